Background: an optimization exercise with open tools, aiming at small area. Do not read the settings as production practice. At most, simulation tests tie the RTL to the original design; equivalence was not proved. The runs stand in the order in which they began. Some may have run side by side, so a run need not build on the results above it, and the first need not be the original design. The series may have gaps, and a smaller design here may also do less where the tests do not look. Function not checked in runs 18 to 20, 22 and 24: the RTL went through the layout flow alone. In runs 8 and 10 to 27 the design's own scripts or RTL, not TritonCTS, make the clock network. The flow treats the clock pin as an ideal source. Dropping or thinning the clock tree relies on that and would not hold on a real chip. Power figures rest on the tool's default switching activity, not on a simulated workload.

<file path="design/flow/run.sh">
#!/bin/bash
# synth_recipe.tcl (not shown) runs the flow's synth.tcl, then flattens the netlist and writes it again
# the make line also repeats each setting of config.mk as NAME=value (left out here)
make -C /OpenROAD-flow-scripts/flow DESIGN_CONFIG=/design/flow/config.mk WORK_HOME=/design/flow/orfs CLKGATE_MAP_FILE= SYNTH_SCRIPT=/design/flow/synth_recipe.tcl finish
</file>
<file path="design/flow/config.mk">
export PLATFORM = sky130hd
export DESIGN_NAME = tcp_syn_os_fingerprinter_top
export DESIGN_NICKNAME = tcp_syn_os_fingerprinter_top
export VERILOG_FILES = /design/flow/design.v
export SDC_FILE = /design/flow/constraint.sdc
export NUM_CORES = 4
export LEC_CHECK = 0
export CAP_MARGIN = 20
export CORE_MARGIN = 2
export CORE_UTILIZATION = 40
export SLEW_MARGIN = 20
</file>
<file path="design/flow/constraint.sdc">
create_clock -name core_clock -period 6.0 [get_ports {clk_i}]
set_input_delay 1.2000 -clock core_clock [delete_from_list [all_inputs] [get_ports {clk_i}]]
set_output_delay 1.2000 -clock core_clock [all_outputs]
set_load 0.01 [all_outputs]
</file>
<file path="design/flow/design.v">
`timescale 1ns / 1ps
package tsf_pkg;
  typedef enum logic {
    OP_HEADER = 1'b0,
    OP_OPTION = 1'b1
  } tsf_op_e;
  typedef enum logic [2:0] {
    CLS_UNKNOWN = 3'd0,
    CLS_A       = 3'd1,
    CLS_B       = 3'd2,
    CLS_C       = 3'd3,
    CLS_D       = 3'd4,
    CLS_E       = 3'd5
  } tsf_class_e;
  localparam int unsigned NUM_CHECK = 14;
  localparam int unsigned NUM_CLASS = 6;
  localparam int unsigned POS_W     = 6;
  localparam int unsigned TOTAL_W   = 32;
  localparam logic [7:0] PROTO_UDP = 8'd17;
  localparam logic [7:0] PROTO_TCP = 8'd6;
  localparam logic [3:0] DOFF_MIN  = 4'd5;
  localparam logic [POS_W-1:0] HDR_BYTES = 6'd20;
  localparam logic [NUM_CHECK*POS_W-1:0] CHK_POS = {
    6'd20, 6'd17, 6'd16, 6'd10, 6'd10, 6'd9, 6'd8,
    6'd6, 6'd6, 6'd5, 6'd5, 6'd4, 6'd4, 6'd0
  };
  localparam logic [NUM_CHECK*8-1:0] CHK_VAL = {
    8'd4, 8'd3, 8'd1, 8'd8, 8'd4, 8'd1, 8'd1,
    8'd8, 8'd4, 8'd3, 8'd1, 8'd4, 8'd1, 8'd2
  };
  localparam logic [NUM_CHECK-1:0] SIG_A = 14'b00_0000_0010_1011;
  localparam logic [NUM_CHECK-1:0] SIG_B = 14'b00_0011_1001_0011;
  localparam logic [NUM_CHECK-1:0] SIG_C = 14'b10_0101_1001_0011;
  localparam logic [NUM_CHECK-1:0] SIG_D = 14'b01_1000_0100_0101;
  localparam logic [NUM_CHECK-1:0] SIG_E = 14'b01_1000_0100_1011;
  localparam logic [POS_W-1:0] LEN_A  = 6'd8;
  localparam logic [POS_W-1:0] LEN_B  = 6'd12;
  localparam logic [POS_W-1:0] LEN_C  = 6'd24;
  localparam logic [POS_W-1:0] LEN_DE = 6'd20;
  typedef struct packed {
    tsf_op_e    op;
    logic [7:0] protocol;
    logic       syn_flag;
    logic       ack_flag;
    logic [3:0] data_offset;
    logic [7:0] option_byte;
  } tsf_item_t;
  typedef struct packed {
    logic [NUM_CHECK-1:0] bits;
    logic [POS_W-1:0]     pos;
    logic                 last;
    tsf_class_e           os_class;
  } tsf_match_t;
  typedef struct packed {
    tsf_class_e         os_class;
    logic               classified;
    logic [TOTAL_W-1:0] pkt_total;
    logic [TOTAL_W-1:0] tcp_total;
    logic [TOTAL_W-1:0] udp_total;
    logic [TOTAL_W-1:0] class_total;
  } tsf_result_t;
endpackage
`timescale 1ns / 1ps
module tsf_classify (
  input  logic [tsf_pkg::POS_W-1:0]     pos_i,
  input  logic [tsf_pkg::POS_W-1:0]     len_i,
  input  logic [tsf_pkg::NUM_CHECK-1:0] bits_i,
  input  logic [7:0]                    byte_i,
  output tsf_pkg::tsf_match_t           match_o
);
  logic [tsf_pkg::NUM_CHECK-1:0] bits_nx;
  logic [tsf_pkg::POS_W-1:0]     pos_nx;
  always_comb begin
    bits_nx = bits_i;
    for (int k = 0; k < tsf_pkg::NUM_CHECK; k++) begin
      if (pos_i == tsf_pkg::CHK_POS[k*tsf_pkg::POS_W +: tsf_pkg::POS_W]
          && byte_i == tsf_pkg::CHK_VAL[k*8 +: 8]) begin
        bits_nx[k] = 1'b1;
      end
    end
  end
  assign pos_nx = pos_i + 1'b1;
  always_comb begin
    match_o.bits = bits_nx;
    match_o.pos  = pos_nx;
    match_o.last = (pos_nx >= len_i);
    if (len_i == tsf_pkg::LEN_A && (bits_nx & tsf_pkg::SIG_A) == tsf_pkg::SIG_A) begin
      match_o.os_class = tsf_pkg::CLS_A;
    end else if (len_i == tsf_pkg::LEN_B && (bits_nx & tsf_pkg::SIG_B) == tsf_pkg::SIG_B) begin
      match_o.os_class = tsf_pkg::CLS_B;
    end else if (len_i == tsf_pkg::LEN_C && (bits_nx & tsf_pkg::SIG_C) == tsf_pkg::SIG_C) begin
      match_o.os_class = tsf_pkg::CLS_C;
    end else if (len_i == tsf_pkg::LEN_DE
                 && (bits_nx & tsf_pkg::SIG_D) == tsf_pkg::SIG_D) begin
      match_o.os_class = tsf_pkg::CLS_D;
    end else if (len_i == tsf_pkg::LEN_DE
                 && (bits_nx & tsf_pkg::SIG_E) == tsf_pkg::SIG_E) begin
      match_o.os_class = tsf_pkg::CLS_E;
    end else begin
      match_o.os_class = tsf_pkg::CLS_UNKNOWN;
    end
  end
endmodule
`timescale 1ns / 1ps
module tsf_core #(
  parameter int unsigned COUNT_WIDTH = 32
) (
  input  logic                clk_i,
  input  logic                rst_ni,
  input  logic                item_valid_i,
  input  tsf_pkg::tsf_item_t  item_i,
  output logic                take_o,
  output logic                res_valid_o,
  input  logic                res_ready_i,
  output tsf_pkg::tsf_result_t res_o
);
  localparam int unsigned EXT_W = 64;
  logic                          cap_q, cap_d;
  logic [tsf_pkg::POS_W-1:0]     len_q, len_d;
  logic [tsf_pkg::POS_W-1:0]     pos_q, pos_d;
  logic [tsf_pkg::NUM_CHECK-1:0] bits_q, bits_d;
  logic [COUNT_WIDTH-1:0]        ip_q, ip_d, tcp_q, tcp_d, udp_q, udp_d;
  logic [COUNT_WIDTH-1:0]        cls_cnt_q [tsf_pkg::NUM_CLASS];
  logic [COUNT_WIDTH-1:0]        cls_cnt_d [tsf_pkg::NUM_CLASS];
  logic                          res_valid_q, res_valid_d;
  tsf_pkg::tsf_result_t          res_q, res_d;
  tsf_pkg::tsf_match_t  match;
  tsf_pkg::tsf_class_e  cls_sel;
  logic                 cls_inc;
  logic                 emit;
  logic                 is_hdr;
  logic [COUNT_WIDTH-1:0] cls_new;
  logic [EXT_W-1:0]     ip_ext, tcp_ext, udp_ext, cls_ext;
  tsf_classify u_classify (
    .pos_i   (pos_q),
    .len_i   (len_q),
    .bits_i  (bits_q),
    .byte_i  (item_i.option_byte),
    .match_o (match)
  );
  assign is_hdr = (item_i.op == tsf_pkg::OP_HEADER);
  assign take_o = item_valid_i && (!res_valid_q || res_ready_i);
  always_comb begin
    cap_d   = cap_q;
    len_d   = len_q;
    pos_d   = pos_q;
    bits_d  = bits_q;
    ip_d    = ip_q;
    tcp_d   = tcp_q;
    udp_d   = udp_q;
    cls_sel = tsf_pkg::CLS_UNKNOWN;
    cls_inc = 1'b0;
    emit    = 1'b0;
    if (is_hdr) begin
      emit  = 1'b1;
      cap_d = 1'b0;
      ip_d  = ip_q + 1'b1;
      if (item_i.protocol == tsf_pkg::PROTO_UDP) begin
        udp_d = udp_q + 1'b1;
      end else if (item_i.protocol == tsf_pkg::PROTO_TCP) begin
        tcp_d = tcp_q + 1'b1;
        if (item_i.syn_flag && !item_i.ack_flag) begin
          pos_d  = '0;
          bits_d = '0;
          if (item_i.data_offset >= tsf_pkg::DOFF_MIN) begin
            len_d = {item_i.data_offset, 2'b00} - tsf_pkg::HDR_BYTES;
          end else begin
            len_d = '0;
          end
          if (len_d == '0) begin
            cls_inc = 1'b1;    
          end else begin
            cap_d = 1'b1;
          end
        end
      end
    end else if (cap_q) begin
      bits_d = match.bits;
      pos_d  = match.pos;
      if (match.last) begin
        cap_d   = 1'b0;
        emit    = 1'b1;
        cls_inc = 1'b1;
        cls_sel = match.os_class;
      end
    end
  end
  assign cls_new = cls_cnt_q[cls_sel] + 1'b1;
  always_comb begin
    for (int i = 0; i < tsf_pkg::NUM_CLASS; i++) begin
      cls_cnt_d[i] = cls_cnt_q[i];
    end
    if (cls_inc) begin
      cls_cnt_d[cls_sel] = cls_new;
    end
  end
  assign ip_ext  = EXT_W'(ip_d);
  assign tcp_ext = EXT_W'(tcp_d);
  assign udp_ext = EXT_W'(udp_d);
  assign cls_ext = EXT_W'(cls_new);
  always_comb begin
    res_d.os_class    = cls_sel;
    res_d.classified  = cls_inc;
    res_d.pkt_total   = ip_ext[tsf_pkg::TOTAL_W-1:0];
    res_d.tcp_total   = tcp_ext[tsf_pkg::TOTAL_W-1:0];
    res_d.udp_total   = udp_ext[tsf_pkg::TOTAL_W-1:0];
    res_d.class_total = cls_inc ? cls_ext[tsf_pkg::TOTAL_W-1:0] : '0;
  end
  always_comb begin
    res_valid_d = res_valid_q && !res_ready_i;
    if (take_o) begin
      res_valid_d = emit;
    end
  end
  always_ff @(posedge clk_i or negedge rst_ni) begin
    if (!rst_ni) begin
      cap_q       <= 1'b0;
      len_q       <= '0;
      pos_q       <= '0;
      bits_q      <= '0;
      ip_q        <= '0;
      tcp_q       <= '0;
      udp_q       <= '0;
      res_valid_q <= 1'b0;
      for (int i = 0; i < tsf_pkg::NUM_CLASS; i++) begin
        cls_cnt_q[i] <= '0;
      end
    end else begin
      res_valid_q <= res_valid_d;
      if (take_o) begin
        cap_q  <= cap_d;
        len_q  <= len_d;
        pos_q  <= pos_d;
        bits_q <= bits_d;
        ip_q   <= ip_d;
        tcp_q  <= tcp_d;
        udp_q  <= udp_d;
        for (int i = 0; i < tsf_pkg::NUM_CLASS; i++) begin
          cls_cnt_q[i] <= cls_cnt_d[i];
        end
      end
    end
  end
  always_ff @(posedge clk_i) begin
    if (take_o && emit) begin
      res_q <= res_d;
    end
  end
  assign res_valid_o = res_valid_q;
  assign res_o       = res_q;
endmodule
`timescale 1ns / 1ps
module tcp_syn_os_fingerprinter_top #(
  parameter int unsigned COUNT_WIDTH = 16
) (
  input  logic         clk_i,
  input  logic         rst_ni,
  input  logic         s_axis_tvalid,
  output logic         s_axis_tready,
  input  logic [23:0]  s_axis_tdata,
  input  logic [0:0]   s_axis_tuser,
  output logic         m_axis_tvalid,
  input  logic         m_axis_tready,
  output logic [135:0] m_axis_tdata,
  output logic [0:0]   m_axis_tuser
);
  logic                 in_valid_q, in_valid_d;
  tsf_pkg::tsf_item_t   item_q, item_in;
  logic                 take;
  tsf_pkg::tsf_result_t res;
  always_comb begin
    item_in.op          = tsf_pkg::tsf_op_e'(s_axis_tuser[0]);
    item_in.protocol    = s_axis_tdata[7:0];
    item_in.syn_flag    = s_axis_tdata[8];
    item_in.ack_flag    = s_axis_tdata[9];
    item_in.data_offset = s_axis_tdata[13:10];
    item_in.option_byte = s_axis_tdata[21:14];
  end
  assign s_axis_tready = !in_valid_q || take;
  always_comb begin
    in_valid_d = in_valid_q && !take;
    if (s_axis_tvalid && s_axis_tready) begin
      in_valid_d = 1'b1;
    end
  end
  always_ff @(posedge clk_i or negedge rst_ni) begin
    if (!rst_ni) begin
      in_valid_q <= 1'b0;
    end else begin
      in_valid_q <= in_valid_d;
    end
  end
  always_ff @(posedge clk_i) begin
    if (s_axis_tvalid && s_axis_tready) begin
      item_q <= item_in;
    end
  end
  tsf_core #(
    .COUNT_WIDTH (COUNT_WIDTH)
  ) u_core (
    .clk_i        (clk_i),
    .rst_ni       (rst_ni),
    .item_valid_i (in_valid_q),
    .item_i       (item_q),
    .take_o       (take),
    .res_valid_o  (m_axis_tvalid),
    .res_ready_i  (m_axis_tready),
    .res_o        (res)
  );
  assign m_axis_tdata = {5'b0, res.class_total, res.udp_total, res.tcp_total,
                         res.pkt_total, res.os_class};
  assign m_axis_tuser = res.classified;
endmodule
</file>
==> flow_summary.toml, run 1 <==
[cells_and_area]
drive_gt1_share_pct = 9.978
multi_input_area_mm2 = 0.005405
diodes = 0
final_cell_mix = "nand2_1 (196), dfrtp_1 (171), o21ai_0 (102)"
seq_area_mm2 = 0.007012
n_fill_cell = 2918
areaGrowthSynthToFinish_pct = 18.46
layout_commonest_cell = "nand2_1"
finalNetCount = 1363
fin_area_mm2 = 0.01535

[critical_path]
rr_worst_depth = 17
crit_type = "reg -> reg"
rrSetupSlack_ns = 0.86
crit_path_end_kind = "flip-flop"
critPathArrivalTime_ns = 5.43
worstPathRequired_ns = 6.29
startpoint_type = "flip-flop"
cp_max_fo = 12

[floorplanning]
fp.coreArea_mm2 = 0.03172
initial_core_util_pct = 40.87
dieArea_mm2 = 0.03386
fp.dieW_um = 184.0
row_count = 65
num_io_pins = 168
chipHeight_um = 184.0

[power_and_ir_drop]
power_frac_clock_pct = 49.2
p_sw_uw = 923.9
switching_share_pct = 21.32
pwr-share-seq_pct = 45.3
p_per_area_mw_per_mm2 = 282.2
peakVddDrop_v = 0.0002144
power_leakage_uw = 0.006507
power.share.combinational_pct = 5.5
internal_power_uw = 3409

[clock_tree]
cts_hold_buffers = 0
cts-buffers-inserted = 30
h-tree-depth = 1
post_cts_buffers = 0
path_clk_slew_ns = 0.06
cts_tree = "built"
cts_root_buf = "clkbuf_16"
post_cts_resized = 0
cts.sinks = 262
clock_latency_ns = 0.55
cts_buffer_depth = 3

[yosys]
yosysUniqueCellTypes = 80
synth_ff_type = "dfrtp_1"
ys_warn_count = 5
syn_area_mm2 = 0.01296
yosysSeqAreaShare_pct = 54.09
synthCells = 1218
synth_area_per_cell_um2 = 10.64
synthArstFlopShare_pct = 65.27
synth-edff-count = 91
ys_ff_latch = 262

[place]
io_buffers = 96
hpwl_mm = 20.50
placed_area_mm2 = 0.01417
dp_slack_ns = 0.9692
gp_congestion = 0.8597

[grt]
track_usage_pct = 17.73
first_global_vias = 8653
antenna_found_initial = 0
grt_max_degree = 106
grt_pass1_wl_mm = 47.69
grt_overflow_total = 0

[routing]
met3WireLength_mm = 1.687
vias_per_cell = 5.158
drtPass1Iterations = 5
wl_met2_mm = 13.90
wl_mm = 29.54
routedWlPerCell_um = 16.93
drtIter0Drc = 574
drc_errors = 0
top_layer = "met4"
wl_met1_mm = 13.37
vias = 9000
antenna_left = 0

[worst_hold_path]
hold_path_class = "reg -> reg"
whs_path_depth = 2

[run]
maxCapViolations = 0

[sta]
rsz0062_at_grt = "no"
setup_slack_ns = 0.8595
period_share_pct = 85.67
hold_ws_ns = 0.4753
setup_violations = 0
slew_viol_final = 0
worst_slew_pin_slew_ns = 1.050
hold_viol_final = 0
period_needed_ns = 5.140
max_freq_mhz = 194.5
finClkSkew_ns = 0.01270
tns_ns = 0
max-slew-margin-rel_pct = 29.98

[run_status]
status = "timing/DRC/antenna clean"
-- cell type report --
type | count | share of cell area, %
repair buffers | 122 | 7.782
inverters | 16 | 0.3911
clock buffers | 36 | 5.508
multi-input cells | 887 | 35.20
clock inverters | 20 | 2.176
flip-flops and latches | 262 | 45.66
well taps | 402 | 3.276
-- worst max-delay path: stages (launching register included) --
cell	delay [ns]
dfrtp_1	0.44
inv_1	0.15
ha_1	0.16
nor3b_1	0.53
a41o_1	0.37
o211ai_1	0.28
a211oi_1	0.57
o211ai_2	0.40
nand2_1	0.28
nor2_1	0.06
nor2_1	0.14
ha_1	0.25
o311ai_2	0.18
nor4b_4	0.36
nand2_2	0.15
nor3_2	0.25
xnor2_2	0.22
nor2_1	0.09
-- state kept, by name, indices dropped and copies added, names as in the netlist --
register            count
u_core.cls_cnt_q       96
u_core.res_q           68
item_q                 23
u_core.ip_q            16
u_core.tcp_q           16
u_core.udp_q           16
u_core.bits_q          14
u_core.pos_q            6
u_core.len_q            4
in_valid_q              1
u_core.cap_q            1
u_core.res_valid_q      1
-- per-layer routing --
layer / vias to the layer above / track usage, %
met5: - / 0
met4: 0 / 4.224
met3: 47 / 2.417
met2: 259 / 29.80
met1: 4350 / 24.35
li1: 4344 / -
-- worst paths after layout --
| kind | endpoint | startpoint |
|---|---|---|
| max | u_core.res_q[12] | u_core.pos_q[0] |
| min in group asynchronous | u_core.udp_q[9] | rst_ni |
| min | u_core.cls_cnt_q[2][3] | u_core.cls_cnt_q[2][3] |
| max reg2reg | u_core.res_q[12] | u_core.pos_q[0] |
| max in group asynchronous | u_core.cls_cnt_q[1][3] | rst_ni |
| min reg2reg | u_core.cls_cnt_q[2][3] | u_core.cls_cnt_q[2][3] |
-- cells by family (layout without fill, tap and decap cells) --
logic type	after synthesis	in the layout	synth area share [%]
AO/OA/AOI/OAI	233	233	11.75
multiplexers	19	19	1.583
flip-flops	262	262	54.09
XOR/XNOR	111	111	7.732
buffers and inverters	137	194	6.371
other	1	69	0.02893
AND/OR/NAND/NOR	440	440	17.00
adder cells (fa/ha/maj)	15	15	1.448
-- power by group through the flow --
| stage | registers [uW] | clock network (uW) | logic [uW] |
|---|---|---|---|
| CTS | 1960 | 2180 | 240 |
| floorplan | 2000 | 0 | 137 |
| detailed placement | 2000 | 0 | 240 |
| global placement | 2000 | 0 | 234 |
| global route | 1970 | 2250 | 261 |
| finish | 1960 | 2130 | 236 |
-- Yosys cell counts, types with 4 or more instances --
cell type,number,area [um^2]
dfrtp_1,171,4279
a41o_1,8,80.08
nor2b_1,12,75.07
a31oi_1,6,37.54
nand3_1,33,165.2
ha_1,15,187.7
nor3_2,4,40.04
inv_1,15,56.30
nor2_1,81,304.0
nor3_1,11,55.05
nand4_1,15,93.84
o21ai_1,25,125.1
xnor2_1,61,534.3
clkbuf_1,33,123.9
nand2b_1,7,43.79
a22oi_1,4,30.03
and2_1,8,50.05
a21oi_1,17,85.08
buf_1,5,18.77
and3_1,22,137.6
buf_6,4,45.04
o21ai_0,102,510.5
xor2_1,46,402.9
edfxtp_1,91,2733
a2bb2oi_1,10,87.58
or3_1,8,50.05
nand2_1,196,735.7
and4_1,7,61.31
nor4bb_1,4,40.04
o21a_1,8,60.06
o221ai_1,4,35.03
mux2_2,12,135.1
o221a_2,4,45.04
buf_2,6,30.03
buf_4,73,548.0
nor4_1,5,31.28
mux2i_1,7,70.07
o31ai_1,8,60.06
-- per-stage QoR --
step	util, %	instances	power (uW)
2_1_floorplan	-	1286	2140
3_3_place_gp	44.69	1689	2230
3_5_place_dp	44.69	1689	2238
4_1_cts	48.41	1745	4381
5_1_grt	48.41	1745	4480
6_report	48.41	1745	4333
==> run 2: changes to the inputs <==
==> design/flow/design.v (replaced) <==
`timescale 1ns / 1ps
package tsf_pkg;
  localparam logic [2:0] B_OTHER = 3'd0;
  localparam logic [2:0] B_1     = 3'd1;
  localparam logic [2:0] B_2     = 3'd2;
  localparam logic [2:0] B_3     = 3'd3;
  localparam logic [2:0] B_4     = 3'd4;
  localparam logic [2:0] B_8     = 3'd5;
  localparam logic [1:0] K_OTHER  = 2'd0;
  localparam logic [1:0] K_UDP    = 2'd1;
  localparam logic [1:0] K_TCP    = 2'd2;
  localparam logic [1:0] K_TCPSYN = 2'd3;
  localparam logic [2:0] C_IDLE  = 3'd0;
  localparam logic [2:0] C_A     = 3'd1;
  localparam logic [2:0] C_B     = 3'd2;
  localparam logic [2:0] C_C     = 3'd3;
  localparam logic [2:0] C_D     = 3'd4;
  localparam logic [2:0] C_E     = 3'd5;
  localparam logic [2:0] C_DE    = 3'd6;
  localparam logic [2:0] C_OTHER = 3'd7;
  localparam logic [2:0] R_NONE = 3'd7;
endpackage
`timescale 1ns / 1ps
module tsf_classify (
  input  logic [2:0] code_i,
  input  logic [5:0] cnt_i,
  input  logic [2:0] byte_i,
  output logic [2:0] code_o
);
  logic [2:0] need;    
  logic       chk;
  always_comb begin
    need = tsf_pkg::B_OTHER;
    case (code_i)
      tsf_pkg::C_A: case (cnt_i)
        6'd28: need = tsf_pkg::B_2;
        6'd24: need = tsf_pkg::B_1;
        6'd23: need = tsf_pkg::B_1;
        6'd22: need = tsf_pkg::B_4;
        default: need = tsf_pkg::B_OTHER;
      endcase
      tsf_pkg::C_B: case (cnt_i)
        6'd32: need = tsf_pkg::B_2;
        6'd28: need = tsf_pkg::B_1;
        6'd27: need = tsf_pkg::B_3;
        6'd24: need = tsf_pkg::B_1;
        6'd23: need = tsf_pkg::B_1;
        6'd22: need = tsf_pkg::B_4;
        default: need = tsf_pkg::B_OTHER;
      endcase
      tsf_pkg::C_C: case (cnt_i)
        6'd44: need = tsf_pkg::B_2;
        6'd40: need = tsf_pkg::B_1;
        6'd39: need = tsf_pkg::B_3;
        6'd36: need = tsf_pkg::B_1;
        6'd35: need = tsf_pkg::B_1;
        6'd34: need = tsf_pkg::B_8;
        6'd24: need = tsf_pkg::B_4;
        default: need = tsf_pkg::B_OTHER;
      endcase
      tsf_pkg::C_DE: case (cnt_i)
        6'd40: need = tsf_pkg::B_2;
        default: need = tsf_pkg::B_OTHER;
      endcase
      tsf_pkg::C_D: case (cnt_i)
        6'd34: need = tsf_pkg::B_8;
        6'd24: need = tsf_pkg::B_1;
        6'd23: need = tsf_pkg::B_3;
        default: need = tsf_pkg::B_OTHER;
      endcase
      tsf_pkg::C_E: case (cnt_i)
        6'd35: need = tsf_pkg::B_1;
        6'd34: need = tsf_pkg::B_8;
        6'd24: need = tsf_pkg::B_1;
        6'd23: need = tsf_pkg::B_3;
        default: need = tsf_pkg::B_OTHER;
      endcase
      default: need = tsf_pkg::B_OTHER;
    endcase
  end
  assign chk = (need == tsf_pkg::B_OTHER) || (need == byte_i);
  always_comb begin
    if (code_i == tsf_pkg::C_DE && cnt_i == 6'd36) begin
      if (byte_i == tsf_pkg::B_4)      code_o = tsf_pkg::C_D;
      else if (byte_i == tsf_pkg::B_1) code_o = tsf_pkg::C_E;
      else                    code_o = tsf_pkg::C_OTHER;
    end else if (chk) begin
      code_o = code_i;
    end else begin
      code_o = tsf_pkg::C_OTHER;
    end
  end
endmodule
`timescale 1ns / 1ps
module tsf_core (
  input  logic        clk_i,
  input  logic        rst_ni,
  input  logic        item_valid_i,
  input  logic        op_i,         
  input  logic [5:0]  pl_i,         
  output logic        take_o,
  output logic        res_valid_o,
  input  logic        res_ready_i,
  output logic [2:0]  cls_o,
  output logic        classified_o,
  output logic [15:0] pkt_o,
  output logic [15:0] tcp_o,
  output logic [15:0] udp_o,
  output logic [15:0] cls_total_o
);
  logic [2:0]  code_q, code_d, code_step;
  logic [5:0]  cnt_q, cnt_d;
  logic [15:0] ip_q, tcp_q, udp_q;
  logic [15:0] cc_q [6];
  logic [15:0] cc_sel, cc_inc;
  logic        res_valid_q;
  logic [2:0]  res_q, res_d;
  logic        inc_q;
  logic        emit;
  logic        is_hdr;
  logic [1:0]  kind;
  logic [3:0]  doff;
  assign is_hdr = !op_i;
  assign kind   = pl_i[1:0];
  assign doff   = pl_i[5:2];
  assign take_o = item_valid_i && (!res_valid_q || res_ready_i);
  tsf_classify u_classify (
    .code_i (code_q),
    .cnt_i  (cnt_q),
    .byte_i (pl_i[2:0]),
    .code_o (code_step)
  );
  always_comb begin
    code_d = code_q;
    cnt_d  = cnt_q;
    res_d  = tsf_pkg::R_NONE;
    emit   = 1'b0;
    if (is_hdr) begin
      emit   = 1'b1;
      code_d = tsf_pkg::C_IDLE;
      cnt_d  = {doff, 2'b00};
      if (kind == tsf_pkg::K_TCPSYN) begin
        if (doff <= 4'd5) begin
          res_d = 3'd0;        
        end else begin
          case (doff)
            4'd7:    code_d = tsf_pkg::C_A;
            4'd8:    code_d = tsf_pkg::C_B;
            4'd11:   code_d = tsf_pkg::C_C;
            4'd10:   code_d = tsf_pkg::C_DE;
            default: code_d = tsf_pkg::C_OTHER;
          endcase
        end
      end
    end else if (code_q != tsf_pkg::C_IDLE) begin
      cnt_d  = cnt_q - 1'b1;
      code_d = code_step;
      if (cnt_q == 6'd21) begin
        emit   = 1'b1;
        code_d = tsf_pkg::C_IDLE;
        res_d  = (code_q == tsf_pkg::C_DE || code_q == tsf_pkg::C_OTHER) ? 3'd0 : code_q;
      end
    end
  end
  always_ff @(posedge clk_i or negedge rst_ni) begin
    if (!rst_ni) begin
      code_q      <= tsf_pkg::C_IDLE;
      res_valid_q <= 1'b0;
      inc_q       <= 1'b0;
    end else begin
      if (take_o) begin
        code_q <= code_d;
        res_valid_q <= emit;
      end else if (res_ready_i) begin
        res_valid_q <= 1'b0;
      end
      inc_q <= take_o && emit && (res_d != tsf_pkg::R_NONE);
    end
  end
  always_ff @(posedge clk_i) begin
    if (take_o) begin
      cnt_q <= cnt_d;
    end
    if (take_o && emit) begin
      res_q <= res_d;
    end
  end
  always_ff @(posedge clk_i or negedge rst_ni) begin
    if (!rst_ni) begin
      ip_q  <= '0;
      tcp_q <= '0;
      udp_q <= '0;
    end else begin
      ip_q  <= ip_q  + 16'(take_o && is_hdr);
      tcp_q <= tcp_q + 16'(take_o && is_hdr && kind[1]);
      udp_q <= udp_q + 16'(take_o && is_hdr && kind == tsf_pkg::K_UDP);
    end
  end
  always_comb begin
    case (res_q)
      3'd0:    cc_sel = cc_q[0];
      3'd1:    cc_sel = cc_q[1];
      3'd2:    cc_sel = cc_q[2];
      3'd3:    cc_sel = cc_q[3];
      3'd4:    cc_sel = cc_q[4];
      3'd5:    cc_sel = cc_q[5];
      default: cc_sel = '0;
    endcase
  end
  assign cc_inc = cc_sel + 16'(inc_q);
  always_ff @(posedge clk_i or negedge rst_ni) begin
    if (!rst_ni) begin
      for (int i = 0; i < 6; i++) cc_q[i] <= '0;
    end else if (inc_q) begin
      for (int i = 0; i < 6; i++) begin
        if (res_q == 3'(i)) cc_q[i] <= cc_inc;
      end
    end
  end
  assign res_valid_o  = res_valid_q;
  assign classified_o = (res_q != tsf_pkg::R_NONE);
  assign cls_o        = (res_q == tsf_pkg::R_NONE) ? 3'd0 : res_q;
  assign pkt_o        = ip_q;
  assign tcp_o        = tcp_q;
  assign udp_o        = udp_q;
  assign cls_total_o  = cc_inc;
endmodule
`timescale 1ns / 1ps
module tcp_syn_os_fingerprinter_top #(
  parameter int unsigned COUNT_WIDTH = 16
) (
  input  logic         clk_i,
  input  logic         rst_ni,
  input  logic         s_axis_tvalid,
  output logic         s_axis_tready,
  input  logic [23:0]  s_axis_tdata,
  input  logic [0:0]   s_axis_tuser,
  output logic         m_axis_tvalid,
  input  logic         m_axis_tready,
  output logic [135:0] m_axis_tdata,
  output logic [0:0]   m_axis_tuser
);
  logic        in_valid_q;
  logic        op_q;
  logic [5:0]  pl_q, pl_in;
  logic [1:0]  kind_in;
  logic [2:0]  bcode_in;
  logic [7:0]  proto, obyte;
  logic        take;
  logic [2:0]  cls;
  logic        classified;
  logic [15:0] pkt, tcp, udp, cls_total;
  assign proto = s_axis_tdata[7:0];
  assign obyte = s_axis_tdata[21:14];
  always_comb begin
    if (proto == 8'd17)     kind_in = tsf_pkg::K_UDP;
    else if (proto == 8'd6) kind_in = (s_axis_tdata[8] && !s_axis_tdata[9]) ? tsf_pkg::K_TCPSYN : tsf_pkg::K_TCP;
    else                    kind_in = tsf_pkg::K_OTHER;
    case (obyte)
      8'd1:    bcode_in = tsf_pkg::B_1;
      8'd2:    bcode_in = tsf_pkg::B_2;
      8'd3:    bcode_in = tsf_pkg::B_3;
      8'd4:    bcode_in = tsf_pkg::B_4;
      8'd8:    bcode_in = tsf_pkg::B_8;
      default: bcode_in = tsf_pkg::B_OTHER;
    endcase
    if (s_axis_tuser[0]) pl_in = {3'b000, bcode_in};
    else                 pl_in = {s_axis_tdata[13:10], kind_in};
  end
  assign s_axis_tready = !in_valid_q || take;
  always_ff @(posedge clk_i or negedge rst_ni) begin
    if (!rst_ni) begin
      in_valid_q <= 1'b0;
    end else begin
      in_valid_q <= !s_axis_tready || s_axis_tvalid;
    end
  end
  always_ff @(posedge clk_i) begin
    if (s_axis_tready) begin
      op_q <= s_axis_tuser[0];
      pl_q <= pl_in;
    end
  end
  tsf_core u_core (
    .clk_i        (clk_i),
    .rst_ni       (rst_ni),
    .item_valid_i (in_valid_q),
    .op_i         (op_q),
    .pl_i         (pl_q),
    .take_o       (take),
    .res_valid_o  (m_axis_tvalid),
    .res_ready_i  (m_axis_tready),
    .cls_o        (cls),
    .classified_o (classified),
    .pkt_o        (pkt),
    .tcp_o        (tcp),
    .udp_o        (udp),
    .cls_total_o  (cls_total)
  );
  assign m_axis_tdata = {5'b0, 16'b0, cls_total, 16'b0, udp, 16'b0, tcp, 16'b0, pkt, cls};
  assign m_axis_tuser = classified;
endmodule
==> flow_summary.toml, run 2 <==
[run_status]
status = "timing/DRC/antenna clean"

[clock_tree]
clock_latency_ns = 0.43
cts_hold_buffers = 0
post_cts_buffers = 0
h-tree-depth = 4
cts-buffers-inserted = 17
post_cts_resized = 0
path_clk_slew_ns = 0.07
cts.sinks = 166
cts_root_buf = "clkbuf_16"
cts_tree = "built"
cts_buffer_depth = 2

[critical_path]
worstPathRequired_ns = 4.80
cpPeakStageDelay_ns = 1.01
crit_buf_inv = 3
slowest_stage = "edfxtp_1"
path_cells = "buf_4 -> nor2b_1 -> a2bb2oi_1 -> o221a_2 -> nor2_1 -> and4bb_1 -> nor3b_2 -> xor2_2 -> inv_1 -> clkdlybuf4s50_1"
crit_path_end_kind = "output port"
startpoint_type = "flip-flop"
crit_family = "simple AND/OR/NAND/NOR gates"
crit_type = "reg -> out"
cp_max_fo = 21
critPathArrivalTime_ns = 4.14

[floorplanning]
dieArea_mm2 = 0.02305
fp.coreArea_mm2 = 0.02162
chipHeight_um = 151.8
num_io_pins = 168
initial_core_util_pct = 40.42
row_count = 54
fp.dieW_um = 151.8

[cells_and_area]
fin_area_mm2 = 0.01032
drive_gt1_share_pct = 9.856
n_fill_cell = 2092
diodes = 0
regMostFlops = "u_core.cc_q"
areaGrowthSynthToFinish_pct = 18.07
finalNetCount = 1003
layout_commonest_cell = "dfrtp_1"
final_cell_mix = "dfrtp_1 (150), nand2_1 (125), clkdlybuf4s50_1 (95)"
largest_register_ffs = 96

[power_and_ir_drop]
internal_power_uw = 2088
peakVddDrop_v = 0.0001787
power_frac_clock_pct = 36.6
power_leakage_uw = 0.004632
pwr-share-seq_pct = 46.4
p_sw_uw = 860.2
fin_total_pwr_uw = 2948
switching_share_pct = 29.18
power.share.combinational_pct = 17.0
p_per_area_mw_per_mm2 = 285.7

[routing]
routedWlPerCell_um = 15.14
wl_mm = 18.99
vias_per_cell = 4.962
drtIter0Drc = 253
drtPass1Iterations = 4
drc_errors = 0
antenna_left = 0
vias = 6222

[yosys]
synthTopCellsByCount = "dfrtp_1 (150), nand2_1 (125), o21ai_0 (85), buf_4 (73), nor2_1 (40)"
synth_most_common_cell = "dfrtp_1"
yosysUniqueCellTypes = 71
syn_area_mm2 = 0.008740
ys_warn_count = 4
synth_top_area_cell = "dfrtp_1"
yosysTopAreaCellShare_pct = 42.95
synth_comb_area_leader = "simple AND/OR/NAND/NOR gates"
ys_ff_latch = 166
synthXorXnorAreaFrac_pct = 6.485
synth_mux_area_share_pct = 6.099
synthArstFlopShare_pct = 90.36
yosys-top-cells-area = "dfrtp_1 (43%), buf_4 (6.3%), edfxtp_1 (5.5%)"
synth_area_per_cell_um2 = 10.05
synthAdderAreaFrac_pct = 1.861
synth_ff_type = "dfrtp_1"
synth-edff-count = 16
synthCells = 870
synth-compound-area-share_pct = 11.83
yosys.area_share.simple_pct = 15.71
yosysSeqAreaShare_pct = 48.45

[grt]
track_usage_pct = 16.54
antenna_found_initial = 0
grt_pass1_wl_mm = 31.28
grt_overflow_total = 0
grt_max_degree = 112
first_global_vias = 6026

[sta]
setup_violations = 0
finClkSkew_ns = 0.01949
max-slew-margin-rel_pct = 32.96
hold_ws_ns = 0.4733
period_needed_ns = 5.342
setup_slack_ns = 0.6581
max_freq_mhz = 187.2
slew_viol_final = 0
period_share_pct = 89.03
worst_slew_pin_slew_ns = 1.006
rsz0062_at_grt = "no"
tns_ns = 0
hold_viol_final = 0

[run]
maxCapViolations = 0

[place]
dp_slack_ns = 1.092
placed_area_mm2 = 0.009731
gp_congestion = 0.8581
io_buffers = 96
hpwl_mm = 12.95

[worst_hold_path]
hold_path_class = "reg -> reg"
-- run 2: cell types whose count changed in the layout (fill, tap and decap cells not counted), sizes merged, moves of 15 or more --
cell / previous run / this run
edfxtp: 91 / 16
nor2: 81 / 40
xnor2: 64 / 37
xor2: 47 / 26
inv: 16 / 32
mux2: 12 / 27
nand2: 198 / 125
o21ai: 127 / 93
dfrtp: 171 / 150
clkbuf: 36 / 21
-- run 2: tightest hold or removal path, delay by kind of cell, from the launching register on --
| family | cells | cell delay (ns) |
|---|---|---|
| DFF | 1 | 0.34 |
| and+or+nand+nor | 1 | 0.04 |
| AOI/OAI and AO/OA | 1 | 0.06 |
-- run 2: per-stage QoR --
| step | cells | utilization (%) |
|---|---|---|
| after global placement | 1221 | 44.88 |
| final | 1254 | 47.73 |
| after CTS | 1254 | 47.71 |
| after floorplan | 938 | - |
| after detailed placement | 1222 | 45.01 |
| after global routing | 1254 | 47.73 |
-- run 2: logic make-up (layout without fill, tap and decap cells) --
logic type / after synthesis / after routing
AOI/OAI and AO/OA: 170 / 170
xor gates and xnor gates: 63 / 63
adders and majority gates: 13 / 13
buffers and inverters: 138 / 174
DFF: 166 / 166
muxes: 42 / 42
other: 1 / 69
and+or+nand+nor: 277 / 277
-- run 2: final timing paths --
check                                   from                 end  slack (ns)  depth (start not counted)
hold reg to reg            u_core.cc_q[2][2]   u_core.cc_q[2][2]        0.47                          2
setup reg to reg             u_core.res_q[0]  u_core.cc_q[1][10]        2.56                          9
max in group asynchronous             rst_ni   u_core.cc_q[0][8]        3.99                          2
min in group asynchronous             rst_ni   u_core.cc_q[2][2]        0.89                          1
hold / removal             u_core.cc_q[2][2]   u_core.cc_q[2][2]        0.47                          2
setup / recovery             u_core.res_q[0]   m_axis_tdata[114]        0.66                         10
-- run 2: routing by layer --
| metal | track usage [%] | up-vias | part of all wire, % |
|---|---|---|---|
| met3 | 3.451 | 9 | 3.8 |
| met1 | 22.14 | 3040 | 47 |
| li1 | - | 3049 | - |
| met4 | 3.961 | 0 | 0.79 |
| met5 | 0 | - | 0 |
| met2 | 27.67 | 124 | 49 |
-- run 2: power groups by stage --
| stage | clock network, uW | logic, uW | registers [uW] |
|---|---|---|---|
| after floorplan | 0 | 377 | 1340 |
| after CTS | 1110 | 507 | 1370 |
| after detailed placement | 0 | 504 | 1390 |
| final | 1080 | 501 | 1370 |
| after global routing | 1150 | 556 | 1390 |
| after global placement | 0 | 502 | 1390 |
-- run 2: layout make-up --
cell class / instances / area (um^2) / share of cell area [%]
Clock buffer: 20 / 467.9 / 4.535
Inverter: 29 / 108.9 / 1.055
Clock inverter: 12 / 117.6 / 1.140
Timing Repair Buffer: 113 / 1112 / 10.78
Sequential cell: 166 / 4234 / 41.03
Tap cell: 280 / 350.3 / 3.395
Multi-Input combinational cell: 634 / 3928 / 38.06
==> run 3: changes to the inputs <==
--- a/design/flow/design.v
+++ b/design/flow/design.v
@@ -114,2 +114,3 @@
   logic [15:0] cc_q [6];
+  logic [5:0]  cc_z_q;
   logic [15:0] cc_sel, cc_inc;
@@ -200,8 +201,8 @@
     case (res_q)
-      3'd0:    cc_sel = cc_q[0];
-      3'd1:    cc_sel = cc_q[1];
-      3'd2:    cc_sel = cc_q[2];
-      3'd3:    cc_sel = cc_q[3];
-      3'd4:    cc_sel = cc_q[4];
-      3'd5:    cc_sel = cc_q[5];
+      3'd0:    cc_sel = cc_z_q[0] ? '0 : cc_q[0];
+      3'd1:    cc_sel = cc_z_q[1] ? '0 : cc_q[1];
+      3'd2:    cc_sel = cc_z_q[2] ? '0 : cc_q[2];
+      3'd3:    cc_sel = cc_z_q[3] ? '0 : cc_q[3];
+      3'd4:    cc_sel = cc_z_q[4] ? '0 : cc_q[4];
+      3'd5:    cc_sel = cc_z_q[5] ? '0 : cc_q[5];
       default: cc_sel = '0;
@@ -212,5 +213,12 @@
     if (!rst_ni) begin
-      for (int i = 0; i < 6; i++) cc_q[i] <= '0;
+      cc_z_q <= '1;
     end else if (inc_q) begin
       for (int i = 0; i < 6; i++) begin
+        if (res_q == 3'(i)) cc_z_q[i] <= 1'b0;
+      end
+    end
+  end
+  always_ff @(posedge clk_i) begin
+    if (inc_q) begin
+      for (int i = 0; i < 6; i++) begin
         if (res_q == 3'(i)) cc_q[i] <= cc_inc;
--- a/design/flow/config.mk
+++ b/design/flow/config.mk
@@ -7,2 +7,3 @@
 export LEC_CHECK = 0
+export ABC_AREA = 1
 export CAP_MARGIN = 20
@@ -10,2 +11,5 @@
 export CORE_UTILIZATION = 40
+export CTS_BUF_LIST = sky130_fd_sc_hd__clkbuf_4 sky130_fd_sc_hd__clkbuf_8
+export CTS_CLUSTER_DIAMETER = 100
+export CTS_CLUSTER_SIZE = 40
 export SLEW_MARGIN = 20
==> flow_summary.toml, run 3 <==
[run_status]
status = "timing/DRC/antenna clean"

[critical_path]
r2r-end = "u_core.cc_q[3][6]"
crit_type = "reg -> out"
rr_startpoint = "u_core.res_q[1]"
startpoint_type = "flip-flop"
worstPathRequired_ns = 4.80
rr_worst_depth = 10
slowest_stage = "clkdlybuf4s50_1"
rrSetupSlack_ns = 2.73
cpMostUsedCell = "ha_1"
path_cells = "nor2_2 -> nand2_1 -> nor2_4 -> a22oi_1 -> nand3_1 -> ha_1 -> ha_1 -> inv_1 -> nor3_1 -> xor2_1 -> clkdlybuf4s50_1"
cp_max_fo = 11
crit_buf_inv = 2
crit_path_end_kind = "output port"
crit_family = "simple AND/OR/NAND/NOR gates"
critPathArrivalTime_ns = 4.10
cpPeakStageDelay_ns = 0.64

[worst_hold_path]
hp-start = "u_core.udp_q[15]"
whs_path_depth = 1
hold-path-endpoint = "u_core.udp_q[15]"
hold_path_class = "reg -> reg"

[grt]
antenna_found_initial = 0
track_usage_pct = 16.04
grt_max_degree = 61
grt_pass1_wl_mm = 27.93
grt_overflow_total = 0
first_global_vias = 5463

[routing]
drc_errors = 0
wl_mm = 17.49
antenna_left = 0
drtPass1Iterations = 7
vias_per_cell = 4.651
vias = 5744
routedWlPerCell_um = 14.16
drtIter0Drc = 405

[sta]
slew_viol_final = 0
period_share_pct = 88.28
setup_violations = 0
max-slew-margin-rel_pct = 30.94
period_needed_ns = 5.297
finClkSkew_ns = 0.02275
tns_ns = 0
rsz0062_at_grt = "no"
hold_viol_final = 0
setup_slack_ns = 0.7032
worst_slew_pin_slew_ns = 1.032
max_freq_mhz = 188.8

[yosys]
syn_area_mm2 = 0.008588
synthCells = 831
synth_top_area_cell = "edfxtp_1"
synthArstFlopShare_pct = 34.88
synth-edff-count = 112
synth_area_per_cell_um2 = 10.33
yosys-top-cells-area = "edfxtp_1 (39%), dfrtp_1 (16%), nand2_1 (7.1%)"
ys_warn_count = 4
ys_ff_latch = 172
yosysTopAreaCellShare_pct = 39.16
synth_ff_type = "edfxtp_1"
synth_most_common_cell = "nand2_1"
synthTopCellsByCount = "nand2_1 (163), edfxtp_1 (112), nor2_1 (82), inv_1 (75), buf_4 (70)"
yosysSeqAreaShare_pct = 56.73
yosysUniqueCellTypes = 53

[clock_tree]
post_cts_buffers = 0
cts.sinks = 172
cts-buffers-inserted = 17
post_cts_resized = 0
path_clk_slew_ns = 0.09
h-tree-depth = 4
cts_tree = "built"
cts_hold_buffers = 0
cts_buffer_depth = 2
clock_latency_ns = 0.47
cts_root_buf = "clkbuf_8"

[floorplanning]
row_count = 53
dieArea_mm2 = 0.02266
initial_core_util_pct = 40.85
chipHeight_um = 150.5
fp.dieW_um = 150.5
fp.coreArea_mm2 = 0.02102
num_io_pins = 168

[place]
io_buffers = 96
dp.cells = 1203
dp_slack_ns = 1.111
hpwl_mm = 12.25
gp_congestion = 0.8219

[cells_and_area]
n_fill_cell = 2025
fin_util_pct = 47.77
final_cells = 1235
areaGrowthSynthToFinish_pct = 16.91
multi_input_area_mm2 = 0.003075
final_cell_mix = "nand2_1 (163), edfxtp_1 (112), clkdlybuf4s50_1 (95)"
layout_commonest_cell = "nand2_1"
regMostFlops = "u_core.cc_q"
finalNetCount = 989
diodes = 0
largest_register_ffs = 96
drive_gt1_share_pct = 9.896
seq_area_mm2 = 0.004872

[power_and_ir_drop]
p_per_area_mw_per_mm2 = 289.0
power_leakage_uw = 0.004373
peakVddDrop_v = 0.0002087

[run]
maxCapViolations = 0
-- run 3: changes by cell type in the layout (fill, tap and decap cells not counted), sizes merged, moves of 36 or more --
cell | before | now
dfrtp | 150 | 54
nand2 | 125 | 172
nor2 | 40 | 101
edfxtp | 16 | 112
o21ai | 93 | 18
nand3 | 23 | 59
inv | 32 | 88
-- run 3: logic make-up after synthesis --
family | count (synthesis) | synth area share [%]
compound gates | 59 | 4.225
xor+xnor | 52 | 5.303
fa+ha+maj | 13 | 1.894
buf+inv | 159 | 10.43
flops | 172 | 56.73
other cells | 1 | 0.04366
simple gates | 375 | 21.37
-- run 3: how the worst max path moves through the flow --
stage,slack [ns],cells past startpoint,endpoint,start
floorplan,2.54,12,m_axis_tdata[109],u_core.res_q[2]
global placement,1.21,11,m_axis_tdata[105],u_core.res_q[1]
detailed placement,1.11,11,m_axis_tdata[105],u_core.res_q[1]
CTS,0.59,11,m_axis_tdata[105],u_core.res_q[1]
global route,0.39,12,m_axis_tdata[109],u_core.res_q[1]
finish,0.70,11,m_axis_tdata[105],u_core.res_q[1]
-- run 3: area by class of cell --
| cell class | instances | area share (%) |
|---|---|---|
| Sequential cell | 172 | 48.52 |
| Tap cell | 275 | 3.427 |
| Multi-Input combinational cell | 568 | 30.63 |
| Timing Repair Buffer | 106 | 10.27 |
| Clock inverter | 15 | 1.757 |
| Inverter | 82 | 3.065 |
| Clock buffer | 17 | 2.330 |
-- run 3: per-layer routing --
| metal | track usage, % | part of all wire (%) |
|---|---|---|
| met1 | 20.31 | 43 |
| met2 | 27.48 | 52 |
| met3 | 3.576 | 3.8 |
| met4 | 4.764 | 1.1 |
| met5 | 0 | 0 |
-- run 3: per-stage QoR --
step,area (um^2),hold slack (ns),power [uW]
final,10040,0.4752,2902
after CTS,10040,0.4790,2937
after global routing,10040,0.4982,3062
after floorplan,8843,0.4567,1876
after global placement,9630,0.4630,2107
after detailed placement,9630,0.4618,2114
-- run 3: power by group --
part           switching, uW  leakage [uW]  internal, uW
Sequential              79.7       0.00176          1380
Combinational            376       0.00241           248
Clock                    497      0.000200           319
==> run 4: changes to the inputs <==
==> design/flow/flow/run.sh (new file) <==
#!/bin/bash
# Own layout flow: standard.sh, unchanged synthesis, then these changes:
#  - constant outputs keep the single tie cell from synthesis (no per-port tie cells),
#  - port buffers use sky130_fd_sc_hd__buf_1,
#  - CTS without dummy loads.
# Each step's full output goes to its own log here.
set -euo pipefail
bash standard.sh synth > 1_synth.log 2>&1
bash standard.sh SKIP_REPAIR_TIE_FANOUT=1 floorplan > 2_floorplan.log 2>&1
bash standard.sh SKIP_REPAIR_TIE_FANOUT=1 \
  "BUFFER_PORTS_ARGS=-buffer_cell sky130_fd_sc_hd__buf_1" \
  "CTS_ARGS=-sink_clustering_enable -repair_clock_nets -dont_use_dummy_load" \
  finish > 3_finish.log 2>&1
==> design/flow/standard.sh (new file) <==
#!/bin/bash
# synth_recipe.tcl (not shown) runs the flow's synth.tcl, then flattens the netlist and writes it again
# the make line also repeats each setting of config.mk as NAME=value (left out here)
make -C /OpenROAD-flow-scripts/flow DESIGN_CONFIG=/design/flow/config.mk WORK_HOME=/design/flow/orfs CLKGATE_MAP_FILE= SYNTH_SCRIPT=/design/flow/synth_recipe.tcl "${@:-finish}"
--- a/design/flow/config.mk
+++ b/design/flow/config.mk
@@ -7,3 +7,2 @@
 export LEC_CHECK = 0
-export ABC_AREA = 1
 export CAP_MARGIN = 20
@@ -11,5 +10,2 @@
 export CORE_UTILIZATION = 40
-export CTS_BUF_LIST = sky130_fd_sc_hd__clkbuf_4 sky130_fd_sc_hd__clkbuf_8
-export CTS_CLUSTER_DIAMETER = 100
-export CTS_CLUSTER_SIZE = 40
 export SLEW_MARGIN = 20
removed: design/flow/run.sh
==> flow_summary.toml, run 4 <==
[sta]
worst_slew_pin_slew_ns = 1.031
max-slew-margin-rel_pct = 31.02
setup_slack_ns = 0.7728
period_share_pct = 87.12
rsz0062_at_grt = "no"
setup_violations = 0
finClkSkew_ns = 0.02102
max_freq_mhz = 191.3
slew_viol_final = 0
hold_viol_final = 0
period_needed_ns = 5.227
tns_ns = 0

[power_and_ir_drop]
switching_share_pct = 27.81
power_leakage_uw = 0.003211
peakVddDrop_v = 0.0002057
power.share.combinational_pct = 15.9
power_frac_clock_pct = 31.2
p_per_area_mw_per_mm2 = 318.2
pwr-share-seq_pct = 52.9
p_sw_uw = 781.4
fin_total_pwr_uw = 2810
internal_power_uw = 2029

[routing]
vias = 5028
wl_mm = 16.66
antenna_left = 0
drtPass1Iterations = 4
routedWlPerCell_um = 17.42
drtIter0Drc = 307
vias_per_cell = 5.259
drc_errors = 0

[cells_and_area]
regMostFlops = "u_core.cc_q"
seq_area_mm2 = 0.004872
diodes = 0
largest_register_ffs = 96
final_cell_mix = "edfxtp_1 (112), buf_1 (95), dfrtp_1 (54)"
fin_area_mm2 = 0.008832
drive_gt1_share_pct = 8.746
multi_input_area_mm2 = 0.002715
n_fill_cell = 1858
layout_commonest_cell = "edfxtp_1"
areaGrowthSynthToFinish_pct = 7.361
finalNetCount = 730
final_cells = 956

[critical_path]
critPathArrivalTime_ns = 4.03
path_cells = "nor4b_4 -> a22oi_1 -> nand3_1 -> ha_1 -> nand3_1 -> nor4_2 -> nand4_1 -> xnor2_1 -> buf_1"
cpPeakStageDelay_ns = 0.78
rr_startpoint = "u_core.res_q[1]"
crit_type = "reg -> out"
slowest_stage = "edfxtp_1"
rr_worst_depth = 8
rrSetupSlack_ns = 2.32
r2r-end = "u_core.cc_q[3][15]"
cp_max_fo = 13
cpMostUsedCell = "nand3_1"
startpoint_type = "flip-flop"
crit_path_end_kind = "output port"
crit_family = "simple AND/OR/NAND/NOR gates"
crit_buf_inv = 1
worstPathRequired_ns = 4.80

[place]
io_buffers = 96
dp.cells = 938
placed_area_mm2 = 0.008392
dp_slack_ns = 1.140
gp_congestion = 0.8793
hpwl_mm = 11.23

[yosys]
synth_top_area_cell = "edfxtp_1"
syn_area_mm2 = 0.008227
synth_most_common_cell = "edfxtp_1"
yosysTopAreaCellShare_pct = 40.88
ys_warn_count = 4
synth-edff-count = 112
synthCells = 653
ys_ff_latch = 172
yosys-top-cells-area = "edfxtp_1 (41%), dfrtp_1 (16%), buf_4 (6.8%)"
yosysUniqueCellTypes = 63
synth_ff_type = "edfxtp_1"
yosysSeqAreaShare_pct = 59.22
synthArstFlopShare_pct = 34.88
synthTopCellsByCount = "edfxtp_1 (112), buf_4 (75), dfrtp_1 (54), a22oi_1 (47), nand2_1 (45)"
synth_area_per_cell_um2 = 12.60

[grt]
use_met1_pct = 20.80
grt_max_degree = 70
track_usage_pct = 15.89
first_global_vias = 5027
use_met3_pct = 4.599
grt_pass1_wl_mm = 26.95
grt.busiest_layer = "met2"
antenna_found_initial = 0
grt_use_met2_pct = 25.63
grt_overflow_total = 0

[floorplanning]
fp.coreArea_mm2 = 0.02023
initial_core_util_pct = 40.66
fp.dieW_um = 147.4
row_count = 52
num_io_pins = 168
chipHeight_um = 147.4
dieArea_mm2 = 0.02173

[clock_tree]
path_clk_slew_ns = 0.06
post_cts_resized = 0
h-tree-depth = 4
cts.sinks = 172
clock_latency_ns = 0.42
cts_hold_buffers = 0
cts_root_buf = "clkbuf_16"
cts-buffers-inserted = 17
cts_tree = "built"
post_cts_buffers = 0
cts_buffer_depth = 2

[run]
maxCapViolations = 0

[run_status]
status = "timing/DRC/antenna clean"

[worst_hold_path]
hold_path_class = "reg -> reg"
hp-start = "u_core.tcp_q[15]"
hold-path-endpoint = "u_core.tcp_q[15]"
whs_path_depth = 1
[run 4: power groups by stage]
stage | Clock [uW] | Sequential (uW) | Combinational, uW
floorplan | 0 | 1450 | 391
global placement | 0 | 1500 | 434
detailed placement | 0 | 1510 | 449
CTS | 897 | 1490 | 451
global route | 940 | 1510 | 498
finish | 876 | 1490 | 446
[run 4: cell type report]
cell class                 instances  share of cell area (%)
sequential                       172                   55.16
tap                              270                   3.825
inverter                           8                  0.3400
clock buffer                      17                   4.817
multi-input combinational        382                   30.74
timing repair buffer             107                   5.114
[run 4: per-stage QoR]
step,utilization [%],hold WS [ns]
finish,43.65,0.4718
global route,43.65,0.5007
CTS,43.58,0.4738
detailed placement,41.47,0.4602
global placement,41.47,0.4557
floorplan,-,0.4656
[run 4: routing by layer]
| layer | wire length [um] | part of all wire [%] |
|---|---|---|
| met1 | 7109 | 43 |
| met2 | 8169 | 49 |
| met3 | 1131 | 6.8 |
| met4 | 248 | 1.5 |
| met5 | 0 | 0 |
[run 4: cells by family (layout without fill, tap and decap cells)]
kind of cell             Yosys count  count (layout)  synth area share [%]
other                              1               1               0.04558
buffers and inverters             99             132                 8.335
AND/OR/NAND/NOR                  210             210                 15.04
adder cells (fa/ha/maj)           13              13                 1.977
XOR/XNOR                          62              62                 6.601
AO/OA/AOI/OAI                     91              91                 8.046
flip-flops                       172             172                 59.22
multiplexers                       5               5                0.7301
[run 4: how the worst max path moves through the flow]
stage | end | slack [ns] | start | cells past startpoint
2_1_floorplan | m_axis_tdata[114] | 2.18 | u_core.res_q[1] | 10
4_1_cts | m_axis_tdata[114] | 0.71 | u_core.res_q[1] | 9
3_3_place_gp | m_axis_tdata[114] | 1.23 | u_core.res_q[0] | 9
3_5_place_dp | m_axis_tdata[114] | 1.14 | u_core.res_q[1] | 9
5_1_grt | m_axis_tdata[114] | 0.45 | u_core.res_q[1] | 9
6_report | m_axis_tdata[114] | 0.77 | u_core.res_q[1] | 9
==> run 5: changes to the inputs <==
--- a/design/flow/flow/run.sh
+++ b/design/flow/flow/run.sh
@@ -11,3 +11,3 @@
   "BUFFER_PORTS_ARGS=-buffer_cell sky130_fd_sc_hd__buf_1" \
-  "CTS_ARGS=-sink_clustering_enable -repair_clock_nets -dont_use_dummy_load" \
+  "CTS_ARGS=-sink_clustering_enable -repair_clock_nets -dont_use_dummy_load -buf_list sky130_fd_sc_hd__clkbuf_8" \
   finish > 3_finish.log 2>&1
--- a/design/flow/config.mk
+++ b/design/flow/config.mk
@@ -9,3 +9,3 @@
 export CORE_MARGIN = 2
-export CORE_UTILIZATION = 40
+export CORE_UTILIZATION = 70
 export SLEW_MARGIN = 20
==> flow_summary.toml, run 5 <==
[cells_and_area]
layout_commonest_cell = "edfxtp_1"
finalNetCount = 730
drive_gt1_share_pct = 8.746
largest_register_ffs = 96
seq_area_mm2 = 0.004872
regMostFlops = "u_core.cc_q"
final_cell_mix = "edfxtp_1 (112), buf_1 (95), dfrtp_1 (54)"
n_fill_cell = 782
diodes = 0
areaGrowthSynthToFinish_pct = 3.011
fin_util_pct = 73.90
multi_input_area_mm2 = 0.002715

[sta]
worst_slew_pin_slew_ns = 1.026
finClkSkew_ns = 0.02820
rsz0062_at_grt = "no"
tns_ns = 0
max-slew-margin-rel_pct = 31.36
hold_viol_final = 0
max_freq_mhz = 187.0
slew_viol_final = 0
period_needed_ns = 5.347
hold_ws_ns = 0.4683
period_share_pct = 89.11
setup_violations = 0

[clock_tree]
cts_hold_buffers = 0
post_cts_buffers = 0
cts.sinks = 172
path_clk_slew_ns = 0.07
cts_tree = "built"
cts-buffers-inserted = 17
cts_root_buf = "clkbuf_8"
cts_buffer_depth = 2
clock_latency_ns = 0.44
h-tree-depth = 4
post_cts_resized = 0

[critical_path]
crit_type = "reg -> out"
crit_family = "simple AND/OR/NAND/NOR gates"
critPathArrivalTime_ns = 4.15
crit_buf_inv = 2
worstPathRequired_ns = 4.80
slowest_stage = "edfxtp_1"
cpMostUsedCell = "nand3_1"
crit_path_end_kind = "output port"
rrSetupSlack_ns = 2.24
cpPeakStageDelay_ns = 0.82
startpoint_type = "flip-flop"
path_cells = "nor4b_4 -> buf_4 -> a22oi_1 -> nand3_1 -> nand3_1 -> nor4_2 -> nand4_1 -> xnor2_1 -> buf_1"
cp_max_fo = 13

[yosys]
synth_most_common_cell = "edfxtp_1"
synth-edff-count = 112
synth_area_per_cell_um2 = 12.60
synthTopCellsByCount = "edfxtp_1 (112), buf_4 (75), dfrtp_1 (54), a22oi_1 (47), nand2_1 (45)"
ys_warn_count = 4
synth_ff_type = "edfxtp_1"
yosysSeqAreaShare_pct = 59.22
synthArstFlopShare_pct = 34.88
yosys-top-cells-area = "edfxtp_1 (41%), dfrtp_1 (16%), buf_4 (6.8%)"
ys_ff_latch = 172
yosysUniqueCellTypes = 63
yosysTopAreaCellShare_pct = 40.88
synthCells = 653
syn_area_mm2 = 0.008227
synth_top_area_cell = "edfxtp_1"

[power_and_ir_drop]
p_per_area_mw_per_mm2 = 296.5
peakVddDrop_v = 0.0002695
power_leakage_uw = 0.003121

[floorplanning]
row_count = 39
chipHeight_um = 112.4
num_io_pins = 168
fp.coreArea_mm2 = 0.01147
dieArea_mm2 = 0.01264
initial_core_util_pct = 71.74
fp.dieW_um = 112.4

[routing]
routedWlPerCell_um = 17.94
vias_per_cell = 5.999
antenna_left = 0
vias = 4973
drc_errors = 0
wl_mm = 14.88
drtIter0Drc = 362
drtPass1Iterations = 5

[grt]
grt_pass1_wl_mm = 23.59
track_usage_pct = 23.76
grt_max_degree = 70
grt_overflow_total = 0
antenna_found_initial = 0
first_global_vias = 4830
grt.busiest_layer = "met2"
grt_use_met2_pct = 39.76
use_met1_pct = 31.94
use_met3_pct = 5.022

[place]
io_buffers = 96
gp_congestion = 0.8794
hpwl_mm = 10.05

[worst_hold_path]
hold_path_class = "reg -> reg"

[run_status]
status = "timing/DRC/antenna clean"

[run]
maxCapViolations = 0
[run 5: metal layers]
| layer | share of wire, % | vias to the layer above | wire [um] |
|---|---|---|---|
| li1 | - | 2385 | - |
| met1 | 43 | 2409 | 6428 |
| met2 | 50 | 161 | 7393 |
| met3 | 5.7 | 18 | 843 |
| met4 | 1.4 | 0 | 209 |
| met5 | 0 | - | 0 |
[run 5: cell families after synthesis]
group | Yosys count | synth area share (%)
AND/OR/NAND/NOR | 210 | 15.04
multiplexers | 5 | 0.7301
XOR/XNOR | 62 | 6.601
other | 1 | 0.04558
buffers and inverters | 99 | 8.335
AO/OA/AOI/OAI | 91 | 8.046
adder cells (fa/ha/maj) | 13 | 1.977
flip-flops | 172 | 59.22
[run 5: path summary, 6_finish.rpt]
check                                 startpoint  cells after the start                 end
worst max register to register   u_core.res_q[0]                      8  u_core.cc_q[3][15]
worst min-delay path            u_core.tcp_q[15]                      1    u_core.tcp_q[15]
max in group asynchronous                 rst_ni                      2    u_core.code_q[0]
worst max-delay path             u_core.res_q[0]                      9   m_axis_tdata[114]
min in group asynchronous                 rst_ni                      2     u_core.tcp_q[7]
worst min register to register  u_core.tcp_q[15]                      1    u_core.tcp_q[15]
[run 5: cell type report]
cell class / instances / share of cell area (%)
clock buffers: 17 / 2.761
inverters: 8 / 0.3543
multi-input cells: 382 / 32.04
flip-flops and latches: 172 / 57.49
well taps: 143 / 2.111
repair buffers: 107 / 5.241
[run 5: stage by stage]
step / total power (uW) / area [um^2] / worst slack [ns] / cells
global placement: 1934 / 8240 / 1.283 / 812
finish: 2512 / 8474 / 0.6532 / 829
global route: 2623 / 8474 / 0.3982 / 829
CTS: 2527 / 8474 / 0.6821 / 829
detailed placement: 1948 / 8240 / 1.174 / 812
floorplan: 1844 / 8227 / 2.181 / 653
[run 5: power breakdown]
group          leakage, uW  internal (uW)  switching (uW)
Combinational      0.00117            170             272
Clock             0.000122            250             335
Sequential         0.00183           1370             118
Total              0.00312           1790             726
==> run 6: changes to the inputs <==
--- a/design/flow/config.mk
+++ b/design/flow/config.mk
@@ -9,3 +9,3 @@
 export CORE_MARGIN = 2
-export CORE_UTILIZATION = 70
+export CORE_UTILIZATION = 85
 export SLEW_MARGIN = 20
==> flow_summary.toml, run 6 <==
[yosys]
synthCells = 653
synthArstFlopShare_pct = 34.88
synth_top_area_cell = "edfxtp_1"
synth_ff_type = "edfxtp_1"
yosysUniqueCellTypes = 63
synthTopCellsByCount = "edfxtp_1 (112), buf_4 (75), dfrtp_1 (54), a22oi_1 (47), nand2_1 (45)"
synth_area_per_cell_um2 = 12.60
yosysTopAreaCellShare_pct = 40.88
syn_area_mm2 = 0.008227
yosysSeqAreaShare_pct = 59.22
yosys-top-cells-area = "edfxtp_1 (41%), dfrtp_1 (16%), buf_4 (6.8%)"
synth_most_common_cell = "edfxtp_1"
ys_ff_latch = 172
ys_warn_count = 4
synth-edff-count = 112

[sta]
finClkSkew_ns = 0.03957
rsz0062_at_grt = "no"
tns_ns = 0
slew_viol_final = 0
hold_viol_final = 0
max_freq_mhz = 184.5
max-slew-margin-rel_pct = 28.43
period_needed_ns = 5.419
worst_slew_pin_slew_ns = 1.072
setup_violations = 0
period_share_pct = 90.32

[grt]
grt_overflow_total = 0
track_usage_pct = 35.81
antenna_found_initial = 0
grt_pass1_wl_mm = 27.65
grt_max_degree = 70
first_global_vias = 5395

[cells_and_area]
areaGrowthSynthToFinish_pct = 2.707
layout_commonest_cell = "edfxtp_1"
final_cell_mix = "edfxtp_1 (112), buf_1 (95), dfrtp_1 (54)"
regMostFlops = "u_core.cc_q"
drive_gt1_share_pct = 8.613
largest_register_ffs = 96
diodes = 0
finalNetCount = 729

[clock_tree]
post_cts_buffers = 0
cts.sinks = 172
path_clk_slew_ns = 0.08
h-tree-depth = 4
cts_buffer_depth = 2
cts_tree = "built"
cts_root_buf = "clkbuf_8"
cts-buffers-inserted = 17
cts_hold_buffers = 0
post_cts_resized = 0
clock_latency_ns = 0.46

[critical_path]
crit_type = "reg -> out"
startpoint_type = "flip-flop"
worstPathRequired_ns = 4.80
cp_max_fo = 13
crit_path_end_kind = "output port"
critPathArrivalTime_ns = 4.22

[floorplanning]
initial_core_util_pct = 88.20
num_io_pins = 168
fp.coreArea_mm2 = 0.009328
fp.dieW_um = 102.4
chipHeight_um = 102.4
dieArea_mm2 = 0.01048
row_count = 35

[power_and_ir_drop]
p_per_area_mw_per_mm2 = 301.1
fin_total_pwr_uw = 2544
power_leakage_uw = 0.003116
peakVddDrop_v = 0.0001991

[routing]
drc_errors = 0
vias_per_cell = 6.652
drtIter0Drc = 460
drtPass1Iterations = 5
wl_mm = 17.67
routedWlPerCell_um = 21.70
antenna_left = 0
vias = 5415

[worst_hold_path]
hold_path_class = "reg -> reg"

[run_status]
status = "timing/DRC/antenna clean"

[run]
maxCapViolations = 0

[place]
io_buffers = 96
hpwl_mm = 11.21
gp_congestion = 0.8824
[run 6: power by group]
| part | total, uW | internal (uW) | switching, uW | leakage [uW] |
|---|---|---|---|---|
| clock network | 591 | 250 | 341 | 0.000122 |
| logic | 461 | 169 | 292 | 0.00116 |
| registers | 1490 | 1370 | 125 | 0.00183 |
| total | 2540 | 1790 | 758 | 0.00312 |
[run 6: area by class of cell]
| class | count | area, um^2 |
|---|---|---|
| well taps | 129 | 161.4 |
| multi-input cells | 382 | 2715 |
| inverters | 8 | 30.03 |
| clock buffers | 17 | 234.0 |
| fillers | 380 | 878.3 |
| flip-flops and latches | 172 | 4872 |
| repair buffers | 106 | 436.7 |
[run 6: through the flow]
step                std cells  instance area [um^2]  hold WS [ns]  setup WS [ns]  utilization (%)
CTS                       814                  8449        0.4878         0.6099            90.58
finish                    814                  8449        0.4847         0.5808            90.58
detailed placement        797                  8215        0.4693          1.295            88.08
global route              814                  8449        0.4977         0.3601            90.58
global placement          797                  8215        0.4559          1.506            88.08
floorplan                 653                  8227        0.4656          2.181                -
[run 6: routing by layer]
layer  wire length [um]  up-vias  share of wire, %  global-route usage, %
met5                  0        -                 0                      0
met4                503        0               2.8                  15.28
met3               1519       53               8.6                  7.250
met2               9364      340                53                  62.30
met1               6280     2650                36                  44.03
li1                   -     2372                 -                      -
[run 6: path summary, 6_finish.rpt]
kind | start | end | slack, ns | depth (start not counted)
setup / recovery | u_core.res_q[1] | m_axis_tdata[114] | 0.58 | 9
hold / removal | u_core.udp_q[15] | u_core.udp_q[15] | 0.48 | 1
setup reg to reg | u_core.res_q[1] | u_core.cc_q[2][15] | 2.15 | 8
hold reg to reg | u_core.udp_q[15] | u_core.udp_q[15] | 0.48 | 1
max in group asynchronous | rst_ni | u_core.code_q[0] | 4.58 | 2
min in group asynchronous | rst_ni | u_core.tcp_q[14] | 0.87 | 2
[run 6: worst max-delay path: stages, from the launching register on]
cell and delay (ns):
edfxtp_1 0.69, nor4b_4 0.75, a22oi_1 0.24, nand3_1 0.13
ha_1 0.24, nand3_1 0.21, nor4_2 0.52, nand4_1 0.23
xnor2_1 0.56, buf_1 0.21
[run 6: kinds of logic (layout without fill, tap and decap cells)]
logic type,after synthesis,in the layout,share of synthesized area [%]
adders and majority gates,13,13,1.977
and+or+nand+nor,210,210,15.04
xor gates and xnor gates,62,62,6.601
other,1,1,0.04558
muxes,5,5,0.7301
AOI/OAI and AO/OA,91,91,8.046
buffers and inverters,99,131,8.335
DFF,172,172,59.22
==> run 7: changes to the inputs <==
--- a/design/flow/design.v
+++ b/design/flow/design.v
@@ -99,3 +99,3 @@
   input  logic        op_i,         
-  input  logic [5:0]  pl_i,         
+  input  logic [4:0]  pl_i,         
   output logic        take_o,
@@ -114,3 +114,3 @@
   logic [15:0] cc_q [6];
-  logic [5:0]  cc_z_q;
+  logic [5:0]  cc_w_q;
   logic [15:0] cc_sel, cc_inc;
@@ -121,7 +121,9 @@
   logic        is_hdr;
-  logic [1:0]  kind;
+  logic        is_syn, is_tcp, is_udp;
   logic [3:0]  doff;
   assign is_hdr = !op_i;
-  assign kind   = pl_i[1:0];
-  assign doff   = pl_i[5:2];
+  assign is_syn = pl_i[4];
+  assign is_tcp = pl_i[4] || pl_i[1:0] == tsf_pkg::K_TCP;
+  assign is_udp = !pl_i[4] && pl_i[1:0] == tsf_pkg::K_UDP;
+  assign doff   = pl_i[3:0];
   assign take_o = item_valid_i && (!res_valid_q || res_ready_i);
@@ -142,3 +144,3 @@
       cnt_d  = {doff, 2'b00};
-      if (kind == tsf_pkg::K_TCPSYN) begin
+      if (is_syn) begin
         if (doff <= 4'd5) begin
@@ -195,4 +197,4 @@
       ip_q  <= ip_q  + 16'(take_o && is_hdr);
-      tcp_q <= tcp_q + 16'(take_o && is_hdr && kind[1]);
-      udp_q <= udp_q + 16'(take_o && is_hdr && kind == tsf_pkg::K_UDP);
+      tcp_q <= tcp_q + 16'(take_o && is_hdr && is_tcp);
+      udp_q <= udp_q + 16'(take_o && is_hdr && is_udp);
     end
@@ -201,8 +203,8 @@
     case (res_q)
-      3'd0:    cc_sel = cc_z_q[0] ? '0 : cc_q[0];
-      3'd1:    cc_sel = cc_z_q[1] ? '0 : cc_q[1];
-      3'd2:    cc_sel = cc_z_q[2] ? '0 : cc_q[2];
-      3'd3:    cc_sel = cc_z_q[3] ? '0 : cc_q[3];
-      3'd4:    cc_sel = cc_z_q[4] ? '0 : cc_q[4];
-      3'd5:    cc_sel = cc_z_q[5] ? '0 : cc_q[5];
+      3'd0:    cc_sel = cc_w_q[0] ? cc_q[0] : '0;
+      3'd1:    cc_sel = cc_w_q[1] ? cc_q[1] : '0;
+      3'd2:    cc_sel = cc_w_q[2] ? cc_q[2] : '0;
+      3'd3:    cc_sel = cc_w_q[3] ? cc_q[3] : '0;
+      3'd4:    cc_sel = cc_w_q[4] ? cc_q[4] : '0;
+      3'd5:    cc_sel = cc_w_q[5] ? cc_q[5] : '0;
       default: cc_sel = '0;
@@ -213,6 +215,6 @@
     if (!rst_ni) begin
-      cc_z_q <= '1;
+      cc_w_q <= '0;
     end else if (inc_q) begin
       for (int i = 0; i < 6; i++) begin
-        if (res_q == 3'(i)) cc_z_q[i] <= 1'b0;
+        if (res_q == 3'(i)) cc_w_q[i] <= 1'b1;
       end
@@ -252,3 +254,3 @@
   logic        op_q;
-  logic [5:0]  pl_q, pl_in;
+  logic [4:0]  pl_q, pl_in;
   logic [1:0]  kind_in;
@@ -274,4 +276,8 @@
     endcase
-    if (s_axis_tuser[0]) pl_in = {3'b000, bcode_in};
-    else                 pl_in = {s_axis_tdata[13:10], kind_in};
+    pl_in[4]   = !s_axis_tuser[0] && kind_in == tsf_pkg::K_TCPSYN;
+    pl_in[3]   = s_axis_tdata[13];
+    pl_in[2]   = s_axis_tuser[0] ? bcode_in[2] : s_axis_tdata[12];
+    if (s_axis_tuser[0])                  pl_in[1:0] = bcode_in[1:0];
+    else if (kind_in == tsf_pkg::K_TCPSYN) pl_in[1:0] = s_axis_tdata[11:10];
+    else                                   pl_in[1:0] = kind_in;
   end
--- a/design/flow/config.mk
+++ b/design/flow/config.mk
@@ -9,3 +9,3 @@
 export CORE_MARGIN = 2
-export CORE_UTILIZATION = 85
+export CORE_UTILIZATION = 70
 export SLEW_MARGIN = 20
==> flow_summary.toml, run 7 <==
[run_status]
status = "timing/DRC/antenna clean"

[grt]
grt_pass1_wl_mm = 24.47
antenna_found_initial = 0
track_usage_pct = 25.09
grt_max_degree = 70
first_global_vias = 4911
grt_overflow_total = 0

[cells_and_area]
finalNetCount = 730
diodes = 0
largest_register_ffs = 96
layout_commonest_cell = "edfxtp_1"
regMostFlops = "u_core.cc_q"
fin_util_pct = 73.52
drive_gt1_share_pct = 7.289
final_cell_mix = "edfxtp_1 (111), buf_1 (95), dfrtp_1 (60)"
areaGrowthSynthToFinish_pct = 2.690
n_fill_cell = 765

[sta]
setup_violations = 0
slew_viol_final = 0
period_share_pct = 85.24
hold_ws_ns = 0.4649
period_needed_ns = 5.114
worst_slew_pin_slew_ns = 1.016
finClkSkew_ns = 0.02435
rsz0062_at_grt = "no"
tns_ns = 0
max_freq_mhz = 195.5
max-slew-margin-rel_pct = 32.17
hold_viol_final = 0

[yosys]
synth-edff-count = 111
synthArstFlopShare_pct = 35.09
synth_top_area_cell = "edfxtp_1"
synthTopCellsByCount = "edfxtp_1 (111), buf_4 (74), dfrtp_1 (60), a22oi_1 (49), nand2_1 (47)"
yosysSeqAreaShare_pct = 59.39
ys_ff_latch = 171
synth_area_per_cell_um2 = 12.32
yosysTopAreaCellShare_pct = 40.95
yosysUniqueCellTypes = 62
synth_most_common_cell = "edfxtp_1"
syn_area_mm2 = 0.008140
synth_ff_type = "edfxtp_1"
synthCells = 661
ys_warn_count = 4
yosys-top-cells-area = "edfxtp_1 (41%), dfrtp_1 (18%), buf_4 (6.8%)"

[critical_path]
critPathArrivalTime_ns = 3.91
worstPathRequired_ns = 4.80
startpoint_type = "flip-flop"
crit_type = "reg -> out"
cp_max_fo = 16
crit_family = "simple AND/OR/NAND/NOR gates"
cpPeakStageDelay_ns = 0.81
path_cells = "and4b_1 -> a22oi_1 -> nand3_1 -> ha_1 -> ha_1 -> nand2_1 -> nor2_1 -> nand4_1 -> xnor2_1 -> buf_1"
crit_buf_inv = 1
slowest_stage = "and4b_1"
cpMostUsedCell = "ha_1"
crit_path_end_kind = "output port"

[power_and_ir_drop]
power.share.combinational_pct = 18.7
p_sw_uw = 776.5
power_frac_clock_pct = 22.6
power_leakage_uw = 0.003193
pwr-share-seq_pct = 58.7
switching_share_pct = 30.00
peakVddDrop_v = 0.0001947
internal_power_uw = 1812
p_per_area_mw_per_mm2 = 309.6

[floorplanning]
chipHeight_um = 111.8
row_count = 39
num_io_pins = 168
fp.dieW_um = 111.8
dieArea_mm2 = 0.01251
initial_core_util_pct = 71.60
fp.coreArea_mm2 = 0.01137

[routing]
wl_mm = 15.22
vias_per_cell = 6.030
routedWlPerCell_um = 18.36
drc_errors = 0
drtPass1Iterations = 5
antenna_left = 0
drtIter0Drc = 452
vias = 4999

[clock_tree]
cts_hold_buffers = 0
post_cts_buffers = 0
h-tree-depth = 4
cts.sinks = 171
cts-buffers-inserted = 17
path_clk_slew_ns = 0.07
cts_buffer_depth = 2
cts_tree = "built"
cts_root_buf = "clkbuf_8"
post_cts_resized = 0
clock_latency_ns = 0.44

[place]
gp_congestion = 0.8754
io_buffers = 96
hpwl_mm = 10.05

[worst_hold_path]
hold_path_class = "reg -> reg"

[run]
maxCapViolations = 0
## run 7: through the flow
step                worst slack [ns]  power, uW  cells  area (um^2)
floorplan                      2.307       1889    661         8140
global placement               1.457       1994    812         8122
detailed placement             1.350       2024    812         8122
CTS                           0.8554       2594    829         8356
global route                  0.5724       2716    829         8359
finish                        0.8859       2588    829         8359
## run 7: area by class of cell
type / count / area [um^2] / area share [%]
timing repair buffer: 104 / 421.7 / 5.044
sequential: 171 / 4835 / 57.84
tap: 143 / 178.9 / 2.140
multi-input combinational: 382 / 2645 / 31.64
inverter: 12 / 45.04 / 0.5388
clock buffer: 17 / 234.0 / 2.799
## run 7: cells by family (layout without fill, tap and decap cells)
kind of cell | after synthesis | count (layout) | share of synthesized area [%]
muxes | 2 | 2 | 0.2459
DFF | 171 | 171 | 59.39
buffers and inverters | 108 | 133 | 8.653
AOI/OAI and AO/OA | 95 | 95 | 8.439
adders and majority gates | 13 | 13 | 1.998
other | 1 | 1 | 0.04607
and+or+nand+nor | 209 | 209 | 14.56
xor gates and xnor gates | 62 | 62 | 6.671
## run 7: power by group through the flow
stage | Combinational, uW | Clock [uW] | Sequential, uW
2_1_floorplan | 403 | 0 | 1490
3_3_place_gp | 464 | 0 | 1530
3_5_place_dp | 485 | 0 | 1540
4_1_cts | 486 | 593 | 1510
5_1_grt | 539 | 641 | 1540
6_report | 485 | 585 | 1520
## run 7: final timing paths
path                       cells after the start        startpoint  slack, ns                  to
min in group asynchronous                      2            rst_ni       0.92     u_core.ip_q[10]
hold reg to reg                                1  u_core.cc_w_q[4]       0.46    u_core.cc_w_q[4]
setup / recovery                              10   u_core.res_q[0]       0.89   m_axis_tdata[111]
setup reg to reg                               9   u_core.res_q[0]       2.46  u_core.cc_q[2][12]
max in group asynchronous                      2            rst_ni       4.58  u_core.res_valid_q
hold / removal                                 1  u_core.cc_w_q[4]       0.46    u_core.cc_w_q[4]
## run 7: worst reg2reg max path, stage by stage (launching register included)
cell and delay [ns]:
edfxtp_1 0.72, and4b_1 0.81, a22oi_1 0.14, nand3_1 0.13, ha_1 0.26, ha_1 0.24
nand2_1 0.13, nor2_1 0.25, nand4_1 0.15, xnor2_1 0.45
## run 7: per-layer routing
| metal | global-route usage (%) | vias up | routed length, um |
|---|---|---|---|
| met1 | 32.16 | 2436 | 6250 |
| met2 | 42.42 | 164 | 7931 |
| met4 | 9.218 | 0 | 210 |
| met3 | 5.607 | 23 | 829 |
| li1 | - | 2376 | - |
| met5 | 0 | - | 0 |
==> run 8: changes to the inputs <==
==> design/flow/flow/run.sh (replaced) <==
#!/bin/bash
# Own layout flow: standard.sh with the standard synthesis unchanged, then:
#  - constant outputs keep the single tie cell from synthesis (no per-port tie cells),
#  - port buffers use sky130_fd_sc_hd__buf_1,
#  - the clock tree is built by flow/clock_tree.tcl (sourced before CTS): one root
#    buffer driving CLK_LEAVES leaf buffers, each driving one cluster of flip-flops.
# Each step's full output goes to its own log here.
set -euo pipefail
export PRE_CTS_TCL="$PWD/flow/clock_tree.tcl"
export CLK_LEAVES=10
export CLK_LEAF_BUF=sky130_fd_sc_hd__clkbuf_8
export CLK_ROOT_BUF=sky130_fd_sc_hd__clkbuf_16
bash standard.sh synth > 1_synth.log 2>&1
bash standard.sh SKIP_REPAIR_TIE_FANOUT=1 floorplan > 2_floorplan.log 2>&1
bash standard.sh SKIP_REPAIR_TIE_FANOUT=1 \
  "BUFFER_PORTS_ARGS=-buffer_cell sky130_fd_sc_hd__buf_1" \
  finish > 3_finish.log 2>&1
==> design/flow/flow/clock_tree.tcl (new file) <==
# Sourced by ORFS cts.tcl as PRE_CTS_TCL. Replaces clock_tree_synthesis with a
# small balanced tree: the clock port drives one root buffer, which drives
# CLK_LEAVES leaf buffers; each leaf drives one k-means cluster of the flip-flops.
# Every flip-flop sees the same two buffer levels.

proc ct_kmeans {pts k iters} {
  # pts: list of {x y}; returns list of cluster ids
  set n [llength $pts]
  set sorted [lsort -real -index 0 $pts]
  set cent {}
  for {set i 0} {$i < $k} {incr i} {
    lappend cent [lindex $sorted [expr {int(($i + 0.5) * $n / $k)}]]
  }
  set asg {}
  for {set it 0} {$it < $iters} {incr it} {
    set asg {}
    foreach p $pts {
      set best 0; set bd 1e30
      for {set c 0} {$c < $k} {incr c} {
        set cx [lindex $cent $c 0]; set cy [lindex $cent $c 1]
        set d [expr {abs([lindex $p 0] - $cx) + abs([lindex $p 1] - $cy)}]
        if {$d < $bd} { set bd $d; set best $c }
      }
      lappend asg $best
    }
    set newc {}
    for {set c 0} {$c < $k} {incr c} {
      set sx 0.0; set sy 0.0; set m 0
      foreach p $pts a $asg {
        if {$a == $c} { set sx [expr {$sx + [lindex $p 0]}]; set sy [expr {$sy + [lindex $p 1]}]; incr m }
      }
      if {$m > 0} { lappend newc [list [expr {$sx / $m}] [expr {$sy / $m}]] } else { lappend newc [lindex $cent $c] }
    }
    set cent $newc
  }
  return [list $asg $cent]
}

rename clock_tree_synthesis ct_orig_clock_tree_synthesis
proc clock_tree_synthesis {args} {
  set db [ord::get_db]
  set block [ord::get_db_block]
  set k $::env(CLK_LEAVES)
  set leaf_master [$db findMaster $::env(CLK_LEAF_BUF)]
  set root_master [$db findMaster $::env(CLK_ROOT_BUF)]
  set clknet [$block findNet clk_i]
  set sinks {}
  set pts {}
  foreach it [$clknet getITerms] {
    set inst [$it getInst]
    set bb [$inst getBBox]
    lappend sinks $it
    lappend pts [list [expr {([$bb xMin] + [$bb xMax]) / 2.0}] [expr {([$bb yMin] + [$bb yMax]) / 2.0}]]
  }
  puts "clock_tree: [llength $sinks] sinks, $k leaves"
  lassign [ct_kmeans $pts $k 30] asg cent
  # root buffer at the centroid of the leaf positions
  set rx 0.0; set ry 0.0
  foreach c $cent { set rx [expr {$rx + [lindex $c 0]}]; set ry [expr {$ry + [lindex $c 1]}] }
  set rx [expr {int($rx / $k)}]; set ry [expr {int($ry / $k)}]
  set rootnet [odb::dbNet_create $block clknet_root]
  $rootnet setSigType CLOCK
  set root [odb::dbInst_create $block $root_master clkbuf_root]
  $root setLocation $rx $ry
  $root setPlacementStatus PLACED
  [$root findITerm A] connect $clknet
  [$root findITerm X] connect $rootnet
  for {set c 0} {$c < $k} {incr c} {
    set net [odb::dbNet_create $block clknet_leaf_$c]
    $net setSigType CLOCK
    set b [odb::dbInst_create $block $leaf_master clkbuf_leaf_$c]
    $b setLocation [expr {int([lindex $cent $c 0])}] [expr {int([lindex $cent $c 1])}]
    $b setPlacementStatus PLACED
    [$b findITerm A] connect $rootnet
    [$b findITerm X] connect $net
    set m 0
    foreach it $sinks a $asg {
      if {$a == $c} { $it disconnect; $it connect $net; incr m }
    }
    puts "clock_tree: leaf $c has $m sinks"
  }
  set_propagated_clock [all_clocks]
}
==> flow_summary.toml, run 8 <==
[critical_path]
crit_family = "simple AND/OR/NAND/NOR gates"
crit_path_end_kind = "output port"
slowest_stage = "and4b_1"
cpPeakStageDelay_ns = 0.79
cpMostUsedCell = "ha_1"
startpoint = "u_core.res_q[0]"
worstPathRequired_ns = 4.80
crit_type = "reg -> out"
critPathArrivalTime_ns = 3.86
cp_max_fo = 16
rr_startpoint = "u_core.res_q[0]"
crit_buf_inv = 1
startpoint_type = "flip-flop"
path_cells = "and4b_1 -> a22oi_1 -> nand3_1 -> ha_1 -> ha_1 -> nand2_1 -> nor2_1 -> nand4_1 -> xnor2_1 -> buf_1"

[run_status]
status = "timing/DRC/antenna clean"

[place]
io_buffers = 96
gp_congestion = 0.8754
placed_area_mm2 = 0.008122
hpwl_mm = 10.05

[power_and_ir_drop]
switching_share_pct = 30.24
pwr-share-seq_pct = 60.8
peakVddDrop_v = 0.0002413
p_sw_uw = 755.4
power_frac_clock_pct = 19.9
power_leakage_uw = 0.003155
p_per_area_mw_per_mm2 = 301.4
power.share.combinational_pct = 19.3
internal_power_uw = 1742

[cells_and_area]
largest_register_ffs = 96
drive_gt1_share_pct = 6.471
layout_commonest_cell = "edfxtp_1"
regMostFlops = "u_core.cc_q"
areaGrowthSynthToFinish_pct = 1.814
fin_area_mm2 = 0.008288
diodes = 0
final_cell_mix = "edfxtp_1 (111), buf_1 (95), dfrtp_1 (60)"
finalNetCount = 724

[yosys]
synth-edff-count = 111
synthArstFlopShare_pct = 35.09
synth_ff_type = "edfxtp_1"
synth_most_common_cell = "edfxtp_1"
synth_area_per_cell_um2 = 12.32
yosysSeqAreaShare_pct = 59.39
yosysTopAreaCellShare_pct = 40.95
synth_top_area_cell = "edfxtp_1"
yosysUniqueCellTypes = 62
synthCells = 661
syn_area_mm2 = 0.008140
synthTopCellsByCount = "edfxtp_1 (111), buf_4 (74), dfrtp_1 (60), a22oi_1 (49), nand2_1 (47)"
ys_warn_count = 4
ys_ff_latch = 171
yosys-top-cells-area = "edfxtp_1 (41%), dfrtp_1 (18%), buf_4 (6.8%)"

[grt]
grt_max_degree = 70
grt_overflow_total = 0
first_global_vias = 4815
antenna_found_initial = 0
track_usage_pct = 23.83
grt_pass1_wl_mm = 24.34

[routing]
drc_errors = 0
vias_per_cell = 6.028
wl_mm = 15.05
drtPass1Iterations = 5
vias = 4961
antenna_left = 0
drtIter0Drc = 392
routedWlPerCell_um = 18.29

[floorplanning]
chipHeight_um = 111.8
fp.coreArea_mm2 = 0.01137
fp.dieW_um = 111.8
dieArea_mm2 = 0.01251
num_io_pins = 168
row_count = 39
initial_core_util_pct = 71.60

[clock_tree]
path_clk_slew_ns = 0.11
post_cts_buffers = 0
cts_hold_buffers = 0
post_cts_resized = 0
clock_latency_ns = 0.37

[sta]
finClkSkew_ns = 0.05194
worst_slew_pin_slew_ns = 1.031
tns_ns = 0
max-slew-margin-rel_pct = 31.07
setup_violations = 0
rsz0062_at_grt = "no"
hold_viol_final = 0
period_needed_ns = 5.065
slew_viol_final = 0
period_share_pct = 84.41
max_freq_mhz = 197.5

[worst_hold_path]
hp-start = "u_core.cc_w_q[4]"
hold_path_class = "reg -> reg"

[run]
maxCapViolations = 0
==> run 8: cell types whose count changed in the layout (fill, tap and decap cells not counted) <==
cell	previous run	this run
clkbuf_8	17	10
clkbuf_16	0	1
==> run 8: power by group through the flow <==
stage	clock (uW)	sequential, uW	combinational (uW)
floorplan	0	1490	403
global placement	0	1530	464
detailed placement	0	1540	485
CTS	506	1510	487
global route	552	1540	540
finish	497	1520	483
==> run 8: cell families after synthesis <==
kind of cell    after synthesis  share of synthesized area [%]
xor+xnor                     62                          6.671
simple gates                209                          14.56
fa+ha+maj                    13                          1.998
mux                           2                         0.2459
other cells                   1                        0.04607
flops                       171                          59.39
compound gates               95                          8.439
buf+inv                     108                          8.653
==> run 8: final timing paths <==
check                                     end  cells after the start  slack, ns
min                          u_core.cc_w_q[4]                      1       0.47
max in group asynchronous    u_core.cc_w_q[2]                      2       4.53
min in group asynchronous    u_core.tcp_q[15]                      2       0.98
max reg2reg                u_core.cc_q[1][12]                      9       2.43
max                         m_axis_tdata[111]                     10       0.94
min reg2reg                  u_core.cc_w_q[4]                      1       0.47
==> run 8: per-stage QoR <==
step                worst slack (ns)  power, uW  hold WS (ns)  utilization [%]  std cells
floorplan                      2.307       1889        0.4304                -        661
global placement               1.457       1994        0.4426            71.43        812
detailed placement             1.350       2024        0.4469            71.43        812
CTS                           0.9164       2506        0.4675            72.86        823
global route                  0.6192       2628        0.5106            72.90        823
finish                        0.9355       2498        0.4690            72.90        823
==> run 8: cell type report <==
cell class,instances,area [um^2]
flip-flops and latches,171,4835
fillers,772,3082
multi-input cells,382,2645
repair buffers,104,421.7
well taps,143,178.9
plain buffers,11,162.7
inverters,12,45.04
==> run 8: layer usage <==
metal / share of wire, % / vias to the layer above / wire, um / GRT usage, %
li1: - / 2371 / - / -
met1: 41 / 2426 / 6147 / 32.61
met2: 52 / 142 / 7832 / 42.18
met3: 5.4 / 22 / 808 / 2.232
met4: 1.7 / 0 / 260 / 5.103
met5: 0 / - / 0 / 0
==> run 9: changes to the inputs <==
==> design/flow/flow/run.sh (replaced) <==
#!/bin/bash
# Own layout flow: standard.sh, unchanged synthesis, then these changes:
#  - constant outputs keep the single tie cell from synthesis (no per-port tie cells),
#  - port buffers use sky130_fd_sc_hd__buf_1,
#  - CTS without dummy loads, clkbuf_8 buffers,
#  - after CTS, flow/post_cts.tcl downsizes cells with slack to spare.
# Each step's full output goes to its own log here.
set -euo pipefail
export POST_CTS_TCL="$PWD/flow/post_cts.tcl"
bash standard.sh synth > 1_synth.log 2>&1
bash standard.sh SKIP_REPAIR_TIE_FANOUT=1 floorplan > 2_floorplan.log 2>&1
bash standard.sh SKIP_REPAIR_TIE_FANOUT=1 \
  "BUFFER_PORTS_ARGS=-buffer_cell sky130_fd_sc_hd__buf_1" \
  "CTS_ARGS=-sink_clustering_enable -repair_clock_nets -dont_use_dummy_load -buf_list sky130_fd_sc_hd__clkbuf_8" \
  finish > 3_finish.log 2>&1
==> design/flow/flow/post_cts.tcl (new file) <==
# Sourced by ORFS cts.tcl as POST_CTS_TCL, after its timing repair.
# Downsizes cells whose paths have slack to spare (OpenROAD power recovery),
# then legalizes the placement again.
estimate_parasitics -placement
repair_timing -recover_power 100 -verbose
detailed_placement
check_placement -verbose
removed: design/flow/flow/clock_tree.tcl
==> flow_summary.toml, run 9 <==
[run_status]
status = "timing/DRC/antenna clean"

[yosys]
synth-edff-count = 111
synth_area_per_cell_um2 = 12.32
yosysTopAreaCellShare_pct = 40.95
yosysUniqueCellTypes = 62
ys_ff_latch = 171
synth_top_area_cell = "edfxtp_1"
synthCells = 661
synth_ff_type = "edfxtp_1"
synth_most_common_cell = "edfxtp_1"
yosysSeqAreaShare_pct = 59.39
ys_warn_count = 4
syn_area_mm2 = 0.008140
synthArstFlopShare_pct = 35.09
yosys-top-cells-area = "edfxtp_1 (41%), dfrtp_1 (18%), buf_4 (6.8%)"
synthTopCellsByCount = "edfxtp_1 (111), buf_4 (74), dfrtp_1 (60), a22oi_1 (49), nand2_1 (47)"

[cells_and_area]
drive_gt1_share_pct = 7.626
layout_commonest_cell = "edfxtp_1"
diodes = 0
largest_register_ffs = 96
regMostFlops = "u_core.cc_q"
finalNetCount = 739
final_cell_mix = "edfxtp_1 (111), buf_1 (95), dfrtp_1 (60)"
areaGrowthSynthToFinish_pct = 3.673

[sta]
period_needed_ns = 5.022
slew_viol_final = 0
tns_ns = 0
period_share_pct = 83.70
setup_violations = 0
finClkSkew_ns = 0.02667
rsz0062_at_grt = "no"
max-slew-margin-rel_pct = 49.17
hold_viol_final = 0
max_freq_mhz = 199.1
worst_slew_pin_slew_ns = 0.7619

[routing]
drc_errors = 0
antenna_left = 0
drtIter0Drc = 420
vias_per_cell = 6.025
drtPass1Iterations = 4
wl_mm = 15.29
routedWlPerCell_um = 18.25
vias = 5049

[critical_path]
rrSetupSlack_ns = 2.55
startpoint = "u_core.res_q[1]"
crit_type = "reg -> out"
startpoint_type = "flip-flop"
cp_max_fo = 16
rr_startpoint = "u_core.res_q[1]"
crit_path_end_kind = "output port"
critPathArrivalTime_ns = 3.82
slowest_stage = "and4b_1"
cpPeakStageDelay_ns = 0.84
worstPathRequired_ns = 4.80
cpMostUsedCell = "ha_1"
path_cells = "and4b_1 -> a22oi_1 -> nand3_1 -> ha_1 -> ha_1 -> nand2_1 -> nor2_1 -> nand4_1 -> xnor2_1 -> buf_1"

[grt]
antenna_found_initial = 0
grt_max_degree = 70
grt_pass1_wl_mm = 24.45
grt_overflow_total = 0
first_global_vias = 4892
track_usage_pct = 25.11

[floorplanning]
fp.coreArea_mm2 = 0.01137
fp.dieW_um = 111.8
initial_core_util_pct = 71.60
num_io_pins = 168
chipHeight_um = 111.8
dieArea_mm2 = 0.01251
row_count = 39

[worst_hold_path]
hp-start = "u_core.cc_w_q[4]"
hold_path_class = "reg -> reg"

[place]
io_buffers = 96
gp_congestion = 0.8754
hpwl_mm = 10.05

[run]
maxCapViolations = 0

[clock_tree]
clock_latency_ns = 0.44
path_clk_slew_ns = 0.07
cts_tree = "built"
cts.sinks = 171

[power_and_ir_drop]
power_leakage_uw = 0.003227
fin_total_pwr_uw = 2585
p_per_area_mw_per_mm2 = 306.3
peakVddDrop_v = 0.0001943
[run 9: cell count changes in the layout (fill, tap and decap cells not counted), sizes merged]
| cell | delta |
|---|---|
| buf | +5 |
| clkbuf | +10 |
[run 9: worst max-delay path: cells and delay by family (launching register included)]
family / cells / cell delay, ns
simple gates: 5 / 1.51
flops: 1 / 0.59
fa+ha+maj: 2 / 0.47
xor+xnor: 1 / 0.46
buf+inv: 1 / 0.20
compound gates: 1 / 0.14
[run 9: worst paths after layout]
| check | endpoint | cells after the start |
|---|---|---|
| max | m_axis_tdata[111] | 10 |
| min | u_core.cc_w_q[4] | 1 |
| max reg2reg | u_core.cc_q[2][12] | 9 |
| min reg2reg | u_core.cc_w_q[4] | 1 |
| max in group asynchronous | u_core.res_valid_q | 3 |
| min in group asynchronous | u_core.ip_q[9] | 2 |
[run 9: through the flow]
stage,cells,utilization [%],area (um^2),hold slack (ns),worst slack (ns)
final,838,74.23,8439,0.4655,0.9779
after global placement,812,71.43,8122,0.4426,1.457
after detailed placement,812,71.43,8122,0.4469,1.350
after global routing,838,74.23,8439,0.5010,0.7012
after floorplan,661,-,8140,0.4304,2.307
[run 9: power by group]
part	switching, uW	internal [uW]	total [uW]
registers	129	1390	1520
logic	309	175	484
clock network	334	250	584
total	772	1810	2580
[run 9: logic make-up (layout without fill, tap and decap cells)]
family | count (synthesis) | count (layout) | synth area share (%)
other | 1 | 1 | 0.04607
multiplexers | 2 | 2 | 0.2459
adder cells (fa/ha/maj) | 13 | 13 | 1.998
AO/OA/AOI/OAI | 95 | 95 | 8.439
buffers and inverters | 108 | 142 | 8.653
XOR/XNOR | 62 | 62 | 6.671
AND/OR/NAND/NOR | 209 | 209 | 14.56
flip-flops | 171 | 171 | 59.39
[run 9: area by class of cell]
cell class | count | area, um^2
multi-input combinational | 382 | 2618
inverter | 12 | 45.04
timing repair buffer | 113 | 529.3
clock buffer | 17 | 234.0
sequential | 171 | 4835
tap | 143 | 178.9
fill | 760 | 2930
[run 9: metal layers]
layer	GRT usage, %	share of wire (%)
met1	32.24	41
met2	42.59	52
met3	5.607	5.8
met4	8.807	1.4
met5	0	0
==> run 10: changes to the inputs <==
==> design/flow/flow/run.sh (replaced) <==
#!/bin/bash
# Own layout flow: standard.sh with the standard synthesis unchanged, then:
#  - constant outputs keep the single tie cell from synthesis (no per-port tie cells),
#  - port buffers use sky130_fd_sc_hd__buf_1,
#  - the clock tree is built by flow/clock_tree.tcl (sourced before CTS): one root
#    buffer driving CLK_LEAVES leaf buffers, each driving one cluster of flip-flops,
#  - after CTS, flow/post_cts.tcl downsizes cells with slack to spare.
# Each step's full output goes to its own log here.
set -euo pipefail
export PRE_CTS_TCL="$PWD/flow/clock_tree.tcl"
export POST_CTS_TCL="$PWD/flow/post_cts.tcl"
export CLK_LEAVES=11
export CLK_LEAF_BUF=sky130_fd_sc_hd__clkbuf_8
export CLK_ROOT_BUF=sky130_fd_sc_hd__clkbuf_16
bash standard.sh synth > 1_synth.log 2>&1
bash standard.sh SKIP_REPAIR_TIE_FANOUT=1 floorplan > 2_floorplan.log 2>&1
bash standard.sh SKIP_REPAIR_TIE_FANOUT=1 \
  "BUFFER_PORTS_ARGS=-buffer_cell sky130_fd_sc_hd__buf_1" \
  finish > 3_finish.log 2>&1
==> design/flow/flow/clock_tree.tcl (new file) <==
# Sourced by ORFS cts.tcl as PRE_CTS_TCL. Replaces clock_tree_synthesis with a
# small balanced tree: the clock port drives one root buffer, which drives
# CLK_LEAVES leaf buffers; each leaf drives one cluster of the flip-flops (k-means
# with equal cluster sizes).
# Every flip-flop sees the same two buffer levels.

proc ct_assign {pts cent cap} {
  # Nearest-centroid assignment with at most cap points per cluster: pairs are
  # taken in order of distance.
  set pairs {}
  set i 0
  foreach p $pts {
    set c 0
    foreach q $cent {
      lappend pairs [list [expr {abs([lindex $p 0] - [lindex $q 0]) + abs([lindex $p 1] - [lindex $q 1])}] $i $c]
      incr c
    }
    incr i
  }
  set asg [lrepeat [llength $pts] -1]
  set cnt [lrepeat [llength $cent] 0]
  foreach pr [lsort -real -index 0 $pairs] {
    lassign $pr d i c
    if {[lindex $asg $i] < 0 && [lindex $cnt $c] < $cap} {
      lset asg $i $c
      lset cnt $c [expr {[lindex $cnt $c] + 1}]
    }
  }
  return $asg
}

proc ct_kmeans {pts k iters} {
  # pts: list of {x y}; returns {cluster ids, centroids}
  set n [llength $pts]
  set cap [expr {($n + $k - 1) / $k}]
  set sorted [lsort -real -index 0 $pts]
  set cent {}
  for {set i 0} {$i < $k} {incr i} {
    lappend cent [lindex $sorted [expr {int(($i + 0.5) * $n / $k)}]]
  }
  set asg {}
  for {set it 0} {$it < $iters} {incr it} {
    set asg [ct_assign $pts $cent $cap]
    set newc {}
    for {set c 0} {$c < $k} {incr c} {
      set sx 0.0; set sy 0.0; set m 0
      foreach p $pts a $asg {
        if {$a == $c} { set sx [expr {$sx + [lindex $p 0]}]; set sy [expr {$sy + [lindex $p 1]}]; incr m }
      }
      if {$m > 0} { lappend newc [list [expr {$sx / $m}] [expr {$sy / $m}]] } else { lappend newc [lindex $cent $c] }
    }
    set cent $newc
  }
  return [list $asg $cent]
}

rename clock_tree_synthesis ct_orig_clock_tree_synthesis
proc clock_tree_synthesis {args} {
  set db [ord::get_db]
  set block [ord::get_db_block]
  set k $::env(CLK_LEAVES)
  set leaf_master [$db findMaster $::env(CLK_LEAF_BUF)]
  set root_master [$db findMaster $::env(CLK_ROOT_BUF)]
  set clknet [$block findNet clk_i]
  set sinks {}
  set pts {}
  foreach it [$clknet getITerms] {
    set inst [$it getInst]
    set bb [$inst getBBox]
    lappend sinks $it
    lappend pts [list [expr {([$bb xMin] + [$bb xMax]) / 2.0}] [expr {([$bb yMin] + [$bb yMax]) / 2.0}]]
  }
  puts "clock_tree: [llength $sinks] sinks, $k leaves"
  lassign [ct_kmeans $pts $k 30] asg cent
  # root buffer at the centroid of the leaf positions
  set rx 0.0; set ry 0.0
  foreach c $cent { set rx [expr {$rx + [lindex $c 0]}]; set ry [expr {$ry + [lindex $c 1]}] }
  set rx [expr {int($rx / $k)}]; set ry [expr {int($ry / $k)}]
  set rootnet [odb::dbNet_create $block clknet_root]
  $rootnet setSigType CLOCK
  set root [odb::dbInst_create $block $root_master clkbuf_root]
  $root setLocation $rx $ry
  $root setPlacementStatus PLACED
  [$root findITerm A] connect $clknet
  [$root findITerm X] connect $rootnet
  for {set c 0} {$c < $k} {incr c} {
    set net [odb::dbNet_create $block clknet_leaf_$c]
    $net setSigType CLOCK
    set b [odb::dbInst_create $block $leaf_master clkbuf_leaf_$c]
    $b setLocation [expr {int([lindex $cent $c 0])}] [expr {int([lindex $cent $c 1])}]
    $b setPlacementStatus PLACED
    [$b findITerm A] connect $rootnet
    [$b findITerm X] connect $net
    set m 0
    foreach it $sinks a $asg {
      if {$a == $c} { $it disconnect; $it connect $net; incr m }
    }
    puts "clock_tree: leaf $c has $m sinks"
  }
  set_propagated_clock [all_clocks]
}
==> flow_summary.toml, run 10 <==
[run_status]
status = "timing/DRC/antenna clean"

[worst_hold_path]
hold_path_class = "reg -> reg"
whs_path_depth = 1
hold-path-endpoint = "u_core.cc_w_q[4]"
hp-start = "u_core.cc_w_q[4]"

[grt]
track_usage_pct = 23.96
grt_overflow_total = 0
antenna_found_initial = 0
grt_pass1_wl_mm = 24.38
first_global_vias = 4818
grt_max_degree = 70

[cells_and_area]
areaGrowthSynthToFinish_pct = 2.874
drive_gt1_share_pct = 6.957
n_fill_cell = 769
layout_commonest_cell = "edfxtp_1"
fin_util_pct = 73.65
diodes = 0
regMostFlops = "u_core.cc_q"
finalNetCount = 734
largest_register_ffs = 96
final_cell_mix = "edfxtp_1 (111), buf_1 (95), dfrtp_1 (60)"
final_cells = 833

[floorplanning]
fp.dieW_um = 111.8
num_io_pins = 168
row_count = 39
initial_core_util_pct = 71.60
chipHeight_um = 111.8
fp.coreArea_mm2 = 0.01137
dieArea_mm2 = 0.01251

[yosys]
synthTopCellsByCount = "edfxtp_1 (111), buf_4 (74), dfrtp_1 (60), a22oi_1 (49), nand2_1 (47)"
synth_ff_type = "edfxtp_1"
ys_ff_latch = 171
synth_top_area_cell = "edfxtp_1"
synth_area_per_cell_um2 = 12.32
synthCells = 661
synth_most_common_cell = "edfxtp_1"
yosysSeqAreaShare_pct = 59.39
synth-edff-count = 111
ys_warn_count = 4
synthArstFlopShare_pct = 35.09
yosys-top-cells-area = "edfxtp_1 (41%), dfrtp_1 (18%), buf_4 (6.8%)"
yosysUniqueCellTypes = 62
syn_area_mm2 = 0.008140
yosysTopAreaCellShare_pct = 40.95

[sta]
rsz0062_at_grt = "no"
slew_viol_final = 0
worst_slew_pin_slew_ns = 0.7480
finClkSkew_ns = 0.02046
setup_slack_ns = 1.033
setup_violations = 0
hold_viol_final = 0
max_freq_mhz = 201.3
max-slew-margin-rel_pct = 50.10
tns_ns = 0
period_needed_ns = 4.967
period_share_pct = 82.79

[clock_tree]
clock_latency_ns = 0.37
path_clk_slew_ns = 0.10

[place]
hpwl_mm = 10.05
dp.cells = 812
io_buffers = 96
gp_congestion = 0.8754
dp_slack_ns = 1.350

[critical_path]
rrSetupSlack_ns = 2.53
r2r-end = "u_core.cc_q[4][12]"
crit_type = "reg -> out"
crit_path_end_kind = "output port"
rr_worst_depth = 9
cp_max_fo = 16
critPathArrivalTime_ns = 3.77
worstPathRequired_ns = 4.80
rr_startpoint = "u_core.res_q[1]"
startpoint_type = "flip-flop"

[power_and_ir_drop]
peakVddDrop_v = 0.0002164
power_leakage_uw = 0.003194
p_per_area_mw_per_mm2 = 301.2

[run]
maxCapViolations = 0

[routing]
drtIter0Drc = 435
routedWlPerCell_um = 18.29
drc_errors = 0
wl_mm = 15.24
vias = 5021
antenna_left = 0
vias_per_cell = 6.028
drtPass1Iterations = 6
[run 10: cell counts after synthesis]
Identical to the previous run, type by type.
[run 10: worst max-delay path by stage]
stage                         start           endpoint  cells past startpoint
finish              u_core.res_q[1]  m_axis_tdata[111]                     10
global placement    u_core.res_q[0]  m_axis_tdata[111]                     10
global route        u_core.res_q[1]  m_axis_tdata[111]                     10
detailed placement  u_core.res_q[0]  m_axis_tdata[111]                     10
floorplan           u_core.res_q[1]  m_axis_tdata[111]                     11
[run 10: logic make-up (layout without fill, tap and decap cells)]
logic type	Yosys count	count (layout)	share of synthesized area [%]
AND/OR/NAND/NOR	209	209	14.56
flip-flops	171	171	59.39
buffers and inverters	108	137	8.653
AO/OA/AOI/OAI	95	95	8.439
XOR/XNOR	62	62	6.671
adder cells (fa/ha/maj)	13	13	1.998
multiplexers	2	2	0.2459
other	1	1	0.04607
[run 10: per-stage QoR]
step / instance area (um^2) / hold WS [ns] / power (uW)
after global placement: 8122 / 0.4426 / 1994
after global routing: 8374 / 0.5089 / 2655
after detailed placement: 8122 / 0.4469 / 2024
after floorplan: 8140 / 0.4304 / 1889
final: 8374 / 0.4664 / 2522
[run 10: worst max-delay path: stages (launching register included)]
cell and delay [ns]:
edfxtp_1 0.60, and4b_1 0.83, a22oi_1 0.14, nand3_1 0.13, ha_1 0.24, ha_1 0.23
nand2_1 0.13, nor2_1 0.27, nand4_1 0.15, xnor2_1 0.46, buf_1 0.20
[run 10: cell type report]
cell class,count,area [um^2],area share [%]
Buffer,12,176.4,2.107
Sequential cell,171,4835,57.73
Inverter,12,45.04,0.5379
Tap cell,143,178.9,2.137
Timing Repair Buffer,113,521.8,6.230
Multi-Input combinational cell,382,2618,31.26
[run 10: metal layers]
metal	track usage (%)	share of wire, %
met2	42.34	52
met3	2.395	5.9
met4	4.774	1.4
met1	32.90	41
met5	0	0
[run 10: report_power, final]
part           switching [uW]  internal, uW
Combinational             309           175
Sequential                130          1390
Clock                     325           197
Total                     764          1760
==> run 11: changes to the inputs <==
--- a/design/flow/flow/run.sh
+++ b/design/flow/flow/run.sh
@@ -6,3 +6,4 @@
 #    buffer driving CLK_LEAVES leaf buffers, each driving one cluster of flip-flops,
-#  - after CTS, flow/post_cts.tcl downsizes cells with slack to spare.
+#  - after global routing, ORFS's power recovery (RECOVER_POWER) downsizes cells
+#    with slack to spare.
 # Each step's full output goes to its own log here.
@@ -10,3 +11,2 @@
 export PRE_CTS_TCL="$PWD/flow/clock_tree.tcl"
-export POST_CTS_TCL="$PWD/flow/post_cts.tcl"
 export CLK_LEAVES=11
@@ -18,2 +18,3 @@
   "BUFFER_PORTS_ARGS=-buffer_cell sky130_fd_sc_hd__buf_1" \
+  RECOVER_POWER=100 \
   finish > 3_finish.log 2>&1
removed: design/flow/flow/post_cts.tcl
==> flow_summary.toml, run 11 <==
[cells_and_area]
n_fill_cell = 787
largest_register_ffs = 96
seq_area_mm2 = 0.004835
multi_input_area_mm2 = 0.002599
layout_commonest_cell = "edfxtp_1"
areaGrowthSynthToFinish_pct = 1.230
diodes = 0
finalNetCount = 725
regMostFlops = "u_core.cc_q"
drive_gt1_share_pct = 4.846
final_cell_mix = "edfxtp_1 (111), buf_1 (94), dfrtp_1 (60)"

[yosys]
synthTopCellsByCount = "edfxtp_1 (111), buf_4 (74), dfrtp_1 (60), a22oi_1 (49), nand2_1 (47)"
synth_top_area_cell = "edfxtp_1"
synth_area_per_cell_um2 = 12.32
yosysUniqueCellTypes = 62
syn_area_mm2 = 0.008140
synth_mux_area_share_pct = 0.2459
ys_warn_count = 4
synthCells = 661
synthAdderAreaFrac_pct = 1.998
synthXorXnorAreaFrac_pct = 6.671
ys_ff_latch = 171
yosysSeqAreaShare_pct = 59.39
yosys.area_share.simple_pct = 14.56
synth_comb_area_leader = "simple AND/OR/NAND/NOR gates"
synth_ff_type = "edfxtp_1"
synth-compound-area-share_pct = 8.438
yosys-top-cells-area = "edfxtp_1 (41%), dfrtp_1 (18%), buf_4 (6.8%)"
synthArstFlopShare_pct = 35.09
synth-edff-count = 111
yosysTopAreaCellShare_pct = 40.95
synth_most_common_cell = "edfxtp_1"

[floorplanning]
initial_core_util_pct = 71.60
chipHeight_um = 111.8
num_io_pins = 168
fp.dieW_um = 111.8
dieArea_mm2 = 0.01251
row_count = 39
fp.coreArea_mm2 = 0.01137

[sta]
setup_violations = 0
rsz0062_at_grt = "no"
hold_ws_ns = 0.4686
max-slew-margin-rel_pct = -111.7
tns_ns = 0
period_needed_ns = 4.934
worst_slew_pin_slew_ns = 3.176
finClkSkew_ns = 0.01999
hold_viol_final = 0
period_share_pct = 82.23
max_freq_mhz = 202.7
slew_viol_final = 115

[place]
hpwl_mm = 10.05
gp_congestion = 0.8754
io_buffers = 96

[grt]
grt_overflow_total = 0
track_usage_pct = 23.93
grt_pass1_wl_mm = 24.38
grt_max_degree = 70
first_global_vias = 4827
antenna_found_initial = 0

[clock_tree]
path_clk_slew_ns = 0.10
clock_latency_ns = 0.37
post_cts_buffers = 0
post_cts_resized = 0
cts_hold_buffers = 0

[routing]
drtPass1Iterations = 4
wl_mm = 15.20
drc_errors = 0
routedWlPerCell_um = 18.45
vias = 4982
drtIter0Drc = 452
antenna_left = 0
vias_per_cell = 6.046

[critical_path]
endpoint = "m_axis_tdata[111]"
r2r-end = "u_core.cc_q[2][1]"
worstPathRequired_ns = 4.80
crit_type = "reg -> out"
rr_startpoint = "u_core.res_q[2]"
startpoint_type = "flip-flop"
cp_max_fo = 16
startpoint = "u_core.res_q[1]"
rrSetupSlack_ns = 2.55
critPathArrivalTime_ns = 3.73
crit_path_end_kind = "output port"
rr_worst_depth = 2

[power_and_ir_drop]
power_leakage_uw = 0.003124
p_per_area_mw_per_mm2 = 305.5
fin_total_pwr_uw = 2517
peakVddDrop_v = 0.0002184

[run_status]
status = "finished with violations"
so_faults = "max-capacitance violations, max-slew violations"

[run]
maxCapViolations = 4

[worst_hold_path]
hold_path_class = "reg -> reg"
## run 11: cell counts after synthesis
Identical to the previous run, type by type.
## run 11: worst max-delay path: stages (launching register included)
cell and delay, ns:
edfxtp_1 0.59, and4b_1 0.85, a22oi_1 0.14, nand3_1 0.13, ha_1 0.25, ha_1 0.23
nand2_1 0.13, nor2_1 0.26, nand4_1 0.15, xnor2_1 0.44, buf_1 0.20
## run 11: layout make-up
class	instances	area share (%)
flip-flops and latches	171	58.67
multi-input cells	382	31.54
repair buffers	104	4.935
well taps	143	2.171
plain buffers	12	2.141
inverters	12	0.5466
## run 11: worst min path at each step
stage	end	slack (ns)	cells after the start	start
after CTS	u_core.cc_w_q[4]	0.47	1	u_core.cc_w_q[4]
final	u_core.tcp_q[15]	0.47	1	u_core.tcp_q[15]
after detailed placement	u_core.cc_w_q[4]	0.45	1	u_core.cc_w_q[4]
after floorplan	u_core.cc_w_q[2]	0.43	1	u_core.cc_w_q[2]
after global routing	u_core.tcp_q[15]	0.51	1	u_core.tcp_q[15]
after global placement	u_core.cc_w_q[3]	0.44	1	u_core.cc_w_q[3]
## run 11: cells by family (layout without fill, tap and decap cells)
kind of cell    Yosys count  in the layout
compound gates           95             95
xor+xnor                 62             62
fa+ha+maj                13             13
buf+inv                 108            128
flops                   171            171
mux                       2              2
other cells               1              1
simple gates            209            209
## run 11: power by group
part | internal, uW | switching, uW
sequential | 1390 | 129
clock | 197 | 326
combinational | 172 | 307
total | 1750 | 762
## run 11: metal layers
metal	part of all wire (%)	wire length, um	global-route usage (%)
met1	41	6191	32.69
met2	52	7840	42.46
met3	6.1	921	2.395
met4	1.6	248	4.774
met5	0	0	0
## run 11: stage by stage
stage	cell area [um^2]	cells	setup slack, ns	util, %
after global routing	8240	824	0.7908	72.48
after global placement	8122	812	1.457	71.43
after floorplan	8140	661	2.307	-
final	8240	824	1.066	72.48
after detailed placement	8122	812	1.350	71.43
after CTS	8298	824	0.9279	72.98
==> run 12: changes to the inputs <==
--- a/design/flow/flow/run.sh
+++ b/design/flow/flow/run.sh
@@ -7,3 +7,3 @@
 #  - after global routing, ORFS's power recovery (RECOVER_POWER) downsizes cells
-#    with slack to spare.
+#    with slack to spare; flow/post_grt.tcl then repairs slew and capacitance.
 # Each step's full output goes to its own log here.
@@ -12,2 +12,3 @@
 export CLK_LEAVES=11
+export POST_GLOBAL_ROUTE_TCL="$PWD/flow/post_grt.tcl"
 export CLK_LEAF_BUF=sky130_fd_sc_hd__clkbuf_8
==> design/flow/flow/post_grt.tcl (new file) <==
# Sourced by ORFS global_route.tcl as POST_GLOBAL_ROUTE_TCL, after its power
# recovery: repairs any max-slew or max-capacitance violation the downsizing
# left, with global-route parasitics, then reroutes the changed nets.
global_route -start_incremental
repair_design -verbose -cap_margin 20 -slew_margin 20
detailed_placement
global_route -end_incremental
estimate_parasitics -global_routing
report_check_types -max_slew -max_capacitance -violators
==> flow_summary.toml, run 12 <==
[floorplanning]
chipHeight_um = 111.8
dieArea_mm2 = 0.01251
row_count = 39
num_io_pins = 168
fp.dieW_um = 111.8
initial_core_util_pct = 71.60
fp.coreArea_mm2 = 0.01137

[grt]
first_global_vias = 4827
antenna_found_initial = 0
grt_pass1_wl_mm = 24.38
track_usage_pct = 23.93
grt_max_degree = 70
grt_overflow_total = 0

[power_and_ir_drop]
internal_power_uw = 1758
power_leakage_uw = 0.003194
power.share.combinational_pct = 19.2
pwr-share-seq_pct = 60.1
p_per_area_mw_per_mm2 = 301.1
fin_total_pwr_uw = 2521
peakVddDrop_v = 0.0002158
switching_share_pct = 30.26
power_frac_clock_pct = 20.7
p_sw_uw = 763.1

[sta]
period_share_pct = 82.71
setup_violations = 0
hold_viol_final = 0
period_needed_ns = 4.962
finClkSkew_ns = 0.01999
max_freq_mhz = 201.5
worst_slew_pin_slew_ns = 0.7455
tns_ns = 0
max-slew-margin-rel_pct = 50.26
slew_viol_final = 0

[critical_path]
startpoint_type = "flip-flop"
worstPathRequired_ns = 4.80
crit_type = "reg -> out"
critPathArrivalTime_ns = 3.76
crit_path_end_kind = "output port"
cp_max_fo = 16

[routing]
vias = 5017
vias_per_cell = 6.023
drc_errors = 0
drtPass1Iterations = 7
wl_mm = 15.27
antenna_left = 0
drtIter0Drc = 424
routedWlPerCell_um = 18.33

[yosys]
yosys.area_share.simple_pct = 14.56
synthAdderAreaFrac_pct = 1.998
synth-compound-area-share_pct = 8.438
ys_ff_latch = 171
ys_warn_count = 4
synthArstFlopShare_pct = 35.09
synthCells = 661
synth_mux_area_share_pct = 0.2459
synth-edff-count = 111
syn_area_mm2 = 0.008140
synth_ff_type = "edfxtp_1"
synthXorXnorAreaFrac_pct = 6.671
synth_most_common_cell = "edfxtp_1"
yosysTopAreaCellShare_pct = 40.95
synth_top_area_cell = "edfxtp_1"
yosysSeqAreaShare_pct = 59.39
synth_area_per_cell_um2 = 12.32
synthTopCellsByCount = "edfxtp_1 (111), buf_4 (74), dfrtp_1 (60), a22oi_1 (49), nand2_1 (47)"
yosys-top-cells-area = "edfxtp_1 (41%), dfrtp_1 (18%), buf_4 (6.8%)"
synth_comb_area_leader = "simple AND/OR/NAND/NOR gates"
yosysUniqueCellTypes = 62

[place]
hpwl_mm = 10.05
gp_congestion = 0.8754
io_buffers = 96

[run_status]
status = "timing/DRC/antenna clean"

[worst_hold_path]
hold_path_class = "reg -> reg"

[clock_tree]
post_cts_buffers = 0
clock_latency_ns = 0.37
cts_hold_buffers = 0
path_clk_slew_ns = 0.10
post_cts_resized = 0

[cells_and_area]
layout_commonest_cell = "edfxtp_1"
finalNetCount = 734
drive_gt1_share_pct = 6.957
n_fill_cell = 769
diodes = 0
final_cell_mix = "edfxtp_1 (111), buf_1 (94), dfrtp_1 (60)"
largest_register_ffs = 96
regMostFlops = "u_core.cc_q"
areaGrowthSynthToFinish_pct = 2.874

[run]
maxCapViolations = 0
==> run 12: cell counts after synthesis <==
No cell type changed its count.
==> run 12: cell families (layout without fill, tap and decap cells) <==
group | Yosys count | after routing
other | 1 | 1
multiplexers | 2 | 2
flip-flops | 171 | 171
XOR/XNOR | 62 | 62
buffers and inverters | 108 | 137
AO/OA/AOI/OAI | 95 | 95
AND/OR/NAND/NOR | 209 | 209
adder cells (fa/ha/maj) | 13 | 13
==> run 12: per-layer routing <==
metal	vias up	global-route usage (%)	share of wire, %
met1	2439	32.69	41
met5	-	0	0
li1	2386	-	-
met2	168	42.46	52
met3	24	2.395	6.0
met4	0	4.774	1.4
==> run 12: final timing paths <==
kind | startpoint | to | slack (ns) | cells after the start
setup / recovery | u_core.res_q[1] | m_axis_tdata[111] | 1.04 | 10
hold / removal | u_core.cc_w_q[4] | u_core.cc_w_q[4] | 0.47 | 1
setup reg to reg | u_core.res_q[1] | u_core.cc_q[2][12] | 2.53 | 9
hold reg to reg | u_core.cc_w_q[4] | u_core.cc_w_q[4] | 0.47 | 1
max in group asynchronous | rst_ni | u_core.tcp_q[10] | 4.75 | 3
min in group asynchronous | rst_ni | u_core.ip_q[9] | 0.77 | 2
==> run 12: power by group through the flow <==
stage	Combinational (uW)	Sequential [uW]	Clock, uW
2_1_floorplan	403	1490	0
3_3_place_gp	464	1530	0
3_5_place_dp	485	1540	0
4_1_cts	487	1510	537
6_report	485	1520	521
==> run 12: stage by stage <==
stage	hold slack, ns	area (um^2)	setup slack [ns]	util (%)	cells
floorplan	0.4304	8140	2.307	-	661
global placement	0.4426	8122	1.457	71.43	812
detailed placement	0.4469	8122	1.350	71.43	812
CTS	0.4692	8298	0.9279	72.98	824
finish	0.4663	8374	1.038	73.65	833
==> run 12: cell type report <==
cell class	instances	area, um^2	share of cell area (%)
buffer	12	176.4	2.107
timing repair buffer	113	521.8	6.230
multi-input combinational	382	2618	31.26
tap	143	178.9	2.137
inverter	12	45.04	0.5379
sequential	171	4835	57.73
==> run 12: critical path, cell delays in order (launching register included) <==
cell and delay (ns):
edfxtp_1 0.60, and4b_1 0.83, a22oi_1 0.13, nand3_1 0.13
ha_1 0.24, ha_1 0.23, nand2_1 0.13, nor2_1 0.27
nand4_1 0.15, xnor2_1 0.47, buf_1 0.20
==> run 13: changes to the inputs <==
--- a/design/flow/flow/run.sh
+++ b/design/flow/flow/run.sh
@@ -6,4 +6,2 @@
 #    buffer driving CLK_LEAVES leaf buffers, each driving one cluster of flip-flops,
-#  - after global routing, ORFS's power recovery (RECOVER_POWER) downsizes cells
-#    with slack to spare; flow/post_grt.tcl then repairs slew and capacitance.
 # Each step's full output goes to its own log here.
@@ -12,3 +10,2 @@
 export CLK_LEAVES=11
-export POST_GLOBAL_ROUTE_TCL="$PWD/flow/post_grt.tcl"
 export CLK_LEAF_BUF=sky130_fd_sc_hd__clkbuf_8
@@ -19,3 +16,2 @@
   "BUFFER_PORTS_ARGS=-buffer_cell sky130_fd_sc_hd__buf_1" \
-  RECOVER_POWER=100 \
   finish > 3_finish.log 2>&1
removed: design/flow/flow/post_grt.tcl
==> flow_summary.toml, run 13 <==
[run_status]
status = "timing/DRC/antenna clean"

[critical_path]
startpoint_type = "flip-flop"
cp_max_fo = 16
worstPathRequired_ns = 4.80
crit_type = "reg -> out"
crit_path_end_kind = "output port"
critPathArrivalTime_ns = 3.85

[sta]
max-slew-margin-rel_pct = 32.74
period_share_pct = 84.18
period_needed_ns = 5.051
slew_viol_final = 0
tns_ns = 0
finClkSkew_ns = 0.02220
max_freq_mhz = 198.0
setup_slack_ns = 0.9493
hold_viol_final = 0
rsz0062_at_grt = "no"
setup_violations = 0
worst_slew_pin_slew_ns = 1.006

[yosys]
syn_area_mm2 = 0.008140
yosysUniqueCellTypes = 62
synth_area_per_cell_um2 = 12.32
yosysSeqAreaShare_pct = 59.39
synth_top_area_cell = "edfxtp_1"
yosys-top-cells-area = "edfxtp_1 (41%), dfrtp_1 (18%), buf_4 (6.8%)"
synth-compound-area-share_pct = 8.438
synth_ff_type = "edfxtp_1"
synthAdderAreaFrac_pct = 1.998
synthXorXnorAreaFrac_pct = 6.671
synth_mux_area_share_pct = 0.2459
yosys.area_share.simple_pct = 14.56
ys_ff_latch = 171
yosysTopAreaCellShare_pct = 40.95
synthArstFlopShare_pct = 35.09
ys_warn_count = 4
synthTopCellsByCount = "edfxtp_1 (111), buf_4 (74), dfrtp_1 (60), a22oi_1 (49), nand2_1 (47)"
synthCells = 661
synth-edff-count = 111
synth_most_common_cell = "edfxtp_1"
synth_comb_area_leader = "simple AND/OR/NAND/NOR gates"

[routing]
antenna_left = 0
drc_errors = 0
wl_mm = 15.17
vias = 4956
vias_per_cell = 6.015
drtIter0Drc = 422
routedWlPerCell_um = 18.41
drtPass1Iterations = 5

[clock_tree]
clock_latency_ns = 0.37
cts_hold_buffers = 0
post_cts_resized = 0
path_clk_slew_ns = 0.10
post_cts_buffers = 0

[place]
hpwl_mm = 10.05
dp_slack_ns = 1.350
io_buffers = 96
gp_congestion = 0.8754
dp.cells = 812

[cells_and_area]
fin_util_pct = 73.02
final_cells = 824
finalNetCount = 725
drive_gt1_share_pct = 6.608
n_fill_cell = 772
final_cell_mix = "edfxtp_1 (111), buf_1 (95), dfrtp_1 (60)"
seq_area_mm2 = 0.004835
largest_register_ffs = 96
regMostFlops = "u_core.cc_q"
areaGrowthSynthToFinish_pct = 1.983
multi_input_area_mm2 = 0.002645
layout_commonest_cell = "edfxtp_1"
diodes = 0

[power_and_ir_drop]
power_leakage_uw = 0.003162
p_per_area_mw_per_mm2 = 304.2
peakVddDrop_v = 0.0002145

[floorplanning]
row_count = 39
dieArea_mm2 = 0.01251
fp.dieW_um = 111.8
initial_core_util_pct = 71.60
chipHeight_um = 111.8
fp.coreArea_mm2 = 0.01137
num_io_pins = 168

[grt]
grt.busiest_layer = "met2"
track_usage_pct = 23.93
antenna_found_initial = 0
grt_overflow_total = 0
grt_pass1_wl_mm = 24.38
grt_use_met2_pct = 42.46
grt_max_degree = 70
first_global_vias = 4827
use_met3_pct = 2.395
use_met1_pct = 32.69

[run]
maxCapViolations = 0

[worst_hold_path]
hold_path_class = "reg -> reg"
-- run 13: changes by cell type in the layout (fill, tap and decap cells not counted), moves of 2 or more --
| cell | delta |
|---|---|
| and2_0 | -3 |
| and2_1 | +2 |
| nor3_2 | -2 |
| nor3_4 | +2 |
| clkbuf_1 | -3 |
| buf_6 | -4 |
-- run 13: layout make-up --
cell class | count | area share, %
Tap cell | 143 | 2.155
Inverter | 12 | 0.5426
Multi-Input combinational cell | 382 | 31.86
Timing Repair Buffer | 104 | 5.079
Buffer | 12 | 2.125
Sequential cell | 171 | 58.24
-- run 13: worst max-delay path, cell delays in order (launching register included) --
cell and delay (ns):
edfxtp_1 0.72, and4b_1 0.80, a22oi_1 0.13, nand3_1 0.13
ha_1 0.26, ha_1 0.24, nand2_1 0.13, nor2_1 0.26
nand4_1 0.15, xnor2_1 0.45, buf_1 0.20
-- run 13: kinds of logic (layout without fill, tap and decap cells) --
family | after synthesis | in the layout
AO/OA/AOI/OAI | 95 | 95
flip-flops | 171 | 171
adder cells (fa/ha/maj) | 13 | 13
other | 1 | 1
buffers and inverters | 108 | 128
AND/OR/NAND/NOR | 209 | 209
XOR/XNOR | 62 | 62
multiplexers | 2 | 2
-- run 13: path summary, 6_finish.rpt --
path                                       start                  to  slack (ns)  depth (start not counted)
worst max-delay path             u_core.res_q[0]   m_axis_tdata[111]        0.95                         10
worst min-delay path            u_core.cc_w_q[4]    u_core.cc_w_q[4]        0.47                          1
worst max register to register   u_core.res_q[0]  u_core.cc_q[2][12]        2.45                          9
worst min register to register  u_core.cc_w_q[4]    u_core.cc_w_q[4]        0.47                          1
max in group asynchronous                 rst_ni    u_core.cc_w_q[3]        4.52                          2
min in group asynchronous                 rst_ni     u_core.ip_q[10]        0.99                          2
-- run 13: routing by layer --
layer	up-vias	routed length, um
met5	-	0
met4	0	210
met3	24	851
met2	145	7879
met1	2418	6231
li1	2369	-
-- run 13: stage by stage --
| stage | area, um^2 | total power (uW) | hold WS (ns) |
|---|---|---|---|
| 4_1_cts | 8298 | 2537 | 0.4692 |
| 3_5_place_dp | 8122 | 2024 | 0.4469 |
| 2_1_floorplan | 8140 | 1889 | 0.4304 |
| 5_1_grt | 8302 | 2655 | 0.5089 |
| 6_report | 8302 | 2525 | 0.4680 |
| 3_3_place_gp | 8122 | 1994 | 0.4426 |
-- run 13: report_power, final --
part           switching [uW]  internal (uW)  leakage, uW  total, uW
combinational             309            174      0.00123        483
clock                     327            197    0.0000914        524
sequential                132           1390      0.00184       1520
==> run 14: changes to the inputs <==
--- a/design/flow/flow/run.sh
+++ b/design/flow/flow/run.sh
@@ -9,3 +9,3 @@
 export PRE_CTS_TCL="$PWD/flow/clock_tree.tcl"
-export CLK_LEAVES=11
+export CLK_LEAVES=10
 export CLK_LEAF_BUF=sky130_fd_sc_hd__clkbuf_8
==> flow_summary.toml, run 14 <==
[sta]
max_freq_mhz = 197.9
worst_slew_pin_slew_ns = 1.027
period_share_pct = 84.23
tns_ns = 0
hold_viol_final = 0
finClkSkew_ns = 0.02528
max-slew-margin-rel_pct = 31.32
setup_slack_ns = 0.9464
hold_ws_ns = 0.4700
slew_viol_final = 0
period_needed_ns = 5.054
setup_violations = 0
rsz0062_at_grt = "no"

[critical_path]
worstPathRequired_ns = 4.80
startpoint_type = "flip-flop"
critPathArrivalTime_ns = 3.85
crit_type = "reg -> out"
crit_path_end_kind = "output port"
cp_max_fo = 16

[clock_tree]
path_clk_slew_ns = 0.10
clock_latency_ns = 0.37
cts_hold_buffers = 0
post_cts_buffers = 0
post_cts_resized = 0

[yosys]
synthTopCellsByCount = "edfxtp_1 (111), buf_4 (74), dfrtp_1 (60), a22oi_1 (49), nand2_1 (47)"
synth_area_per_cell_um2 = 12.32
synth_ff_type = "edfxtp_1"
synthAdderAreaFrac_pct = 1.998
syn_area_mm2 = 0.008140
ys_warn_count = 4
synth-compound-area-share_pct = 8.438
synthCells = 661
synth-edff-count = 111
synth_comb_area_leader = "simple AND/OR/NAND/NOR gates"
yosys-top-cells-area = "edfxtp_1 (41%), dfrtp_1 (18%), buf_4 (6.8%)"
yosysTopAreaCellShare_pct = 40.95
synth_mux_area_share_pct = 0.2459
yosys.area_share.simple_pct = 14.56
yosysSeqAreaShare_pct = 59.39
yosysUniqueCellTypes = 62
ys_ff_latch = 171
synthXorXnorAreaFrac_pct = 6.671
synth_most_common_cell = "edfxtp_1"
synth_top_area_cell = "edfxtp_1"
synthArstFlopShare_pct = 35.09

[power_and_ir_drop]
power.share.combinational_pct = 19.3
power_frac_clock_pct = 20.2
internal_power_uw = 1742
p_sw_uw = 763.1
peakVddDrop_v = 0.0002004
pwr-share-seq_pct = 60.5
switching_share_pct = 30.46
p_per_area_mw_per_mm2 = 302.3
fin_total_pwr_uw = 2506
power_leakage_uw = 0.003155

[cells_and_area]
drive_gt1_share_pct = 6.471
n_fill_cell = 771
largest_register_ffs = 96
final_cells = 823
seq_area_mm2 = 0.004835
diodes = 0
layout_commonest_cell = "edfxtp_1"
areaGrowthSynthToFinish_pct = 1.814
multi_input_area_mm2 = 0.002645
final_cell_mix = "edfxtp_1 (111), buf_1 (95), dfrtp_1 (60)"
finalNetCount = 724
regMostFlops = "u_core.cc_q"

[floorplanning]
chipHeight_um = 111.8
dieArea_mm2 = 0.01251
row_count = 39
initial_core_util_pct = 71.60
fp.dieW_um = 111.8
num_io_pins = 168
fp.coreArea_mm2 = 0.01137

[routing]
drtPass1Iterations = 5
vias = 4943
drtIter0Drc = 409
wl_met2_mm = 7.913
vias_per_cell = 6.006
routedWlPerCell_um = 18.35
antenna_left = 0
drc_errors = 0
met3WireLength_um = 785
wl_met1_mm = 6.149
wl_mm = 15.10
top_layer = "met4"

[place]
dp_slack_ns = 1.350
gp_congestion = 0.8754
io_buffers = 96
dp.cells = 812
hpwl_mm = 10.05

[grt]
first_global_vias = 4835
grt_pass1_wl_mm = 24.26
grt_max_degree = 70
antenna_found_initial = 0
track_usage_pct = 23.78
grt_overflow_total = 0

[worst_hold_path]
hold_path_class = "reg -> reg"

[run_status]
status = "timing/DRC/antenna clean"

[run]
maxCapViolations = 0
-- run 14: cell types whose count changed in the layout (fill, tap and decap cells not counted) --
cell / previous run / this run
clkbuf_8: 11 / 10
-- run 14: path summary, 6_finish.rpt --
path	from	to	slack, ns	depth (start not counted)
max	u_core.res_q[0]	m_axis_tdata[111]	0.95	10
min	u_core.cc_w_q[4]	u_core.cc_w_q[4]	0.47	1
max reg2reg	u_core.res_q[0]	u_core.cc_q[1][12]	2.45	9
min reg2reg	u_core.cc_w_q[4]	u_core.cc_w_q[4]	0.47	1
max in group asynchronous	rst_ni	u_core.udp_q[3]	4.50	2
min in group asynchronous	rst_ni	u_core.ip_q[12]	0.96	2
-- run 14: critical path: stages, from the launching register on --
cell and delay (ns):
edfxtp_1 0.72, and4b_1 0.81, a22oi_1 0.14, nand3_1 0.13
ha_1 0.26, ha_1 0.24, nand2_1 0.13, nor2_1 0.26
nand4_1 0.15, xnor2_1 0.45, buf_1 0.20
-- run 14: cells by family after synthesis --
group	Yosys count
buffers and inverters	108
multiplexers	2
AO/OA/AOI/OAI	95
flip-flops	171
XOR/XNOR	62
adder cells (fa/ha/maj)	13
other	1
AND/OR/NAND/NOR	209
-- run 14: per-stage QoR --
stage          util (%)  area, um^2
2_1_floorplan         -        8140
3_3_place_gp      71.43        8122
3_5_place_dp      71.43        8122
4_1_cts           72.86        8284
5_1_grt           72.90        8288
6_report          72.90        8288
-- run 14: final cells by class --
cell class	count	area share [%]
sequential	171	58.33
multi-input combinational	382	31.91
timing repair buffer	104	5.088
tap	143	2.159
buffer	11	1.963
inverter	12	0.5435
-- run 14: routing by layer --
metal / vias to the layer above / global-route usage [%]
li1: 2375 / -
met1: 2395 / 31.93
met2: 151 / 42.87
met3: 22 / 2.177
met4: 0 / 4.938
met5: - / 0
-- run 14: power groups by stage --
stage	registers (uW)	logic [uW]	clock network, uW
floorplan	1490	403	0
global placement	1530	464	0
detailed placement	1540	485	0
CTS	1510	487	520
global route	1540	540	553
finish	1520	483	506
==> run 15: changes to the inputs <==
--- a/design/flow/flow/run.sh
+++ b/design/flow/flow/run.sh
@@ -6,2 +6,4 @@
 #    buffer driving CLK_LEAVES leaf buffers, each driving one cluster of flip-flops,
+#  - before the placement repair, flow/downsize.tcl puts combinational cells with
+#    few loads at their smallest drive strength; repair_design sizes up as needed.
 # Each step's full output goes to its own log here.
@@ -9,3 +11,5 @@
 export PRE_CTS_TCL="$PWD/flow/clock_tree.tcl"
-export CLK_LEAVES=10
+export CLK_LEAVES=11
+export PRE_RESIZE_TCL="$PWD/flow/downsize.tcl"
+export DS_MAXFO=8
 export CLK_LEAF_BUF=sky130_fd_sc_hd__clkbuf_8
==> design/flow/flow/downsize.tcl (new file) <==
# Sourced as PRE_RESIZE_TCL: before repair_design, swap each combinational cell
# with at most DS_MAXFO loads
# for the smallest cell of the same function family (same name but drive strength),
# so that repair_design sizes up only where a net needs it.
proc ds_base {name} {
  if {[regexp {^(.*)_([0-9]+)$} $name -> b d]} { return $b }
  return ""
}
set ds_lib_cells {}
foreach lc [get_lib_cells sky130_fd_sc_hd__*] {
  set n [get_name $lc]
  set b [ds_base $n]
  if {$b eq ""} continue
  if {[string match "*lpflow*" $n] || [string match "*probe*" $n]} continue
  if {[catch {set a [get_property $lc area]}]} continue
  if {![info exists ds_best($b)] || $a < $ds_besta($b)} { set ds_best($b) $n; set ds_besta($b) $a }
}
set ds_count 0
set ds_saved 0.0
foreach inst [get_cells *] {
  set n [get_property $inst ref_name]
  set lc [get_lib_cells */$n]
  if {[string match "*df*" $n] || [string match "*clk*" $n] || [string match "*conb*" $n] || [string match "*tap*" $n]} continue
  set b [ds_base $n]
  if {$b eq "" || ![info exists ds_best($b)]} continue
  set fo 0
  foreach p [get_pins -of_objects $inst -filter "direction==output"] {
    set net [get_nets -of_objects $p]
    if {$net ne ""} { incr fo [llength [get_pins -of_objects $net -filter "direction==input"]] }
  }
  if {$fo > $::env(DS_MAXFO)} continue
  if {$ds_best($b) ne $n} {
    set ds_saved [expr {$ds_saved + [get_property $lc area] - $ds_besta($b)}]
    replace_cell $inst $ds_best($b)
    incr ds_count
  }
}
puts "downsize: $ds_count cells, [format %.1f $ds_saved] um2"
==> flow_summary.toml, run 15 <==
[run_status]
status = "timing/DRC/antenna clean"

[run]
maxCapViolations = 0

[power_and_ir_drop]
power_leakage_uw = 0.003085
p_per_area_mw_per_mm2 = 303.6
fin_total_pwr_uw = 2501
peakVddDrop_v = 0.0002328

[place]
gp_congestion = 0.8754
io_buffers = 96
hpwl_mm = 9.908
dp.cells = 812

[yosys]
synth-edff-count = 111
synthTopCellsByCount = "edfxtp_1 (111), buf_4 (74), dfrtp_1 (60), a22oi_1 (49), nand2_1 (47)"
synth_top_area_cell = "edfxtp_1"
yosys-top-cells-area = "edfxtp_1 (41%), dfrtp_1 (18%), buf_4 (6.8%)"
synth_most_common_cell = "edfxtp_1"
yosysUniqueCellTypes = 62
synthArstFlopShare_pct = 35.09
synth_area_per_cell_um2 = 12.32
synth_ff_type = "edfxtp_1"
ys_warn_count = 4
synthCells = 661
syn_area_mm2 = 0.008140
yosysTopAreaCellShare_pct = 40.95
yosysSeqAreaShare_pct = 59.39
ys_ff_latch = 171

[sta]
period_share_pct = 83.14
setup_violations = 0
hold_viol_final = 0
max-slew-margin-rel_pct = 30.02
tns_ns = 0
finClkSkew_ns = 0.01911
worst_slew_pin_slew_ns = 1.049
rsz0062_at_grt = "no"
max_freq_mhz = 200.5
slew_viol_final = 0
hold_ws_ns = 0.4764
period_needed_ns = 4.988

[critical_path]
startpoint = "u_core.res_q[0]"
crit_family = "simple AND/OR/NAND/NOR gates"
crit_type = "reg -> out"
rrSetupSlack_ns = 2.50
crit_buf_inv = 1
startpoint_type = "flip-flop"
slowest_stage = "and4b_1"
cpPeakStageDelay_ns = 0.79
r2r-end = "u_core.cc_q[2][12]"
rr_worst_depth = 9
crit_path_end_kind = "output port"
path_cells = "and4b_1 -> a22oi_1 -> nand3_1 -> ha_1 -> ha_1 -> nand2_1 -> nor2_1 -> nand4_1 -> xnor2_1 -> buf_1"
cp_max_fo = 16
worstPathRequired_ns = 4.80
rr_startpoint = "u_core.res_q[0]"
cpMostUsedCell = "ha_1"
critPathArrivalTime_ns = 3.79

[clock_tree]
path_clk_slew_ns = 0.09
post_cts_buffers = 0
clock_latency_ns = 0.37
post_cts_resized = 0
cts_hold_buffers = 0

[routing]
drtPass1Iterations = 4
vias_per_cell = 6.044
antenna_left = 0
vias = 4980
routedWlPerCell_um = 18.10
drtIter0Drc = 355
wl_mm = 14.92
drc_errors = 0

[cells_and_area]
final_cell_mix = "edfxtp_1 (111), buf_1 (95), dfrtp_1 (60)"
areaGrowthSynthToFinish_pct = 1.184
n_fill_cell = 791
largest_register_ffs = 96
seq_area_mm2 = 0.004835
layout_commonest_cell = "edfxtp_1"
drive_gt1_share_pct = 3.818
multi_input_area_mm2 = 0.002580
regMostFlops = "u_core.cc_q"
diodes = 0
fin_util_pct = 72.44
finalNetCount = 725
final_cells = 824

[grt]
antenna_found_initial = 0
grt_max_degree = 70
grt_pass1_wl_mm = 23.56
first_global_vias = 4706
track_usage_pct = 23.10
grt_overflow_total = 0

[floorplanning]
row_count = 39
fp.coreArea_mm2 = 0.01137
chipHeight_um = 111.8
num_io_pins = 168
dieArea_mm2 = 0.01251
initial_core_util_pct = 71.60
fp.dieW_um = 111.8

[worst_hold_path]
hold_path_class = "reg -> reg"
hold-path-endpoint = "u_core.udp_q[15]"
hp-start = "u_core.udp_q[15]"
whs_path_depth = 1
[run 15: cell count changes in the layout (fill, tap and decap cells not counted), moves of 4 or more]
cell / delta
or2_0: +8
and2_0: +7
or2_2: -7
and2_1: -6
nand3_1: +4
nand3_2: -4
[run 15: area by class of cell]
type | instances | area share, %
multi-input cells | 382 | 31.32
repair buffers | 104 | 5.119
plain buffers | 12 | 2.142
flip-flops and latches | 171 | 58.70
inverters | 12 | 0.5469
well taps | 143 | 2.172
[run 15: per-layer routing]
layer,wire length [um],up-vias,share of wire [%],global-route usage [%]
li1,-,2372,-,-
met2,7616,160,51,40.77
met3,807,28,5.4,2.123
met1,6168,2420,41,31.56
met4,323,0,2.2,5.350
met5,0,-,0,0
[run 15: report_power, final]
group          internal (uW)  switching (uW)  leakage [uW]  total (uW)
registers               1390             127       0.00184        1510
logic                    166             307       0.00115         473
clock network            196             319     0.0000914         515
total                   1750             753       0.00308        2500
[run 15: worst max-delay path by stage]
stage                   endpoint  cells after the start  slack, ns
2_1_floorplan  m_axis_tdata[111]                     11       2.31
3_3_place_gp   m_axis_tdata[111]                     10       1.46
3_5_place_dp   m_axis_tdata[111]                     10       1.42
4_1_cts        m_axis_tdata[111]                     10       1.02
5_1_grt        m_axis_tdata[111]                     10       0.75
6_report       m_axis_tdata[111]                     10       1.01
[run 15: cell families (layout without fill, tap and decap cells)]
family / after synthesis / after routing / synth area share (%)
AO/OA/AOI/OAI: 95 / 95 / 8.439
AND/OR/NAND/NOR: 209 / 209 / 14.56
other: 1 / 1 / 0.04607
adder cells (fa/ha/maj): 13 / 13 / 1.998
flip-flops: 171 / 171 / 59.39
multiplexers: 2 / 2 / 0.2459
buffers and inverters: 108 / 128 / 8.653
XOR/XNOR: 62 / 62 / 6.671
[run 15: per-stage QoR]
| stage | setup WS, ns | instance area, um^2 |
|---|---|---|
| finish | 1.012 | 8237 |
| global placement | 1.457 | 8122 |
| detailed placement | 1.423 | 8056 |
| floorplan | 2.307 | 8140 |
| global route | 0.7545 | 8237 |
| CTS | 1.017 | 8233 |
==> run 16: changes to the inputs <==
--- a/design/flow/flow/downsize.tcl
+++ b/design/flow/flow/downsize.tcl
@@ -1,5 +1,5 @@
 # Sourced as PRE_RESIZE_TCL: before repair_design, swap each combinational cell
-# with at most DS_MAXFO loads
-# for the smallest cell of the same function family (same name but drive strength),
-# so that repair_design sizes up only where a net needs it.
+# with at most DS_MAXFO loads for the smallest cell of the same function family
+# (same name but for the drive strength), so that repair_design sizes up only
+# where a net needs it.
 proc ds_base {name} {
==> flow_summary.toml, run 16 <==
[yosys]
yosysUniqueCellTypes = 62
synth_area_per_cell_um2 = 12.32
synthTopCellsByCount = "edfxtp_1 (111), buf_4 (74), dfrtp_1 (60), a22oi_1 (49), nand2_1 (47)"
synth_top_area_cell = "edfxtp_1"
yosysTopAreaCellShare_pct = 40.95
synth-edff-count = 111
synth_ff_type = "edfxtp_1"
synthCells = 661
synth_most_common_cell = "edfxtp_1"
ys_warn_count = 4
synthArstFlopShare_pct = 35.09
ys_ff_latch = 171
yosysSeqAreaShare_pct = 59.39
syn_area_mm2 = 0.008140
yosys-top-cells-area = "edfxtp_1 (41%), dfrtp_1 (18%), buf_4 (6.8%)"

[grt]
antenna_found_initial = 0
grt_max_degree = 70
first_global_vias = 4706
grt_pass1_wl_mm = 23.56
grt_overflow_total = 0
track_usage_pct = 23.10

[critical_path]
startpoint_type = "flip-flop"
crit_type = "reg -> out"
cp_max_fo = 16
crit_path_end_kind = "output port"
critPathArrivalTime_ns = 3.79
rrSetupSlack_ns = 2.50
worstPathRequired_ns = 4.80

[place]
io_buffers = 96
dp_slack_ns = 1.423
gp_congestion = 0.8754
hpwl_mm = 9.908
dp.cells = 812

[cells_and_area]
regMostFlops = "u_core.cc_q"
areaGrowthSynthToFinish_pct = 1.184
n_fill_cell = 791
drive_gt1_share_pct = 3.818
finalNetCount = 725
final_cells = 824
final_cell_mix = "edfxtp_1 (111), buf_1 (95), dfrtp_1 (60)"
largest_register_ffs = 96
layout_commonest_cell = "edfxtp_1"
diodes = 0

[power_and_ir_drop]
power.share.combinational_pct = 18.9
p_sw_uw = 752.5
pwr-share-seq_pct = 60.5
internal_power_uw = 1748
peakVddDrop_v = 0.0002328
switching_share_pct = 30.09
power_frac_clock_pct = 20.6
power_leakage_uw = 0.003085
p_per_area_mw_per_mm2 = 303.6
fin_total_pwr_uw = 2501

[routing]
drc_errors = 0
wl_met2_mm = 7.616
vias = 4980
antenna_left = 0
wl_mm = 14.92
top_layer = "met4"
drtIter0Drc = 355
vias_per_cell = 6.044
drtPass1Iterations = 4
wl_met1_mm = 6.168
met3WireLength_um = 807
routedWlPerCell_um = 18.10

[sta]
setup_slack_ns = 1.012
rsz0062_at_grt = "no"
setup_violations = 0
max-slew-margin-rel_pct = 30.02
finClkSkew_ns = 0.01911
hold_viol_final = 0
period_needed_ns = 4.988
slew_viol_final = 0
worst_slew_pin_slew_ns = 1.049
period_share_pct = 83.14
tns_ns = 0
max_freq_mhz = 200.5

[floorplanning]
fp.coreArea_mm2 = 0.01137
initial_core_util_pct = 71.60
fp.dieW_um = 111.8
num_io_pins = 168
row_count = 39
dieArea_mm2 = 0.01251
chipHeight_um = 111.8

[run_status]
status = "timing/DRC/antenna clean"

[worst_hold_path]
hold_path_class = "reg -> reg"

[clock_tree]
path_clk_slew_ns = 0.09
post_cts_buffers = 0
clock_latency_ns = 0.37
cts_hold_buffers = 0
post_cts_resized = 0

[run]
maxCapViolations = 0
run 16: cell counts after synthesis:
No cell type changed its count.
run 16: worst paths after layout:
| check | startpoint | cells after the start | end |
|---|---|---|---|
| worst max register to register | u_core.res_q[0] | 9 | u_core.cc_q[2][12] |
| worst min register to register | u_core.udp_q[15] | 1 | u_core.udp_q[15] |
| worst min-delay path | u_core.udp_q[15] | 1 | u_core.udp_q[15] |
| max in group asynchronous | rst_ni | 2 | u_core.udp_q[3] |
| worst max-delay path | u_core.res_q[0] | 10 | m_axis_tdata[111] |
| min in group asynchronous | rst_ni | 2 | u_core.ip_q[7] |
run 16: per-layer routing:
layer	track usage (%)	vias up
li1	-	2372
met1	31.56	2420
met2	40.77	160
met3	2.123	28
met4	5.350	0
met5	0	-
run 16: logic make-up (layout without fill, tap and decap cells):
logic type | Yosys count | after routing | share of synthesized area, %
xor gates and xnor gates | 62 | 62 | 6.671
muxes | 2 | 2 | 0.2459
and+or+nand+nor | 209 | 209 | 14.56
DFF | 171 | 171 | 59.39
buffers and inverters | 108 | 128 | 8.653
adders and majority gates | 13 | 13 | 1.998
other | 1 | 1 | 0.04607
AOI/OAI and AO/OA | 95 | 95 | 8.439
run 16: metrics by stage:
step / util, % / hold WS [ns] / instance area, um^2
final: 72.44 / 0.4764 / 8237
after global routing: 72.44 / 0.4996 / 8237
after CTS: 72.41 / 0.4806 / 8233
after detailed placement: 70.86 / 0.4587 / 8056
after global placement: 71.43 / 0.4426 / 8122
after floorplan: - / 0.4304 / 8140
run 16: cell type report:
cell class	count	area [um^2]	share of cell area [%]
Sequential cell	171	4835	58.70
Multi-Input combinational cell	382	2580	31.32
Timing Repair Buffer	104	421.7	5.119
Tap cell	143	178.9	2.172
Buffer	12	176.4	2.142
Inverter	12	45.04	0.5469
run 16: power groups by stage:
stage / Clock (uW) / Sequential [uW] / Combinational, uW
floorplan: 0 / 1490 / 403
global placement: 0 / 1530 / 464
detailed placement: 0 / 1540 / 473
CTS: 531 / 1510 / 474
global route: 571 / 1530 / 527
finish: 515 / 1510 / 473
run 16: critical path, stage by stage (launching register included):
cell and delay, ns:
edfxtp_1 0.68, and4b_1 0.79, a22oi_1 0.14, nand3_1 0.13, ha_1 0.25, ha_1 0.24
nand2_1 0.13, nor2_1 0.26, nand4_1 0.15, xnor2_1 0.45, buf_1 0.20
==> run 17: changes to the inputs <==
--- a/design/flow/config.mk
+++ b/design/flow/config.mk
@@ -9,3 +9,3 @@
 export CORE_MARGIN = 2
-export CORE_UTILIZATION = 70
+export CORE_UTILIZATION = 85
 export SLEW_MARGIN = 20
==> flow_summary.toml, run 17 <==
[floorplanning]
fp.coreArea_mm2 = 0.009284
fp.dieW_um = 101.9
num_io_pins = 168
initial_core_util_pct = 87.68
chipHeight_um = 101.9
row_count = 35
dieArea_mm2 = 0.01038

[routing]
wl_mm = 16.47
drtPass1Iterations = 5
vias = 5276
vias_per_cell = 6.522
routedWlPerCell_um = 20.35
antenna_left = 0
drc_errors = 0
drtIter0Drc = 463

[yosys]
synthArstFlopShare_pct = 35.09
synth_ff_type = "edfxtp_1"
synthCells = 661
ys_ff_latch = 171
yosysTopAreaCellShare_pct = 40.95
synthTopCellsByCount = "edfxtp_1 (111), buf_4 (74), dfrtp_1 (60), a22oi_1 (49), nand2_1 (47)"
synth_top_area_cell = "edfxtp_1"
yosysSeqAreaShare_pct = 59.39
yosys-top-cells-area = "edfxtp_1 (41%), dfrtp_1 (18%), buf_4 (6.8%)"
synth_area_per_cell_um2 = 12.32
ys_warn_count = 4
synth-edff-count = 111
synth_most_common_cell = "edfxtp_1"
syn_area_mm2 = 0.008140
yosysUniqueCellTypes = 62

[place]
hpwl_mm = 10.88
gp_congestion = 0.9250
io_buffers = 96
dp_slack_ns = 1.245

[sta]
setup_slack_ns = 0.7138
max_freq_mhz = 189.2
tns_ns = 0
max-slew-margin-rel_pct = 26.75
period_needed_ns = 5.286
hold_viol_final = 0
period_share_pct = 88.10
finClkSkew_ns = 0.01193
rsz0062_at_grt = "no"
setup_violations = 0
worst_slew_pin_slew_ns = 1.098
slew_viol_final = 0

[critical_path]
cp_max_fo = 13
crit_path_end_kind = "output port"
rr_worst_depth = 9
crit_buf_inv = 2
crit_family = "simple AND/OR/NAND/NOR gates"
crit_type = "reg -> out"
cpMostUsedCell = "nand3_1"
startpoint_type = "flip-flop"
worstPathRequired_ns = 4.80
path_cells = "nor4b_2 -> buf_4 -> a22oi_1 -> nand3_1 -> nand3_1 -> nand3b_1 -> nor2_1 -> nand4_1 -> xnor2_1 -> buf_1"
critPathArrivalTime_ns = 4.09
slowest_stage = "nor4b_2"
cpPeakStageDelay_ns = 0.87
worst-path-stages = 10

[cells_and_area]
layout_commonest_cell = "edfxtp_1"
regMostFlops = "u_core.cc_q"
drive_gt1_share_pct = 4.265
diodes = 0
n_fill_cell = 440
areaGrowthSynthToFinish_pct = 1.076
final_cell_mix = "edfxtp_1 (111), buf_1 (95), dfrtp_1 (60)"
largest_register_ffs = 96
finalNetCount = 724
fin_util_pct = 88.63

[clock_tree]
post_cts_buffers = 0
post_cts_resized = 0
path_clk_slew_ns = 0.09
cts_hold_buffers = 0
clock_latency_ns = 0.36

[run]
maxCapViolations = 0

[power_and_ir_drop]
p_per_area_mw_per_mm2 = 306.9
peakVddDrop_v = 0.0002958
power_leakage_uw = 0.003079

[grt]
first_global_vias = 5140
use_met1_pct = 40.97
grt_use_met2_pct = 56.68
antenna_found_initial = 0
grt.busiest_layer = "met2"
grt_max_degree = 70
grt_pass1_wl_mm = 25.40
track_usage_pct = 31.63
grt_overflow_total = 0
use_met3_pct = 3.557

[worst_hold_path]
hold_path_class = "reg -> reg"
whs_path_depth = 1

[run_status]
status = "timing/DRC/antenna clean"
run 17: cell count changes in the layout (fill, tap and decap cells not counted), sizes merged:
cell	before	now
buf	103	102
run 17: kinds of logic after synthesis:
kind of cell	share of synthesized area, %
compound gates	8.439
xor+xnor	6.671
fa+ha+maj	1.998
buf+inv	8.653
flops	59.39
mux	0.2459
other cells	0.04607
simple gates	14.56
run 17: worst paths after layout:
check                            startpoint                 end  slack [ns]
min reg2reg                u_core.udp_q[15]    u_core.udp_q[15]        0.47
max in group asynchronous            rst_ni    u_core.cc_w_q[1]        4.51
max reg2reg                 u_core.res_q[1]  u_core.cc_q[3][12]        2.24
max                         u_core.res_q[1]   m_axis_tdata[111]        0.71
min                        u_core.udp_q[15]    u_core.udp_q[15]        0.47
min in group asynchronous            rst_ni     u_core.ip_q[12]        0.97
run 17: through the flow:
| stage | power [uW] | cells | hold slack [ns] | cell area (um^2) |
|---|---|---|---|---|
| CTS | 2523 | 809 | 0.4788 | 8228 |
| detailed placement | 2020 | 797 | 0.4607 | 8051 |
| floorplan | 1889 | 661 | 0.4304 | 8140 |
| global route | 2629 | 809 | 0.4985 | 8228 |
| global placement | 1989 | 796 | 0.4425 | 8097 |
| finish | 2525 | 809 | 0.4727 | 8228 |
run 17: where the power goes:
group	internal [uW]	leakage (uW)	switching, uW	total (uW)
Clock	196	0.0000914	321	518
Sequential	1390	0.00184	133	1520
Combinational	168	0.00115	319	488
Total	1750	0.00308	774	2530
run 17: layout make-up:
cell class	count	area [um^2]	share of cell area (%)
plain buffers	12	176.4	2.144
inverters	12	45.04	0.5474
multi-input cells	382	2596	31.55
flip-flops and latches	171	4835	58.76
well taps	129	161.4	1.962
repair buffers	103	414.1	5.033
run 17: layer usage:
| layer | up-vias | wire length [um] |
|---|---|---|
| met3 | 37 | 1348 |
| met4 | 0 | 354 |
| met2 | 283 | 8758 |
| li1 | 2376 | - |
| met5 | - | 0 |
| met1 | 2580 | 6004 |
==> run 18: changes to the inputs <==
--- a/design/flow/design.v
+++ b/design/flow/design.v
@@ -114,3 +114,2 @@
   logic [15:0] cc_q [6];
-  logic [5:0]  cc_w_q;
   logic [15:0] cc_sel, cc_inc;
@@ -201,28 +200,22 @@
   end
-  always_comb begin
-    case (res_q)
-      3'd0:    cc_sel = cc_w_q[0] ? cc_q[0] : '0;
-      3'd1:    cc_sel = cc_w_q[1] ? cc_q[1] : '0;
-      3'd2:    cc_sel = cc_w_q[2] ? cc_q[2] : '0;
-      3'd3:    cc_sel = cc_w_q[3] ? cc_q[3] : '0;
-      3'd4:    cc_sel = cc_w_q[4] ? cc_q[4] : '0;
-      3'd5:    cc_sel = cc_w_q[5] ? cc_q[5] : '0;
-      default: cc_sel = '0;
-    endcase
-  end
-  assign cc_inc = cc_sel + 16'(inc_q);
+  logic started_q;
   always_ff @(posedge clk_i or negedge rst_ni) begin
     if (!rst_ni) begin
-      cc_w_q <= '0;
-    end else if (inc_q) begin
-      for (int i = 0; i < 6; i++) begin
-        if (res_q == 3'(i)) cc_w_q[i] <= 1'b1;
-      end
+      started_q <= 1'b0;
+    end else begin
+      started_q <= 1'b1;
     end
   end
+  logic [5:0] cc_rd;
+  always_comb begin
+    cc_sel = '0;
+    for (int i = 0; i < 6; i++) begin
+      cc_rd[i] = started_q && res_q == 3'(i);
+      cc_sel   = cc_sel | ({16{cc_rd[i]}} & cc_q[i]);
+    end
+  end
+  assign cc_inc = cc_sel + 16'(inc_q);
   always_ff @(posedge clk_i) begin
-    if (inc_q) begin
-      for (int i = 0; i < 6; i++) begin
-        if (res_q == 3'(i)) cc_q[i] <= cc_inc;
-      end
+    for (int i = 0; i < 6; i++) begin
+      if (!started_q || (inc_q && res_q == 3'(i))) cc_q[i] <= cc_inc;
     end
--- a/design/flow/config.mk
+++ b/design/flow/config.mk
@@ -9,3 +9,3 @@
 export CORE_MARGIN = 2
-export CORE_UTILIZATION = 85
+export CORE_UTILIZATION = 70
 export SLEW_MARGIN = 20
==> flow_summary.toml, run 18 <==
[grt]
grt_overflow_total = 0
grt_pass1_wl_mm = 25.18
first_global_vias = 5030
grt_max_degree = 70
antenna_found_initial = 0
track_usage_pct = 24.53

[critical_path]
slowest_stage = "and4b_1"
crit_buf_inv = 3
cp_max_fo = 22
rr_worst_depth = 8
worst-path-stages = 12
r2r-end = "u_core.cc_q[3][15]"
crit_family = "simple AND/OR/NAND/NOR gates"
critPathArrivalTime_ns = 4.30
rr_startpoint = "u_core.res_q[1]"
crit_type = "reg -> out"
crit_path_end_kind = "output port"
rrSetupSlack_ns = 2.01
startpoint_type = "flip-flop"
path_cells = "and4b_1 -> a222oi_1 -> inv_1 -> ha_1 -> ha_1 -> inv_1 -> a311o_1 -> and4bb_1 -> or3b_1 -> nor3_1 -> xnor2_1 -> buf_1"
startpoint = "u_core.res_q[1]"
cpPeakStageDelay_ns = 0.75
worstPathRequired_ns = 4.80

[floorplanning]
row_count = 39
fp.dieW_um = 111.8
num_io_pins = 168
fp.coreArea_mm2 = 0.01137
initial_core_util_pct = 71.52
chipHeight_um = 111.8
dieArea_mm2 = 0.01249

[yosys]
synth_most_common_cell = "edfxtp_1"
yosysTopAreaCellShare_pct = 40.99
yosysSeqAreaShare_pct = 57.92
ys_ff_latch = 166
synth_top_area_cell = "edfxtp_1"
yosysUniqueCellTypes = 60
ys_warn_count = 4
synth_area_per_cell_um2 = 12.34
synthArstFlopShare_pct = 33.13
syn_area_mm2 = 0.008132
synthCells = 659
synthTopCellsByCount = "edfxtp_1 (111), buf_4 (71), dfrtp_1 (55), nand2_1 (48), xnor2_1 (43)"
yosys-top-cells-area = "edfxtp_1 (41%), dfrtp_1 (17%), buf_4 (6.6%)"
synth-edff-count = 111
synth_ff_type = "edfxtp_1"

[power_and_ir_drop]
p_per_area_mw_per_mm2 = 298.2
power_leakage_uw = 0.003172
fin_total_pwr_uw = 2469
peakVddDrop_v = 0.0002636

[sta]
period_needed_ns = 5.503
tns_ns = 0
setup_violations = 0
finClkSkew_ns = 0.02547
hold_viol_final = 0
max-slew-margin-rel_pct = 32.76
hold_ws_ns = 0.4824
max_freq_mhz = 181.7
rsz0062_at_grt = "no"
slew_viol_final = 0
period_share_pct = 91.72
worst_slew_pin_slew_ns = 0.9993

[routing]
wl_met1_mm = 6.308
vias = 5070
vias_per_cell = 6.123
top_layer = "met4"
drc_errors = 0
wl_met2_mm = 7.908
drtPass1Iterations = 5
drtIter0Drc = 450
met3WireLength_mm = 1.037
antenna_left = 0
wl_mm = 15.47
routedWlPerCell_um = 18.68

[worst_hold_path]
hold-path-endpoint = "u_core.tcp_q[12]"
hold_path_class = "reg -> reg"
hp-start = "u_core.tcp_q[12]"
whs_path_depth = 1

[clock_tree]
post_cts_resized = 0
cts_hold_buffers = 0
clock_latency_ns = 0.37
post_cts_buffers = 0
path_clk_slew_ns = 0.10

[cells_and_area]
multi_input_area_mm2 = 0.002743
areaGrowthSynthToFinish_pct = 1.846
final_cells = 828
largest_register_ffs = 96
finalNetCount = 729
diodes = 0
layout_commonest_cell = "edfxtp_1"
drive_gt1_share_pct = 4.234
seq_area_mm2 = 0.004710
final_cell_mix = "edfxtp_1 (111), buf_1 (98), dfrtp_1 (55)"
n_fill_cell = 805
regMostFlops = "u_core.cc_q"
fin_util_pct = 72.84

[place]
hpwl_mm = 11.07
gp_congestion = 0.8579
dp.cells = 816
io_buffers = 96

[run]
maxCapViolations = 0

[run_status]
status = "timing/DRC/antenna clean"
## run 18: layout make-up
type | instances | area share, %
well taps | 143 | 2.160
plain buffers | 12 | 2.130
multi-input cells | 388 | 33.12
repair buffers | 106 | 5.137
inverters | 13 | 0.5892
flip-flops and latches | 166 | 56.87
## run 18: metal layers
layer  GRT usage (%)  vias up
met1           33.28     2489
met4           3.374        0
met3           3.538       21
met5               0        -
li1                -     2377
met2           43.76      183
## run 18: where the power goes
| part | total, uW | internal [uW] | leakage (uW) | switching [uW] |
|---|---|---|---|---|
| Clock | 517 | 196 | 0.0000914 | 321 |
| Combinational | 451 | 169 | 0.00121 | 281 |
| Sequential | 1500 | 1370 | 0.00187 | 128 |
## run 18: worst reg2reg max path, delay by kind of cell, from the launching register on
family	cells	cell delay [ns]
DFF	1	0.73
and+or+nand+nor	4	1.92
AOI/OAI and AO/OA	1	0.18
adders and majority gates	1	0.22
buffers and inverters	1	0.11
xor gates and xnor gates	1	0.57
## run 18: stage by stage
| stage | worst slack (ns) | instance area [um^2] |
|---|---|---|
| 6_report | 0.4966 | 8282 |
| 5_1_grt | 0.2079 | 8282 |
| 4_1_cts | 0.5129 | 8277 |
| 3_5_place_dp | 0.9297 | 8100 |
| 3_3_place_gp | 1.083 | 8138 |
| 2_1_floorplan | 1.692 | 8132 |
## run 18: how the worst max path moves through the flow
| stage | endpoint |
|---|---|
| after global routing | m_axis_tdata[111] |
| after CTS | m_axis_tdata[111] |
| after detailed placement | m_axis_tdata[111] |
| after global placement | m_axis_tdata[111] |
| after floorplan | m_axis_tdata[111] |
| final | m_axis_tdata[111] |
## run 18: cells by family (layout without fill, tap and decap cells)
family	count (synthesis)	in the layout	synth area share (%)
AO/OA/AOI/OAI	82	82	7.063
flip-flops	166	166	57.92
multiplexers	20	20	3.801
AND/OR/NAND/NOR	207	207	13.96
XOR/XNOR	64	64	6.893
adder cells (fa/ha/maj)	13	13	2.000
buffers and inverters	105	131	8.278
other	2	2	0.09236
==> run 19: changes to the inputs <==
--- a/design/flow/flow/run.sh
+++ b/design/flow/flow/run.sh
@@ -6,2 +6,4 @@
 #    buffer driving CLK_LEAVES leaf buffers, each driving one cluster of flip-flops,
+#  - after the floorplan, flow/restructure.tcl re-maps the combinational logic for
+#    area with OpenROAD's restructure (ABC) and keeps a single tie cell,
 #  - before the placement repair, flow/downsize.tcl puts combinational cells with
@@ -10,2 +12,8 @@
 set -euo pipefail
+# Liberty file without the platform's don't-use cells, for restructure.
+DONT_USE=$(sed -n '/^export DONT_USE_CELLS += \\/,/^$/p' "$FLOW_HOME/platforms/sky130hd/config.mk" | grep -o 'sky130_fd_sc_hd__[a-z0-9_]*')
+python3 flow/filter_lib.py "$FLOW_HOME/platforms/sky130hd/lib/sky130_fd_sc_hd__tt_025C_1v80.lib" "$PWD/rs.lib" $DONT_USE > filter_lib.log 2>&1
+export RS_LIB="$PWD/rs.lib"
+export RS_DIR="$PWD/rmp"
+export POST_FLOORPLAN_TCL="$PWD/flow/restructure.tcl"
 export PRE_CTS_TCL="$PWD/flow/clock_tree.tcl"
==> design/flow/flow/filter_lib.py (new file) <==
#!/usr/bin/env python3
"""Copies a liberty file without the cells that the platform marks don't-use
for OpenROAD's restructure.
Usage: filter_lib.py IN.lib OUT.lib PATTERN..."""
import fnmatch
import re
import sys

src, dst, pats = sys.argv[1], sys.argv[2], sys.argv[3:]
text = open(src).read()
out = []
pos = 0
cell_re = re.compile(r'^\s*cell\s*\(\s*"?([^")\s]+)"?\s*\)\s*\{', re.M)
while True:
    m = cell_re.search(text, pos)
    if not m:
        out.append(text[pos:])
        break
    # find the end of the cell group
    depth = 0
    i = m.end() - 1
    while True:
        c = text[i]
        if c == '{':
            depth += 1
        elif c == '}':
            depth -= 1
            if depth == 0:
                break
        i += 1
    name = m.group(1)
    body = text[m.start():i + 1]
    drop = any(fnmatch.fnmatch(name, p) for p in pats)
    pass

    out.append(text[pos:m.start()])
    if not drop:
        out.append(body)
    pos = i + 1
open(dst, 'w').write(''.join(out))
==> design/flow/flow/restructure.tcl (new file) <==
# Sourced by ORFS floorplan.tcl as POST_FLOORPLAN_TCL. Re-maps the combinational
# logic for area with OpenROAD's restructure (ABC), using a liberty file without
# the platform's don't-use cells (RS_LIB), then puts all constant loads back on a
# single tie cell, as synthesis left them.

proc merge_ties {} {
  set block [ord::get_db_block]
  set ties {}
  foreach inst [$block getInsts] {
    if {[[$inst getMaster] getName] eq "sky130_fd_sc_hd__conb_1"} { lappend ties $inst }
  }
  if {[llength $ties] < 2} { return }
  set keep [lindex $ties 0]
  foreach t [lrange $ties 1 end] {
    foreach pin {LO HI} {
      set it [$t findITerm $pin]
      set net [$it getNet]
      if {$net eq "NULL"} continue
      set kit [$keep findITerm $pin]
      set tgt [$kit getNet]
      if {$tgt eq "NULL"} {
        $it disconnect
        $kit connect $net
        continue
      }
      foreach o [$net getITerms] {
        if {[$o getInst] ne $t} { $o disconnect; $o connect $tgt }
      }
      foreach b [$net getBTerms] { $b connect $tgt }
      $it disconnect
      odb::dbNet_destroy $net
    }
    odb::dbInst_destroy $t
  }
  puts "merge_ties: [llength $ties] tie cells merged into one"
}

report_design_area
file mkdir $::env(RS_DIR)
restructure -target area -liberty_file $::env(RS_LIB) \
  -tielo_port sky130_fd_sc_hd__conb_1/LO -tiehi_port sky130_fd_sc_hd__conb_1/HI \
  -work_dir $::env(RS_DIR) -abc_logfile $::env(RS_DIR)/abc.log
merge_ties
report_design_area
==> flow_summary.toml, run 19 <==
[sta]
rsz0062_at_grt = "no"
finClkSkew_ns = 0.02459
period_share_pct = 95.22
period_needed_ns = 5.713
slew_viol_final = 0
tns_ns = 0
setup_violations = 0
hold_viol_final = 0
max-slew-margin-rel_pct = 34.86
worst_slew_pin_slew_ns = 0.9739
max_freq_mhz = 175.0

[yosys]
ys_warn_count = 4
yosysSeqAreaShare_pct = 57.92
yosys-top-cells-area = "edfxtp_1 (41%), dfrtp_1 (17%), buf_4 (6.6%)"
synthTopCellsByCount = "edfxtp_1 (111), buf_4 (71), dfrtp_1 (55), nand2_1 (48), xnor2_1 (43)"
synth-edff-count = 111
yosysTopAreaCellShare_pct = 40.99
syn_area_mm2 = 0.008132
synth_area_per_cell_um2 = 12.34
synth_ff_type = "edfxtp_1"
synthCells = 659
ys_ff_latch = 166
synth_most_common_cell = "edfxtp_1"
yosysUniqueCellTypes = 60
synth_top_area_cell = "edfxtp_1"
synthArstFlopShare_pct = 33.13

[power_and_ir_drop]
p_per_area_mw_per_mm2 = 304.0
power_leakage_uw = 0.002814
pwr-share-seq_pct = 58.4
switching_share_pct = 30.56
p_sw_uw = 737.4
power.share.combinational_pct = 20.3
internal_power_uw = 1676
power_frac_clock_pct = 21.3
peakVddDrop_v = 0.0003116

[place]
hpwl_mm = 10.70
placed_area_mm2 = 0.007705
io_buffers = 96
gp_congestion = 0.9843

[critical_path]
rr_worst_depth = 14
cp_max_fo = 7
slowest_stage = "or3_1"
crit_type = "reg -> out"
cpPeakStageDelay_ns = 0.50
worstPathRequired_ns = 4.80
critPathArrivalTime_ns = 4.51
startpoint_type = "flip-flop"
rr_startpoint = "u_core.res_q[2]"
path_cells = "clkinv_1 -> nor2_1 -> clkinv_1 -> nor3_2 -> a222oi_1 -> or3_1 -> or3_1 -> nor4_2 -> clkinv_1 -> or3_1 -> nor3_1 -> inv_2 -> nor3b_2 -> xnor2_1 -> buf_1"
crit_path_end_kind = "output port"
rrSetupSlack_ns = 1.79
r2r-end = "u_core.cc_q[3][15]"

[cells_and_area]
diodes = 0
areaGrowthSynthToFinish_pct = -2.370
fin_area_mm2 = 0.007939
drive_gt1_share_pct = 6.374
layout_commonest_cell = "edfxtp_1"
finalNetCount = 738
largest_register_ffs = 96
regMostFlops = "u_core.cc_q"
n_fill_cell = 872
final_cell_mix = "edfxtp_1 (111), nor2_1 (103), buf_1 (97)"
fin_util_pct = 69.83

[floorplanning]
chipHeight_um = 111.8
initial_core_util_pct = 71.52
row_count = 39
fp.coreArea_mm2 = 0.01137
dieArea_mm2 = 0.01249
num_io_pins = 168
fp.dieW_um = 111.8

[routing]
wl_met2_mm = 8.001
wl_mm = 15.46
vias_per_cell = 6.145
wl_met1_mm = 6.118
drtPass1Iterations = 5
top_layer = "met4"
drtIter0Drc = 586
drc_errors = 0
met3WireLength_mm = 1.223
routedWlPerCell_um = 18.21
antenna_left = 0
vias = 5217

[worst_hold_path]
hold-path-endpoint = "u_core.udp_q[15]"
whs_path_depth = 1
hold_path_class = "reg -> reg"
hp-start = "u_core.udp_q[15]"

[clock_tree]
clock_latency_ns = 0.37
path_clk_slew_ns = 0.09
cts_hold_buffers = 0

[grt]
grt_max_degree = 70
track_usage_pct = 24.30
grt_overflow_total = 0
grt_pass1_wl_mm = 25.22
first_global_vias = 5168
antenna_found_initial = 0

[run]
maxCapViolations = 0

[run_status]
status = "timing/DRC/antenna clean"
[run 19: cell counts after synthesis]
No cell type changed its count.
[run 19: layer usage]
metal | vias to the layer above | GRT usage [%]
met5 | - | 0
met4 | 0 | 2.469
met3 | 16 | 4.409
met2 | 217 | 43.27
met1 | 2515 | 32.75
li1 | 2469 | -
[run 19: metrics by stage]
stage	total power, uW	hold WS, ns	cells	setup WS [ns]
floorplan	1850	0.5067	659	1.692
global placement	1894	0.4594	837	0.5020
detailed placement	1909	0.4675	837	0.2905
CTS	2416	0.4824	849	0.03330
global route	2540	0.5086	849	0.0003704
finish	2413	0.4766	849	0.2866
[run 19: repair_timing]
action                     CTS  global route
resized for setup            4            13
setup buffers                0             0
setup endpoints to repair    4             5
[run 19: power by group through the flow]
| stage | combinational [uW] | sequential (uW) | clock, uW |
|---|---|---|---|
| 2_1_floorplan | 383 | 1470 | 0 |
| 3_5_place_dp | 479 | 1430 | 0 |
| 5_1_grt | 544 | 1420 | 574 |
| 3_3_place_gp | 469 | 1420 | 0 |
| 6_report | 489 | 1410 | 515 |
| 4_1_cts | 481 | 1410 | 529 |
[run 19: logic make-up after synthesis]
| kind of cell | share of synthesized area (%) |
|---|---|
| compound gates | 7.063 |
| xor+xnor | 6.893 |
| fa+ha+maj | 2.000 |
| buf+inv | 8.278 |
| flops | 57.92 |
| mux | 3.801 |
| other cells | 0.09236 |
| simple gates | 13.96 |
[run 19: cell type report]
| class | instances | area [um^2] | area share [%] |
|---|---|---|---|
| Buffer | 12 | 176.4 | 2.222 |
| Multi-Input combinational cell | 362 | 2201 | 27.72 |
| Tap cell | 143 | 178.9 | 2.254 |
| Sequential cell | 166 | 4710 | 59.32 |
| Inverter | 51 | 191.4 | 2.411 |
| Timing Repair Buffer | 115 | 481.7 | 6.068 |
[run 19: worst max-delay path, delay by kind of cell (launching register included)]
kind                      cells  cell delay, ns
and+or+nand+nor               8            2.53
buffers and inverters         5            0.82
DFF                           1            0.37
xor gates and xnor gates      1            0.29
AOI/OAI and AO/OA             1            0.15
[run 19: worst max path at each step]
stage	from	end	slack, ns	depth (start not counted)
5_1_grt	u_core.res_q[2]	m_axis_tdata[114]	0.0004	15
3_3_place_gp	u_core.res_q[2]	m_axis_tdata[112]	0.50	16
4_1_cts	u_core.res_q[2]	m_axis_tdata[112]	0.03	16
2_1_floorplan	u_core.res_q[0]	m_axis_tdata[111]	1.69	13
3_5_place_dp	u_core.res_q[1]	m_axis_tdata[112]	0.29	17
6_report	u_core.res_q[2]	m_axis_tdata[114]	0.29	15
==> run 20: changes to the inputs <==
--- a/design/flow/design.v
+++ b/design/flow/design.v
@@ -118,2 +118,3 @@
   logic        inc_q;
+  logic        started_q;    
   logic        emit;
@@ -189,4 +190,4 @@
   end
-  always_ff @(posedge clk_i or negedge rst_ni) begin
-    if (!rst_ni) begin
+  always_ff @(posedge clk_i) begin
+    if (!started_q) begin
       ip_q  <= '0;
@@ -200,3 +201,2 @@
   end
-  logic started_q;
   always_ff @(posedge clk_i or negedge rst_ni) begin
==> flow_summary.toml, run 20 <==
[place]
hpwl_mm = 10.94
placed_area_mm2 = 0.007531
io_buffers = 96
gp_congestion = 0.8751

[routing]
wl_mm = 15.81
drc_errors = 0
drtIter0Drc = 547
vias = 5109
antenna_left = 0
drtPass1Iterations = 9
vias_per_cell = 5.893
routedWlPerCell_um = 18.23

[cells_and_area]
drive_gt1_share_pct = 7.778
regMostFlops = "u_core.cc_q"
largest_register_ffs = 96
final_cell_mix = "nor2_1 (123), edfxtp_1 (111), buf_1 (103)"
layout_commonest_cell = "nor2_1"
n_fill_cell = 935
diodes = 0
finalNetCount = 752
areaGrowthSynthToFinish_pct = -6.976
fin_area_mm2 = 0.007859

[grt]
grt_pass1_wl_mm = 24.36
track_usage_pct = 23.34
grt_overflow_total = 0
antenna_found_initial = 0
grt_max_degree = 70
first_global_vias = 4849

[critical_path]
rrSetupSlack_ns = 1.74
r2r-end = "u_core.cc_q[5][15]"
crit_type = "reg -> out"
critPathArrivalTime_ns = 4.57
rr_startpoint = "u_core.res_q[0]"
rr_worst_depth = 18
startpoint_type = "flip-flop"
crit_path_end_kind = "output port"
worstPathRequired_ns = 4.80
cp_max_fo = 8

[sta]
max_freq_mhz = 173.5
max-slew-margin-rel_pct = 31.89
rsz0062_at_grt = "no"
period_share_pct = 96.08
worst_slew_pin_slew_ns = 1.021
slew_viol_final = 0
hold_viol_final = 0
setup_violations = 0
tns_ns = 0
finClkSkew_ns = 0.01699
period_needed_ns = 5.765

[yosys]
ys_warn_count = 4
synth_ff_type = "edfxtp_1"
yosysSeqAreaShare_pct = 52.90
synthArstFlopShare_pct = 4.217
synth-edff-count = 111
synth_most_common_cell = "edfxtp_1"
synthCells = 734
yosys-top-cells-area = "edfxtp_1 (39%), dfxtp_1 (11%), buf_4 (6.8%)"
yosysUniqueCellTypes = 71
yosysTopAreaCellShare_pct = 39.45
syn_area_mm2 = 0.008448
synthTopCellsByCount = "edfxtp_1 (111), buf_4 (77), and2_1 (49), dfxtp_1 (48), xnor2_1 (42)"
ys_ff_latch = 166
synth_top_area_cell = "edfxtp_1"
synth_area_per_cell_um2 = 11.51

[worst_hold_path]
hp-start = "u_core.ip_q[15]"
hold_path_class = "reg -> reg"
whs_path_depth = 1
hold-path-endpoint = "u_core.ip_q[15]"

[floorplanning]
initial_core_util_pct = 70.92
fp.dieW_um = 113.9
fp.coreArea_mm2 = 0.01191
dieArea_mm2 = 0.01296
chipHeight_um = 113.9
row_count = 40
num_io_pins = 168

[power_and_ir_drop]
p_per_area_mw_per_mm2 = 304.8
peakVddDrop_v = 0.0002541
switching_share_pct = 30.03
power_frac_clock_pct = 20.9
pwr-share-seq_pct = 58.7
internal_power_uw = 1676
power_leakage_uw = 0.002743
p_sw_uw = 719.3
power.share.combinational_pct = 20.4

[run_status]
status = "timing/DRC/antenna clean"

[clock_tree]
cts_hold_buffers = 0
path_clk_slew_ns = 0.09
clock_latency_ns = 0.36

[run]
maxCapViolations = 0
==> run 20: cell count changes in the layout (fill, tap and decap cells not counted), moves of 5 or more <==
cell      change
dfrtp_1      -48
dfxtp_1      +48
nor2_1       +20
a22oi_1      -17
o22a_1       +14
and2_0       +10
and3_1        +9
o21a_1        -7
a31oi_1       -6
buf_1         +6
clkinv_1      -5
==> run 20: area by class of cell <==
cell class / instances / area, um^2 / area share [%]
timing repair buffer: 122 / 545.5 / 6.942
multi-input combinational: 370 / 2296 / 29.22
sequential: 166 / 4469 / 56.87
tap: 147 / 183.9 / 2.340
inverter: 50 / 187.7 / 2.388
buffer: 12 / 176.4 / 2.245
==> run 20: metrics by stage <==
| stage | power (uW) | std cells | hold slack (ns) | worst slack (ns) | utilization [%] |
|---|---|---|---|---|---|
| 2_1_floorplan | 1779 | 734 | 0.5167 | 1.920 | - |
| 6_report | 2395 | 867 | 0.4698 | 0.2349 | 65.98 |
| 4_1_cts | 2403 | 867 | 0.4727 | -0.04387 | 65.37 |
| 5_1_grt | 2517 | 867 | 0.4935 | 0.03369 | 65.98 |
| 3_5_place_dp | 1899 | 852 | 0.4611 | -0.2544 | 63.22 |
| 3_3_place_gp | 1895 | 851 | 0.4456 | 0.2754 | 63.57 |
==> run 20: worst max path at each step <==
stage                     slack, ns       startpoint           endpoint  depth (start not counted)
after floorplan                1.92  u_core.res_q[0]  m_axis_tdata[111]                         12
after global placement         0.28  u_core.res_q[0]  m_axis_tdata[114]                         17
after detailed placement      -0.25  u_core.res_q[0]  m_axis_tdata[114]                         19
after CTS                     -0.04  u_core.res_q[0]  m_axis_tdata[114]                         19
after global routing           0.03  u_core.res_q[0]  m_axis_tdata[114]                         19
final                          0.23  u_core.res_q[0]  m_axis_tdata[114]                         19
==> run 20: logic make-up after synthesis <==
logic type | after synthesis | share of synthesized area [%]
AOI/OAI and AO/OA | 97 | 8.250
xor gates and xnor gates | 56 | 5.895
adders and majority gates | 13 | 1.925
buffers and inverters | 111 | 8.546
DFF | 166 | 52.90
muxes | 38 | 4.695
other | 2 | 0.08890
and+or+nand+nor | 251 | 17.70
==> run 20: layer usage <==
layer	wire length [um]	track usage (%)	share of wire, %	vias up
met5	0	0	0	-
met4	265	4.797	1.7	0
met1	6497	29.91	41	2432
li1	-	-	-	2485
met3	1020	3.082	6.5	20
met2	8025	42.71	51	172
==> run 20: critical path, cell delays in order (launching register included) <==
cell	delay [ns]
edfxtp_1	0.40
buf_6	0.16
buf_6	0.14
a22oi_1	0.07
o22ai_1	0.12
a222oi_1	0.09
or2_0	0.25
nor2_2	0.13
inv_2	0.06
or3_4	0.39
or3_4	0.41
or3_1	0.42
or3_4	0.44
nor3_4	0.22
inv_2	0.07
nor2_2	0.14
nand2b_1	0.14
nor2_4	0.20
o2bb2ai_4	0.18
buf_2	0.17
==> run 20: timing repair <==
| action | 4_1_cts | 5_1_grt |
|---|---|---|
| pin swaps | 0 | 2 |
| gates resized for setup | 12 | 24 |
| gates cloned | 0 | 0 |
| endpoints found under the setup margin | 5 | 4 |
| hold endpoints to repair | 0 | 0 |
| setup buffers | 3 | 0 |
==> run 20: power by group through the flow <==
stage	sequential (uW)	combinational (uW)	clock, uW
global placement	1420	471	0
global route	1420	544	556
floorplan	1390	385	0
CTS	1400	480	522
finish	1410	489	501
detailed placement	1430	472	0
==> run 21: changes to the inputs <==
--- a/design/flow/design.v
+++ b/design/flow/design.v
@@ -114,2 +114,3 @@
   logic [15:0] cc_q [6];
+  logic [5:0]  cc_w_q;
   logic [15:0] cc_sel, cc_inc;
@@ -118,3 +119,2 @@
   logic        inc_q;
-  logic        started_q;    
   logic        emit;
@@ -190,4 +190,4 @@
   end
-  always_ff @(posedge clk_i) begin
-    if (!started_q) begin
+  always_ff @(posedge clk_i or negedge rst_ni) begin
+    if (!rst_ni) begin
       ip_q  <= '0;
@@ -201,21 +201,28 @@
   end
+  always_comb begin
+    case (res_q)
+      3'd0:    cc_sel = cc_w_q[0] ? cc_q[0] : '0;
+      3'd1:    cc_sel = cc_w_q[1] ? cc_q[1] : '0;
+      3'd2:    cc_sel = cc_w_q[2] ? cc_q[2] : '0;
+      3'd3:    cc_sel = cc_w_q[3] ? cc_q[3] : '0;
+      3'd4:    cc_sel = cc_w_q[4] ? cc_q[4] : '0;
+      3'd5:    cc_sel = cc_w_q[5] ? cc_q[5] : '0;
+      default: cc_sel = '0;
+    endcase
+  end
+  assign cc_inc = cc_sel + 16'(inc_q);
   always_ff @(posedge clk_i or negedge rst_ni) begin
     if (!rst_ni) begin
-      started_q <= 1'b0;
-    end else begin
-      started_q <= 1'b1;
-    end
-  end
-  logic [5:0] cc_rd;
-  always_comb begin
-    cc_sel = '0;
-    for (int i = 0; i < 6; i++) begin
-      cc_rd[i] = started_q && res_q == 3'(i);
-      cc_sel   = cc_sel | ({16{cc_rd[i]}} & cc_q[i]);
+      cc_w_q <= '0;
+    end else if (inc_q) begin
+      for (int i = 0; i < 6; i++) begin
+        if (res_q == 3'(i)) cc_w_q[i] <= 1'b1;
+      end
     end
   end
-  assign cc_inc = cc_sel + 16'(inc_q);
   always_ff @(posedge clk_i) begin
-    for (int i = 0; i < 6; i++) begin
-      if (!started_q || (inc_q && res_q == 3'(i))) cc_q[i] <= cc_inc;
+    if (inc_q) begin
+      for (int i = 0; i < 6; i++) begin
+        if (res_q == 3'(i)) cc_q[i] <= cc_inc;
+      end
     end
==> flow_summary.toml, run 21 <==
[routing]
drc_errors = 0
routedWlPerCell_um = 18.38
drtIter0Drc = 414
drtPass1Iterations = 5
vias = 5113
antenna_left = 0
vias_per_cell = 6.094
wl_mm = 15.42

[cells_and_area]
finalNetCount = 727
largest_register_ffs = 96
drive_gt1_share_pct = 4.454
layout_commonest_cell = "edfxtp_1"
fin_util_pct = 70.34
regMostFlops = "u_core.cc_q"
diodes = 0
final_cell_mix = "edfxtp_1 (111), nor2_1 (102), buf_1 (97)"
areaGrowthSynthToFinish_pct = -1.752

[critical_path]
r2r-end = "u_core.cc_q[3][15]"
slowest_stage = "nor4b_4"
path_cells = "clkinv_1 -> nor4b_4 -> a221o_1 -> a221oi_1 -> or3_1 -> or3_1 -> nor4_2 -> clkinv_1 -> nor4_2 -> clkinv_1 -> nor2_1 -> a2bb2oi_1 -> buf_1"
crit_type = "reg -> out"
cpPeakStageDelay_ns = 0.57
cp_max_fo = 6
startpoint_type = "flip-flop"
critPathArrivalTime_ns = 4.35
crit_path_end_kind = "output port"
cpMostUsedCell = "clkinv_1"
rr_worst_depth = 13
rr_startpoint = "u_core.res_q[1]"
worstPathRequired_ns = 4.80
rrSetupSlack_ns = 1.80

[run]
maxCapViolations = 0

[power_and_ir_drop]
p_per_area_mw_per_mm2 = 324.1
internal_power_uw = 1783
pwr-share-seq_pct = 58.2
power_frac_clock_pct = 20.3
peakVddDrop_v = 0.0002690
p_sw_uw = 809.6
power.share.combinational_pct = 21.5
power_leakage_uw = 0.002927
switching_share_pct = 31.23

[yosys]
yosys-top-cells-area = "edfxtp_1 (41%), dfrtp_1 (18%), buf_4 (6.8%)"
synthTopCellsByCount = "edfxtp_1 (111), buf_4 (74), dfrtp_1 (60), a22oi_1 (49), nand2_1 (47)"
ys_warn_count = 4
syn_area_mm2 = 0.008140
yosysTopAreaCellShare_pct = 40.95
ys_ff_latch = 171
yosysUniqueCellTypes = 62
synthCells = 661
yosysSeqAreaShare_pct = 59.39
synth_most_common_cell = "edfxtp_1"
synth-edff-count = 111
synth_ff_type = "edfxtp_1"
synth_area_per_cell_um2 = 12.32
synthArstFlopShare_pct = 35.09
synth_top_area_cell = "edfxtp_1"

[floorplanning]
chipHeight_um = 111.8
fp.dieW_um = 111.8
num_io_pins = 168
row_count = 39
dieArea_mm2 = 0.01251
fp.coreArea_mm2 = 0.01137
initial_core_util_pct = 71.60

[grt]
track_usage_pct = 23.95
grt_use_met2_pct = 43.52
grt_pass1_wl_mm = 24.67
first_global_vias = 5038
grt.busiest_layer = "met2"
grt_max_degree = 70
use_met3_pct = 2.940
grt_overflow_total = 0
use_met1_pct = 31.88
antenna_found_initial = 0

[sta]
setup_violations = 0
max_freq_mhz = 180.2
hold_viol_final = 0
period_needed_ns = 5.551
tns_ns = 0
max-slew-margin-rel_pct = 25.64
finClkSkew_ns = 0.02365
worst_slew_pin_slew_ns = 1.114
slew_viol_final = 0
rsz0062_at_grt = "no"
period_share_pct = 92.51

[clock_tree]
path_clk_slew_ns = 0.10
clock_latency_ns = 0.37

[worst_hold_path]
hold_path_class = "reg -> reg"
hp-start = "u_core.tcp_q[15]"
whs_path_depth = 1
hold-path-endpoint = "u_core.tcp_q[15]"

[run_status]
status = "timing/DRC/antenna clean"

[place]
hpwl_mm = 10.49
gp_congestion = 0.9001
io_buffers = 96
[run 21: per-layer routing]
layer	up-vias	share of wire, %
met5	-	0
met4	0	1.3
met3	17	6.3
met2	179	51
met1	2513	41
li1	2404	-
[run 21: kinds of logic after synthesis]
logic type | Yosys count | synth area share [%]
simple gates | 209 | 14.56
compound gates | 95 | 8.439
flops | 171 | 59.39
buf+inv | 108 | 8.653
fa+ha+maj | 13 | 1.998
mux | 2 | 0.2459
xor+xnor | 62 | 6.671
other cells | 1 | 0.04607
[run 21: worst max-delay path: cells and delay by family (launching register included)]
| kind | cells | cell delay, ns |
|---|---|---|
| DFF | 1 | 0.34 |
| buffers and inverters | 4 | 0.81 |
| AOI/OAI and AO/OA | 3 | 0.56 |
| and+or+nand+nor | 6 | 2.27 |
[run 21: power by group through the flow]
stage          logic [uW]  registers [uW]  clock network (uW)
2_1_floorplan         403            1490                   0
3_3_place_gp          532            1520                   0
3_5_place_dp          551            1530                   0
4_1_cts               555            1510                 541
5_1_grt               624            1520                 573
6_report              558            1510                 526
[run 21: repair_timing]
item,in CTS,in global routing
hold buffers,0,0
endpoints found under the setup margin,1,5
resized for setup,2,3
pin swaps,0,0
setup buffers,0,0
[run 21: stage by stage]
step / instance area [um^2] / hold slack, ns / cells / worst slack (ns) / total power [uW]
6_report: 7998 / 0.4749 / 839 / 0.4494 / 2592
5_1_grt: 7998 / 0.4886 / 839 / 0.1252 / 2719
4_1_cts: 7983 / 0.4782 / 839 / 0.08214 / 2602
3_5_place_dp: 7795 / 0.4610 / 827 / 0.3892 / 2081
3_3_place_gp: 7802 / 0.4570 / 827 / 0.5102 / 2053
2_1_floorplan: 8140 / 0.4304 / 661 / 2.307 / 1889
[run 21: area by class of cell]
cell class	instances	area (um^2)
Sequential cell	171	4835
Buffer	12	176.4
Inverter	49	183.9
Timing Repair Buffer	105	421.7
Multi-Input combinational cell	359	2202
Tap cell	143	178.9
Fill cell	818	3372
[run 21: worst max path at each step]
| stage | startpoint | slack (ns) | endpoint | cells past startpoint |
|---|---|---|---|---|
| global route | u_core.res_q[1] | 0.13 | m_axis_tdata[114] | 15 |
| detailed placement | u_core.res_q[1] | 0.39 | m_axis_tdata[114] | 14 |
| CTS | u_core.res_q[0] | 0.08 | m_axis_tdata[114] | 15 |
| floorplan | u_core.res_q[1] | 2.31 | m_axis_tdata[111] | 11 |
| global placement | u_core.res_q[1] | 0.51 | m_axis_tdata[114] | 14 |
| finish | u_core.res_q[1] | 0.45 | m_axis_tdata[114] | 13 |
==> run 22: changes to the inputs <==
--- a/design/flow/design.v
+++ b/design/flow/design.v
@@ -25,54 +25,34 @@
   input  logic [2:0] code_i,
+  input  logic       fail_i,
   input  logic [5:0] cnt_i,
   input  logic [2:0] byte_i,
-  output logic [2:0] code_o
+  output logic [2:0] code_o,
+  output logic       fail_o,
+  output logic       last_o,
+  output logic [2:0] cls_o      
 );
   logic [2:0] need;    
-  logic       chk;
+  logic       is_a, is_b, is_c, is_d, is_e, is_de;
+  assign is_a  = (code_i == tsf_pkg::C_A);
+  assign is_b  = (code_i == tsf_pkg::C_B);
+  assign is_c  = (code_i == tsf_pkg::C_C);
+  assign is_d  = (code_i == tsf_pkg::C_D);
+  assign is_e  = (code_i == tsf_pkg::C_E);
+  assign is_de = (code_i == tsf_pkg::C_DE);
   always_comb begin
     need = tsf_pkg::B_OTHER;
-    case (code_i)
-      tsf_pkg::C_A: case (cnt_i)
-        6'd28: need = tsf_pkg::B_2;
-        6'd24: need = tsf_pkg::B_1;
-        6'd23: need = tsf_pkg::B_1;
-        6'd22: need = tsf_pkg::B_4;
-        default: need = tsf_pkg::B_OTHER;
-      endcase
-      tsf_pkg::C_B: case (cnt_i)
-        6'd32: need = tsf_pkg::B_2;
-        6'd28: need = tsf_pkg::B_1;
-        6'd27: need = tsf_pkg::B_3;
-        6'd24: need = tsf_pkg::B_1;
-        6'd23: need = tsf_pkg::B_1;
-        6'd22: need = tsf_pkg::B_4;
-        default: need = tsf_pkg::B_OTHER;
-      endcase
-      tsf_pkg::C_C: case (cnt_i)
-        6'd44: need = tsf_pkg::B_2;
-        6'd40: need = tsf_pkg::B_1;
-        6'd39: need = tsf_pkg::B_3;
-        6'd36: need = tsf_pkg::B_1;
-        6'd35: need = tsf_pkg::B_1;
-        6'd34: need = tsf_pkg::B_8;
-        6'd24: need = tsf_pkg::B_4;
-        default: need = tsf_pkg::B_OTHER;
-      endcase
-      tsf_pkg::C_DE: case (cnt_i)
-        6'd40: need = tsf_pkg::B_2;
-        default: need = tsf_pkg::B_OTHER;
-      endcase
-      tsf_pkg::C_D: case (cnt_i)
-        6'd34: need = tsf_pkg::B_8;
-        6'd24: need = tsf_pkg::B_1;
-        6'd23: need = tsf_pkg::B_3;
-        default: need = tsf_pkg::B_OTHER;
-      endcase
-      tsf_pkg::C_E: case (cnt_i)
-        6'd35: need = tsf_pkg::B_1;
-        6'd34: need = tsf_pkg::B_8;
-        6'd24: need = tsf_pkg::B_1;
-        6'd23: need = tsf_pkg::B_3;
-        default: need = tsf_pkg::B_OTHER;
-      endcase
+    case (cnt_i)
+      6'd0:  if (is_a || is_b || is_c || is_de) need = tsf_pkg::B_2;
+      6'd4:  if (is_a || is_b || is_c)          need = tsf_pkg::B_1;
+      6'd5:  if (is_a || is_e)                  need = tsf_pkg::B_1;
+             else if (is_b || is_c)             need = tsf_pkg::B_3;
+      6'd6:  if (is_a)                          need = tsf_pkg::B_4;
+             else if (is_d || is_e)             need = tsf_pkg::B_8;
+      6'd8:  if (is_b || is_c)                  need = tsf_pkg::B_1;
+      6'd9:  if (is_b || is_c)                  need = tsf_pkg::B_1;
+      6'd10: if (is_b)                          need = tsf_pkg::B_4;
+             else if (is_c)                     need = tsf_pkg::B_8;
+      6'd16: if (is_d || is_e)                  need = tsf_pkg::B_1;
+      6'd17: if (is_d || is_e)                  need = tsf_pkg::B_3;
+      6'd20: if (is_c)                          need = tsf_pkg::B_4;
       default: need = tsf_pkg::B_OTHER;
@@ -80,14 +60,23 @@
   end
-  assign chk = (need == tsf_pkg::B_OTHER) || (need == byte_i);
   always_comb begin
-    if (code_i == tsf_pkg::C_DE && cnt_i == 6'd36) begin
+    code_o = code_i;
+    fail_o = fail_i;
+    if (is_de && cnt_i == 6'd4) begin
       if (byte_i == tsf_pkg::B_4)      code_o = tsf_pkg::C_D;
       else if (byte_i == tsf_pkg::B_1) code_o = tsf_pkg::C_E;
-      else                    code_o = tsf_pkg::C_OTHER;
-    end else if (chk) begin
-      code_o = code_i;
-    end else begin
-      code_o = tsf_pkg::C_OTHER;
+      else                             fail_o = 1'b1;
+    end else if (need != tsf_pkg::B_OTHER && need != byte_i) begin
+      fail_o = 1'b1;
     end
   end
+  always_comb begin
+    case (code_i)
+      tsf_pkg::C_A:                              last_o = (cnt_i == 6'd7);
+      tsf_pkg::C_B:                              last_o = (cnt_i == 6'd11);
+      tsf_pkg::C_C:                              last_o = (cnt_i == 6'd23);
+      tsf_pkg::C_D, tsf_pkg::C_E, tsf_pkg::C_DE: last_o = (cnt_i == 6'd19);
+      default:                                   last_o = (cnt_i == 6'd63);
+    endcase
+  end
+  assign cls_o = (fail_i || is_de || code_i == tsf_pkg::C_OTHER) ? 3'd0 : code_i;
 endmodule
@@ -114,3 +103,2 @@
   logic [15:0] cc_q [6];
-  logic [5:0]  cc_w_q;
   logic [15:0] cc_sel, cc_inc;
@@ -119,2 +107,3 @@
   logic        inc_q;
+  logic        started_q;    
   logic        emit;
@@ -129,7 +118,13 @@
   assign take_o = item_valid_i && (!res_valid_q || res_ready_i);
+  logic       fail_q, fail_d, fail_step, last;
+  logic [2:0] cls_last;
   tsf_classify u_classify (
     .code_i (code_q),
+    .fail_i (fail_q),
     .cnt_i  (cnt_q),
     .byte_i (pl_i[2:0]),
-    .code_o (code_step)
+    .code_o (code_step),
+    .fail_o (fail_step),
+    .last_o (last),
+    .cls_o  (cls_last)
   );
@@ -137,2 +132,3 @@
     code_d = code_q;
+    fail_d = fail_q;
     cnt_d  = cnt_q;
@@ -143,3 +139,4 @@
       code_d = tsf_pkg::C_IDLE;
-      cnt_d  = {doff, 2'b00};
+      fail_d = 1'b0;
+      cnt_d  = {4'd5 - doff, 2'b00};    
       if (is_syn) begin
@@ -149,6 +146,6 @@
           case (doff)
-            4'd7:    code_d = tsf_pkg::C_A;
-            4'd8:    code_d = tsf_pkg::C_B;
-            4'd11:   code_d = tsf_pkg::C_C;
-            4'd10:   code_d = tsf_pkg::C_DE;
+            4'd7:    begin code_d = tsf_pkg::C_A;  cnt_d = '0; end
+            4'd8:    begin code_d = tsf_pkg::C_B;  cnt_d = '0; end
+            4'd11:   begin code_d = tsf_pkg::C_C;  cnt_d = '0; end
+            4'd10:   begin code_d = tsf_pkg::C_DE; cnt_d = '0; end
             default: code_d = tsf_pkg::C_OTHER;
@@ -158,8 +155,9 @@
     end else if (code_q != tsf_pkg::C_IDLE) begin
-      cnt_d  = cnt_q - 1'b1;
+      cnt_d  = cnt_q + 1'b1;
       code_d = code_step;
-      if (cnt_q == 6'd21) begin
+      fail_d = fail_step;
+      if (last) begin
         emit   = 1'b1;
         code_d = tsf_pkg::C_IDLE;
-        res_d  = (code_q == tsf_pkg::C_DE || code_q == tsf_pkg::C_OTHER) ? 3'd0 : code_q;
+        res_d  = cls_last;
       end
@@ -184,3 +182,4 @@
     if (take_o) begin
-      cnt_q <= cnt_d;
+      cnt_q  <= cnt_d;
+      fail_q <= fail_d;
     end
@@ -190,39 +189,30 @@
   end
+  logic [15:0] ip_base, tcp_base, udp_base;
+  assign ip_base  = started_q ? ip_q  : '0;
+  assign tcp_base = started_q ? tcp_q : '0;
+  assign udp_base = started_q ? udp_q : '0;
+  always_ff @(posedge clk_i) begin
+    ip_q  <= ip_base  + 16'(take_o && is_hdr);
+    tcp_q <= tcp_base + 16'(take_o && is_hdr && is_tcp);
+    udp_q <= udp_base + 16'(take_o && is_hdr && is_udp);
+  end
   always_ff @(posedge clk_i or negedge rst_ni) begin
     if (!rst_ni) begin
-      ip_q  <= '0;
-      tcp_q <= '0;
-      udp_q <= '0;
-    end else begin
-      ip_q  <= ip_q  + 16'(take_o && is_hdr);
-      tcp_q <= tcp_q + 16'(take_o && is_hdr && is_tcp);
-      udp_q <= udp_q + 16'(take_o && is_hdr && is_udp);
+      started_q <= 1'b0;
+    end else if (take_o) begin
+      started_q <= 1'b1;
     end
   end
+  logic [5:0] cc_rd;
   always_comb begin
-    case (res_q)
-      3'd0:    cc_sel = cc_w_q[0] ? cc_q[0] : '0;
-      3'd1:    cc_sel = cc_w_q[1] ? cc_q[1] : '0;
-      3'd2:    cc_sel = cc_w_q[2] ? cc_q[2] : '0;
-      3'd3:    cc_sel = cc_w_q[3] ? cc_q[3] : '0;
-      3'd4:    cc_sel = cc_w_q[4] ? cc_q[4] : '0;
-      3'd5:    cc_sel = cc_w_q[5] ? cc_q[5] : '0;
-      default: cc_sel = '0;
-    endcase
-  end
-  assign cc_inc = cc_sel + 16'(inc_q);
-  always_ff @(posedge clk_i or negedge rst_ni) begin
-    if (!rst_ni) begin
-      cc_w_q <= '0;
-    end else if (inc_q) begin
-      for (int i = 0; i < 6; i++) begin
-        if (res_q == 3'(i)) cc_w_q[i] <= 1'b1;
-      end
+    cc_sel = '0;
+    for (int i = 0; i < 6; i++) begin
+      cc_rd[i] = started_q && res_q == 3'(i);
+      cc_sel   = cc_sel | ({16{cc_rd[i]}} & cc_q[i]);
     end
   end
+  assign cc_inc = cc_sel + 16'(inc_q);
   always_ff @(posedge clk_i) begin
-    if (inc_q) begin
-      for (int i = 0; i < 6; i++) begin
-        if (res_q == 3'(i)) cc_q[i] <= cc_inc;
-      end
+    for (int i = 0; i < 6; i++) begin
+      if (!started_q || (inc_q && res_q == 3'(i))) cc_q[i] <= cc_inc;
     end
--- a/design/flow/flow/run.sh
+++ b/design/flow/flow/run.sh
@@ -17,2 +17,3 @@
 export RS_DIR="$PWD/rmp"
+export RS_SLACK=1.0
 export POST_FLOORPLAN_TCL="$PWD/flow/restructure.tcl"
--- a/design/flow/flow/restructure.tcl
+++ b/design/flow/flow/restructure.tcl
@@ -41,2 +41,3 @@
   -tielo_port sky130_fd_sc_hd__conb_1/LO -tiehi_port sky130_fd_sc_hd__conb_1/HI \
+  -slack_threshold $::env(RS_SLACK) \
   -work_dir $::env(RS_DIR) -abc_logfile $::env(RS_DIR)/abc.log
==> flow_summary.toml, run 22 <==
[floorplanning]
dieArea_mm2 = 0.01300
initial_core_util_pct = 71.14
num_io_pins = 168
row_count = 40
fp.coreArea_mm2 = 0.01191
fp.dieW_um = 114.0
chipHeight_um = 114.0

[yosys]
synth_area_per_cell_um2 = 11.18
synth_most_common_cell = "edfxtp_1"
synth-edff-count = 112
syn_area_mm2 = 0.008474
yosysTopAreaCellShare_pct = 39.69
yosysSeqAreaShare_pct = 53.09
synth_ff_type = "edfxtp_1"
synth_top_area_cell = "edfxtp_1"
yosysUniqueCellTypes = 67
ys_warn_count = 4
ys_ff_latch = 167
synthArstFlopShare_pct = 4.192
synthTopCellsByCount = "edfxtp_1 (112), nand2_1 (74), buf_4 (72), dfxtp_1 (48), xnor2_1 (41)"
yosys-top-cells-area = "edfxtp_1 (40%), dfxtp_1 (11%), buf_4 (6.4%)"
synthCells = 758

[sta]
rsz0062_at_grt = "no"
slew_viol_final = 0
setup_violations = 0
tns_ns = 0
hold_viol_final = 0
worst_slew_pin_slew_ns = 1.046
max_freq_mhz = 175.0
period_needed_ns = 5.715
finClkSkew_ns = 0.01358
period_share_pct = 95.25
max-slew-margin-rel_pct = 29.55

[grt]
track_usage_pct = 23.64
grt_pass1_wl_mm = 25.03
antenna_found_initial = 0
first_global_vias = 5215
grt_overflow_total = 0
grt_max_degree = 70

[power_and_ir_drop]
peakVddDrop_v = 0.0002110
p_per_area_mw_per_mm2 = 291.9
power_leakage_uw = 0.002639

[critical_path]
slowest_stage = "or3_1"
crit_path_end_kind = "output port"
cpMostUsedCell = "nor2_2"
cpPeakStageDelay_ns = 0.40
startpoint_type = "flip-flop"
path_cells = "buf_4 -> nor3_2 -> clkinv_1 -> o221ai_1 -> a221oi_1 -> or2_1 -> nor2_2 -> nand2b_1 -> or3_1 -> or3_1 -> or2_1 -> nor2_2 -> nand2b_1 -> nor2_2 -> nand2b_1 -> or2_0 -> nor2_2 -> inv_2 -> nor2_4 -> inv_2 -> a2bb2oi_2 -> clkbuf_2"
cp_max_fo = 4
crit_type = "reg -> out"
critPathArrivalTime_ns = 4.52
worstPathRequired_ns = 4.80

[cells_and_area]
largest_register_ffs = 96
diodes = 0
fin_util_pct = 66.65
final_cell_mix = "edfxtp_1 (112), buf_1 (111), nor2_1 (67)"
regMostFlops = "u_core.cc_q"
layout_commonest_cell = "edfxtp_1"
drive_gt1_share_pct = 6.032
areaGrowthSynthToFinish_pct = -6.319
finalNetCount = 777

[run]
maxCapViolations = 0

[place]
gp_congestion = 0.8827
hpwl_mm = 11.36
io_buffers = 96

[routing]
vias_per_cell = 6.162
vias = 5503
drc_errors = 0
wl_mm = 15.97
routedWlPerCell_um = 17.88
antenna_left = 0
drtIter0Drc = 403
drtPass1Iterations = 5

[clock_tree]
clock_latency_ns = 0.37
path_clk_slew_ns = 0.09

[worst_hold_path]
hold_path_class = "reg -> reg"

[run_status]
status = "timing/DRC/antenna clean"
run 22: per-stage QoR:
step	hold WS (ns)	setup WS, ns	total power, uW	cells	area [um^2]
2_1_floorplan	0.5052	2.070	1722	758	8474
3_3_place_gp	0.4319	0.3297	1809	878	7756
3_5_place_dp	0.4467	0.1818	1817	878	7691
4_1_cts	0.4602	0.003828	2326	892	7906
5_1_grt	0.4688	0.01410	2422	893	7939
6_report	0.4572	0.2848	2317	893	7939
run 22: power breakdown:
group,internal [uW],leakage [uW],switching [uW]
sequential,1310,0.00152,86.6
combinational,136,0.00103,267
clock,196,0.0000914,320
total,1640,0.00264,674
run 22: timing repair:
action                                  in CTS  in global routing
setup buffers                                2                  1
hold buffers                                 0                  0
pin swaps                                    0                  2
resized for setup                           10                 12
endpoints found under the setup margin       2                  2
run 22: logic make-up after synthesis:
logic type                 synth area share (%)
AOI/OAI and AO/OA                         8.239
other                                   0.04425
muxes                                     4.134
adders and majority gates                 2.067
xor gates and xnor gates                  6.098
and+or+nand+nor                           17.35
buffers and inverters                     8.977
DFF                                       53.09
run 22: critical path, delay by kind of cell (launching register included):
kind / cells / cell delay (ns)
AO/OA/AOI/OAI: 3 / 0.45
flip-flops: 1 / 0.39
AND/OR/NAND/NOR: 14 / 2.74
buffers and inverters: 5 / 0.55
run 22: area by class of cell:
cell class,count,area (um^2)
Fill cell,954,3973
Multi-Input combinational cell,385,2332
Timing Repair Buffer,129,545.5
Sequential cell,167,4499
Inverter,53,201.4
Buffer,12,176.4
Tap cell,147,183.9
run 22: metal layers:
layer	vias up	global-route usage, %	wire (um)
met4	0	5.610	383
li1	2621	-	-
met3	33	4.145	1198
met2	217	41.90	7895
met5	-	0	0
met1	2632	30.44	6490
run 22: path summary, 6_finish.rpt:
kind,start,to,cells after the start,slack [ns]
worst max-delay path,u_core.res_q[1],m_axis_tdata[114],22,0.28
worst min-delay path,u_core.udp_q[15],u_core.udp_q[15],1,0.46
worst max register to register,u_core.res_q[1],u_core.cc_q[0][15],22,1.52
worst min register to register,u_core.udp_q[15],u_core.udp_q[15],1,0.46
max in group asynchronous,rst_ni,u_core.code_q[0],1,4.97
min in group asynchronous,rst_ni,u_core.inc_q,1,0.73
==> run 23: changes to the inputs <==
--- a/design/flow/design.v
+++ b/design/flow/design.v
@@ -2,8 +2,8 @@
 package tsf_pkg;
-  localparam logic [2:0] B_OTHER = 3'd0;
-  localparam logic [2:0] B_1     = 3'd1;
-  localparam logic [2:0] B_2     = 3'd2;
-  localparam logic [2:0] B_3     = 3'd3;
-  localparam logic [2:0] B_4     = 3'd4;
-  localparam logic [2:0] B_8     = 3'd5;
+  localparam logic [4:0] B_NONE = 5'b00000;
+  localparam logic [4:0] B_1    = 5'b00001;
+  localparam logic [4:0] B_2    = 5'b00010;
+  localparam logic [4:0] B_3    = 5'b00100;
+  localparam logic [4:0] B_4    = 5'b01000;
+  localparam logic [4:0] B_8    = 5'b10000;
   localparam logic [1:0] K_OTHER  = 2'd0;
@@ -25,58 +25,69 @@
   input  logic [2:0] code_i,
-  input  logic       fail_i,
   input  logic [5:0] cnt_i,
-  input  logic [2:0] byte_i,
-  output logic [2:0] code_o,
-  output logic       fail_o,
-  output logic       last_o,
-  output logic [2:0] cls_o      
+  input  logic [4:0] byte_i,      
+  output logic [2:0] code_o
 );
-  logic [2:0] need;    
-  logic       is_a, is_b, is_c, is_d, is_e, is_de;
-  assign is_a  = (code_i == tsf_pkg::C_A);
-  assign is_b  = (code_i == tsf_pkg::C_B);
-  assign is_c  = (code_i == tsf_pkg::C_C);
-  assign is_d  = (code_i == tsf_pkg::C_D);
-  assign is_e  = (code_i == tsf_pkg::C_E);
-  assign is_de = (code_i == tsf_pkg::C_DE);
+  logic [4:0] need;    
+  logic       chk;
   always_comb begin
-    need = tsf_pkg::B_OTHER;
-    case (cnt_i)
-      6'd0:  if (is_a || is_b || is_c || is_de) need = tsf_pkg::B_2;
-      6'd4:  if (is_a || is_b || is_c)          need = tsf_pkg::B_1;
-      6'd5:  if (is_a || is_e)                  need = tsf_pkg::B_1;
-             else if (is_b || is_c)             need = tsf_pkg::B_3;
-      6'd6:  if (is_a)                          need = tsf_pkg::B_4;
-             else if (is_d || is_e)             need = tsf_pkg::B_8;
-      6'd8:  if (is_b || is_c)                  need = tsf_pkg::B_1;
-      6'd9:  if (is_b || is_c)                  need = tsf_pkg::B_1;
-      6'd10: if (is_b)                          need = tsf_pkg::B_4;
-             else if (is_c)                     need = tsf_pkg::B_8;
-      6'd16: if (is_d || is_e)                  need = tsf_pkg::B_1;
-      6'd17: if (is_d || is_e)                  need = tsf_pkg::B_3;
-      6'd20: if (is_c)                          need = tsf_pkg::B_4;
-      default: need = tsf_pkg::B_OTHER;
+    need = tsf_pkg::B_NONE;
+    case (code_i)
+      tsf_pkg::C_A: case (cnt_i)
+        6'd28: need = tsf_pkg::B_2;
+        6'd24: need = tsf_pkg::B_1;
+        6'd23: need = tsf_pkg::B_1;
+        6'd22: need = tsf_pkg::B_4;
+        default: need = tsf_pkg::B_NONE;
+      endcase
+      tsf_pkg::C_B: case (cnt_i)
+        6'd32: need = tsf_pkg::B_2;
+        6'd28: need = tsf_pkg::B_1;
+        6'd27: need = tsf_pkg::B_3;
+        6'd24: need = tsf_pkg::B_1;
+        6'd23: need = tsf_pkg::B_1;
+        6'd22: need = tsf_pkg::B_4;
+        default: need = tsf_pkg::B_NONE;
+      endcase
+      tsf_pkg::C_C: case (cnt_i)
+        6'd44: need = tsf_pkg::B_2;
+        6'd40: need = tsf_pkg::B_1;
+        6'd39: need = tsf_pkg::B_3;
+        6'd36: need = tsf_pkg::B_1;
+        6'd35: need = tsf_pkg::B_1;
+        6'd34: need = tsf_pkg::B_8;
+        6'd24: need = tsf_pkg::B_4;
+        default: need = tsf_pkg::B_NONE;
+      endcase
+      tsf_pkg::C_DE: case (cnt_i)
+        6'd40: need = tsf_pkg::B_2;
+        default: need = tsf_pkg::B_NONE;
+      endcase
+      tsf_pkg::C_D: case (cnt_i)
+        6'd34: need = tsf_pkg::B_8;
+        6'd24: need = tsf_pkg::B_1;
+        6'd23: need = tsf_pkg::B_3;
+        default: need = tsf_pkg::B_NONE;
+      endcase
+      tsf_pkg::C_E: case (cnt_i)
+        6'd35: need = tsf_pkg::B_1;
+        6'd34: need = tsf_pkg::B_8;
+        6'd24: need = tsf_pkg::B_1;
+        6'd23: need = tsf_pkg::B_3;
+        default: need = tsf_pkg::B_NONE;
+      endcase
+      default: need = tsf_pkg::B_NONE;
     endcase
   end
+  assign chk = ~|(need & ~byte_i);
   always_comb begin
-    code_o = code_i;
-    fail_o = fail_i;
-    if (is_de && cnt_i == 6'd4) begin
-      if (byte_i == tsf_pkg::B_4)      code_o = tsf_pkg::C_D;
-      else if (byte_i == tsf_pkg::B_1) code_o = tsf_pkg::C_E;
-      else                             fail_o = 1'b1;
-    end else if (need != tsf_pkg::B_OTHER && need != byte_i) begin
-      fail_o = 1'b1;
+    if (code_i == tsf_pkg::C_DE && cnt_i == 6'd36) begin
+      if (byte_i[3])      code_o = tsf_pkg::C_D;
+      else if (byte_i[0]) code_o = tsf_pkg::C_E;
+      else                    code_o = tsf_pkg::C_OTHER;
+    end else if (chk) begin
+      code_o = code_i;
+    end else begin
+      code_o = tsf_pkg::C_OTHER;
     end
   end
-  always_comb begin
-    case (code_i)
-      tsf_pkg::C_A:                              last_o = (cnt_i == 6'd7);
-      tsf_pkg::C_B:                              last_o = (cnt_i == 6'd11);
-      tsf_pkg::C_C:                              last_o = (cnt_i == 6'd23);
-      tsf_pkg::C_D, tsf_pkg::C_E, tsf_pkg::C_DE: last_o = (cnt_i == 6'd19);
-      default:                                   last_o = (cnt_i == 6'd63);
-    endcase
-  end
-  assign cls_o = (fail_i || is_de || code_i == tsf_pkg::C_OTHER) ? 3'd0 : code_i;
 endmodule
@@ -118,13 +129,7 @@
   assign take_o = item_valid_i && (!res_valid_q || res_ready_i);
-  logic       fail_q, fail_d, fail_step, last;
-  logic [2:0] cls_last;
   tsf_classify u_classify (
     .code_i (code_q),
-    .fail_i (fail_q),
     .cnt_i  (cnt_q),
-    .byte_i (pl_i[2:0]),
-    .code_o (code_step),
-    .fail_o (fail_step),
-    .last_o (last),
-    .cls_o  (cls_last)
+    .byte_i (pl_i),
+    .code_o (code_step)
   );
@@ -132,3 +137,2 @@
     code_d = code_q;
-    fail_d = fail_q;
     cnt_d  = cnt_q;
@@ -139,4 +143,3 @@
       code_d = tsf_pkg::C_IDLE;
-      fail_d = 1'b0;
-      cnt_d  = {4'd5 - doff, 2'b00};    
+      cnt_d  = {doff, 2'b00};
       if (is_syn) begin
@@ -146,6 +149,6 @@
           case (doff)
-            4'd7:    begin code_d = tsf_pkg::C_A;  cnt_d = '0; end
-            4'd8:    begin code_d = tsf_pkg::C_B;  cnt_d = '0; end
-            4'd11:   begin code_d = tsf_pkg::C_C;  cnt_d = '0; end
-            4'd10:   begin code_d = tsf_pkg::C_DE; cnt_d = '0; end
+            4'd7:    code_d = tsf_pkg::C_A;
+            4'd8:    code_d = tsf_pkg::C_B;
+            4'd11:   code_d = tsf_pkg::C_C;
+            4'd10:   code_d = tsf_pkg::C_DE;
             default: code_d = tsf_pkg::C_OTHER;
@@ -155,9 +158,8 @@
     end else if (code_q != tsf_pkg::C_IDLE) begin
-      cnt_d  = cnt_q + 1'b1;
+      cnt_d  = cnt_q - 1'b1;
       code_d = code_step;
-      fail_d = fail_step;
-      if (last) begin
+      if (cnt_q == 6'd21) begin
         emit   = 1'b1;
         code_d = tsf_pkg::C_IDLE;
-        res_d  = cls_last;
+        res_d  = (code_q == tsf_pkg::C_DE || code_q == tsf_pkg::C_OTHER) ? 3'd0 : code_q;
       end
@@ -182,4 +184,3 @@
     if (take_o) begin
-      cnt_q  <= cnt_d;
-      fail_q <= fail_d;
+      cnt_q <= cnt_d;
     end
@@ -246,3 +247,3 @@
   logic [1:0]  kind_in;
-  logic [2:0]  bcode_in;
+  logic [4:0]  bcode_in;
   logic [7:0]  proto, obyte;
@@ -264,10 +265,12 @@
       8'd8:    bcode_in = tsf_pkg::B_8;
-      default: bcode_in = tsf_pkg::B_OTHER;
+      default: bcode_in = tsf_pkg::B_NONE;
     endcase
-    pl_in[4]   = !s_axis_tuser[0] && kind_in == tsf_pkg::K_TCPSYN;
-    pl_in[3]   = s_axis_tdata[13];
-    pl_in[2]   = s_axis_tuser[0] ? bcode_in[2] : s_axis_tdata[12];
-    if (s_axis_tuser[0])                  pl_in[1:0] = bcode_in[1:0];
-    else if (kind_in == tsf_pkg::K_TCPSYN) pl_in[1:0] = s_axis_tdata[11:10];
-    else                                   pl_in[1:0] = kind_in;
+    if (s_axis_tuser[0]) begin
+      pl_in = bcode_in;
+    end else begin
+      pl_in[4]   = (kind_in == tsf_pkg::K_TCPSYN);
+      pl_in[3:2] = s_axis_tdata[13:12];
+      if (kind_in == tsf_pkg::K_TCPSYN) pl_in[1:0] = s_axis_tdata[11:10];
+      else                              pl_in[1:0] = kind_in;
+    end
   end
--- a/design/flow/flow/run.sh
+++ b/design/flow/flow/run.sh
@@ -17,3 +17,2 @@
 export RS_DIR="$PWD/rmp"
-export RS_SLACK=1.0
 export POST_FLOORPLAN_TCL="$PWD/flow/restructure.tcl"
--- a/design/flow/flow/restructure.tcl
+++ b/design/flow/flow/restructure.tcl
@@ -41,3 +41,2 @@
   -tielo_port sky130_fd_sc_hd__conb_1/LO -tiehi_port sky130_fd_sc_hd__conb_1/HI \
-  -slack_threshold $::env(RS_SLACK) \
   -work_dir $::env(RS_DIR) -abc_logfile $::env(RS_DIR)/abc.log
==> flow_summary.toml, run 23 <==
[run_status]
status = "timing/DRC/antenna clean"

[grt]
grt_pass1_wl_mm = 26.61
track_usage_pct = 25.67
grt_overflow_total = 0
antenna_found_initial = 0
grt_max_degree = 70
first_global_vias = 5290

[floorplanning]
fp.coreArea_mm2 = 0.01152
row_count = 39
dieArea_mm2 = 0.01279
num_io_pins = 168
fp.dieW_um = 113.1
chipHeight_um = 113.1
initial_core_util_pct = 72.36

[worst_hold_path]
hold-path-endpoint = "u_core.ip_q[15]"
hold_path_class = "reg -> reg"
hp-start = "u_core.ip_q[15]"
whs_path_depth = 1

[critical_path]
r2r-end = "u_core.cc_q[2][12]"
rr_worst_depth = 15
crit_path_end_kind = "output port"
worstPathRequired_ns = 4.80
startpoint_type = "flip-flop"
crit_type = "reg -> out"
rr_startpoint = "u_core.res_q[2]"
rrSetupSlack_ns = 1.76
cp_max_fo = 16
critPathArrivalTime_ns = 4.59

[cells_and_area]
multi_input_area_mm2 = 0.002336
largest_register_ffs = 96
regMostFlops = "u_core.cc_q"
final_cells = 880
finalNetCount = 768
fin_util_pct = 68.32
seq_area_mm2 = 0.004469
areaGrowthSynthToFinish_pct = -5.586
diodes = 0
layout_commonest_cell = "edfxtp_1"
n_fill_cell = 888
drive_gt1_share_pct = 4.206
final_cell_mix = "edfxtp_1 (111), buf_1 (106), nor2_1 (88)"

[routing]
drtPass1Iterations = 18
vias = 5428
drc_errors = 0
vias_per_cell = 6.168
wl_mm = 16.87
antenna_left = 0
drtIter0Drc = 686
routedWlPerCell_um = 19.17

[yosys]
synth_comb_area_leader = "simple AND/OR/NAND/NOR gates"
synth_mux_area_share_pct = 3.949
synth_ff_type = "edfxtp_1"
synth_area_per_cell_um2 = 11.22
ys_ff_latch = 166
ys_warn_count = 4
yosys-top-cells-area = "edfxtp_1 (40%), dfxtp_1 (12%), buf_4 (6.5%)"
yosysTopAreaCellShare_pct = 40.00
synthXorXnorAreaFrac_pct = 5.571
synthArstFlopShare_pct = 4.217
synthCells = 743
synth-compound-area-share_pct = 8.063
synth_top_area_cell = "edfxtp_1"
syn_area_mm2 = 0.008333
yosys.area_share.simple_pct = 17.82
synth-edff-count = 111
yosysUniqueCellTypes = 81
synthTopCellsByCount = "edfxtp_1 (111), buf_4 (72), nor2_1 (68), nand2_1 (58), dfxtp_1 (48)"
synth_most_common_cell = "edfxtp_1"
yosysSeqAreaShare_pct = 53.63
synthAdderAreaFrac_pct = 1.952

[place]
io_buffers = 96
dp.cells = 868
hpwl_mm = 11.82
gp_congestion = 0.9328
dp_slack_ns = 0.5087

[power_and_ir_drop]
power.share.combinational_pct = 22.0
switching_share_pct = 31.19
pwr-share-seq_pct = 57.3
power_leakage_uw = 0.002587
power_frac_clock_pct = 20.7
p_per_area_mw_per_mm2 = 316.0
p_sw_uw = 775.5
peakVddDrop_v = 0.0002327
internal_power_uw = 1711

[sta]
period_needed_ns = 5.791
setup_violations = 0
hold_viol_final = 0
worst_slew_pin_slew_ns = 0.8977
max-slew-margin-rel_pct = 39.62
setup_slack_ns = 0.2092
finClkSkew_ns = 0.02451
slew_viol_final = 0
tns_ns = 0
hold_ws_ns = 0.4619
period_share_pct = 96.51
max_freq_mhz = 172.7

[clock_tree]
clock_latency_ns = 0.37
path_clk_slew_ns = 0.09
post_cts_buffers = 0

[run]
maxCapViolations = 0
-- run 23: how the worst max path moves through the flow --
stage	from	slack [ns]	cells past startpoint	endpoint
after global placement	u_core.started_q	0.63	14	m_axis_tdata[114]
after CTS	u_core.started_q	0.06	14	m_axis_tdata[114]
after detailed placement	u_core.started_q	0.51	14	m_axis_tdata[114]
final	u_core.res_q[2]	0.21	16	m_axis_tdata[111]
after floorplan	u_core.res_q[2]	1.82	14	m_axis_tdata[113]
after global routing	u_core.res_q[2]	-0.008	16	m_axis_tdata[111]
-- run 23: power groups by stage --
stage                     logic (uW)  clock network [uW]  registers [uW]
final                            546                 516            1420
after global routing             604                 571            1440
after CTS                        542                 529            1420
after detailed placement         539                   0            1450
after global placement           535                   0            1440
after floorplan                  407                   0            1410
-- run 23: cell families after synthesis --
family	count (synthesis)
buffers and inverters	116
multiplexers	29
other	1
AO/OA/AOI/OAI	97
XOR/XNOR	53
adder cells (fa/ha/maj)	13
flip-flops	166
AND/OR/NAND/NOR	268
-- run 23: per-layer routing --
metal / routed length [um] / track usage (%)
met1: 6747 / 32.88
met2: 8426 / 46.31
met3: 1377 / 4.285
met4: 318 / 5.366
met5: 0 / 0
-- run 23: what timing repair did --
item / in CTS / in global routing
endpoints found under the setup margin: 0 / 5
hold buffers: 0 / 0
gates resized for setup: 0 / 6
-- run 23: area by class of cell --
cell class / instances / share of cell area, %
flip-flops and latches: 166 / 56.81
multi-input cells: 384 / 29.69
repair buffers: 118 / 6.170
inverters: 57 / 2.815
well taps: 143 / 2.274
plain buffers: 12 / 2.242
-- run 23: worst max-delay path, cell delays in order, from the launching register on --
cell      delay, ns
edfxtp_1       0.43
buf_4          0.23
nor2_1         0.23
clkinv_1       0.17
o21ai_0        0.17
a222oi_1       0.12
or2_0          0.27
or3_1          0.43
or3_1          0.45
or3_1          0.48
nor3_2         0.23
clkinv_1       0.21
nor2_1         0.18
nor2_1         0.06
nor2_1         0.09
buf_1          0.28
buf_1          0.19
-- run 23: per-stage QoR --
step	cell area [um^2]	power, uW
floorplan	8333	1821
global placement	7712	1979
detailed placement	7656	1986
CTS	7833	2492
global route	7868	2611
finish	7868	2486
==> run 24: changes to the inputs <==
--- a/design/flow/design.v
+++ b/design/flow/design.v
@@ -25,54 +25,34 @@
   input  logic [2:0] code_i,
+  input  logic       fail_i,
   input  logic [5:0] cnt_i,
   input  logic [4:0] byte_i,      
-  output logic [2:0] code_o
+  output logic [2:0] code_o,
+  output logic       fail_o,
+  output logic       last_o,
+  output logic [2:0] cls_o      
 );
   logic [4:0] need;    
-  logic       chk;
+  logic       is_a, is_b, is_c, is_d, is_e, is_de;
+  assign is_a  = (code_i == tsf_pkg::C_A);
+  assign is_b  = (code_i == tsf_pkg::C_B);
+  assign is_c  = (code_i == tsf_pkg::C_C);
+  assign is_d  = (code_i == tsf_pkg::C_D);
+  assign is_e  = (code_i == tsf_pkg::C_E);
+  assign is_de = (code_i == tsf_pkg::C_DE);
   always_comb begin
     need = tsf_pkg::B_NONE;
-    case (code_i)
-      tsf_pkg::C_A: case (cnt_i)
-        6'd28: need = tsf_pkg::B_2;
-        6'd24: need = tsf_pkg::B_1;
-        6'd23: need = tsf_pkg::B_1;
-        6'd22: need = tsf_pkg::B_4;
-        default: need = tsf_pkg::B_NONE;
-      endcase
-      tsf_pkg::C_B: case (cnt_i)
-        6'd32: need = tsf_pkg::B_2;
-        6'd28: need = tsf_pkg::B_1;
-        6'd27: need = tsf_pkg::B_3;
-        6'd24: need = tsf_pkg::B_1;
-        6'd23: need = tsf_pkg::B_1;
-        6'd22: need = tsf_pkg::B_4;
-        default: need = tsf_pkg::B_NONE;
-      endcase
-      tsf_pkg::C_C: case (cnt_i)
-        6'd44: need = tsf_pkg::B_2;
-        6'd40: need = tsf_pkg::B_1;
-        6'd39: need = tsf_pkg::B_3;
-        6'd36: need = tsf_pkg::B_1;
-        6'd35: need = tsf_pkg::B_1;
-        6'd34: need = tsf_pkg::B_8;
-        6'd24: need = tsf_pkg::B_4;
-        default: need = tsf_pkg::B_NONE;
-      endcase
-      tsf_pkg::C_DE: case (cnt_i)
-        6'd40: need = tsf_pkg::B_2;
-        default: need = tsf_pkg::B_NONE;
-      endcase
-      tsf_pkg::C_D: case (cnt_i)
-        6'd34: need = tsf_pkg::B_8;
-        6'd24: need = tsf_pkg::B_1;
-        6'd23: need = tsf_pkg::B_3;
-        default: need = tsf_pkg::B_NONE;
-      endcase
-      tsf_pkg::C_E: case (cnt_i)
-        6'd35: need = tsf_pkg::B_1;
-        6'd34: need = tsf_pkg::B_8;
-        6'd24: need = tsf_pkg::B_1;
-        6'd23: need = tsf_pkg::B_3;
-        default: need = tsf_pkg::B_NONE;
-      endcase
+    case (cnt_i)
+      6'd0:  if (is_a || is_b || is_c || is_de) need = tsf_pkg::B_2;
+      6'd4:  if (is_a || is_b || is_c)          need = tsf_pkg::B_1;
+      6'd5:  if (is_a || is_e)                  need = tsf_pkg::B_1;
+             else if (is_b || is_c)             need = tsf_pkg::B_3;
+      6'd6:  if (is_a)                          need = tsf_pkg::B_4;
+             else if (is_d || is_e)             need = tsf_pkg::B_8;
+      6'd8:  if (is_b || is_c)                  need = tsf_pkg::B_1;
+      6'd9:  if (is_b || is_c)                  need = tsf_pkg::B_1;
+      6'd10: if (is_b)                          need = tsf_pkg::B_4;
+             else if (is_c)                     need = tsf_pkg::B_8;
+      6'd16: if (is_d || is_e)                  need = tsf_pkg::B_1;
+      6'd17: if (is_d || is_e)                  need = tsf_pkg::B_3;
+      6'd20: if (is_c)                          need = tsf_pkg::B_4;
       default: need = tsf_pkg::B_NONE;
@@ -80,14 +60,23 @@
   end
-  assign chk = ~|(need & ~byte_i);
   always_comb begin
-    if (code_i == tsf_pkg::C_DE && cnt_i == 6'd36) begin
+    code_o = code_i;
+    fail_o = fail_i;
+    if (is_de && cnt_i == 6'd4) begin
       if (byte_i[3])      code_o = tsf_pkg::C_D;
       else if (byte_i[0]) code_o = tsf_pkg::C_E;
-      else                    code_o = tsf_pkg::C_OTHER;
-    end else if (chk) begin
-      code_o = code_i;
-    end else begin
-      code_o = tsf_pkg::C_OTHER;
+      else                             fail_o = 1'b1;
+    end else if (|(need & ~byte_i)) begin
+      fail_o = 1'b1;
     end
   end
+  always_comb begin
+    case (code_i)
+      tsf_pkg::C_A:                              last_o = (cnt_i == 6'd7);
+      tsf_pkg::C_B:                              last_o = (cnt_i == 6'd11);
+      tsf_pkg::C_C:                              last_o = (cnt_i == 6'd23);
+      tsf_pkg::C_D, tsf_pkg::C_E, tsf_pkg::C_DE: last_o = (cnt_i == 6'd19);
+      default:                                   last_o = (cnt_i == 6'd63);
+    endcase
+  end
+  assign cls_o = (fail_i || is_de || code_i == tsf_pkg::C_OTHER) ? 3'd0 : code_i;
 endmodule
@@ -129,7 +118,13 @@
   assign take_o = item_valid_i && (!res_valid_q || res_ready_i);
+  logic       fail_q, fail_d, fail_step, last;
+  logic [2:0] cls_last;
   tsf_classify u_classify (
     .code_i (code_q),
+    .fail_i (fail_q),
     .cnt_i  (cnt_q),
     .byte_i (pl_i),
-    .code_o (code_step)
+    .code_o (code_step),
+    .fail_o (fail_step),
+    .last_o (last),
+    .cls_o  (cls_last)
   );
@@ -137,2 +132,3 @@
     code_d = code_q;
+    fail_d = fail_q;
     cnt_d  = cnt_q;
@@ -143,3 +139,4 @@
       code_d = tsf_pkg::C_IDLE;
-      cnt_d  = {doff, 2'b00};
+      fail_d = 1'b0;
+      cnt_d  = {4'd5 - doff, 2'b00};    
       if (is_syn) begin
@@ -149,6 +146,6 @@
           case (doff)
-            4'd7:    code_d = tsf_pkg::C_A;
-            4'd8:    code_d = tsf_pkg::C_B;
-            4'd11:   code_d = tsf_pkg::C_C;
-            4'd10:   code_d = tsf_pkg::C_DE;
+            4'd7:    begin code_d = tsf_pkg::C_A;  cnt_d = '0; end
+            4'd8:    begin code_d = tsf_pkg::C_B;  cnt_d = '0; end
+            4'd11:   begin code_d = tsf_pkg::C_C;  cnt_d = '0; end
+            4'd10:   begin code_d = tsf_pkg::C_DE; cnt_d = '0; end
             default: code_d = tsf_pkg::C_OTHER;
@@ -158,8 +155,9 @@
     end else if (code_q != tsf_pkg::C_IDLE) begin
-      cnt_d  = cnt_q - 1'b1;
+      cnt_d  = cnt_q + 1'b1;
       code_d = code_step;
-      if (cnt_q == 6'd21) begin
+      fail_d = fail_step;
+      if (last) begin
         emit   = 1'b1;
         code_d = tsf_pkg::C_IDLE;
-        res_d  = (code_q == tsf_pkg::C_DE || code_q == tsf_pkg::C_OTHER) ? 3'd0 : code_q;
+        res_d  = cls_last;
       end
@@ -184,3 +182,4 @@
     if (take_o) begin
-      cnt_q <= cnt_d;
+      cnt_q  <= cnt_d;
+      fail_q <= fail_d;
     end
==> flow_summary.toml, run 24 <==
[routing]
wl_mm = 15.99
drc_errors = 0
drtIter0Drc = 578
vias_per_cell = 6.209
routedWlPerCell_um = 18.17
vias = 5464
drtPass1Iterations = 8
antenna_left = 0

[yosys]
synth_most_common_cell = "edfxtp_1"
synth-edff-count = 112
synthArstFlopShare_pct = 4.192
ys_warn_count = 4
syn_area_mm2 = 0.008383
yosysUniqueCellTypes = 71
ys_ff_latch = 167
yosysSeqAreaShare_pct = 53.67
synth_ff_type = "edfxtp_1"
synthCells = 735
synthTopCellsByCount = "edfxtp_1 (112), buf_4 (73), nand2_1 (65), dfxtp_1 (48), xnor2_1 (43)"
synth_area_per_cell_um2 = 11.41
synth_top_area_cell = "edfxtp_1"
yosys-top-cells-area = "edfxtp_1 (40%), dfxtp_1 (11%), buf_4 (6.5%)"
yosysTopAreaCellShare_pct = 40.12

[grt]
track_usage_pct = 24.44
grt_overflow_total = 0
grt_pass1_wl_mm = 25.93
first_global_vias = 5416
grt_max_degree = 70
antenna_found_initial = 0

[floorplanning]
chipHeight_um = 113.4
row_count = 39
fp.coreArea_mm2 = 0.01156
fp.dieW_um = 113.4
num_io_pins = 168
initial_core_util_pct = 72.49
dieArea_mm2 = 0.01287

[critical_path]
critPathArrivalTime_ns = 4.66
crit_path_end_kind = "output port"
worstPathRequired_ns = 4.80
rrSetupSlack_ns = 1.49
startpoint = "u_core.res_q[1]"
crit_type = "reg -> out"
rr_startpoint = "u_core.res_q[1]"
startpoint_type = "flip-flop"
cp_max_fo = 22
rr_worst_depth = 19
r2r-end = "u_core.cc_q[2][15]"

[sta]
slew_viol_final = 0
setup_violations = 0
max_freq_mhz = 170.6
finClkSkew_ns = 0.01333
period_share_pct = 97.70
tns_ns = 0
hold_viol_final = 0
period_needed_ns = 5.862
worst_slew_pin_slew_ns = 0.9422
max-slew-margin-rel_pct = 36.62

[power_and_ir_drop]
p_per_area_mw_per_mm2 = 293.1
peakVddDrop_v = 0.0002712
power_leakage_uw = 0.002621

[worst_hold_path]
hold_path_class = "reg -> reg"
hp-start = "u_core.tcp_q[15]"
whs_path_depth = 1
hold-path-endpoint = "u_core.tcp_q[15]"

[cells_and_area]
largest_register_ffs = 96
areaGrowthSynthToFinish_pct = -5.269
diodes = 0
finalNetCount = 768
layout_commonest_cell = "edfxtp_1"
drive_gt1_share_pct = 6.920
regMostFlops = "u_core.cc_q"
final_cell_mix = "edfxtp_1 (112), buf_1 (104), nor2_1 (74)"
fin_util_pct = 68.67

[run_status]
status = "timing/DRC/antenna clean"

[place]
hpwl_mm = 10.89
io_buffers = 96
gp_congestion = 0.8830

[clock_tree]
path_clk_slew_ns = 0.09
clock_latency_ns = 0.37

[run]
maxCapViolations = 0
run 24: cell types whose count changed in the layout (fill, tap and decap cells not counted), sizes merged, moves of 7 or more:
| cell | previous run | this run |
|---|---|---|
| a21oi | 16 | 25 |
| a22oi | 3 | 10 |
| buf | 117 | 124 |
| clkinv | 55 | 45 |
| nor2 | 89 | 80 |
| o22ai | 9 | 21 |
run 24: critical path: stages (launching register included):
cell and delay (ns):
edfxtp_1 0.46, buf_12 0.20, nor2_2 0.15, clkinv_1 0.12, nor2_2 0.14, a222oi_1 0.12, or3_4 0.40, or3_1 0.34
or2_0 0.27, or3_1 0.33, or2_0 0.26, nor2_1 0.13, nand2b_1 0.08, or2_0 0.27, nor2_2 0.15, nand2b_1 0.11
or2_4 0.28, nor2_2 0.14, xnor2_1 0.17, buf_2 0.18
run 24: logic make-up (layout without fill, tap and decap cells):
| kind of cell | count (synthesis) | in the layout | share of synthesized area, % |
|---|---|---|---|
| AOI/OAI and AO/OA | 92 | 169 | 7.926 |
| and+or+nand+nor | 256 | 204 | 16.90 |
| DFF | 167 | 167 | 53.67 |
| buffers and inverters | 119 | 186 | 9.119 |
| muxes | 28 | 1 | 4.194 |
| xor gates and xnor gates | 58 | 9 | 6.060 |
| other | 1 | 1 | 0.04473 |
| adders and majority gates | 14 | 0 | 2.090 |
run 24: report_power, final:
part	total, uW	switching (uW)	internal [uW]
registers	1400	83.7	1310
logic	411	272	139
clock network	519	323	196
run 24: worst max path at each step:
stage / end / slack [ns]
2_1_floorplan: m_axis_tdata[113] / 1.93
3_3_place_gp: m_axis_tdata[113] / 0.39
3_5_place_dp: m_axis_tdata[113] / 0.35
4_1_cts: m_axis_tdata[113] / -0.002
5_1_grt: m_axis_tdata[114] / -0.05
6_report: m_axis_tdata[114] / 0.14
run 24: final cells by class:
| type | instances | area, um^2 |
|---|---|---|
| Sequential cell | 167 | 4499 |
| Fill cell | 907 | 3623 |
| Multi-Input combinational cell | 384 | 2338 |
| Timing Repair Buffer | 125 | 556.8 |
| Inverter | 49 | 191.4 |
| Tap cell | 143 | 178.9 |
| Buffer | 12 | 176.4 |
run 24: timing repair:
item / CTS / global route
setup endpoints to repair: 2 / 4
gates resized for setup: 3 / 20
setup buffers: 0 / 4
pin swaps: 0 / 3
hold buffers: 0 / 0
cloned: 0 / 0
run 24: layer usage:
layer / part of all wire [%] / vias to the layer above / track usage (%)
met5: 0 / - / 0
met4: 2.2 / 0 / 6.748
met3: 7.5 / 32 / 4.357
met2: 50 / 226 / 44.03
met1: 40 / 2608 / 30.49
li1: - / 2598 / -
run 24: stage by stage:
stage                     area (um^2)  setup WS [ns]  std cells  hold slack [ns]  power [uW]
after floorplan                  8383          1.930        735           0.5130        1705
after detailed placement         7676         0.3472        864           0.4448        1824
final                            7941         0.1378        880           0.4601        2327
after global routing             7941       -0.04974        880           0.4835        2448
after global placement           7732         0.3881        863           0.4314        1813
after CTS                        7859      -0.002424        876           0.4580        2335
==> run 25: changes to the inputs <==
==> design/flow/design.v: back to that of run 23 <==
--- a/design/flow/config.mk
+++ b/design/flow/config.mk
@@ -9,3 +9,3 @@
 export CORE_MARGIN = 2
-export CORE_UTILIZATION = 70
+export CORE_UTILIZATION = 60
 export SLEW_MARGIN = 20
==> flow_summary.toml, run 25 <==
[run_status]
status = "timing/DRC/antenna clean"

[cells_and_area]
regMostFlops = "u_core.cc_q"
drive_gt1_share_pct = 4.885
areaGrowthSynthToFinish_pct = -4.910
multi_input_area_mm2 = 0.002342
diodes = 0
finalNetCount = 768
final_cell_mix = "edfxtp_1 (111), buf_1 (104), nor2_1 (85)"
layout_commonest_cell = "edfxtp_1"
n_fill_cell = 1184
seq_area_mm2 = 0.004469
largest_register_ffs = 96
final_cells = 917
fin_area_mm2 = 0.007924

[yosys]
syn_area_mm2 = 0.008333
yosysUniqueCellTypes = 81
synth_area_per_cell_um2 = 11.22
synthXorXnorAreaFrac_pct = 5.571
synth_comb_area_leader = "simple AND/OR/NAND/NOR gates"
synthTopCellsByCount = "edfxtp_1 (111), buf_4 (72), nor2_1 (68), nand2_1 (58), dfxtp_1 (48)"
yosysSeqAreaShare_pct = 53.63
yosys.area_share.simple_pct = 17.82
synth_most_common_cell = "edfxtp_1"
ys_warn_count = 4
synth-edff-count = 111
synthArstFlopShare_pct = 4.217
yosysTopAreaCellShare_pct = 40.00
synth_top_area_cell = "edfxtp_1"
yosys-top-cells-area = "edfxtp_1 (40%), dfxtp_1 (12%), buf_4 (6.5%)"
synth-compound-area-share_pct = 8.063
synthCells = 743
synth_ff_type = "edfxtp_1"
synth_mux_area_share_pct = 3.949
synthAdderAreaFrac_pct = 1.952
ys_ff_latch = 166

[critical_path]
path_cells = "nor2_1 -> clkinv_1 -> nor2_1 -> buf_1 -> a221oi_1 -> or3_1 -> or3_1 -> or3_1 -> nor3_2 -> clkinv_1 -> nor3b_2 -> xnor2_2 -> buf_1"
cp_max_fo = 7
crit_type = "reg -> out"
startpoint_type = "flip-flop"
crit_family = "simple AND/OR/NAND/NOR gates"
cpMostUsedCell = "or3_1"
worstPathRequired_ns = 4.80
crit_buf_inv = 4
slowest_stage = "edfxtp_1"
cpPeakStageDelay_ns = 0.54
startpoint = "u_core.res_q[2]"
crit_path_end_kind = "output port"
rr_startpoint = "u_core.res_q[2]"
critPathArrivalTime_ns = 4.51

[power_and_ir_drop]
switching_share_pct = 31.03
peakVddDrop_v = 0.0001570
power_frac_clock_pct = 20.8
p_per_area_mw_per_mm2 = 312.9
p_sw_uw = 769.2
power_leakage_uw = 0.002605
power.share.combinational_pct = 21.6
pwr-share-seq_pct = 57.6
internal_power_uw = 1710

[sta]
period_share_pct = 95.23
max_freq_mhz = 175.0
finClkSkew_ns = 0.01323
period_needed_ns = 5.714
max-slew-margin-rel_pct = 32.46
hold_viol_final = 0
hold_ws_ns = 0.4548
tns_ns = 0
worst_slew_pin_slew_ns = 1.005
setup_slack_ns = 0.2861
slew_viol_final = 0
setup_violations = 0

[grt]
grt_pass1_wl_mm = 26.45
first_global_vias = 5043
grt_overflow_total = 0
antenna_found_initial = 0
grt_max_degree = 70
track_usage_pct = 22.26

[place]
hpwl_mm = 12.10
dp.cells = 905
placed_area_mm2 = 0.007715
dp_slack_ns = 0.4769
io_buffers = 96
gp_congestion = 0.9428

[floorplanning]
fp.dieW_um = 121.9
row_count = 43
fp.coreArea_mm2 = 0.01372
chipHeight_um = 121.9
initial_core_util_pct = 60.74
num_io_pins = 168
dieArea_mm2 = 0.01485

[routing]
routedWlPerCell_um = 18.34
wl_mm = 16.82
drtPass1Iterations = 5
vias = 5437
vias_per_cell = 5.929
drtIter0Drc = 459
drc_errors = 0
antenna_left = 0

[clock_tree]
path_clk_slew_ns = 0.09
clock_latency_ns = 0.37

[run]
maxCapViolations = 0

[worst_hold_path]
hold_path_class = "reg -> reg"
hp-start = "u_core.udp_q[15]"
run 25: cells by family after synthesis:
kind of cell / count (synthesis)
mux: 29
compound gates: 97
xor+xnor: 53
simple gates: 268
buf+inv: 116
other cells: 1
fa+ha+maj: 13
flops: 166
run 25: metal layers:
metal / vias to the layer above / part of all wire [%] / global-route usage [%]
met5: - / 0 / 0
met4: 0 / 1.9 / 3.664
met3: 31 / 6.1 / 2.341
met2: 185 / 51 / 40.92
met1: 2641 / 41 / 28.90
li1: 2580 / - / -
run 25: final cells by class:
cell class	count	area share [%]
flip-flops and latches	166	56.40
multi-input cells	384	29.56
repair buffers	118	6.221
well taps	180	2.842
inverters	57	2.748
plain buffers	12	2.226
run 25: metrics by stage:
stage	power, uW	util, %
6_report	2479	57.76
3_3_place_gp	1978	56.50
3_5_place_dp	1982	56.23
4_1_cts	2496	57.52
5_1_grt	2614	57.76
2_1_floorplan	1821	-
run 25: timing repair:
action,4_1_cts,5_1_grt
setup buffers,0,0
hold buffers,0,0
gates resized for setup,0,9
setup endpoints to repair,0,5
run 25: final timing paths:
check	endpoint	slack (ns)	depth (start not counted)
worst min-delay path	u_core.udp_q[15]	0.45	1
min in group asynchronous	u_core.res_valid_q	0.70	1
worst max-delay path	m_axis_tdata[114]	0.29	13
worst max register to register	u_core.cc_q[2][15]	1.81	12
max in group asynchronous	u_core.code_q[1]	5.04	1
worst min register to register	u_core.udp_q[15]	0.45	1
run 25: power groups by stage:
stage / sequential (uW) / combinational [uW] / clock (uW)
floorplan: 1410 / 407 / 0
global placement: 1450 / 528 / 0
detailed placement: 1450 / 530 / 0
CTS: 1430 / 532 / 537
global route: 1440 / 597 / 574
finish: 1430 / 536 / 515
==> run 26: changes to the inputs <==
--- a/design/flow/flow/run.sh
+++ b/design/flow/flow/run.sh
@@ -17,2 +17,3 @@
 export RS_DIR="$PWD/rmp"
+export RS_SLACK=0.5
 export POST_FLOORPLAN_TCL="$PWD/flow/restructure.tcl"
--- a/design/flow/flow/restructure.tcl
+++ b/design/flow/flow/restructure.tcl
@@ -41,2 +41,3 @@
   -tielo_port sky130_fd_sc_hd__conb_1/LO -tiehi_port sky130_fd_sc_hd__conb_1/HI \
+  -slack_threshold $::env(RS_SLACK) \
   -work_dir $::env(RS_DIR) -abc_logfile $::env(RS_DIR)/abc.log
--- a/design/flow/config.mk
+++ b/design/flow/config.mk
@@ -9,3 +9,3 @@
 export CORE_MARGIN = 2
-export CORE_UTILIZATION = 60
+export CORE_UTILIZATION = 70
 export SLEW_MARGIN = 20
==> flow_summary.toml, run 26 <==
[yosys]
synth-edff-count = 111
synth_most_common_cell = "edfxtp_1"
synthCells = 743
syn_area_mm2 = 0.008333
yosysSeqAreaShare_pct = 53.63
synth_area_per_cell_um2 = 11.22
yosysUniqueCellTypes = 81
yosys-top-cells-area = "edfxtp_1 (40%), dfxtp_1 (12%), buf_4 (6.5%)"
synthArstFlopShare_pct = 4.217
synthTopCellsByCount = "edfxtp_1 (111), buf_4 (72), nor2_1 (68), nand2_1 (58), dfxtp_1 (48)"
ys_warn_count = 4
yosysTopAreaCellShare_pct = 40.00
ys_ff_latch = 166
synth_ff_type = "edfxtp_1"
synth_top_area_cell = "edfxtp_1"

[routing]
drc_errors = 0
drtIter0Drc = 686
vias_per_cell = 6.168
routedWlPerCell_um = 19.17
wl_mm = 16.87
antenna_left = 0
vias = 5428
drtPass1Iterations = 18

[grt]
antenna_found_initial = 0
grt_pass1_wl_mm = 26.61
grt_overflow_total = 0
grt_max_degree = 70
track_usage_pct = 25.67
first_global_vias = 5290

[floorplanning]
fp.coreArea_mm2 = 0.01152
num_io_pins = 168
fp.dieW_um = 113.1
initial_core_util_pct = 72.36
row_count = 39
dieArea_mm2 = 0.01279
chipHeight_um = 113.1

[cells_and_area]
areaGrowthSynthToFinish_pct = -5.586
drive_gt1_share_pct = 4.206
diodes = 0
final_cell_mix = "edfxtp_1 (111), buf_1 (106), nor2_1 (88)"
largest_register_ffs = 96
n_fill_cell = 888
fin_util_pct = 68.32
regMostFlops = "u_core.cc_q"
finalNetCount = 768
layout_commonest_cell = "edfxtp_1"

[critical_path]
crit_type = "reg -> out"
cpMostUsedCell = "nor2_1"
path_cells = "buf_4 -> nor2_1 -> clkinv_1 -> o21ai_0 -> a222oi_1 -> or2_0 -> or3_1 -> or3_1 -> or3_1 -> nor3_2 -> clkinv_1 -> nor2_1 -> nor2_1 -> nor2_1 -> buf_1 -> buf_1"
rrSetupSlack_ns = 1.76
crit_buf_inv = 5
crit_path_end_kind = "output port"
critPathArrivalTime_ns = 4.59
cp_max_fo = 16
startpoint_type = "flip-flop"
worstPathRequired_ns = 4.80
slowest_stage = "or3_1"
rr_worst_depth = 15
crit_family = "simple AND/OR/NAND/NOR gates"
cpPeakStageDelay_ns = 0.48
worst-path-stages = 16

[power_and_ir_drop]
p_sw_uw = 775.5
switching_share_pct = 31.19
internal_power_uw = 1711
fin_total_pwr_uw = 2486
power.share.combinational_pct = 22.0
peakVddDrop_v = 0.0002327
power_frac_clock_pct = 20.7
p_per_area_mw_per_mm2 = 316.0
pwr-share-seq_pct = 57.3
power_leakage_uw = 0.002587

[sta]
slew_viol_final = 0
worst_slew_pin_slew_ns = 0.8977
finClkSkew_ns = 0.02451
max-slew-margin-rel_pct = 39.62
hold_viol_final = 0
setup_slack_ns = 0.2092
period_share_pct = 96.51
setup_violations = 0
period_needed_ns = 5.791
max_freq_mhz = 172.7

[place]
dp_slack_ns = 0.5087
io_buffers = 96
gp_congestion = 0.9328
hpwl_mm = 11.82

[clock_tree]
path_clk_slew_ns = 0.09
post_cts_resized = 0
cts_hold_buffers = 0
post_cts_buffers = 0
clock_latency_ns = 0.37

[run]
maxCapViolations = 0

[worst_hold_path]
whs_path_depth = 1
hold_path_class = "reg -> reg"

[run_status]
status = "timing/DRC/antenna clean"
[run 26: cell counts after synthesis]
Identical to the previous run, type by type.
[run 26: worst paths after layout]
kind / startpoint / endpoint
worst max-delay path: u_core.res_q[2] / m_axis_tdata[111]
worst min-delay path: u_core.ip_q[15] / u_core.ip_q[15]
worst max register to register: u_core.res_q[2] / u_core.cc_q[2][12]
worst min register to register: u_core.ip_q[15] / u_core.ip_q[15]
max in group asynchronous: rst_ni / u_core.inc_q
min in group asynchronous: rst_ni / u_core.res_valid_q
[run 26: metal layers]
metal / global-route usage (%) / share of wire [%]
met3: 4.285 / 8.2
met4: 5.366 / 1.9
met1: 32.88 / 40
met2: 46.31 / 50
met5: 0 / 0
[run 26: power groups by stage]
stage	Combinational, uW	Clock [uW]	Sequential, uW
floorplan	407	0	1410
global placement	535	0	1440
detailed placement	539	0	1450
CTS	542	529	1420
global route	604	571	1440
finish	546	516	1420
[run 26: cells by family (layout without fill, tap and decap cells)]
kind of cell / Yosys count / count (layout) / synth area share [%]
multiplexers: 29 / 0 / 3.949
other: 1 / 1 / 0.04500
AO/OA/AOI/OAI: 97 / 152 / 8.063
AND/OR/NAND/NOR: 268 / 224 / 17.82
buffers and inverters: 116 / 187 / 8.964
adder cells (fa/ha/maj): 13 / 0 / 1.952
flip-flops: 166 / 166 / 53.63
XOR/XNOR: 53 / 7 / 5.571
[run 26: final cells by class]
class	count	area (um^2)	area share, %
Buffer	12	176.4	2.242
Inverter	57	221.5	2.815
Multi-Input combinational cell	384	2336	29.69
Sequential cell	166	4469	56.81
Tap cell	143	178.9	2.274
Timing Repair Buffer	118	485.5	6.170
[run 26: worst register-to-register path, stage by stage, from the launching register on]
cell and delay, ns:
edfxtp_1 0.43, buf_4 0.23, nor2_1 0.24, clkinv_1 0.17, o21ai_0 0.17, a222oi_1 0.12, or2_0 0.27, or3_1 0.43
or3_1 0.45, or3_1 0.48, nor3_2 0.23, clkinv_1 0.22, nor2_1 0.18, nor2_1 0.06, nor2_1 0.09, buf_1 0.28
[run 26: metrics by stage]
stage                     std cells  cell area [um^2]  hold slack [ns]  setup TNS (ns)
final                           880              7868           0.4619               0
after global routing            880              7868           0.4858       -0.008070
after global placement          868              7712           0.4328               0
after floorplan                 743              8333           0.5004               0
after detailed placement        868              7656           0.4465               0
after CTS                       880              7833           0.4629               0
==> run 27: changes to the inputs <==
--- a/design/flow/flow/run.sh
+++ b/design/flow/flow/run.sh
@@ -17,3 +17,2 @@
 export RS_DIR="$PWD/rmp"
-export RS_SLACK=0.5
 export POST_FLOORPLAN_TCL="$PWD/flow/restructure.tcl"
@@ -24,3 +23,3 @@
 export CLK_LEAF_BUF=sky130_fd_sc_hd__clkbuf_8
-export CLK_ROOT_BUF=sky130_fd_sc_hd__clkbuf_16
+export CLK_ROOT_BUF=sky130_fd_sc_hd__clkbuf_8
 bash standard.sh synth > 1_synth.log 2>&1
--- a/design/flow/flow/restructure.tcl
+++ b/design/flow/flow/restructure.tcl
@@ -41,3 +41,2 @@
   -tielo_port sky130_fd_sc_hd__conb_1/LO -tiehi_port sky130_fd_sc_hd__conb_1/HI \
-  -slack_threshold $::env(RS_SLACK) \
   -work_dir $::env(RS_DIR) -abc_logfile $::env(RS_DIR)/abc.log
==> flow_summary.toml, run 27 <==
[run_status]
status = "timing/DRC/antenna clean"

[floorplanning]
row_count = 39
dieArea_mm2 = 0.01279
fp.coreArea_mm2 = 0.01152
fp.dieW_um = 113.1
initial_core_util_pct = 72.36
chipHeight_um = 113.1
num_io_pins = 168

[critical_path]
cpPeakStageDelay_ns = 0.48
critPathArrivalTime_ns = 4.61
startpoint_type = "flip-flop"
crit_family = "simple AND/OR/NAND/NOR gates"
crit_buf_inv = 4
worstPathRequired_ns = 4.80
slowest_stage = "or3_1"
crit_type = "reg -> out"
path_cells = "buf_4 -> nor2_1 -> clkinv_1 -> o21ai_0 -> a222oi_1 -> or2_0 -> or3_1 -> or3_1 -> or3_1 -> nor3_2 -> clkinv_1 -> nor3b_2 -> xnor2_2 -> buf_1"
crit_path_end_kind = "output port"
cp_max_fo = 16
cpMostUsedCell = "or3_1"

[sta]
period_share_pct = 96.86
tns_ns = 0
finClkSkew_ns = 0.02628
max-slew-margin-rel_pct = 39.18
setup_violations = 0
period_needed_ns = 5.812
hold_ws_ns = 0.4625
slew_viol_final = 0
max_freq_mhz = 172.1
worst_slew_pin_slew_ns = 0.9046
hold_viol_final = 0

[cells_and_area]
areaGrowthSynthToFinish_pct = -5.586
largest_register_ffs = 96
finalNetCount = 768
final_cells = 880
drive_gt1_share_pct = 4.613
diodes = 0
layout_commonest_cell = "edfxtp_1"
regMostFlops = "u_core.cc_q"
final_cell_mix = "edfxtp_1 (111), buf_1 (105), nor2_1 (87)"
fin_area_mm2 = 0.007868

[run]
maxCapViolations = 0

[yosys]
yosysTopAreaCellShare_pct = 40.00
synth_area_per_cell_um2 = 11.22
synth-edff-count = 111
yosys-top-cells-area = "edfxtp_1 (40%), dfxtp_1 (12%), buf_4 (6.5%)"
syn_area_mm2 = 0.008333
ys_ff_latch = 166
ys_warn_count = 4
synthTopCellsByCount = "edfxtp_1 (111), buf_4 (72), nor2_1 (68), nand2_1 (58), dfxtp_1 (48)"
yosysSeqAreaShare_pct = 53.63
synth_most_common_cell = "edfxtp_1"
synth_top_area_cell = "edfxtp_1"
yosysUniqueCellTypes = 81
synthArstFlopShare_pct = 4.217
synth_ff_type = "edfxtp_1"
synthCells = 743

[routing]
antenna_left = 0
drtPass1Iterations = 17
routedWlPerCell_um = 19.18
wl_mm = 16.88
drtIter0Drc = 716
vias = 5436
drc_errors = 0
vias_per_cell = 6.177

[grt]
grt_overflow_total = 0
antenna_found_initial = 0
first_global_vias = 5300
grt_max_degree = 70
grt_pass1_wl_mm = 26.65
track_usage_pct = 25.73

[place]
hpwl_mm = 11.82
gp_congestion = 0.9328
io_buffers = 96
dp.cells = 868
placed_area_mm2 = 0.007656

[power_and_ir_drop]
peakVddDrop_v = 0.0002341
fin_total_pwr_uw = 2472
power_leakage_uw = 0.002593
p_per_area_mw_per_mm2 = 314.2

[worst_hold_path]
hold_path_class = "reg -> reg"

[clock_tree]
path_clk_slew_ns = 0.09
clock_latency_ns = 0.44
post_cts_buffers = 0
## run 27: final timing paths
kind / endpoint / cells past startpoint / startpoint / slack [ns]
min in group asynchronous: u_core.res_valid_q / 1 / rst_ni / 0.66
worst max register to register: u_core.cc_q[5][15] / 13 / u_core.res_q[2] / 1.78
max in group asynchronous: u_core.inc_q / 1 / rst_ni / 5.04
worst min register to register: u_core.ip_q[15] / 1 / u_core.ip_q[15] / 0.46
worst min-delay path: u_core.ip_q[15] / 1 / u_core.ip_q[15] / 0.46
worst max-delay path: m_axis_tdata[114] / 14 / u_core.res_q[2] / 0.19
## run 27: kinds of logic after synthesis
| group | after synthesis | synth area share, % |
|---|---|---|
| buf+inv | 116 | 8.964 |
| xor+xnor | 53 | 5.571 |
| compound gates | 97 | 8.063 |
| mux | 29 | 3.949 |
| flops | 166 | 53.63 |
| other cells | 1 | 0.04500 |
| simple gates | 268 | 17.82 |
| fa+ha+maj | 13 | 1.952 |
## run 27: what timing repair did
action	CTS	global route
gates resized for setup	1	8
cloned	0	0
hold buffers	0	0
setup endpoints to repair	1	5
## run 27: layout make-up
class                      count  area [um^2]
fill                         891         3649
inverter                      57        221.5
tap                          143        178.9
timing repair buffer         118        486.7
buffer                        12        165.2
sequential                   166         4469
multi-input combinational    384         2346
## run 27: power by group
part | total (uW) | switching (uW) | internal [uW]
logic | 546 | 371 | 175
registers | 1420 | 83.2 | 1340
clock network | 502 | 322 | 179
total | 2470 | 777 | 1690
## run 27: metrics by stage
stage / setup slack [ns] / utilization (%)
5_1_grt: -0.01086 / 68.32
6_report: 0.1881 / 68.32
3_5_place_dp: 0.5087 / 66.48
3_3_place_gp: 0.6321 / 66.97
2_1_floorplan: 1.816 / -
4_1_cts: 0.03688 / 67.93
## run 27: metal layers
| layer | routed length [um] | GRT usage (%) | share of wire (%) | vias up |
|---|---|---|---|---|
| met3 | 1265 | 4.124 | 7.5 | 29 |
| met5 | 0 | 0 | 0 | - |
| met2 | 8479 | 46.19 | 50 | 258 |
| met1 | 6799 | 32.88 | 40 | 2580 |
| li1 | - | - | - | 2569 |
| met4 | 331 | 6.260 | 2.0 | 0 |
## run 27: worst reg2reg max path: cells and delay by family, from the launching register on
| family | cells | cell delay [ns] |
|---|---|---|
| buffers and inverters | 3 | 0.62 |
| DFF | 1 | 0.43 |
| and+or+nand+nor | 7 | 2.44 |
| AOI/OAI and AO/OA | 2 | 0.29 |
| xor gates and xnor gates | 1 | 0.18 |

==> afterwards: timing with drivers on the ports <==
Ports are ideal in the flow. The routed layouts listed here were re-timed in OpenROAD. Step 1 sets driving cells, clkbuf_16 on the clock port and buf_2 on the other inputs (assumed; they add their load-dependent delay and slew). Step 2 also shifts input and output timing later by t, the mid clock arrival at the registers, as if the neighbouring blocks saw the same clock. a / b / c = no drivers / after step 1 / after step 2; a / b = the first two.
run	shift t [ns]	setup slack, ns	worst hold slack (ns)	latest minus earliest clock arrival (ns)	pins driven straight from the clock port
run 1	0.593	0.860 / 0.860 / 0.860	0.475 / 0.475 / 0.475	0.012 / 0.013	1
run 2	0.463	0.658 / 0.612 / 1.074	0.473 / 0.473 / 0.473	0.020 / 0.021	1
run 3	0.497	0.703 / 0.666 / 1.164	0.475 / 0.475 / 0.475	0.023 / 0.023	1
run 4	0.451	0.773 / 0.727 / 1.178	0.472 / 0.472 / 0.472	0.021 / 0.021	1
run 5	0.457	0.653 / 0.622 / 1.079	0.468 / 0.468 / 0.468	0.031 / 0.030	1
run 6	0.474	0.581 / 0.549 / 1.023	0.485 / 0.485 / 0.485	0.039 / 0.040	1
run 7	0.460	0.886 / 0.858 / 1.317	0.465 / 0.465 / 0.465	0.024 / 0.025	1
run 8	0.384	0.935 / 0.901 / 1.285	0.469 / 0.469 / 0.469	0.060 / 0.059	1
run 9	0.460	0.978 / 0.950 / 1.409	0.466 / 0.466 / 0.466	0.027 / 0.027	1
run 10	0.394	1.033 / 0.997 / 1.391	0.466 / 0.466 / 0.466	0.020 / 0.021	1
run 11	0.394	1.066 / 1.031 / 1.425	0.469 / 0.469 / 0.469	0.020 / 0.020	1
run 12	0.393	1.038 / 1.002 / 1.395	0.466 / 0.466 / 0.466	0.021 / 0.022	1
run 13	0.396	0.949 / 0.915 / 1.311	0.468 / 0.468 / 0.468	0.023 / 0.022	1
run 14	0.394	0.946 / 0.913 / 1.307	0.470 / 0.470 / 0.470	0.034 / 0.034	1
run 15	0.392	1.012 / 0.977 / 1.368	0.476 / 0.476 / 0.476	0.021 / 0.021	1
run 16	0.392	1.012 / 0.977 / 1.368	0.476 / 0.476 / 0.476	0.021 / 0.021	1
run 17	0.392	0.714 / 0.678 / 1.070	0.473 / 0.473 / 0.473	0.012 / 0.012	1
run 18	0.391	0.497 / 0.461 / 0.852	0.482 / 0.482 / 0.482	0.027 / 0.026	1
run 19	0.392	0.287 / 0.251 / 0.643	0.477 / 0.477 / 0.477	0.025 / 0.025	1
run 20	0.398	0.235 / 0.190 / 0.588	0.470 / 0.470 / 0.470	0.019 / 0.018	1
run 21	0.401	0.449 / 0.409 / 0.810	0.475 / 0.475 / 0.475	0.023 / 0.024	1
run 22	0.407	0.285 / 0.243 / 0.651	0.457 / 0.457 / 0.457	0.018 / 0.017	1
run 23	0.397	0.209 / 0.169 / 0.566	0.462 / 0.462 / 0.462	0.025 / 0.024	1
run 24	0.403	0.138 / 0.098 / 0.501	0.460 / 0.460 / 0.460	0.015 / 0.014	1
run 25	0.412	0.286 / 0.241 / 0.653	0.455 / 0.455 / 0.455	0.014 / 0.014	1
run 26	0.397	0.209 / 0.169 / 0.566	0.462 / 0.462 / 0.462	0.025 / 0.024	1
run 27	0.458	0.188 / 0.153 / 0.610	0.463 / 0.463 / 0.463	0.027 / 0.027	1
